This is an optimization exercise on Yosys and OpenROAD, whose aim is small area and few clock cycles per item, not a production implementation. At most, simulation tests tie the RTL to the original design; equivalence was not proved. Order is by start time. A run may have started before the one above it ended, and the first run may already hold edits. Some runs may be left out. An edit can pass the tests and still lose a function that they never use. Only the layout flow was run in runs 2, 3, 6, 9, 10 and 15; the RTL was not checked for function there.

### flow/run.sh
#!/bin/bash
# synth_recipe.tcl (not shown) runs the flow's synth.tcl, then flattens the netlist and writes it again
# the make line also repeats each setting of config.mk as NAME=value (left out here)
make -C /OpenROAD-flow-scripts/flow DESIGN_CONFIG=/design/flow/config.mk WORK_HOME=/design/flow/orfs CLKGATE_MAP_FILE= SYNTH_SCRIPT=/design/flow/synth_recipe.tcl finish
### flow/config.mk
export PLATFORM = sky130hd
export DESIGN_NAME = complex_mult_stream
export DESIGN_NICKNAME = complex_mult_stream
export VERILOG_FILES = /design/flow/design.v
export SDC_FILE = /design/flow/constraint.sdc
export NUM_CORES = 4
export LEC_CHECK = 0
export CAP_MARGIN = 20
export CORE_MARGIN = 2
export CORE_UTILIZATION = 40
export PLACE_DENSITY = 0.6
export SLEW_MARGIN = 20
### flow/constraint.sdc
create_clock -name core_clock -period 7.5 [get_ports {i_clk}]
set_input_delay 1.5000 -clock core_clock [delete_from_list [all_inputs] [get_ports {i_clk}]]
set_output_delay 1.5000 -clock core_clock [all_outputs]
set_load 0.01 [all_outputs]
### flow/design.v
package cmplx_pkg;
  localparam int DIN_W_DEF  = 16;
  localparam int DOUT_W_DEF = 16;
  localparam int SHIFT_DEF  = 15;
  localparam int TAG_W_DEF  = 8;
  localparam int ACC_W = 66;
  typedef struct packed {
    logic [ACC_W-1:0] val;
    logic             ovf;
  } rs_t;
  function automatic rs_t round_sat(
    input logic signed [ACC_W-1:0] x,
    input int                      shift,
    input int                      dout_w
  );
    logic signed [ACC_W:0] one;
    logic signed [ACC_W:0] r;
    logic signed [ACC_W:0] hi;
    logic signed [ACC_W:0] lo;
    rs_t res;
    one    = '0;
    one[0] = 1'b1;
    r = {x[ACC_W-1], x};
    if (shift > 0)
      r = r + (one <<< (shift - 1));
    r  = r >>> shift;
    hi = (one <<< (dout_w - 1)) - one;
    lo = -(one <<< (dout_w - 1));
    res.val = r[ACC_W-1:0];
    res.ovf = 1'b0;
    if (r > hi) begin
      res.val = hi[ACC_W-1:0];
      res.ovf = 1'b1;
    end else if (r < lo) begin
      res.val = lo[ACC_W-1:0];
      res.ovf = 1'b1;
    end
    round_sat = res;
  endfunction
endpackage
module cmplx_round_sat
#(
  parameter int IN_W   = 34,
  parameter int DOUT_W = 16,
  parameter int SHIFT  = 15
) (
  input  logic signed [IN_W-1:0]   din,
  output logic signed [DOUT_W-1:0] dout,
  output logic                     ovf
);
  logic signed [cmplx_pkg::ACC_W-1:0] ext;
  cmplx_pkg::rs_t                     r;
  logic                               unused_hi;
  assign ext  = cmplx_pkg::ACC_W'(din);
  assign r    = cmplx_pkg::round_sat(ext, SHIFT, DOUT_W);
  assign dout = r.val[DOUT_W-1:0];
  assign ovf  = r.ovf;
  assign unused_hi = ^r.val[cmplx_pkg::ACC_W-1:DOUT_W];
endmodule
module complex_mult_stream
#(
  parameter int DIN_W  = cmplx_pkg::DIN_W_DEF,
  parameter int DOUT_W = cmplx_pkg::DOUT_W_DEF,
  parameter int SHIFT  = cmplx_pkg::SHIFT_DEF,
  parameter int TAG_W  = cmplx_pkg::TAG_W_DEF
) (
  input  logic                     i_clk,
  input  logic                     i_rst,
  input  logic                     i_valid,
  output logic                     o_ready,
  input  logic signed [DIN_W-1:0]  i_real_h,
  input  logic signed [DIN_W-1:0]  i_imag_h,
  input  logic signed [DIN_W-1:0]  i_real_y,
  input  logic signed [DIN_W-1:0]  i_imag_y,
  input  logic                     i_conj,
  input  logic [TAG_W-1:0]         i_tag,
  output logic                     o_valid,
  input  logic                     i_ready,
  output logic signed [DOUT_W-1:0] o_real,
  output logic signed [DOUT_W-1:0] o_imag,
  output logic [TAG_W-1:0]         o_tag,
  output logic                     o_ovf
);
  localparam int PROD_W = 2 * DIN_W;
  localparam int SUM_W  = 2 * DIN_W + 2;
  logic                     en;
  logic                     s1_v;
  logic signed [DIN_W-1:0]  s1_a, s1_b, s1_c, s1_d;
  logic                     s1_conj;
  logic [TAG_W-1:0]         s1_tag;
  logic                     s2_v;
  logic signed [PROD_W-1:0] s2_ac, s2_bd, s2_ad, s2_bc;
  logic                     s2_conj;
  logic [TAG_W-1:0]         s2_tag;
  logic signed [SUM_W-1:0]  sum_re, sum_im;
  logic signed [DOUT_W-1:0] rs_re, rs_im;
  logic                     ovf_re, ovf_im;
  assign en      = ~o_valid | i_ready;
  assign o_ready = en;
  always_comb begin
    if (s2_conj) begin
      sum_re = SUM_W'(s2_ac) + SUM_W'(s2_bd);
      sum_im = SUM_W'(s2_bc) - SUM_W'(s2_ad);
    end else begin
      sum_re = SUM_W'(s2_ac) - SUM_W'(s2_bd);
      sum_im = SUM_W'(s2_ad) + SUM_W'(s2_bc);
    end
  end
  cmplx_round_sat #(
    .IN_W  (SUM_W),
    .DOUT_W(DOUT_W),
    .SHIFT (SHIFT)
  ) u_rs_re (
    .din (sum_re),
    .dout(rs_re),
    .ovf (ovf_re)
  );
  cmplx_round_sat #(
    .IN_W  (SUM_W),
    .DOUT_W(DOUT_W),
    .SHIFT (SHIFT)
  ) u_rs_im (
    .din (sum_im),
    .dout(rs_im),
    .ovf (ovf_im)
  );
  always_ff @(posedge i_clk) begin
    if (i_rst) begin
      s1_v    <= 1'b0;
      s2_v    <= 1'b0;
      o_valid <= 1'b0;
      o_real  <= '0;
      o_imag  <= '0;
      o_tag   <= '0;
      o_ovf   <= 1'b0;
    end else if (en) begin
      s1_v    <= i_valid;
      s1_a    <= i_real_h;
      s1_b    <= i_imag_h;
      s1_c    <= i_real_y;
      s1_d    <= i_imag_y;
      s1_conj <= i_conj;
      s1_tag  <= i_tag;
      s2_v    <= s1_v;
      s2_ac   <= PROD_W'(s1_a) * PROD_W'(s1_c);
      s2_bd   <= PROD_W'(s1_b) * PROD_W'(s1_d);
      s2_ad   <= PROD_W'(s1_a) * PROD_W'(s1_d);
      s2_bc   <= PROD_W'(s1_b) * PROD_W'(s1_c);
      s2_conj <= s1_conj;
      s2_tag  <= s1_tag;
      o_valid <= s2_v;
      o_real  <= rs_re;
      o_imag  <= rs_im;
      o_tag   <= s2_tag;
      o_ovf   <= ovf_re | ovf_im;
    end
  end
endmodule
==> results of run 1 <==
[cell usage in the layout (no fill, tap or decap), types with 48 or more instances in the layout]
master and n:
o21ai_0 107, nand2_1 674, nor2_1 191, fa_1 1047, inv_1 1180, a21oi_1 156
xor2_1 64, ha_1 394, a211oi_1 48, edfxtp_1 210, nand2b_1 85, buf_4 147
nor3_1 55, and2_1 412, clkdlybuf4s50_1 118, xnor2_1 184
[per-layer routing]
layer	vias to the layer above	GRT usage, %
met2	890	36.3
met3	171	3.79
met4	6	7.13
met1	19100	30.2
met5	-	0
li1	17100	-
[state kept, by name, indices dropped and copies added, names as in the netlist]
register / cells
o_imag: 16
o_ovf: 1
o_real: 16
o_tag: 8
o_valid: 1
s1_a: 16
s1_b: 16
s1_c: 16
s1_conj: 1
s1_d: 16
s1_tag: 8
s1_v: 1
s2_ac: 32
s2_ad: 32
s2_bc: 32
s2_bd: 32
s2_conj: 1
s2_tag: 8
s2_v: 1
[stage by stage]
stage          instances  utilization (%)  TNS, ps  area (um2)
4_1_cts             7349             44.2        0       57100
6_report            7380             44.4        0       57400
2_1_floorplan       5507                -        0       52100
5_1_grt             7375             44.4    -6.95       57400
3_3_place_gp        7281             43.2        0       55800
3_5_place_dp        7281             43.2        0       55800
[kinds of logic (layout without fill, tap and decap cells)]
family | count (synthesis) | in the layout
adder cells (fa/ha/maj) | 1442 | 1442
other | 0 | 5
AO/OA/AOI/OAI | 534 | 534
XOR/XNOR | 248 | 248
AND/OR/NAND/NOR | 1605 | 1605
multiplexers | 11 | 11
flip-flops | 254 | 254
buffers and inverters | 1413 | 1539
[path summary, 6_finish.rpt]
kind | startpoint | to | slack (ps) | cells past startpoint
worst max register to register | s1_c[2] | s2_ac[25] | 300 | 25
worst max-delay path | s1_c[2] | s2_ac[25] | 300 | 25
worst min-delay path | s1_tag[7] | s2_tag[7] | 410 | 0
worst min register to register | s1_tag[7] | s2_tag[7] | 410 | 0
[area by class of cell]
| cell class | count | area (um2) |
|---|---|---|
| clock inverters | 25 | 309 |
| flip-flops and latches | 254 | 7190 |
| fillers | 12500 | 71900 |
| well taps | 1742 | 2180 |
| clock buffers | 43 | 991 |
| multi-input cells | 3840 | 39600 |
| repair buffers | 290 | 2720 |
| inverters | 1181 | 4430 |
| diodes | 5 | 12.5 |
[timing repair]
action,CTS,global route
endpoints found under the setup margin,0,29
setup buffers,0,25
gates resized for setup,0,14
[worst register-to-register path, delay by kind of cell, from the launching register on]
kind | cells | cell delay, ps
and+or+nand+nor | 3 | 320
xor gates and xnor gates | 1 | 150
DFF | 1 | 520
AOI/OAI and AO/OA | 6 | 1660
buffers and inverters | 8 | 970
adders and majority gates | 7 | 3310
==> impl_metrics.tcl, run 1 <==
set metrics [dict create \
    status "no timing/DRC/antenna violations" \
    cts_buffers 39 \
    avgSynthCellArea_um2 9.45 \
    die_x_um 365 \
    critPathSlowestCell "fa_1" \
    synth-main-ff-cell "edfxtp_1" \
    synthesis.area_um2 52100 \
    yosys_warnings 2 \
    critPathKind "reg -> reg" \
    synth-adder-area-share_pct 49.8 \
    firstDrtPassIters 6 \
    vias_per_cell 5.05 \
    cp_num_buf_inv 8 \
    crit_top_cell "fa_1" \
    clkLatencyLatePin_ps 650 \
    yosysMostFrequentCell "inv_1" \
    grt_pass1_wl_um 226000 \
    cts_sinks 254 \
    die-area_um2 133000 \
    cp_max_fo 7 \
    synth_edf_count 210 \
    synth.area.top_cells "fa_1, edfxtp_1, ha_1" \
    finalCriticalPeriod_ps 7200 \
    htreeDepth 2 \
    fin_skew_ps 37.1 \
    synth_top_area_share_pct 40.3 \
    wirelength_um 142000 \
    cts_tree "built" \
    crit_path_end_kind "register" \
    tightest_slew_ps 1070 \
    routedWlPerCell_um 19.3 \
    drive_gt1_share_pct 5.01 \
    cp_data_required_time_ps 7860 \
    period_share_pct 96.1 \
    io_buffers 119 \
    synth-simple-area-share_pct 15.2 \
    antenna_found_initial 12 \
    ys_types 94 \
    drc 0 \
    wl_met2_um 66300 \
    clk_root_buffer_cell "clkbuf_16" \
    drt_iter0_markers 2250 \
    report.final.slew_viol_count 0 \
    slew_headroom_pct 28.9 \
    via_count 37200 \
    pin_count 120 \
    synth_compound_area_share_pct 6.60 \
    cpLargestDelayFamily "adder cells" \
    core-area_um2 129000 \
    layout_setup_ws_ps 296 \
    start_util_pct 40.3 \
    path_clk_slew_ps 60 \
    top_layer "met5" \
    critPathArrivalTime_ps 7570 \
    first_global_vias 39400 \
    fmax_ghz 0.139 \
    slowest_delay_ps 540 \
    rows 132 \
    wl_met1_um 62400 \
    cts.hold.buffers_added 0 \
    preCtsSetupSlack_ps 108 \
    muxShareOfSynthArea_pct 0.224 \
    synth_cells 5507 \
    die_h_um 365 \
    track_usage_pct 22.3 \
    synth.ff_latch_count 254 \
    synth_seq_area_share_pct 13.8 \
    ys_top_cells_by_count "inv_1, fa_1, nand2_1" \
    cap_violations 0 \
    finalSetupViolCount 0 \
    min_path_type "reg -> reg" \
    final_nets 7125 \
    wl_met3_um 8620 \
    grt_max_degree 103 \
    grt_overflow 0 \
    cts.path.max_buffers 3 \
    globalplace.congestion 0.906 \
    hold_ws_ps 413 \
    synth_comb_area_leader "adder cells" \
    hpwl_um 118000 \
    synth_top_area_cell "fa_1" \
    start_kind "register" \
    synth_xor_area_share_pct 4.17 \
    hold_viol_final 0 \
    async_reset_ff_share_pct 0 \
    ant_nets 0 \
    syn2layout_area_growth_pct 10.3 \
]
Testbench counts, summed over its fixed seeds: cycles 4,824, items 4,800.
Power of run 1 is left out: the tool's default activity adds up to more than one toggle a clock period on the data nets, which glitch-free logic cannot reach.
==> run 2: too many edits to list; what changed since run 1 <==
flow/design.v: 158 -> 2845 lines; modules unchanged: 1
  complex_mult_stream: edited, 99 -> 2786 lines, shown in part
==> module complex_mult_stream, changes in run 2, first 72 of 2834 lines <==
@@ -22,78 +22,2765 @@
   output logic [TAG_W-1:0]         o_tag,
   output logic                     o_ovf
 );
-  localparam int PROD_W = 2 * DIN_W;
-  localparam int SUM_W  = 2 * DIN_W + 2;
-  logic                     en;
-  logic                     s1_v;
-  logic signed [DIN_W-1:0]  s1_a, s1_b, s1_c, s1_d;
-  logic                     s1_conj;
-  logic [TAG_W-1:0]         s1_tag;
-  logic                     s2_v;
-  logic signed [PROD_W-1:0] s2_ac, s2_bd, s2_ad, s2_bc;
-  logic                     s2_conj;
-  logic [TAG_W-1:0]         s2_tag;
-  logic signed [SUM_W-1:0]  sum_re, sum_im;
-  logic signed [DOUT_W-1:0] rs_re, rs_im;
-  logic                     ovf_re, ovf_im;
+  logic        en;
+  logic [15:0] a, b, c, d;
+  logic [16:0] sab, sr, st;
+  logic [32:0] re_a, re_b, im_a, im_b, re_x, im_x;
+  logic [15:0] rs_re, rs_im;
+  logic        ovf_re, ovf_im;
+  assign a = i_real_h;
+  assign b = i_imag_h;
+  assign c = i_real_y;
+  assign d = i_imag_y;
+  assign sab = {a[15], a} + {b[15], b};
+  assign sr  = {c[15], c} + ({d[15], d} ^ {17{i_conj}})  + {16'd0, i_conj};
+  assign st  = {c[15], c} + ({d[15], d} ^ {17{~i_conj}}) + {16'd0, ~i_conj};
+  logic kone1;
+  logic ktwo2;
+  logic kneg3;
+  logic kp4;
+  logic kp5;
+  logic kp6;
+  logic kp7;
+  logic kp8;
+  logic kp9;
+  logic kp10;
+  logic kp11;
+  logic kp12;
+  logic kp13;
+  logic kp14;
+  logic kp15;
+  logic kp16;
+  logic kp17;
+  logic kp18;
+  logic kp19;
+  logic kp20;
+  logic kp21;
+  logic kone22;
+  logic ktwo23;
+  logic kneg24;
+  logic kp25;
+  logic kp26;
+  logic kp27;
+  logic kp28;
+  logic kp29;
+  logic kp30;
+  logic kp31;
+  logic kp32;
+  logic kp33;
+  logic kp34;
+  logic kp35;
+  logic kp36;
+  logic kp37;
+  logic kp38;
+  logic kp39;
+  logic kp40;
+  logic kp41;
--- a/flow/config.mk
+++ b/flow/config.mk
@@ -5,6 +5,7 @@
 export SDC_FILE = /design/flow/constraint.sdc
 export NUM_CORES = 4
 export LEC_CHECK = 0
+export ABC_AREA = 1
 export CAP_MARGIN = 20
 export CORE_MARGIN = 2
 export CORE_UTILIZATION = 40
==> run 2 against run 1 <==
  * The layout now fails its checks (setup timing)
  * Synthesized cell count down 38%
  * Hold slack improved by 480 ps
  * Via count shrank 29%
  * Wire length fell by 28%
  * Clock-buffer cell count down 37
  * Non-clock buffer count rose by 590
  * Critical path type is now in -> reg
==> impl_metrics.tcl, run 2 <==
set metrics [dict create \
    status "complete, but fails checks" \
    check.faults "setup timing" \
    final_common_cell "buf_4" \
    synth_top_area_cell "fa_1" \
    pin_count 120 \
    min_to "o_valid" \
    die-area_um2 63700 \
    period_share_pct 139 \
    tightest_slew_ps 545 \
    drt_iter0_markers 3090 \
    synth-simple-area-share_pct 21.7 \
    muxShareOfSynthArea_pct 0.122 \
    wirelength_um 103000 \
    fill_cells 5837 \
    synth.ff_latch_count 42 \
    clk_root_buffer_cell "clkbuf_16" \
    synth.area.top_cells "fa_1, xor2_1, nand2_1" \
    cts_sinks 42 \
    cts.hold.buffers_added 0 \
    die_x_um 252 \
    ys_top_cells_by_count "nand2_1, inv_1, fa_1" \
    synth_compound_area_share_pct 12.3 \
    synth-adder-area-share_pct 36.2 \
    reg_top3 "o_imag: 16 flops, o_real: 16 flops, o_tag: 8 flops" \
    final_cell_mix "buf_4, nand2_1, inv_1" \
    finalSetupViolCount 33 \
    core-area_um2 61400 \
    finalCriticalPeriod_ps 10390 \
    hpwl_um 88200 \
    antenna_found_initial 2 \
    syn2layout_area_growth_pct 35.2 \
    die_h_um 252 \
    tns_ps -92970 \
    synth-main-ff-cell "edfxtp_1" \
    fin_skew_ps 1.84 \
    hold_depth 3 \
    track_usage_pct 31.9 \
    slew_headroom_pct 63.3 \
    ant_nets 0 \
    synth_xor_area_share_pct 13.0 \
    hold_ws_ps 891 \
    start_util_pct 40.2 \
    hold_viol_final 0 \
    globalplace.congestion 1.04 \
    cts_tree "built" \
    synth_cells 3392 \
    async_reset_ff_share_pct 0 \
    avgSynthCellArea_um2 7.28 \
    grt_overflow 0 \
    rows 91 \
    cts_buffers 5 \
    fmax_ghz 0.0962 \
    synthesis.area_um2 24700 \
    slowest_delay_ps 530 \
    ys_types 54 \
    cp_max_fo 8 \
    rrSetupSlack_ps 6320 \
    rsz0062_at_grt "yes" \
    grt_max_degree 44 \
    layout_setup_ws_ps -2890 \
    synth_seq_area_share_pct 5.07 \
    report.final.slew_viol_count 0 \
    r2r_start "o_valid" \
    synth_comb_area_leader "adder cells" \
    r2r_end "o_imag[8]" \
    r2r_cells 2 \
    diodes 0 \
    first_global_vias 25500 \
    min_path_type "reg -> reg" \
    yosys_warnings 1 \
    drc 0 \
    cts.path.max_buffers 2 \
    cp_data_required_time_ps 7540 \
    drive_gt1_share_pct 25.9 \
    grt_pass1_wl_um 155000 \
    final_nets 4675 \
    synth_edf_count 41 \
    crit_path_end_kind "register" \
    critPathSlowestCell "fa_1" \
    critPathKind "in -> reg" \
    firstDrtPassIters 6 \
    synth_top_area_share_pct 32.1 \
    path_clk_slew_ps 60 \
    cap_violations 0 \
    via_count 26400 \
    clkLatencyLatePin_ps 280 \
    preCtsSetupSlack_ps -3700 \
    min_from "o_valid" \
    critPathArrivalTime_ps 10430 \
    yosysMostFrequentCell "nand2_1" \
    crit_top_cell "fa_2" \
    routedWlPerCell_um 20.9 \
    htreeDepth 2 \
    io_buffers 119 \
    start_kind "input port" \
    vias_per_cell 5.36 \
]
## run 2: changes by cell type in the layout (fill, tap and decap cells not counted), moves of 196 or more
cell and change:
nand3_1 +196, xor2_1 +268, inv_1 -649, fa_1 -713, o22ai_1 +202, ha_1 -333
and2_1 -412, buf_4 +585
## run 2: layout make-up
type / instances / area [um2] / area share [%]
multi-input cells: 2623 / 21800 / 65.2
repair buffers: 880 / 7100 / 21.3
inverters: 570 / 2160 / 6.47
flip-flops and latches: 42 / 1250 / 3.75
well taps: 790 / 988 / 2.96
clock buffers: 6 / 129 / 0.386
clock inverters: 2 / 8.76 / 0.0262
## run 2: critical path: cells and delay by family
kind,cells,cell delay [ps]
adder cells (fa/ha/maj),16,5670
AND/OR/NAND/NOR,13,1640
buffers and inverters,7,850
AO/OA/AOI/OAI,4,570
XOR/XNOR,1,180
## run 2: cell families (layout without fill, tap and decap cells)
logic type | after synthesis | after routing
AO/OA/AOI/OAI | 510 | 510
flip-flops | 42 | 42
buffers and inverters | 730 | 1458
adder cells (fa/ha/maj) | 476 | 476
XOR/XNOR | 366 | 366
AND/OR/NAND/NOR | 1265 | 1268
multiplexers | 3 | 3
## run 2: how the worst max path moves through the flow
stage	end	slack, ps	start
finish	o_real[8]	-2890	i_real_h[7]
global route	o_real[14]	-3230	i_imag_h[0]
CTS	o_imag[7]	-2940	i_imag_h[0]
detailed placement	o_real[8]	-3700	i_imag_h[0]
global placement	o_imag[11]	-3560	i_conj
floorplan	o_imag[2]	-2600	i_conj
## run 2: per-layer routing
layer	share of wire, %	up-vias	GRT usage (%)
met1	42	12500	45.5
met5	0.022	-	0
met4	4.2	4	12.0
met3	11	179	5.70
li1	-	12200	-
met2	43	1480	48.1
## run 2: metrics by stage
step | instances | area, um2 | util (%)
finish | 4913 | 33400 | 54.4
global route | 4913 | 33400 | 54.4
CTS | 4903 | 32900 | 53.6
detailed placement | 4870 | 32200 | 52.4
global placement | 4870 | 32200 | 52.4
floorplan | 3392 | 25300 | -
## run 2: repair_timing
action                                  in CTS  in global routing
resized for setup                          143                112
endpoints found under the setup margin      33                 33
pin swaps                                   81                 80
hold endpoints to repair                     0                  0
setup buffers                               22                 13
cloned                                       3                  0
Power of run 2 is left out for the same reason.
==> run 3, diff against run 2 <==
--- a/flow/config.mk
+++ b/flow/config.mk
@@ -5,7 +5,6 @@
 export SDC_FILE = /design/flow/constraint.sdc
 export NUM_CORES = 4
 export LEC_CHECK = 0
-export ABC_AREA = 1
 export CAP_MARGIN = 20
 export CORE_MARGIN = 2
 export CORE_UTILIZATION = 40
==> run 3 against run 2 <==
  * The layout still fails its checks (setup timing)
  * Via count is 33% higher
  * Worst setup slack worse by 670 ps
  * Non-clock buffer count is 151 higher
  * Maximum frequency is 6.0% lower
  * Hold slack better by 19 ps
  * Final area is 16% higher
==> impl_metrics.tcl, run 3 <==
set metrics [dict create \
    die-area_um2 76700 \
    slew_headroom_pct 38.8 \
    cts.hold.buffers_added 0 \
    synth_top_area_cell "fa_1" \
    ys_top_cells_by_count "a21oi_1, clkbuf_1, fa_1" \
    cts_sinks 42 \
    start_util_pct 40.2 \
    layout_setup_ws_ps -3560 \
    tns_ps -115780 \
    vias_per_cell 6.22 \
    fill_cells 7186 \
    finalCriticalPeriod_ps 11060 \
    crit_top_cell "fa_2" \
    antenna_found_initial 4 \
    via_count 35100 \
    reg_top3 "o_imag: 16 flops, o_real: 16 flops, o_tag: 8 flops" \
    synth_seq_area_share_pct 4.20 \
    cap_violations 0 \
    synth_edf_count 41 \
    multi_input_area_um2 26500 \
    critPathArrivalTime_ps 11090 \
    path_clk_slew_ps 60 \
    finalSetupViolCount 33 \
    synth_top_area_share_pct 26.6 \
    clkLatencyLatePin_ps 280 \
    check.faults "setup timing" \
    report.final.slew_viol_count 0 \
    firstDrtPassIters 8 \
    drc 0 \
    globalplace.congestion 1.02 \
    final_cell_mix "buf_4, a21oi_1, fa_1" \
    cts_buffers 5 \
    ant_nets 0 \
    period_share_pct 147 \
    synth.area.top_cells "fa_1, a21oi_1, clkbuf_1" \
    slowest_delay_ps 510 \
    utilization_pct 52.2 \
    status "complete, but fails checks" \
    drive_gt1_share_pct 25.3 \
    grt_overflow 0 \
    hpwl_um 102000 \
    tightest_slew_ps 918 \
    track_usage_pct 32.8 \
    yosysMostFrequentCell "a21oi_1" \
    synth.ff_latch_count 42 \
    clk_root_buffer_cell "clkbuf_16" \
    crit_path_end_kind "register" \
    core-area_um2 74100 \
    wirelength_um 130000 \
    die_h_um 277 \
    routedWlPerCell_um 23.0 \
    htreeDepth 2 \
    fin_skew_ps 5.51 \
    critPathKind "in -> reg" \
    first_global_vias 32500 \
    cts_tree "built" \
    start_kind "input port" \
    cp_max_fo 8 \
    regArea_um2 1250 \
    rsz0062_at_grt "yes" \
    cp_data_required_time_ps 7530 \
    final_common_cell "buf_4" \
    yosys_warnings 1 \
    ys_types 94 \
    io_buffers 119 \
    fmax_ghz 0.0904 \
    rows 100 \
    die_x_um 277 \
    cts.path.max_buffers 2 \
    pin_count 120 \
    grt_pass1_wl_um 198000 \
    hold_viol_final 0 \
    synth_cells 4117 \
    final_nets 5217 \
    synthesis.area_um2 29800 \
    critPathSlowestCell "fa_1" \
    hold_ws_ps 910 \
    syn2layout_area_growth_pct 29.8 \
    drt_iter0_markers 4624 \
    synth-main-ff-cell "edfxtp_1" \
    async_reset_ff_share_pct 0 \
    avgSynthCellArea_um2 7.24 \
    grt_max_degree 94 \
    min_path_type "reg -> reg" \
]
## run 3: cell types whose count changed after synthesis, moves of 169 or more
| cell | change |
|---|---|
| a21oi_1 | +499 |
| nand2_1 | -475 |
| clkbuf_1 | +338 |
| xor2_1 | -269 |
| inv_1 | -222 |
| nand3_1 | -169 |
## run 3: per-layer routing
layer	part of all wire, %	vias up	global-route usage, %
li1	-	15900	-
met1	40	16700	44.9
met2	43	2106	49.5
met3	11	374	5.75
met4	6.1	2	17.1
met5	0.012	-	0
## run 3: timing repair
action / 4_1_cts / 5_1_grt
resized for setup: 101 / 65
setup buffers: 22 / 8
endpoints found under the setup margin: 33 / 33
pin swaps: 85 / 60
cloned: 2 / 1
## run 3: layout make-up
cell class	count	share of cell area, %
Antenna cell	2	0.0129
Clock inverter	3	0.0485
Inverter	336	3.28
Timing Repair Buffer	1031	21.5
Multi-Input combinational cell	3248	68.5
Sequential cell	42	3.23
Clock buffer	5	0.323
Tap cell	969	3.13
## run 3: through the flow
step	setup WS [ps]	cells	area, um2
2_1_floorplan	-3740	4117	30300
3_3_place_gp	-4260	5597	37700
3_5_place_dp	-4400	5597	37700
4_1_cts	-3610	5626	38400
5_1_grt	-3910	5634	38700
6_report	-3560	5636	38700
## run 3: path summary, 6_finish.rpt
path	start	end	slack (ps)	depth (start not counted)
min	o_valid	o_tag[4]	910	2
max	i_imag_h[1]	o_imag[3]	-3560	45
max reg2reg	o_valid	o_real[3]	6310	2
min reg2reg	o_valid	o_tag[4]	910	2
## run 3: critical path: cells and delay by family
family | cells | cell delay, ps
fa+ha+maj | 18 | 6400
buf+inv | 14 | 1220
simple gates | 7 | 990
compound gates | 5 | 760
xor+xnor | 1 | 180
## run 3: cell families (layout without fill, tap and decap cells)
group                    count (synthesis)  after routing  share of synthesized area (%)
multiplexers                             9              9                          0.311
AND/OR/NAND/NOR                        835            835                           12.5
adder cells (fa/ha/maj)                510            510                           31.1
flip-flops                              42             42                           4.20
other                                    0              2                              0
XOR/XNOR                               153            153                           4.52
AO/OA/AOI/OAI                         1740           1741                           36.8
buffers and inverters                  828           1375                           10.6
Power of run 3 is left out for the same reason.
--- run 4: outline of the changes from run 3 ---
flow/design.v: 2845 -> 2891 lines; modules unchanged: 1
  complex_mult_stream: edited, 2786 -> 2813 lines, shown in part
  cm_fa: new, 10 lines
  cm_ha: new, 9 lines
==> module complex_mult_stream as of run 4, first 74 of 2813 lines <==
module complex_mult_stream
#(
  parameter int DIN_W  = cmplx_pkg::DIN_W_DEF,
  parameter int DOUT_W = cmplx_pkg::DOUT_W_DEF,
  parameter int SHIFT  = cmplx_pkg::SHIFT_DEF,
  parameter int TAG_W  = cmplx_pkg::TAG_W_DEF
) (
  input  logic                     i_clk,
  input  logic                     i_rst,
  input  logic                     i_valid,
  output logic                     o_ready,
  input  logic signed [DIN_W-1:0]  i_real_h,
  input  logic signed [DIN_W-1:0]  i_imag_h,
  input  logic signed [DIN_W-1:0]  i_real_y,
  input  logic signed [DIN_W-1:0]  i_imag_y,
  input  logic                     i_conj,
  input  logic [TAG_W-1:0]         i_tag,
  output logic                     o_valid,
  input  logic                     i_ready,
  output logic signed [DOUT_W-1:0] o_real,
  output logic signed [DOUT_W-1:0] o_imag,
  output logic [TAG_W-1:0]         o_tag,
  output logic                     o_ovf
);
  logic        en;
  logic [15:0] a, b, c, d, dx, dn;
  logic [16:0] sab, sr, st;
  logic [32:0] re_a, re_b, im_a, im_b, re_x, im_x;
  logic [15:0] rs_re, rs_im;
  logic        ovf_re, ovf_im;
  assign a = i_real_h;
  assign b = i_imag_h;
  assign c = i_real_y;
  assign d = i_imag_y;
  logic dco1;
  logic dct2;
  logic dcn3;
  logic dco4;
  logic dct5;
  logic dcn6;
  logic dco7;
  logic dct8;
  logic dcn9;
  logic dco10;
  logic dct11;
  logic dcn12;
  logic dco13;
  logic dct14;
  logic dcn15;
  logic dco16;
  logic dct17;
  logic dcn18;
  logic dco19;
  logic dct20;
  logic dcn21;
  logic dco22;
  logic dct23;
  logic dcn24;
  logic ddo25;
  logic ddt26;
  logic ddn27;
  logic ddo28;
  logic ddt29;
  logic ddn30;
  logic ddo31;
  logic ddt32;
  logic ddn33;
  logic ddo34;
  logic ddt35;
  logic ddn36;
  logic ddo37;
  logic ddt38;
  logic ddn39;
  logic ddo40;
==> module cm_fa as of run 4 <==
module cm_fa (
  input  logic x,
  input  logic y,
  input  logic z,
  output logic s,
  output logic co
);
  assign s  = x ^ y ^ z;
  assign co = (x & y) | (z & (x ^ y));
endmodule
==> module cm_ha as of run 4 <==
module cm_ha (
  input  logic x,
  input  logic y,
  output logic s,
  output logic co
);
  assign s  = x ^ y;
  assign co = x & y;
endmodule
--- a/flow/config.mk
+++ b/flow/config.mk
@@ -5,8 +5,10 @@
 export SDC_FILE = /design/flow/constraint.sdc
 export NUM_CORES = 4
 export LEC_CHECK = 0
+export ABC_AREA = 1
 export CAP_MARGIN = 20
 export CORE_MARGIN = 2
 export CORE_UTILIZATION = 40
 export PLACE_DENSITY = 0.6
 export SLEW_MARGIN = 20
+export SYNTH_HIERARCHICAL = 1
==> run 4 against run 3 <==
  * The run now finishes clean
  * Via count shrank 29%
  * Sequential share of layout area grew 0.59 points
  * Cell count shrank 24%
  * Maximum frequency grew 50%
  * Worst setup slack gained 3700 ps
  * Critical path type unchanged
  * Critical endpoint is now o_real[2]
  * Largest cell class unchanged
==> impl_metrics.tcl, run 4 <==
set metrics [dict create \
    status "no timing/DRC/antenna violations" \
    period_share_pct 98.2 \
    tightest_slew_ps 666 \
    fill_cells 5998 \
    firstDrtPassIters 5 \
    vias_per_cell 5.79 \
    synth_seq_area_share_pct 4.90 \
    clkLatencyLatePin_ps 310 \
    cts_tree "built" \
    start_util_pct 40.5 \
    slew_headroom_pct 55.6 \
    grt_overflow 0 \
    crit_path_end_kind "register" \
    io_buffers 119 \
    core-area_um2 63100 \
    hpwl_um 86300 \
    final_common_cell "xor2_1" \
    critPathArrivalTime_ps 7440 \
    ys_types 43 \
    synthesis.area_um2 25500 \
    finalSetupViolCount 0 \
    cts.hold.buffers_added 0 \
    die_x_um 257 \
    cp_data_required_time_ps 7570 \
    top_layer "met4" \
    cp_max_fo 10 \
    min_to "o_valid" \
    clk_root_buffer_cell "clkbuf_16" \
    antenna_found_initial 1 \
    track_usage_pct 31.4 \
    via_count 24900 \
    regArea_um2 1250 \
    finalCriticalPeriod_ps 7370 \
    diodes 0 \
    drc 0 \
    hold_viol_final 0 \
    multi_input_area_um2 23400 \
    drt_iter0_markers 3158 \
    synth_edf_count 41 \
    synth_top_area_cell "fa_1" \
    synth-main-ff-cell "edfxtp_1" \
    rows 92 \
    routedWlPerCell_um 24.4 \
    pin_count 120 \
    min_path_type "reg -> reg" \
    ys_top_cells_by_count "xor2_1, fa_1, nand2_1" \
    grt_pass1_wl_um 156000 \
    utilization_pct 51.9 \
    cts.path.max_buffers 2 \
    first_global_vias 24900 \
    htreeDepth 2 \
    start_kind "input port" \
    path_clk_slew_ps 70 \
    avgSynthCellArea_um2 8.46 \
    die-area_um2 65800 \
    reg_top3 "o_imag: 16 flops, o_real: 16 flops, o_tag: 8 flops" \
    cts_buffers 5 \
    r2r_cells 2 \
    wirelength_um 105000 \
    final_cell_mix "xor2_1, buf_4, o22ai_1" \
    report.final.slew_viol_count 0 \
    tns_ps 0 \
    yosysMostFrequentCell "xor2_1" \
    synth_top_area_share_pct 36.6 \
    hold_depth 3 \
    syn2layout_area_growth_pct 28.3 \
    fin_skew_ps 4.89 \
    wl_met3_um 11200 \
    wl_met1_um 46100 \
    yosys_warnings 7 \
    r2r_start "o_valid" \
    wl_met2_um 43600 \
    final_nets 4095 \
    grt_max_degree 43 \
    synth.area.top_cells "fa_1, xor2_1, o22ai_1" \
    ant_nets 0 \
    die_h_um 257 \
    cap_violations 0 \
    rrSetupSlack_ps 5960 \
    globalplace.congestion 1.02 \
    async_reset_ff_share_pct 0 \
    drive_gt1_share_pct 22.9 \
    fmax_ghz 0.136 \
    critPathKind "in -> reg" \
    cts_sinks 42 \
    synth_cells 3018 \
    r2r_end "o_real[15]" \
    min_from "o_valid" \
    synth.ff_latch_count 42 \
]
[run 4: per-module statistics from Yosys (local to each module, per instance)]
| module | cells | flops+latches | cell area [um2] | copies in the design |
|---|---|---|---|---|
| complex_mult_stream | 2506 | 42 | 15600 | 1 |
| cm_fa | 1 | 0 | 20.0 | 466 |
| cm_ha | 1 | 0 | 12.5 | 46 |
[run 4: worst max-delay path, cell delays in order]
cell	delay (ps)
clkdlybuf4s50_1	620
clkinvlp_4	180
buf_12	170
buf_4	170
o22ai_1	210
xor2_1	240
fa_1	500
fa_1	460
fa_1	600
fa_1	450
fa_1	490
ha_2	410
nand2_1	140
nor2_1	160
nand2_1	170
nor3_2	170
nand2_2	100
nand3_1	120
nand2_4	80
o21ai_4	240
clkbuf_16	200
nand2_1	60
[run 4: cell type report]
cell class	count	area share, %
inverter	200	2.40
tap	846	3.23
clock buffer	5	0.382
clock inverter	3	0.134
timing repair buffer	653	18.6
sequential	42	3.82
multi-input combinational	2542	71.4
[run 4: timing repair]
item                       in CTS  in global routing
setup endpoints to repair      32                 32
hold endpoints to repair        0                  0
setup buffers                   0                 11
gates resized for setup        44                187
gates cloned                    0                  2
pin swaps                      12                 94
[run 4: kinds of logic (layout without fill, tap and decap cells)]
kind of cell | after synthesis | count (layout) | synth area share (%)
other cells | 1 | 18 | 0.0147
compound gates | 652 | 652 | 15.6
buf+inv | 452 | 861 | 7.17
flops | 42 | 42 | 4.90
fa+ha+maj | 574 | 574 | 41.8
xor+xnor | 522 | 522 | 18.1
simple gates | 775 | 776 | 12.4
[run 4: worst max-delay path by stage]
| stage | from | slack [ps] | cells past startpoint | end |
|---|---|---|---|---|
| 6_report | i_real_h[12] | 130 | 22 | o_real[2] |
| 4_1_cts | i_real_y[2] | 0.2 | 28 | o_real[4] |
| 5_1_grt | i_imag_y[5] | -20 | 26 | o_real[5] |
| 2_1_floorplan | i_real_y[3] | 250 | 26 | o_real[6] |
| 3_3_place_gp | i_real_y[1] | -950 | 25 | o_imag[11] |
| 3_5_place_dp | i_real_y[1] | -860 | 24 | o_imag[11] |
[run 4: through the flow]
step                hold slack (ps)  std cells  instance area [um2]  setup WS (ps)
detailed placement             1200       4270                31400           -856
CTS                            1220       4278                31800          0.202
global placement               1170       4270                31400           -950
floorplan                      1460       3035                25600            247
finish                         1170       4291                32800            132
global route                   1230       4291                32800          -22.0
[run 4: per-layer routing]
metal / track usage [%] / vias up
li1: - / 10900
met1: 47.3 / 12300
met2: 44.7 / 1497
met3: 6.13 / 180
met4: 10.0 / 0
met5: 0 / -
Testbench counts for the RTL of run 4, summed over its fixed seeds: cycles 4,808, items 4,800.
Power of run 4 is left out for the same reason.
==> run 5, diff against run 4 <==
--- a/flow/config.mk
+++ b/flow/config.mk
@@ -8,7 +8,7 @@
 export ABC_AREA = 1
 export CAP_MARGIN = 20
 export CORE_MARGIN = 2
-export CORE_UTILIZATION = 40
-export PLACE_DENSITY = 0.6
+export CORE_UTILIZATION = 60
+export PLACE_DENSITY = 0.75
 export SLEW_MARGIN = 20
 export SYNTH_HIERARCHICAL = 1
==> run 5 against run 4 <==
  * Still clean on timing, DRC and antenna
  * Cell count fell by 8.2%
  * Clock skew up 1.2 ps
  * Final area is 3.3% lower
  * Synthesized area stayed put
  * Wire length is 2.1% lower
  * Synthesized cell count did not move
  * Register-to-register slack improved by 310 ps
  * Critical path depth increased by 2
  * Maximum frequency down 0.38%
  * Clock-buffer cell count unchanged
  * Die area fell by 33%
==> impl_metrics.tcl, run 5 <==
set metrics [dict create \
    yosysMostFrequentCell "xor2_1" \
    path_clk_slew_ps 60 \
    reg_top3 "o_imag: 16 flops, o_real: 16 flops, o_tag: 8 flops" \
    routedWlPerCell_um 26.0 \
    via_count 26100 \
    yosys_warnings 7 \
    die_h_um 210 \
    synthesis.area_um2 25500 \
    rows 75 \
    finalCriticalPeriod_ps 7400 \
    synth-main-ff-cell "edfxtp_1" \
    globalplace.congestion 1.05 \
    die_x_um 210 \
    synth.ff_latch_count 42 \
    drt_iter0_markers 3744 \
    async_reset_ff_share_pct 0 \
    synth_top_area_share_pct 36.6 \
    crit_path_end_kind "register" \
    status "no timing/DRC/antenna violations" \
    period_share_pct 98.6 \
    drive_gt1_share_pct 21.9 \
    start_kind "input port" \
    cp_data_required_time_ps 7560 \
    synth_cells 3018 \
    final_cell_mix "xor2_1, nand2_1, fa_1" \
    cp_max_fo 15 \
    start_util_pct 60.8 \
    antenna_found_initial 0 \
    htreeDepth 2 \
    synth_edf_count 41 \
    utilization_pct 75.5 \
    cts_sinks 42 \
    first_global_vias 26200 \
    grt_overflow 0 \
    rsz0062_at_grt "yes" \
    final_common_cell "xor2_1" \
    synth_seq_area_share_pct 4.90 \
    firstDrtPassIters 8 \
    slew_headroom_pct 44.7 \
    io_buffers 119 \
    syn2layout_area_growth_pct 24.1 \
    hold_ws_ps 929 \
    pin_count 120 \
    clk_root_buffer_cell "clkbuf_16" \
    synth_top_area_cell "fa_1" \
    cts.path.max_buffers 2 \
    fmax_ghz 0.135 \
    min_path_type "reg -> reg" \
    cts.hold.buffers_added 0 \
    finalSetupViolCount 0 \
    avgSynthCellArea_um2 8.46 \
    hold_viol_final 0 \
    core-area_um2 41900 \
    grt_pass1_wl_um 154000 \
    grt_max_degree 44 \
    r2r_cells 2 \
    fin_skew_ps 6.08 \
    die-area_um2 44200 \
    critPathArrivalTime_ps 7450 \
    ant_nets 0 \
    wirelength_um 102000 \
    report.final.slew_viol_count 0 \
    hpwl_um 81100 \
    ys_top_cells_by_count "xor2_1, fa_1, nand2_1" \
    final_nets 4050 \
    cap_violations 0 \
    ys_types 43 \
    critPathKind "in -> reg" \
    cts_tree "built" \
    fin_area_um2 31700 \
    tightest_slew_ps 825 \
    clkLatencyLatePin_ps 310 \
    drc 0 \
    vias_per_cell 6.64 \
    track_usage_pct 46.1 \
    cts_buffers 5 \
    synth.area.top_cells "fa_1, xor2_1, o22ai_1" \
    hold_depth 3 \
    placed_area_um2 30300 \
]
[run 5: cell types whose count changed in the layout (fill, tap and decap cells not counted), moves of 5 or more]
cell,change
nor2_1,-7
fa_1,+7
clkinvlp_4,+10
nor2_2,+5
nand2_4,-7
buf_6,-11
buf_4,-19
fa_2,-7
buf_12,-17
nand2_1,+7
inv_1,-7
clkdlybuf4s50_1,-5
[run 5: worst paths after layout]
path / start / to / slack (ps)
hold reg to reg: o_valid / o_valid / 930
setup / recovery: i_real_h[7] / o_imag[7] / 100
hold / removal: o_valid / o_valid / 930
setup reg to reg: o_valid / o_real[3] / 6270
[run 5: critical path: stages]
cell and delay (ps):
clkdlybuf4s50_1 540, clkinvlp_4 120, buf_12 150, buf_4 190, o22ai_1 240, xor2_1 310, fa_1 510, fa_1 500
fa_1 570, fa_2 630, fa_1 460, ha_4 310, nand2_2 80, nor4_1 290, nand2_1 90, nand2_1 140
nand2_1 100, nand2_2 110, inv_1 70, buf_4 140, nand2_2 80, nand2_4 120, nand3_1 130, nand2_1 60
[run 5: routing by layer]
metal	global-route usage, %	part of all wire (%)	vias up
met4	22.8	6.4	0
li1	-	-	10800
met2	68.5	42	2295
met5	0	0	-
met1	62.8	38	12500
met3	12.1	14	522
[run 5: cells by family after synthesis]
family          synth area share, %
xor+xnor                       18.1
simple gates                   12.4
compound gates                 15.6
flops                          4.90
fa+ha+maj                      41.8
other cells                  0.0147
buf+inv                        7.17
[run 5: through the flow]
step | setup TNS, ps | std cells | setup WS (ps)
after floorplan | 0 | 3035 | 247
after detailed placement | -18680 | 3900 | -753
after global placement | -14540 | 3900 | -604
final | 0 | 3940 | 103
after global routing | -522 | 3939 | -85.8
after CTS | 0 | 3910 | 5.19
[run 5: what timing repair did]
action,4_1_cts,5_1_grt
setup endpoints to repair,31,33
pin swaps,6,46
resized for setup,42,182
cloned,0,3
setup buffers,2,26
[run 5: modules after synthesis (local to each module, per instance)]
module               copies in the design  flops+latches  area [um2]
cm_ha                                  46              0        12.5
cm_fa                                 466              0        20.0
complex_mult_stream                     1             42       15600
[run 5: area by class of cell]
class,count,area (um2)
clock buffers,5,125
clock inverters,3,21.3
repair inverters,2,10.0
fillers,3081,10300
flip-flops and latches,42,1250
well taps,539,674
inverters,200,821
diodes,1,2.50
multi-input cells,2541,23300
repair buffers,607,5480
Power of run 5 is left out for the same reason.
==> run 6, diff against run 5 <==
--- a/flow/design.v
+++ b/flow/design.v
@@ -2336,7 +2336,8 @@
   cm_ha u_s613 (.x(rap106), .y(rap121), .s(s613), .co(c614));
   cm_fa u_s615 (.x(rap62), .y(rap77), .z(rap92), .s(s615), .co(c616));
   cm_ha u_s617 (.x(rap107), .y(rap122), .s(s617), .co(c618));
-  cm_fa u_s619 (.x(1'b1), .y(rap63), .z(rap78), .s(s619), .co(c620));
+  assign s619 = ~(rap63 ^ rap78);
+  assign c620 = rap63 | rap78;
   cm_fa u_s621 (.x(rap93), .y(rap108), .z(rap123), .s(s621), .co(c622));
   cm_fa u_s623 (.x(rap138), .y(rap153), .z(rap168), .s(s623), .co(c624));
   cm_fa u_s625 (.x(dcn24), .y(rbp200), .z(rbp216), .s(s625), .co(c626));
@@ -2348,14 +2349,17 @@
   cm_fa u_s637 (.x(rap110), .y(rap125), .z(rap140), .s(s637), .co(c638));
   cm_fa u_s639 (.x(rap155), .y(rap170), .z(rbp202), .s(s639), .co(c640));
   cm_ha u_s641 (.x(rbp218), .y(rbp234), .s(s641), .co(c642));
-  cm_fa u_s643 (.x(1'b1), .y(rap81), .z(rap96), .s(s643), .co(c644));
+  assign s643 = ~(rap81 ^ rap96);
+  assign c644 = rap81 | rap96;
   cm_fa u_s645 (.x(rap111), .y(rap126), .z(rap141), .s(s645), .co(c646));
   cm_fa u_s647 (.x(rap156), .y(rap171), .z(rbp219), .s(s647), .co(c648));
-  cm_fa u_s649 (.x(1'b1), .y(rap82), .z(rap97), .s(s649), .co(c650));
+  assign s649 = ~(rap82 ^ rap97);
+  assign c650 = rap82 | rap97;
   cm_fa u_s651 (.x(rap112), .y(rap127), .z(rap142), .s(s651), .co(c652));
   cm_ha u_s653 (.x(rap157), .y(rap172), .s(s653), .co(c654));
   cm_fa u_s655 (.x(rap98), .y(rap113), .z(rap128), .s(s655), .co(c656));
-  cm_ha u_s657 (.x(1'b1), .y(rap99), .s(s657), .co(c658));
+  assign s657 = ~rap99;
+  assign c658 = rap99;
   cm_ha u_s659 (.x(rap55), .y(rap70), .s(s659), .co(c660));
   cm_fa u_s661 (.x(rap57), .y(rap72), .z(rap87), .s(s661), .co(c662));
   cm_ha u_s663 (.x(rap102), .y(rap117), .s(s663), .co(c664));
@@ -2407,11 +2411,13 @@
   cm_fa u_s755 (.x(rap115), .y(rap130), .z(rap145), .s(s755), .co(c756));
   cm_fa u_s757 (.x(rap160), .y(rap175), .z(rbp255), .s(s757), .co(c758));
   cm_fa u_s759 (.x(rbp271), .y(rbp287), .z(rbp303), .s(s759), .co(c760));
-  cm_fa u_s761 (.x(1'b1), .y(rap116), .z(rap131), .s(s761), .co(c762));
+  assign s761 = ~(rap116 ^ rap131);
+  assign c762 = rap116 | rap131;
   cm_fa u_s763 (.x(rap146), .y(rap161), .z(rap176), .s(s763), .co(c764));
   cm_ha u_s765 (.x(rbp256), .y(rbp272), .s(s765), .co(c766));
   cm_fa u_s767 (.x(rap132), .y(rap147), .z(rap162), .s(s767), .co(c768));
-  cm_ha u_s769 (.x(1'b1), .y(rap133), .s(s769), .co(c770));
+  assign s769 = ~rap133;
+  assign c770 = rap133;
   cm_fa u_s771 (.x(rap53), .y(rap68), .z(rap83), .s(s771), .co(c772));
   cm_ha u_s773 (.x(rap54), .y(rap69), .s(s773), .co(c774));
   cm_fa u_s775 (.x(rap85), .y(rap100), .z(dcn12), .s(s775), .co(c776));
@@ -2472,7 +2478,8 @@
   cm_fa u_s885 (.x(rbp322), .y(s769), .z(c768), .s(s885), .co(c886));
   cm_fa u_s887 (.x(rap149), .y(rap164), .z(rap179), .s(s887), .co(c888));
   cm_fa u_s889 (.x(rbp291), .y(rbp307), .z(rbp323), .s(s889), .co(c890));
-  cm_fa u_s891 (.x(1'b1), .y(rap150), .z(rap165), .s(s891), .co(c892));
+  assign s891 = ~(rap150 ^ rap165);
+  assign c892 = rap150 | rap165;
   cm_ha u_s893 (.x(rap180), .y(rbp292), .s(s893), .co(c894));
   cm_fa u_s895 (.x(rap51), .y(rap66), .z(dcn6), .s(s895), .co(c896));
   cm_ha u_s897 (.x(rap52), .y(rap67), .s(s897), .co(c898));
@@ -2524,7 +2531,8 @@
   cm_fa u_s989 (.x(c888), .y(c890), .z(s891), .s(s989), .co(c990));
   cm_fa u_s991 (.x(rap166), .y(rap181), .z(rbp309), .s(s991), .co(c992));
   cm_fa u_s993 (.x(rbp325), .y(c894), .z(c892), .s(s993), .co(c994));
-  cm_fa u_s995 (.x(1'b1), .y(rap167), .z(rap182), .s(s995), .co(c996));
+  assign s995 = ~(rap167 ^ rap182);
+  assign c996 = rap167 | rap182;
   cm_ha u_s997 (.x(rbp310), .y(rbp326), .s(s997), .co(c998));
   cm_ha u_s999 (.x(rap49), .y(dcn3), .s(s999), .co(c1000));
   cm_ha u_s1001 (.x(rbp188), .y(rbp204), .s(s1001), .co(c1002));
@@ -2555,7 +2563,8 @@
   cm_fa u_s1051 (.x(s991), .y(c988), .z(s993), .s(s1051), .co(c1052));
   cm_fa u_s1053 (.x(s997), .y(c992), .z(s995), .s(s1053), .co(c1054));
   cm_fa u_s1055 (.x(rap183), .y(rbp327), .z(c998), .s(s1055), .co(c1056));
-  cm_ha u_s1057 (.x(1'b1), .y(rap184), .s(s1057), .co(c1058));
+  assign s1057 = ~rap184;
+  assign c1058 = rap184;
   cm_ha u_s1059 (.x(rbp186), .y(rbnn185), .s(s1059), .co(c1060));
   cm_fa u_s1061 (.x(rap50), .y(rbp187), .z(c1000), .s(s1061), .co(c1062));
   cm_fa u_s1063 (.x(rbnn203), .y(s1001), .z(s895), .s(s1063), .co(c1064));
@@ -2592,7 +2601,8 @@
   cm_ha u_s1125 (.x(ibp386), .y(ibp401), .s(s1125), .co(c1126));
   cm_fa u_s1127 (.x(ibp342), .y(ibp357), .z(ibp372), .s(s1127), .co(c1128));
   cm_ha u_s1129 (.x(ibp387), .y(ibp402), .s(s1129), .co(c1130));
-  cm_fa u_s1131 (.x(1'b1), .y(ibp343), .z(ibp358), .s(s1131), .co(c1132));
+  assign s1131 = ~(ibp343 ^ ibp358);
+  assign c1132 = ibp343 | ibp358;
   cm_fa u_s1133 (.x(ibp373), .y(ibp388), .z(ibp403), .s(s1133), .co(c1134));
   cm_fa u_s1135 (.x(ibp418), .y(ibp433), .z(ibp448), .s(s1135), .co(c1136));
   cm_fa u_s1137 (.x(dcn24), .y(iap480), .z(iap496), .s(s1137), .co(c1138));
@@ -2604,14 +2614,17 @@
   cm_fa u_s1149 (.x(ibp390), .y(ibp405), .z(ibp420), .s(s1149), .co(c1150));
   cm_fa u_s1151 (.x(ibp435), .y(ibp450), .z(iap482), .s(s1151), .co(c1152));
   cm_ha u_s1153 (.x(iap498), .y(iap514), .s(s1153), .co(c1154));
-  cm_fa u_s1155 (.x(1'b1), .y(ibp361), .z(ibp376), .s(s1155), .co(c1156));
+  assign s1155 = ~(ibp361 ^ ibp376);
+  assign c1156 = ibp361 | ibp376;
   cm_fa u_s1157 (.x(ibp391), .y(ibp406), .z(ibp421), .s(s1157), .co(c1158));
   cm_fa u_s1159 (.x(ibp436), .y(ibp451), .z(iap499), .s(s1159), .co(c1160));
-  cm_fa u_s1161 (.x(1'b1), .y(ibp362), .z(ibp377), .s(s1161), .co(c1162));
+  assign s1161 = ~(ibp362 ^ ibp377);
+  assign c1162 = ibp362 | ibp377;
   cm_fa u_s1163 (.x(ibp392), .y(ibp407), .z(ibp422), .s(s1163), .co(c1164));
   cm_ha u_s1165 (.x(ibp437), .y(ibp452), .s(s1165), .co(c1166));
   cm_fa u_s1167 (.x(ibp378), .y(ibp393), .z(ibp408), .s(s1167), .co(c1168));
-  cm_ha u_s1169 (.x(1'b1), .y(ibp379), .s(s1169), .co(c1170));
+  assign s1169 = ~ibp379;
+  assign c1170 = ibp379;
   cm_ha u_s1171 (.x(ibp335), .y(ibp350), .s(s1171), .co(c1172));
   cm_fa u_s1173 (.x(ibp337), .y(ibp352), .z(ibp367), .s(s1173), .co(c1174));
   cm_ha u_s1175 (.x(ibp382), .y(ibp397), .s(s1175), .co(c1176));
@@ -2663,11 +2676,13 @@
   cm_fa u_s1267 (.x(ibp395), .y(ibp410), .z(ibp425), .s(s1267), .co(c1268));
   cm_fa u_s1269 (.x(ibp440), .y(ibp455), .z(iap535), .s(s1269), .co(c1270));
   cm_fa u_s1271 (.x(iap551), .y(iap567), .z(iap583), .s(s1271), .co(c1272));
-  cm_fa u_s1273 (.x(1'b1), .y(ibp396), .z(ibp411), .s(s1273), .co(c1274));
+  assign s1273 = ~(ibp396 ^ ibp411);
+  assign c1274 = ibp396 | ibp411;
   cm_fa u_s1275 (.x(ibp426), .y(ibp441), .z(ibp456), .s(s1275), .co(c1276));
   cm_ha u_s1277 (.x(iap536), .y(iap552), .s(s1277), .co(c1278));
   cm_fa u_s1279 (.x(ibp412), .y(ibp427), .z(ibp442), .s(s1279), .co(c1280));
-  cm_ha u_s1281 (.x(1'b1), .y(ibp413), .s(s1281), .co(c1282));
+  assign s1281 = ~ibp413;
+  assign c1282 = ibp413;
   cm_fa u_s1283 (.x(ibp333), .y(ibp348), .z(ibp363), .s(s1283), .co(c1284));
   cm_ha u_s1285 (.x(ibp334), .y(ibp349), .s(s1285), .co(c1286));
   cm_fa u_s1287 (.x(ibp365), .y(ibp380), .z(dcn12), .s(s1287), .co(c1288));
@@ -2728,7 +2743,8 @@
   cm_fa u_s1397 (.x(iap602), .y(s1281), .z(c1280), .s(s1397), .co(c1398));
   cm_fa u_s1399 (.x(ibp429), .y(ibp444), .z(ibp459), .s(s1399), .co(c1400));
   cm_fa u_s1401 (.x(iap571), .y(iap587), .z(iap603), .s(s1401), .co(c1402));
-  cm_fa u_s1403 (.x(1'b1), .y(ibp430), .z(ibp445), .s(s1403), .co(c1404));
+  assign s1403 = ~(ibp430 ^ ibp445);
+  assign c1404 = ibp430 | ibp445;
   cm_ha u_s1405 (.x(ibp460), .y(iap572), .s(s1405), .co(c1406));
   cm_fa u_s1407 (.x(ibp331), .y(ibp346), .z(dcn6), .s(s1407), .co(c1408));
   cm_ha u_s1409 (.x(ibp332), .y(ibp347), .s(s1409), .co(c1410));
@@ -2780,7 +2796,8 @@
   cm_fa u_s1501 (.x(c1400), .y(c1402), .z(s1403), .s(s1501), .co(c1502));
   cm_fa u_s1503 (.x(ibp446), .y(ibp461), .z(iap589), .s(s1503), .co(c1504));
   cm_fa u_s1505 (.x(iap605), .y(c1406), .z(c1404), .s(s1505), .co(c1506));
-  cm_fa u_s1507 (.x(1'b1), .y(ibp447), .z(ibp462), .s(s1507), .co(c1508));
+  assign s1507 = ~(ibp447 ^ ibp462);
+  assign c1508 = ibp447 | ibp462;
   cm_ha u_s1509 (.x(iap590), .y(iap606), .s(s1509), .co(c1510));
   cm_ha u_s1511 (.x(ibp329), .y(dcn3), .s(s1511), .co(c1512));
   cm_ha u_s1513 (.x(iap468), .y(iap484), .s(s1513), .co(c1514));
@@ -2811,7 +2828,8 @@
   cm_fa u_s1563 (.x(s1503), .y(c1500), .z(s1505), .s(s1563), .co(c1564));
   cm_fa u_s1565 (.x(s1509), .y(c1504), .z(s1507), .s(s1565), .co(c1566));
   cm_fa u_s1567 (.x(ibp463), .y(iap607), .z(c1510), .s(s1567), .co(c1568));
-  cm_ha u_s1569 (.x(1'b1), .y(ibp464), .s(s1569), .co(c1570));
+  assign s1569 = ~ibp464;
+  assign c1570 = ibp464;
   cm_ha u_s1571 (.x(iap466), .y(iann465), .s(s1571), .co(c1572));
   cm_fa u_s1573 (.x(ibp330), .y(iap467), .z(c1512), .s(s1573), .co(c1574));
   cm_fa u_s1575 (.x(iann483), .y(s1513), .z(s1407), .s(s1575), .co(c1576));
@@ -2843,12 +2861,728 @@
   cm_fa u_s1627 (.x(c1506), .y(s1565), .z(c1564), .s(s1627), .co(c1628));
   cm_fa u_s1629 (.x(c1508), .y(s1567), .z(c1566), .s(s1629), .co(c1630));
   cm_fa u_s1631 (.x(iap608), .y(s1569), .z(c1568), .s(s1631), .co(c1632));
-  assign re_a = {1'b1, c1058, s1119, s1117, s1115, s1113, s1111, s1109, s1107, s1105, s1103, s1101, s1099, s1097, s1095, s1093, s1091, s1089, s1087, s1085, s1083, s1081, s1079, s1077, s1075, s1073, s1071, s1069, s1067, s1065, s1063, s1061, s1059};
-  assign re_b = {1'b0, c1120, c1118, c1116, c1114, c1112, c1110, c1108, c1106, c1104, c1102, c1100, c1098, c1096, c1094, c1092, c1090, c1088, c1086, c1084, c1082, c1080, c1078, c1076, c1074, c1072, c1070, c1068, c1066, c1064, c1062, c1060, s999};
-  assign im_a = {1'b1, c1570, s1631, s1629, s1627, s1625, s1623, s1621, s1619, s1617, s1615, s1613, s1611, s1609, s1607, s1605, s1603, s1601, s1599, s1597, s1595, s1593, s1591, s1589, s1587, s1585, s1583, s1581, s1579, s1577, s1575, s1573, s1571};
-  assign im_b = {1'b0, c1632, c1630, c1628, c1626, c1624, c1622, c1620, c1618, c1616, c1614, c1612, c1610, c1608, c1606, c1604, c1602, c1600, c1598, c1596, c1594, c1592, c1590, c1588, c1586, c1584, c1582, c1580, c1578, c1576, c1574, c1572, s1511};
-  assign re_x = re_a + re_b;
-  assign im_x = im_a + im_b;
+  logic arpp1633;
+  logic arpp1634;
+  logic arpp1635;
+  logic arpp1636;
+  logic arpp1637;
+  logic arpp1638;
+  logic arpp1639;
+  logic arpp1640;
+  logic arpp1641;
+  logic arpp1642;
+  logic arpp1643;
+  logic arpp1644;
+  logic arpp1645;
+  logic arpp1646;
+  logic arpp1647;
+  logic arpp1648;
+  logic arpp1649;
+  logic arpp1650;
+  logic arpp1651;
+  logic arpp1652;
+  logic arpp1653;
+  logic arpp1654;
+  logic arpp1655;
+  logic arpp1656;
+  logic arpp1657;
+  logic arpp1658;
+  logic arpp1659;
+  logic arpp1660;
+  logic arpp1661;
+  logic arpp1662;
+  logic arpp1663;
+  logic arpp1664;
+  logic arpp1665;
+  logic arg1666;
+  logic arg1667;
+  logic arp1668;
+  logic arg1669;
+  logic arp1670;
+  logic arg1671;
+  logic arp1672;
+  logic arg1673;
+  logic arp1674;
+  logic arg1675;
+  logic arp1676;
+  logic arg1677;
+  logic arp1678;
+  logic arg1679;
+  logic arp1680;
+  logic arg1681;
+  logic arp1682;
+  logic arg1683;
+  logic arp1684;
+  logic arg1685;
+  logic arp1686;
+  logic arg1687;
+  logic arp1688;
+  logic arg1689;
+  logic arp1690;
+  logic arg1691;
+  logic arp1692;
+  logic arg1693;
+  logic arp1694;
+  logic arg1695;
+  logic arp1696;
+  logic arg1697;
+  logic arg1698;
+  logic arg1699;
+  logic arp1700;
+  logic arg1701;
+  logic arp1702;
+  logic arg1703;
+  logic arp1704;
+  logic arg1705;
+  logic arp1706;
+  logic arg1707;
+  logic arp1708;
+  logic arg1709;
+  logic arp1710;
+  logic arg1711;
+  logic arp1712;
+  logic arg1713;
+  logic arp1714;
+  logic arg1715;
+  logic arp1716;
+  logic arg1717;
+  logic arp1718;
+  logic arg1719;
+  logic arp1720;
+  logic arg1721;
+  logic arp1722;
+  logic arg1723;
+  logic arp1724;
+  logic arg1725;
+  logic arp1726;
+  logic arg1727;
+  logic arg1728;
+  logic arg1729;
+  logic arg1730;
+  logic arg1731;
+  logic arp1732;
+  logic arg1733;
+  logic arp1734;
+  logic arg1735;
+  logic arp1736;
+  logic arg1737;
+  logic arp1738;
+  logic arg1739;
+  logic arp1740;
+  logic arg1741;
+  logic arp1742;
+  logic arg1743;
+  logic arp1744;
+  logic arg1745;
+  logic arp1746;
+  logic arg1747;
+  logic arp1748;
+  logic arg1749;
+  logic arp1750;
+  logic arg1751;
+  logic arp1752;
+  logic arg1753;
+  logic arp1754;
+  logic arg1755;
+  logic arg1756;
+  logic arg1757;
+  logic arg1758;
+  logic arg1759;
+  logic arg1760;
+  logic arg1761;
+  logic arg1762;
+  logic arg1763;
+  logic arp1764;
+  logic arg1765;
+  logic arp1766;
+  logic arg1767;
+  logic arp1768;
+  logic arg1769;
+  logic arp1770;
+  logic arg1771;
+  logic arp1772;
+  logic arg1773;
+  logic arp1774;
+  logic arg1775;
+  logic arp1776;
+  logic arg1777;
+  logic arp1778;
+  logic arg1779;
+  logic arg1780;
+  logic arg1781;
+  logic arg1782;
+  logic arg1783;
+  logic arg1784;
+  logic arg1785;
+  logic arg1786;
+  logic arg1787;
+  logic arg1788;
+  logic arg1789;
+  logic arg1790;
+  logic arg1791;
+  logic arg1792;
+  logic arg1793;
+  logic arg1794;
+  logic arx1795;
+  logic arx1796;
+  logic arx1797;
+  logic arx1798;
+  logic arx1799;
+  logic arx1800;
+  logic arx1801;
+  logic arx1802;
+  logic arx1803;
+  logic arx1804;
+  logic arx1805;
+  logic arx1806;
+  logic arx1807;
+  logic arx1808;
+  logic arx1809;
+  logic arx1810;
+  logic arx1811;
+  logic arx1812;
+  logic aipp1813;
+  logic aipp1814;
+  logic aipp1815;
+  logic aipp1816;
+  logic aipp1817;
+  logic aipp1818;
+  logic aipp1819;
+  logic aipp1820;
+  logic aipp1821;
+  logic aipp1822;
+  logic aipp1823;
+  logic aipp1824;
+  logic aipp1825;
+  logic aipp1826;
+  logic aipp1827;
+  logic aipp1828;
+  logic aipp1829;
+  logic aipp1830;
+  logic aipp1831;
+  logic aipp1832;
+  logic aipp1833;
+  logic aipp1834;
+  logic aipp1835;
+  logic aipp1836;
+  logic aipp1837;
+  logic aipp1838;
+  logic aipp1839;
+  logic aipp1840;
+  logic aipp1841;
+  logic aipp1842;
+  logic aipp1843;
+  logic aipp1844;
+  logic aipp1845;
+  logic aig1846;
+  logic aig1847;
+  logic aip1848;
+  logic aig1849;
+  logic aip1850;
+  logic aig1851;
+  logic aip1852;
+  logic aig1853;
+  logic aip1854;
+  logic aig1855;
+  logic aip1856;
+  logic aig1857;
+  logic aip1858;
+  logic aig1859;
+  logic aip1860;
+  logic aig1861;
+  logic aip1862;
+  logic aig1863;
+  logic aip1864;
+  logic aig1865;
+  logic aip1866;
+  logic aig1867;
+  logic aip1868;
+  logic aig1869;
+  logic aip1870;
+  logic aig1871;
+  logic aip1872;
+  logic aig1873;
+  logic aip1874;
+  logic aig1875;
+  logic aip1876;
+  logic aig1877;
+  logic aig1878;
+  logic aig1879;
+  logic aip1880;
+  logic aig1881;
+  logic aip1882;
+  logic aig1883;
+  logic aip1884;
+  logic aig1885;
+  logic aip1886;
+  logic aig1887;
+  logic aip1888;
+  logic aig1889;
+  logic aip1890;
+  logic aig1891;
+  logic aip1892;
+  logic aig1893;
+  logic aip1894;
+  logic aig1895;
+  logic aip1896;
+  logic aig1897;
+  logic aip1898;
+  logic aig1899;
+  logic aip1900;
+  logic aig1901;
+  logic aip1902;
+  logic aig1903;
+  logic aip1904;
+  logic aig1905;
+  logic aip1906;
+  logic aig1907;
+  logic aig1908;
+  logic aig1909;
+  logic aig1910;
+  logic aig1911;
+  logic aip1912;
+  logic aig1913;
+  logic aip1914;
+  logic aig1915;
+  logic aip1916;
+  logic aig1917;
+  logic aip1918;
+  logic aig1919;
+  logic aip1920;
+  logic aig1921;
+  logic aip1922;
+  logic aig1923;
+  logic aip1924;
+  logic aig1925;
+  logic aip1926;
+  logic aig1927;
+  logic aip1928;
+  logic aig1929;
+  logic aip1930;
+  logic aig1931;
+  logic aip1932;
+  logic aig1933;
+  logic aip1934;
+  logic aig1935;
+  logic aig1936;
+  logic aig1937;
+  logic aig1938;
+  logic aig1939;
+  logic aig1940;
+  logic aig1941;
+  logic aig1942;
+  logic aig1943;
+  logic aip1944;
+  logic aig1945;
+  logic aip1946;
+  logic aig1947;
+  logic aip1948;
+  logic aig1949;
+  logic aip1950;
+  logic aig1951;
+  logic aip1952;
+  logic aig1953;
+  logic aip1954;
+  logic aig1955;
+  logic aip1956;
+  logic aig1957;
+  logic aip1958;
+  logic aig1959;
+  logic aig1960;
+  logic aig1961;
+  logic aig1962;
+  logic aig1963;
+  logic aig1964;
+  logic aig1965;
+  logic aig1966;
+  logic aig1967;
+  logic aig1968;
+  logic aig1969;
+  logic aig1970;
+  logic aig1971;
+  logic aig1972;
+  logic aig1973;
+  logic aig1974;
+  logic aix1975;
+  logic aix1976;
+  logic aix1977;
+  logic aix1978;
+  logic aix1979;
+  logic aix1980;
+  logic aix1981;
+  logic aix1982;
+  logic aix1983;
+  logic aix1984;
+  logic aix1985;
+  logic aix1986;
+  logic aix1987;
+  logic aix1988;
+  logic aix1989;
+  logic aix1990;
+  logic aix1991;
+  logic aix1992;
+  assign arpp1633 = s1059 ^ s999;
+  assign arpp1634 = s1061 ^ c1060;
+  assign arpp1635 = s1063 ^ c1062;
+  assign arpp1636 = s1065 ^ c1064;
+  assign arpp1637 = s1067 ^ c1066;
+  assign arpp1638 = s1069 ^ c1068;
+  assign arpp1639 = s1071 ^ c1070;
+  assign arpp1640 = s1073 ^ c1072;
+  assign arpp1641 = s1075 ^ c1074;
+  assign arpp1642 = s1077 ^ c1076;
+  assign arpp1643 = s1079 ^ c1078;
+  assign arpp1644 = s1081 ^ c1080;
+  assign arpp1645 = s1083 ^ c1082;
+  assign arpp1646 = s1085 ^ c1084;
+  assign arpp1647 = s1087 ^ c1086;
+  assign arpp1648 = s1089 ^ c1088;
+  assign arpp1649 = s1091 ^ c1090;
+  assign arpp1650 = s1093 ^ c1092;
+  assign arpp1651 = s1095 ^ c1094;
+  assign arpp1652 = s1097 ^ c1096;
+  assign arpp1653 = s1099 ^ c1098;
+  assign arpp1654 = s1101 ^ c1100;
+  assign arpp1655 = s1103 ^ c1102;
+  assign arpp1656 = s1105 ^ c1104;
+  assign arpp1657 = s1107 ^ c1106;
+  assign arpp1658 = s1109 ^ c1108;
+  assign arpp1659 = s1111 ^ c1110;
+  assign arpp1660 = s1113 ^ c1112;
+  assign arpp1661 = s1115 ^ c1114;
+  assign arpp1662 = s1117 ^ c1116;
+  assign arpp1663 = s1119 ^ c1118;
+  assign arpp1664 = c1058 ^ c1120;
+  assign arpp1665 = 1'b1 ^ 1'b0;
+  assign arg1666 = (s1061 & c1060) | (arpp1634 & (s1059 & s999));
+  assign arg1667 = (s1065 & c1064) | (arpp1636 & (s1063 & c1062));
+  assign arp1668 = arpp1636 & arpp1635;
+  assign arg1669 = (s1069 & c1068) | (arpp1638 & (s1067 & c1066));
+  assign arp1670 = arpp1638 & arpp1637;
+  assign arg1671 = (s1073 & c1072) | (arpp1640 & (s1071 & c1070));
+  assign arp1672 = arpp1640 & arpp1639;
+  assign arg1673 = (s1077 & c1076) | (arpp1642 & (s1075 & c1074));
+  assign arp1674 = arpp1642 & arpp1641;
+  assign arg1675 = (s1081 & c1080) | (arpp1644 & (s1079 & c1078));
+  assign arp1676 = arpp1644 & arpp1643;
+  assign arg1677 = (s1085 & c1084) | (arpp1646 & (s1083 & c1082));
+  assign arp1678 = arpp1646 & arpp1645;
+  assign arg1679 = (s1089 & c1088) | (arpp1648 & (s1087 & c1086));
+  assign arp1680 = arpp1648 & arpp1647;
+  assign arg1681 = (s1093 & c1092) | (arpp1650 & (s1091 & c1090));
+  assign arp1682 = arpp1650 & arpp1649;
+  assign arg1683 = (s1097 & c1096) | (arpp1652 & (s1095 & c1094));
+  assign arp1684 = arpp1652 & arpp1651;
+  assign arg1685 = (s1101 & c1100) | (arpp1654 & (s1099 & c1098));
+  assign arp1686 = arpp1654 & arpp1653;
+  assign arg1687 = (s1105 & c1104) | (arpp1656 & (s1103 & c1102));
+  assign arp1688 = arpp1656 & arpp1655;
+  assign arg1689 = (s1109 & c1108) | (arpp1658 & (s1107 & c1106));
+  assign arp1690 = arpp1658 & arpp1657;
+  assign arg1691 = (s1113 & c1112) | (arpp1660 & (s1111 & c1110));
+  assign arp1692 = arpp1660 & arpp1659;
+  assign arg1693 = (s1117 & c1116) | (arpp1662 & (s1115 & c1114));
+  assign arp1694 = arpp1662 & arpp1661;
+  assign arg1695 = (c1058 & c1120) | (arpp1664 & (s1119 & c1118));
+  assign arp1696 = arpp1664 & arpp1663;
+  assign arg1697 = (s1063 & c1062) | (arpp1635 & arg1666);
+  assign arg1698 = arg1667 | (arp1668 & arg1666);
+  assign arg1699 = (s1071 & c1070) | (arpp1639 & arg1669);
+  assign arp1700 = arpp1639 & arp1670;
+  assign arg1701 = arg1671 | (arp1672 & arg1669);
+  assign arp1702 = arp1672 & arp1670;
+  assign arg1703 = (s1079 & c1078) | (arpp1643 & arg1673);
+  assign arp1704 = arpp1643 & arp1674;
+  assign arg1705 = arg1675 | (arp1676 & arg1673);
+  assign arp1706 = arp1676 & arp1674;
+  assign arg1707 = (s1087 & c1086) | (arpp1647 & arg1677);
+  assign arp1708 = arpp1647 & arp1678;
+  assign arg1709 = arg1679 | (arp1680 & arg1677);
+  assign arp1710 = arp1680 & arp1678;
+  assign arg1711 = (s1095 & c1094) | (arpp1651 & arg1681);
+  assign arp1712 = arpp1651 & arp1682;
+  assign arg1713 = arg1683 | (arp1684 & arg1681);
+  assign arp1714 = arp1684 & arp1682;
+  assign arg1715 = (s1103 & c1102) | (arpp1655 & arg1685);
+  assign arp1716 = arpp1655 & arp1686;
+  assign arg1717 = arg1687 | (arp1688 & arg1685);
+  assign arp1718 = arp1688 & arp1686;
+  assign arg1719 = (s1111 & c1110) | (arpp1659 & arg1689);
+  assign arp1720 = arpp1659 & arp1690;
+  assign arg1721 = arg1691 | (arp1692 & arg1689);
+  assign arp1722 = arp1692 & arp1690;
+  assign arg1723 = (s1119 & c1118) | (arpp1663 & arg1693);
+  assign arp1724 = arpp1663 & arp1694;
+  assign arg1725 = arg1695 | (arp1696 & arg1693);
+  assign arp1726 = arp1696 & arp1694;
+  assign arg1727 = (s1067 & c1066) | (arpp1637 & arg1698);
+  assign arg1728 = arg1669 | (arp1670 & arg1698);
+  assign arg1729 = arg1699 | (arp1700 & arg1698);
+  assign arg1730 = arg1701 | (arp1702 & arg1698);
+  assign arg1731 = (s1083 & c1082) | (arpp1645 & arg1705);
+  assign arp1732 = arpp1645 & arp1706;
+  assign arg1733 = arg1677 | (arp1678 & arg1705);
+  assign arp1734 = arp1678 & arp1706;
+  assign arg1735 = arg1707 | (arp1708 & arg1705);
+  assign arp1736 = arp1708 & arp1706;
+  assign arg1737 = arg1709 | (arp1710 & arg1705);
+  assign arp1738 = arp1710 & arp1706;
+  assign arg1739 = (s1099 & c1098) | (arpp1653 & arg1713);
+  assign arp1740 = arpp1653 & arp1714;
+  assign arg1741 = arg1685 | (arp1686 & arg1713);
+  assign arp1742 = arp1686 & arp1714;
+  assign arg1743 = arg1715 | (arp1716 & arg1713);
+  assign arp1744 = arp1716 & arp1714;
+  assign arg1745 = arg1717 | (arp1718 & arg1713);
+  assign arp1746 = arp1718 & arp1714;
+  assign arg1747 = (s1115 & c1114) | (arpp1661 & arg1721);
+  assign arp1748 = arpp1661 & arp1722;
+  assign arg1749 = arg1693 | (arp1694 & arg1721);
+  assign arp1750 = arp1694 & arp1722;
+  assign arg1751 = arg1723 | (arp1724 & arg1721);
+  assign arp1752 = arp1724 & arp1722;
+  assign arg1753 = arg1725 | (arp1726 & arg1721);
+  assign arp1754 = arp1726 & arp1722;
+  assign arg1755 = (s1075 & c1074) | (arpp1641 & arg1730);
+  assign arg1756 = arg1673 | (arp1674 & arg1730);
+  assign arg1757 = arg1703 | (arp1704 & arg1730);
+  assign arg1758 = arg1705 | (arp1706 & arg1730);
+  assign arg1759 = arg1731 | (arp1732 & arg1730);
+  assign arg1760 = arg1733 | (arp1734 & arg1730);
+  assign arg1761 = arg1735 | (arp1736 & arg1730);
+  assign arg1762 = arg1737 | (arp1738 & arg1730);
+  assign arg1763 = (s1107 & c1106) | (arpp1657 & arg1745);
+  assign arp1764 = arpp1657 & arp1746;
+  assign arg1765 = arg1689 | (arp1690 & arg1745);
+  assign arp1766 = arp1690 & arp1746;
+  assign arg1767 = arg1719 | (arp1720 & arg1745);
+  assign arp1768 = arp1720 & arp1746;
+  assign arg1769 = arg1721 | (arp1722 & arg1745);
+  assign arp1770 = arp1722 & arp1746;
+  assign arg1771 = arg1747 | (arp1748 & arg1745);
+  assign arp1772 = arp1748 & arp1746;
+  assign arg1773 = arg1749 | (arp1750 & arg1745);
+  assign arp1774 = arp1750 & arp1746;
+  assign arg1775 = arg1751 | (arp1752 & arg1745);
+  assign arp1776 = arp1752 & arp1746;
+  assign arg1777 = arg1753 | (arp1754 & arg1745);
+  assign arp1778 = arp1754 & arp1746;
+  assign arg1779 = (s1091 & c1090) | (arpp1649 & arg1762);
+  assign arg1780 = arg1681 | (arp1682 & arg1762);
+  assign arg1781 = arg1711 | (arp1712 & arg1762);
+  assign arg1782 = arg1713 | (arp1714 & arg1762);
+  assign arg1783 = arg1739 | (arp1740 & arg1762);
+  assign arg1784 = arg1741 | (arp1742 & arg1762);
+  assign arg1785 = arg1743 | (arp1744 & arg1762);
+  assign arg1786 = arg1745 | (arp1746 & arg1762);
+  assign arg1787 = arg1763 | (arp1764 & arg1762);
+  assign arg1788 = arg1765 | (arp1766 & arg1762);
+  assign arg1789 = arg1767 | (arp1768 & arg1762);
+  assign arg1790 = arg1769 | (arp1770 & arg1762);
+  assign arg1791 = arg1771 | (arp1772 & arg1762);
+  assign arg1792 = arg1773 | (arp1774 & arg1762);
+  assign arg1793 = arg1775 | (arp1776 & arg1762);
+  assign arg1794 = arg1777 | (arp1778 & arg1762);
+  assign arx1795 = arpp1648 ^ arg1761;
+  assign arx1796 = arpp1649 ^ arg1762;
+  assign arx1797 = arpp1650 ^ arg1779;
+  assign arx1798 = arpp1651 ^ arg1780;
+  assign arx1799 = arpp1652 ^ arg1781;
+  assign arx1800 = arpp1653 ^ arg1782;
+  assign arx1801 = arpp1654 ^ arg1783;
+  assign arx1802 = arpp1655 ^ arg1784;
+  assign arx1803 = arpp1656 ^ arg1785;
+  assign arx1804 = arpp1657 ^ arg1786;
+  assign arx1805 = arpp1658 ^ arg1787;
+  assign arx1806 = arpp1659 ^ arg1788;
+  assign arx1807 = arpp1660 ^ arg1789;
+  assign arx1808 = arpp1661 ^ arg1790;
+  assign arx1809 = arpp1662 ^ arg1791;
+  assign arx1810 = arpp1663 ^ arg1792;
+  assign arx1811 = arpp1664 ^ arg1793;
+  assign arx1812 = arpp1665 ^ arg1794;
+  assign aipp1813 = s1571 ^ s1511;
+  assign aipp1814 = s1573 ^ c1572;
+  assign aipp1815 = s1575 ^ c1574;
+  assign aipp1816 = s1577 ^ c1576;
+  assign aipp1817 = s1579 ^ c1578;
+  assign aipp1818 = s1581 ^ c1580;
+  assign aipp1819 = s1583 ^ c1582;
+  assign aipp1820 = s1585 ^ c1584;
+  assign aipp1821 = s1587 ^ c1586;
+  assign aipp1822 = s1589 ^ c1588;
+  assign aipp1823 = s1591 ^ c1590;
+  assign aipp1824 = s1593 ^ c1592;
+  assign aipp1825 = s1595 ^ c1594;
+  assign aipp1826 = s1597 ^ c1596;
+  assign aipp1827 = s1599 ^ c1598;
+  assign aipp1828 = s1601 ^ c1600;
+  assign aipp1829 = s1603 ^ c1602;
+  assign aipp1830 = s1605 ^ c1604;
+  assign aipp1831 = s1607 ^ c1606;
+  assign aipp1832 = s1609 ^ c1608;
+  assign aipp1833 = s1611 ^ c1610;
+  assign aipp1834 = s1613 ^ c1612;
+  assign aipp1835 = s1615 ^ c1614;
+  assign aipp1836 = s1617 ^ c1616;
+  assign aipp1837 = s1619 ^ c1618;
+  assign aipp1838 = s1621 ^ c1620;
+  assign aipp1839 = s1623 ^ c1622;
+  assign aipp1840 = s1625 ^ c1624;
+  assign aipp1841 = s1627 ^ c1626;
+  assign aipp1842 = s1629 ^ c1628;
+  assign aipp1843 = s1631 ^ c1630;
+  assign aipp1844 = c1570 ^ c1632;
+  assign aipp1845 = 1'b1 ^ 1'b0;
+  assign aig1846 = (s1573 & c1572) | (aipp1814 & (s1571 & s1511));
+  assign aig1847 = (s1577 & c1576) | (aipp1816 & (s1575 & c1574));
+  assign aip1848 = aipp1816 & aipp1815;
+  assign aig1849 = (s1581 & c1580) | (aipp1818 & (s1579 & c1578));
+  assign aip1850 = aipp1818 & aipp1817;
+  assign aig1851 = (s1585 & c1584) | (aipp1820 & (s1583 & c1582));
+  assign aip1852 = aipp1820 & aipp1819;
+  assign aig1853 = (s1589 & c1588) | (aipp1822 & (s1587 & c1586));
+  assign aip1854 = aipp1822 & aipp1821;
+  assign aig1855 = (s1593 & c1592) | (aipp1824 & (s1591 & c1590));
+  assign aip1856 = aipp1824 & aipp1823;
+  assign aig1857 = (s1597 & c1596) | (aipp1826 & (s1595 & c1594));
+  assign aip1858 = aipp1826 & aipp1825;
+  assign aig1859 = (s1601 & c1600) | (aipp1828 & (s1599 & c1598));
+  assign aip1860 = aipp1828 & aipp1827;
+  assign aig1861 = (s1605 & c1604) | (aipp1830 & (s1603 & c1602));
+  assign aip1862 = aipp1830 & aipp1829;
+  assign aig1863 = (s1609 & c1608) | (aipp1832 & (s1607 & c1606));
+  assign aip1864 = aipp1832 & aipp1831;
+  assign aig1865 = (s1613 & c1612) | (aipp1834 & (s1611 & c1610));
+  assign aip1866 = aipp1834 & aipp1833;
+  assign aig1867 = (s1617 & c1616) | (aipp1836 & (s1615 & c1614));
+  assign aip1868 = aipp1836 & aipp1835;
+  assign aig1869 = (s1621 & c1620) | (aipp1838 & (s1619 & c1618));
+  assign aip1870 = aipp1838 & aipp1837;
+  assign aig1871 = (s1625 & c1624) | (aipp1840 & (s1623 & c1622));
+  assign aip1872 = aipp1840 & aipp1839;
+  assign aig1873 = (s1629 & c1628) | (aipp1842 & (s1627 & c1626));
+  assign aip1874 = aipp1842 & aipp1841;
+  assign aig1875 = (c1570 & c1632) | (aipp1844 & (s1631 & c1630));
+  assign aip1876 = aipp1844 & aipp1843;
+  assign aig1877 = (s1575 & c1574) | (aipp1815 & aig1846);
+  assign aig1878 = aig1847 | (aip1848 & aig1846);
+  assign aig1879 = (s1583 & c1582) | (aipp1819 & aig1849);
+  assign aip1880 = aipp1819 & aip1850;
+  assign aig1881 = aig1851 | (aip1852 & aig1849);
+  assign aip1882 = aip1852 & aip1850;
+  assign aig1883 = (s1591 & c1590) | (aipp1823 & aig1853);
+  assign aip1884 = aipp1823 & aip1854;
+  assign aig1885 = aig1855 | (aip1856 & aig1853);
+  assign aip1886 = aip1856 & aip1854;
+  assign aig1887 = (s1599 & c1598) | (aipp1827 & aig1857);
+  assign aip1888 = aipp1827 & aip1858;
+  assign aig1889 = aig1859 | (aip1860 & aig1857);
+  assign aip1890 = aip1860 & aip1858;
+  assign aig1891 = (s1607 & c1606) | (aipp1831 & aig1861);
+  assign aip1892 = aipp1831 & aip1862;
+  assign aig1893 = aig1863 | (aip1864 & aig1861);
+  assign aip1894 = aip1864 & aip1862;
+  assign aig1895 = (s1615 & c1614) | (aipp1835 & aig1865);
+  assign aip1896 = aipp1835 & aip1866;
+  assign aig1897 = aig1867 | (aip1868 & aig1865);
+  assign aip1898 = aip1868 & aip1866;
+  assign aig1899 = (s1623 & c1622) | (aipp1839 & aig1869);
+  assign aip1900 = aipp1839 & aip1870;
+  assign aig1901 = aig1871 | (aip1872 & aig1869);
+  assign aip1902 = aip1872 & aip1870;
+  assign aig1903 = (s1631 & c1630) | (aipp1843 & aig1873);
+  assign aip1904 = aipp1843 & aip1874;
+  assign aig1905 = aig1875 | (aip1876 & aig1873);
+  assign aip1906 = aip1876 & aip1874;
+  assign aig1907 = (s1579 & c1578) | (aipp1817 & aig1878);
+  assign aig1908 = aig1849 | (aip1850 & aig1878);
+  assign aig1909 = aig1879 | (aip1880 & aig1878);
+  assign aig1910 = aig1881 | (aip1882 & aig1878);
+  assign aig1911 = (s1595 & c1594) | (aipp1825 & aig1885);
+  assign aip1912 = aipp1825 & aip1886;
+  assign aig1913 = aig1857 | (aip1858 & aig1885);
+  assign aip1914 = aip1858 & aip1886;
+  assign aig1915 = aig1887 | (aip1888 & aig1885);
+  assign aip1916 = aip1888 & aip1886;
+  assign aig1917 = aig1889 | (aip1890 & aig1885);
+  assign aip1918 = aip1890 & aip1886;
+  assign aig1919 = (s1611 & c1610) | (aipp1833 & aig1893);
+  assign aip1920 = aipp1833 & aip1894;
+  assign aig1921 = aig1865 | (aip1866 & aig1893);
+  assign aip1922 = aip1866 & aip1894;
+  assign aig1923 = aig1895 | (aip1896 & aig1893);
+  assign aip1924 = aip1896 & aip1894;
+  assign aig1925 = aig1897 | (aip1898 & aig1893);
+  assign aip1926 = aip1898 & aip1894;
+  assign aig1927 = (s1627 & c1626) | (aipp1841 & aig1901);
+  assign aip1928 = aipp1841 & aip1902;
+  assign aig1929 = aig1873 | (aip1874 & aig1901);
+  assign aip1930 = aip1874 & aip1902;
+  assign aig1931 = aig1903 | (aip1904 & aig1901);
+  assign aip1932 = aip1904 & aip1902;
+  assign aig1933 = aig1905 | (aip1906 & aig1901);
+  assign aip1934 = aip1906 & aip1902;
+  assign aig1935 = (s1587 & c1586) | (aipp1821 & aig1910);
+  assign aig1936 = aig1853 | (aip1854 & aig1910);
+  assign aig1937 = aig1883 | (aip1884 & aig1910);
+  assign aig1938 = aig1885 | (aip1886 & aig1910);
+  assign aig1939 = aig1911 | (aip1912 & aig1910);
+  assign aig1940 = aig1913 | (aip1914 & aig1910);
+  assign aig1941 = aig1915 | (aip1916 & aig1910);
+  assign aig1942 = aig1917 | (aip1918 & aig1910);
+  assign aig1943 = (s1619 & c1618) | (aipp1837 & aig1925);
+  assign aip1944 = aipp1837 & aip1926;
+  assign aig1945 = aig1869 | (aip1870 & aig1925);
+  assign aip1946 = aip1870 & aip1926;
+  assign aig1947 = aig1899 | (aip1900 & aig1925);
+  assign aip1948 = aip1900 & aip1926;
+  assign aig1949 = aig1901 | (aip1902 & aig1925);
+  assign aip1950 = aip1902 & aip1926;
+  assign aig1951 = aig1927 | (aip1928 & aig1925);
+  assign aip1952 = aip1928 & aip1926;
+  assign aig1953 = aig1929 | (aip1930 & aig1925);
+  assign aip1954 = aip1930 & aip1926;
+  assign aig1955 = aig1931 | (aip1932 & aig1925);
+  assign aip1956 = aip1932 & aip1926;
+  assign aig1957 = aig1933 | (aip1934 & aig1925);
+  assign aip1958 = aip1934 & aip1926;
+  assign aig1959 = (s1603 & c1602) | (aipp1829 & aig1942);
+  assign aig1960 = aig1861 | (aip1862 & aig1942);
+  assign aig1961 = aig1891 | (aip1892 & aig1942);
+  assign aig1962 = aig1893 | (aip1894 & aig1942);
+  assign aig1963 = aig1919 | (aip1920 & aig1942);
+  assign aig1964 = aig1921 | (aip1922 & aig1942);
+  assign aig1965 = aig1923 | (aip1924 & aig1942);
+  assign aig1966 = aig1925 | (aip1926 & aig1942);
+  assign aig1967 = aig1943 | (aip1944 & aig1942);
+  assign aig1968 = aig1945 | (aip1946 & aig1942);
+  assign aig1969 = aig1947 | (aip1948 & aig1942);
+  assign aig1970 = aig1949 | (aip1950 & aig1942);
+  assign aig1971 = aig1951 | (aip1952 & aig1942);
+  assign aig1972 = aig1953 | (aip1954 & aig1942);
+  assign aig1973 = aig1955 | (aip1956 & aig1942);
+  assign aig1974 = aig1957 | (aip1958 & aig1942);
+  assign aix1975 = aipp1828 ^ aig1941;
+  assign aix1976 = aipp1829 ^ aig1942;
+  assign aix1977 = aipp1830 ^ aig1959;
+  assign aix1978 = aipp1831 ^ aig1960;
+  assign aix1979 = aipp1832 ^ aig1961;
+  assign aix1980 = aipp1833 ^ aig1962;
+  assign aix1981 = aipp1834 ^ aig1963;
+  assign aix1982 = aipp1835 ^ aig1964;
+  assign aix1983 = aipp1836 ^ aig1965;
+  assign aix1984 = aipp1837 ^ aig1966;
+  assign aix1985 = aipp1838 ^ aig1967;
+  assign aix1986 = aipp1839 ^ aig1968;
+  assign aix1987 = aipp1840 ^ aig1969;
+  assign aix1988 = aipp1841 ^ aig1970;
+  assign aix1989 = aipp1842 ^ aig1971;
+  assign aix1990 = aipp1843 ^ aig1972;
+  assign aix1991 = aipp1844 ^ aig1973;
+  assign aix1992 = aipp1845 ^ aig1974;
+  assign re_x[32:15] = {arx1812, arx1811, arx1810, arx1809, arx1808, arx1807, arx1806, arx1805, arx1804, arx1803, arx1802, arx1801, arx1800, arx1799, arx1798, arx1797, arx1796, arx1795};
+  assign im_x[32:15] = {aix1992, aix1991, aix1990, aix1989, aix1988, aix1987, aix1986, aix1985, aix1984, aix1983, aix1982, aix1981, aix1980, aix1979, aix1978, aix1977, aix1976, aix1975};
   assign ovf_re = (re_x[32] != re_x[31]) | (re_x[31] != re_x[30]);
   assign ovf_im = (im_x[32] != im_x[31]) | (im_x[31] != im_x[30]);
   assign rs_re  = ovf_re ? {re_x[32], {15{~re_x[32]}}} : re_x[30:15];
--- a/flow/config.mk
+++ b/flow/config.mk
@@ -8,7 +8,9 @@
 export ABC_AREA = 1
 export CAP_MARGIN = 20
 export CORE_MARGIN = 2
-export CORE_UTILIZATION = 60
-export PLACE_DENSITY = 0.75
+export CORE_UTILIZATION = 45
+export GPL_TIMING_DRIVEN = 0
+export PLACE_DENSITY = 0.65
+export SETUP_SLACK_MARGIN = 0.15
 export SLEW_MARGIN = 20
 export SYNTH_HIERARCHICAL = 1
==> run 6 against run 5 <==
  * Maximum frequency is 0.68% higher
  * Clock-buffer cell count is the same
  * Register-to-register slack got worse by 40 ps
  * Global-route usage is 4.2 points lower
  * Hold slack got worse by 24 ps
  * Wire length rose by 16%
  * Largest cell class unchanged
  * Still clean on timing, DRC and antenna
  * Core utilization is 17 points lower
==> impl_metrics.tcl, run 6 <==
set metrics [dict create \
    status "no timing/DRC/antenna violations" \
    cts.hold.buffers_added 0 \
    avgSynthCellArea_um2 9.04 \
    crit_path_end_kind "register" \
    finalCriticalPeriod_ps 7350 \
    fmax_ghz 0.136 \
    wirelength_um 119000 \
    min_path_type "reg -> reg" \
    critPathSlowestCell "fa_2" \
    drive_gt1_share_pct 26.9 \
    grt_pass1_wl_um 167000 \
    vias_per_cell 6.51 \
    synth.area.top_cells "fa_1, xor2_1, o22ai_1" \
    grt_overflow 0 \
    hpwl_um 94700 \
    synth_edf_count 41 \
    cts_tree "built" \
    clk_root_buffer_cell "clkbuf_16" \
    r2r_cells 2 \
    fill_cells 4650 \
    synthesis.area_um2 24200 \
    die_h_um 236 \
    antenna_found_initial 2 \
    rsz0062_at_grt "yes" \
    rrSetupSlack_ps 6230 \
    muxShareOfSynthArea_pct 0 \
    track_usage_pct 41.9 \
    synth_xor_area_share_pct 18.9 \
    synth-main-ff-cell "edfxtp_1" \
    io_buffers 113 \
    firstDrtPassIters 7 \
    synth.ff_latch_count 42 \
    critPathKind "in -> reg" \
    routedWlPerCell_um 33.2 \
    tightest_slew_ps 941 \
    start_kind "input port" \
    cp_num_buf_inv 6 \
    path_depth 26 \
    die-area_um2 55600 \
    r2r_end "o_imag[1]" \
    reg_top3 "o_imag: 16 flops, o_real: 16 flops, o_tag: 8 flops" \
    report.final.slew_viol_count 0 \
    synth_comb_area_leader "adder cells" \
    startpoint "i_imag_h[10]" \
    synth-simple-area-share_pct 9.10 \
    yosys_warnings 7 \
    syn2layout_area_growth_pct 27.5 \
    finalSetupViolCount 0 \
    stdcell_count 3582 \
    final_common_cell "xor2_1" \
    path_clk_slew_ps 60 \
    htreeDepth 2 \
    critPathArrivalTime_ps 7400 \
    ys_top_cells_by_count "xor2_1, fa_1, o22ai_1" \
    cpLargestDelayFamily "adder cells" \
    final_cell_mix "xor2_1, fa_1, o22ai_1" \
    clkLatencyLatePin_ps 300 \
    hold_viol_final 0 \
    synth_seq_area_share_pct 5.17 \
    drc 0 \
    start_util_pct 45.7 \
    cp-endpoint "o_imag[10]" \
    ant_nets 0 \
    fin_skew_ps 9.44 \
    synth_cells 2674 \
    ys_types 47 \
    dp_cells 3476 \
    synth-adder-area-share_pct 43.7 \
    cts_sinks 42 \
    synth_compound_area_share_pct 16.1 \
    globalplace.congestion 1.04 \
    synth_top_area_cell "fa_1" \
    synth_top_area_share_pct 37.8 \
    cp_max_fo 10 \
    cts_buffers 5 \
    rows 84 \
    via_count 23300 \
    first_global_vias 23800 \
    slowest_delay_ps 590 \
    r2r_start "o_valid" \
    async_reset_ff_share_pct 0 \
    slew_headroom_pct 37.3 \
    drt_iter0_markers 2878 \
    core-area_um2 52900 \
    grt_max_degree 25 \
    cp_data_required_time_ps 7560 \
    die_x_um 236 \
    cap_violations 0 \
    yosysMostFrequentCell "xor2_1" \
    period_share_pct 98.0 \
    cts.path.max_buffers 2 \
    pin_count 120 \
    final_nets 3539 \
]
==> run 6: per-stage QoR <==
| stage | area (um2) | setup TNS [ps] | utilization (%) | hold WS [ps] | worst slack (ps) |
|---|---|---|---|---|---|
| after floorplan | 24200 | 0 | - | 1460 | 168 |
| after global placement | 26200 | -53370 | 49.5 | 1710 | -1900 |
| after detailed placement | 26200 | -56160 | 49.6 | 894 | -1940 |
| after CTS | 28800 | 0 | 54.5 | 907 | 152 |
| after global routing | 30800 | 0 | 58.3 | 948 | 30.8 |
| final | 30800 | 0 | 58.3 | 905 | 153 |
==> run 6: kinds of logic after synthesis <==
family | count (synthesis)
fa+ha+maj | 570
buf+inv | 415
compound gates | 632
xor+xnor | 515
simple gates | 500
flops | 42
==> run 6: layout make-up <==
class / instances / area, um2 / share of cell area [%]
Sequential cell: 42 / 1250 / 4.06
Antenna cell: 1 / 2.50 / 0.00812
Tap cell: 688 / 861 / 2.79
Timing Repair Buffer: 211 / 2060 / 6.69
Clock buffer: 5 / 125 / 0.406
Multi-Input combinational cell: 2217 / 23200 / 75.4
Clock inverter: 3 / 16.3 / 0.0528
Inverter: 166 / 731 / 2.37
Buffer: 249 / 2540 / 8.25
==> run 6: worst min-delay path by stage <==
| stage | start | end | slack [ps] | cells past startpoint |
|---|---|---|---|---|
| 5_1_grt | o_valid | o_valid | 950 | 2 |
| 6_report | o_valid | o_valid | 900 | 2 |
| 3_5_place_dp | o_valid | o_valid | 890 | 2 |
| 2_1_floorplan | o_valid | o_valid | 1460 | 2 |
| 3_3_place_gp | o_valid | o_valid | 1710 | 2 |
| 4_1_cts | o_valid | o_valid | 910 | 2 |
==> run 6: what timing repair did <==
| action | CTS | global route |
|---|---|---|
| pin swaps | 77 | 140 |
| cloned | 2 | 4 |
| resized for setup | 731 | 473 |
| endpoints found under the setup margin | 33 | 31 |
| setup buffers | 39 | 52 |
==> run 6: modules after synthesis (local to each module, per instance) <==
| module | times used | area, um2 | cells | flip-flops and latches |
|---|---|---|---|---|
| complex_mult_stream | 1 | 14600 | 2180 | 42 |
| cm_fa | 454 | 20.0 | 1 | 0 |
| cm_ha | 40 | 12.5 | 1 | 0 |
==> run 6: worst reg2reg max path, cell delays in order, from the launching register on <==
cell and delay (ps):
dfxtp_1 320, nand2_2 390, buf_16 240
==> run 6: metal layers <==
layer  up-vias  track usage, %  wire length, um
met2      1661            62.9            51900
li1       9484               -                -
met3       371            11.7            14300
met5         -           0.606               57
met4         4            20.2             6900
met1     11800            55.8            45800
Power of run 6 is left out for the same reason.
==> run 7, diff against run 6 <==
--- a/flow/design.v
+++ b/flow/design.v
@@ -85,7 +85,7 @@
   logic [15:0] a, b, c, d, dx, dn;
   logic [16:0] sab, sr, st;
   logic [32:0] re_a, re_b, im_a, im_b, re_x, im_x;
-  logic [15:0] rs_re, rs_im;
+  logic [17:0] q_re, q_im;
   logic        ovf_re, ovf_im;
   assign a = i_real_h;
   assign b = i_imag_h;
@@ -3583,10 +3583,6 @@
   assign aix1992 = aipp1845 ^ aig1974;
   assign re_x[32:15] = {arx1812, arx1811, arx1810, arx1809, arx1808, arx1807, arx1806, arx1805, arx1804, arx1803, arx1802, arx1801, arx1800, arx1799, arx1798, arx1797, arx1796, arx1795};
   assign im_x[32:15] = {aix1992, aix1991, aix1990, aix1989, aix1988, aix1987, aix1986, aix1985, aix1984, aix1983, aix1982, aix1981, aix1980, aix1979, aix1978, aix1977, aix1976, aix1975};
-  assign ovf_re = (re_x[32] != re_x[31]) | (re_x[31] != re_x[30]);
-  assign ovf_im = (im_x[32] != im_x[31]) | (im_x[31] != im_x[30]);
-  assign rs_re  = ovf_re ? {re_x[32], {15{~re_x[32]}}} : re_x[30:15];
-  assign rs_im  = ovf_im ? {im_x[32], {15{~im_x[32]}}} : im_x[30:15];
   assign en      = ~o_valid | i_ready;
   assign o_ready = en;
   always_ff @(posedge i_clk) begin
@@ -3597,12 +3593,16 @@
   end
   always_ff @(posedge i_clk) begin
     if (en) begin
-      o_real <= rs_re;
-      o_imag <= rs_im;
-      o_tag  <= i_tag;
-      o_ovf  <= ovf_re | ovf_im;
+      q_re  <= re_x[32:15];
+      q_im  <= im_x[32:15];
+      o_tag <= i_tag;
     end
   end
+  assign ovf_re = (q_re[17] != q_re[16]) | (q_re[16] != q_re[15]);
+  assign ovf_im = (q_im[17] != q_im[16]) | (q_im[16] != q_im[15]);
+  assign o_real = ovf_re ? {q_re[17], {15{~q_re[17]}}} : q_re[15:0];
+  assign o_imag = ovf_im ? {q_im[17], {15{~q_im[17]}}} : q_im[15:0];
+  assign o_ovf  = ovf_re | ovf_im;
 endmodule
 module cm_fa (
   input  logic x,
--- a/flow/config.mk
+++ b/flow/config.mk
@@ -8,9 +8,7 @@
 export ABC_AREA = 1
 export CAP_MARGIN = 20
 export CORE_MARGIN = 2
-export CORE_UTILIZATION = 45
-export GPL_TIMING_DRIVEN = 0
-export PLACE_DENSITY = 0.65
-export SETUP_SLACK_MARGIN = 0.15
+export CORE_UTILIZATION = 60
+export PLACE_DENSITY = 0.75
 export SLEW_MARGIN = 20
 export SYNTH_HIERARCHICAL = 1
==> run 7 against run 6 <==
  * Flip-flop and latch count grew 3
  * Via count shrank 3.6%
  * Wire length shrank 25%
  * Global-route usage grew 1.4 points
  * Clock skew shrank 5.8 ps
  * Clock-buffer cell count is the same
  * Final area shrank 11%
  * Cell count shrank 5.9%
  * Critical path type unchanged
==> impl_metrics.tcl, run 7 <==
set metrics [dict create \
    path_clk_slew_ps 70 \
    stdcell_count 3371 \
    start_util_pct 60.8 \
    tightest_slew_ps 782 \
    diodes 0 \
    via_count 22500 \
    cts_resized 0 \
    regArea_um2 1340 \
    reg_top3 "q_im: 18 flops, q_re: 18 flops, o_tag: 8 flops" \
    clk_root_buffer_cell "clkbuf_16" \
    synth_top_area_share_pct 37.8 \
    core-area_um2 39700 \
    start_kind "input port" \
    dp_cells 3362 \
    ys_types 34 \
    first_global_vias 23600 \
    die_h_um 205 \
    drc 0 \
    synth_edf_count 44 \
    critPathArrivalTime_ps 7390 \
    cts_buffers 5 \
    period_share_pct 97.5 \
    pin_count 120 \
    drive_gt1_share_pct 12.0 \
    io_buffers 119 \
    grt_pass1_wl_um 136000 \
    slowest_delay_ps 590 \
    drt_iter0_markers 2647 \
    multi_input_area_um2 21000 \
    crit_top_cell "fa_1" \
    fin_skew_ps 3.66 \
    final_common_cell "xor2_1" \
    cap_violations 0 \
    yosysMostFrequentCell "xor2_1" \
    final_nets 3492 \
    cts_sinks 45 \
    min_path_type "reg -> reg" \
    crit_path_end_kind "register" \
    hold_viol_final 0 \
    fmax_ghz 0.137 \
    cts_tree "built" \
    report.final.slew_viol_count 0 \
    hold_ws_ps 1050 \
    cts_setup_buffers 0 \
    rows 73 \
    status "no timing/DRC/antenna violations" \
    yosys_warnings 7 \
    cp_data_required_time_ps 7580 \
    antenna_found_initial 0 \
    slew_headroom_pct 47.9 \
    die_x_um 205 \
    cp_max_fo 17 \
    globalplace.congestion 1.03 \
    fill_cells 3121 \
    critPathSlowestCell "fa_1" \
    ys_top_cells_by_count "xor2_1, fa_1, o22ai_1" \
    vias_per_cell 6.67 \
    cts.hold.buffers_added 0 \
    avgSynthCellArea_um2 8.94 \
    synth_top_area_cell "fa_1" \
    finalCriticalPeriod_ps 7310 \
    track_usage_pct 43.3 \
    routedWlPerCell_um 26.3 \
    synth.ff_latch_count 45 \
    wirelength_um 88700 \
    placed_area_um2 27200 \
    htreeDepth 2 \
    finalSetupViolCount 0 \
    synth_cells 2703 \
    cts.path.max_buffers 2 \
    synthesis.area_um2 24200 \
    rsz0062_at_grt "yes" \
    grt_max_degree 46 \
    final_cell_mix "xor2_1, o22ai_1, fa_1" \
    async_reset_ff_share_pct 0 \
    critPathKind "in -> reg" \
    grt_overflow 0 \
    die-area_um2 41900 \
    synth.area.top_cells "fa_1, xor2_1, o22ai_1" \
    firstDrtPassIters 8 \
    ant_nets 0 \
    clkLatencyLatePin_ps 330 \
    fin_area_um2 27400 \
    synth_seq_area_share_pct 5.55 \
    hpwl_um 69000 \
    synth-main-ff-cell "edfxtp_1" \
    cp_cell_sequence "clkdlybuf4s50_1 -> nand2_1 -> inv_1 -> nor2_4 -> inv_4 -> buf_4 -> o22ai_1 -> xor2_1 -> fa_1 -> fa_1 -> fa_1 -> fa_1 -> fa_1 -> fa_1 -> ha_1 -> a21oi_1 -> o21ai_0 -> a21oi_1 -> nand2_2 -> buf_6 -> nand2_1 -> nand2_1 -> nand2_1 -> nand2_1" \
    utilization_pct 69.1 \
    syn2layout_area_growth_pct 13.5 \
]
==> run 7: changes by cell type after synthesis, moves of 11 or more <==
cell / delta
buf_2: +67
nand3_1: -59
nand2_2: -26
a21o_1: -15
inv_1: +29
nand2_1: +75
buf_4: -11
nor2_1: +33
clkbuf_1: -58
==> run 7: layout make-up <==
class	count	area share, %
inverters	182	2.56
repair buffers	385	12.9
clock inverters	3	0.0775
flip-flops and latches	45	4.89
repair inverters	1	0.0274
multi-input cells	2225	76.7
well taps	525	2.39
clock buffers	5	0.456
==> run 7: worst max-delay path, delay by kind of cell <==
kind | cells | cell delay, ps
AO/OA/AOI/OAI | 4 | 630
AND/OR/NAND/NOR | 7 | 710
adder cells (fa/ha/maj) | 7 | 3290
XOR/XNOR | 1 | 200
buffers and inverters | 5 | 1020
==> run 7: worst paths after layout <==
| check | startpoint | to | slack [ps] | cells after the start |
|---|---|---|---|---|
| hold / removal | o_valid | o_valid | 1050 | 3 |
| hold reg to reg | o_valid | o_valid | 1050 | 3 |
| setup reg to reg | o_valid | q_im[2] | 6070 | 2 |
| setup / recovery | i_real_y[10] | q_re[13] | 190 | 24 |
==> run 7: cell families after synthesis <==
group,synth area share (%)
and+or+nand+nor,8.46
xor gates and xnor gates,19.0
buffers and inverters,7.83
DFF,5.55
AOI/OAI and AO/OA,15.5
adders and majority gates,43.7
==> run 7: routing by layer <==
metal	up-vias	share of wire (%)	global-route usage (%)
met5	-	0	0.952
met4	0	6.7	24.5
met3	429	11	10.1
met2	1713	45	67.9
met1	11000	37	55.3
li1	9336	-	-
==> run 7: per-stage QoR <==
stage	setup WS (ps)	setup TNS (ps)
2_1_floorplan	355	0
3_3_place_gp	-115	-1310
3_5_place_dp	-289	-4960
4_1_cts	76.0	0
5_1_grt	-12.8	-18.9
6_report	189	0
==> run 7: per-module statistics from Yosys, one instance, submodules excluded <==
| module | copies in the design | cells inside | flip-flops and latches | cell area, um2 |
|---|---|---|---|---|
| cm_ha | 40 | 1 | 0 | 12.5 |
| complex_mult_stream | 1 | 2209 | 45 | 14600 |
| cm_fa | 454 | 1 | 0 | 20.0 |
Testbench counts for the RTL of run 7, summed over its fixed seeds: cycles 4,808, items 4,800.
Power of run 7 is left out for the same reason.
==> run 8, diff against run 7 <==
==> flow/flow/run.sh (new file) <==
#!/bin/bash
# The standard layout (standard.sh), except that the port buffers that
# buffer_ports inserts are buf_2 cells rather than the resizer's default pick.
set -o pipefail
export BUFFER_PORTS_ARGS="-buffer_cell sky130_fd_sc_hd__buf_2"
bash standard.sh > standard.log 2>&1
==> flow/standard.sh (new file) <==
#!/bin/bash
# synth_recipe.tcl (not shown) runs the flow's synth.tcl, then flattens the netlist and writes it again
# the make line also repeats each setting of config.mk as NAME=value (left out here)
make -C /OpenROAD-flow-scripts/flow DESIGN_CONFIG=/design/flow/config.mk WORK_HOME=/design/flow/orfs CLKGATE_MAP_FILE= SYNTH_SCRIPT=/design/flow/synth_recipe.tcl "${@:-finish}"
removed: flow/run.sh
==> run 8 against run 7 <==
  * Still clean
  * Maximum frequency up 1.3%
  * Sequential share of layout area up 0.24 points
  * Clock skew up 3.3 ps
  * Clock-buffer cell count unchanged
  * Flip-flop and latch count unchanged
  * First-iteration DRC count down 2.1%
  * Cell count down 2.3%
  * Register-to-register slack better by 110 ps
  * Wire length down 4.0%
  * Critical endpoint is now q_im[10]
==> impl_metrics.tcl, run 8 <==
set metrics [dict create \
    cp_max_fo 11 \
    final_nets 3413 \
    cap_violations 0 \
    drive_gt1_share_pct 13.0 \
    slew_headroom_pct 48.4 \
    status "no timing/DRC/antenna violations" \
    cts_buffers 5 \
    first_global_vias 23000 \
    preCtsSetupSlack_ps -57.8 \
    report.final.slew_viol_count 0 \
    track_usage_pct 41.8 \
    r2r_end "q_im[1]" \
    routedWlPerCell_um 25.9 \
    hpwl_um 66200 \
    cts_resized 0 \
    cts.path.max_buffers 2 \
    pin_count 120 \
    cts.hold.buffers_added 0 \
    min_path_type "reg -> reg" \
    firstDrtPassIters 7 \
    finalSetupViolCount 0 \
    fin_skew_ps 6.98 \
    final_common_cell "xor2_1" \
    slowest_delay_ps 560 \
    die-area_um2 41900 \
    avgSynthCellArea_um2 8.94 \
    grt_max_degree 47 \
    fmax_ghz 0.139 \
    critPathSlowestCell "fa_1" \
    r2r_start "o_valid" \
    synth_cells 2703 \
    startpoint "i_real_y[7]" \
    synth.area.top_cells "fa_1, xor2_1, o22ai_1" \
    ys_top_cells_by_count "xor2_1, fa_1, o22ai_1" \
    synth_edf_count 44 \
    cp_cell_sequence "buf_2 -> nor2_1 -> nor2_1 -> inv_2 -> buf_4 -> o22ai_1 -> xor2_1 -> fa_1 -> fa_1 -> fa_1 -> fa_1 -> fa_1 -> fa_1 -> ha_1 -> a21oi_1 -> o21ai_1 -> nand2_1 -> nand2_1 -> a21oi_1 -> nand2_1 -> nand2_1 -> nand2_1" \
    fill_cells 3304 \
    crit_top_cell "fa_1" \
    period_share_pct 96.2 \
    io_buffers 119 \
    syn2layout_area_growth_pct 8.27 \
    cts_sinks 45 \
    start_kind "input port" \
    multi_input_area_um2 21000 \
    hold_ws_ps 925 \
    vias_per_cell 6.60 \
    tns_ps 0 \
    ant_nets 0 \
    via_count 21700 \
    finalCriticalPeriod_ps 7220 \
    die_x_um 205 \
    path_depth 22 \
    path_clk_slew_ps 70 \
    critPathKind "in -> reg" \
    async_reset_ff_share_pct 0 \
    antenna_found_initial 1 \
    hold_viol_final 0 \
    ys_types 34 \
    tightest_slew_ps 774 \
    synthesis.area_um2 24200 \
    drt_iter0_markers 2592 \
    cp-endpoint "q_im[10]" \
    core-area_um2 39700 \
    htreeDepth 2 \
    yosys_warnings 7 \
    reg_top3 "q_im: 18 flops, q_re: 18 flops, o_tag: 8 flops" \
    grt_overflow 0 \
    cp_data_required_time_ps 7580 \
    start_util_pct 60.8 \
    cp_num_buf_inv 3 \
    fin_area_um2 26200 \
    synth-main-ff-cell "edfxtp_1" \
    cts_setup_buffers 0 \
    synth_top_area_share_pct 37.8 \
    layout_setup_ws_ps 284 \
    rows 73 \
    regArea_um2 1340 \
    yosysMostFrequentCell "xor2_1" \
    grt_pass1_wl_um 132000 \
    drc 0 \
    crit_path_end_kind "register" \
    critPathArrivalTime_ps 7300 \
    synth.ff_latch_count 45 \
    placed_area_um2 26000 \
    clk_root_buffer_cell "clkbuf_16" \
    clkLatencyLatePin_ps 330 \
    synth_top_area_cell "fa_1" \
    cpLargestDelayFamily "adder cells" \
    globalplace.congestion 1.05 \
    wirelength_um 85200 \
    rrSetupSlack_ps 6180 \
    cts_tree "built" \
    die_h_um 205 \
    synth_seq_area_share_pct 5.55 \
    final_cell_mix "xor2_1, fa_1, o22ai_1" \
    r2r_cells 2 \
]
run 8: changes by cell type in the layout (fill, tap and decap cells not counted), moves of 3 or more:
cell / delta
buf_2: +110
clkdlybuf4s50_1: -108
buf_4: -70
buf_12: -7
nor2_1: +4
fa_1: +3
fa_2: -3
run 8: cell families (layout without fill, tap and decap cells):
| family | Yosys count | after routing | share of synthesized area [%] |
|---|---|---|---|
| other | 0 | 1 | 0 |
| AOI/OAI and AO/OA | 625 | 625 | 15.5 |
| buffers and inverters | 433 | 497 | 7.83 |
| DFF | 45 | 45 | 5.55 |
| and+or+nand+nor | 521 | 521 | 8.46 |
| xor gates and xnor gates | 509 | 509 | 19.0 |
| adders and majority gates | 570 | 570 | 43.7 |
run 8: worst min path at each step:
| stage | from | endpoint | slack [ps] | cells past startpoint |
|---|---|---|---|---|
| floorplan | o_valid | o_valid | 1520 | 2 |
| global placement | o_valid | o_valid | 890 | 3 |
| detailed placement | o_valid | q_re[0] | 940 | 2 |
| CTS | o_valid | q_re[0] | 950 | 2 |
| global route | o_valid | q_re[0] | 1000 | 2 |
| finish | o_valid | q_re[0] | 920 | 2 |
run 8: stage by stage:
step,instances,utilization (%)
floorplan,2703,-
finish,3293,65.9
global placement,3284,65.4
detailed placement,3284,65.4
CTS,3292,65.8
global route,3292,65.9
run 8: modules after synthesis (local to each module, per instance):
module / times used / cell area [um2] / flip-flops and latches / cells inside
complex_mult_stream: 1 / 14600 / 45 / 2209
cm_fa: 454 / 20.0 / 0 / 1
cm_ha: 40 / 12.5 / 0 / 1
run 8: worst register-to-register path: stages (launching register included):
cell     delay [ps]
dfxtp_1         320
nand2_2          60
buf_4           500
run 8: per-layer routing:
layer	vias up	GRT usage, %	routed length (um)
met2	1572	66.1	39200
met5	-	0	0
met4	0	22.1	5170
met1	10600	53.4	31400
met3	353	9.72	9440
li1	9187	-	-
run 8: area by class of cell:
class / instances / share of cell area, %
well taps: 525 / 2.51
flip-flops and latches: 45 / 5.13
clock inverters: 3 / 0.0813
repair buffers: 307 / 8.82
multi-input cells: 2225 / 80.3
clock buffers: 5 / 0.478
diodes: 1 / 0.00956
inverters: 182 / 2.69
Power of run 8 is left out for the same reason.
==> run 9, diff against run 8 <==
--- a/flow/design.v
+++ b/flow/design.v
@@ -2896,37 +2896,37 @@
   logic arpp1665;
   logic arg1666;
   logic arg1667;
-  logic arp1668;
+  logic arg1668;
   logic arg1669;
-  logic arp1670;
+  logic arg1670;
   logic arg1671;
-  logic arp1672;
-  logic arg1673;
-  logic arp1674;
-  logic arg1675;
-  logic arp1676;
-  logic arg1677;
-  logic arp1678;
-  logic arg1679;
-  logic arp1680;
-  logic arg1681;
-  logic arp1682;
-  logic arg1683;
-  logic arp1684;
-  logic arg1685;
-  logic arp1686;
-  logic arg1687;
-  logic arp1688;
-  logic arg1689;
-  logic arp1690;
-  logic arg1691;
-  logic arp1692;
-  logic arg1693;
-  logic arp1694;
-  logic arg1695;
-  logic arp1696;
+  logic arg1672;
+  logic arp1673;
+  logic arg1674;
+  logic arp1675;
+  logic arg1676;
+  logic arp1677;
+  logic arg1678;
+  logic arp1679;
+  logic arg1680;
+  logic arp1681;
+  logic arg1682;
+  logic arp1683;
+  logic arg1684;
+  logic arp1685;
+  logic arg1686;
+  logic arp1687;
+  logic arg1688;
+  logic arp1689;
+  logic arg1690;
+  logic arp1691;
+  logic arg1692;
+  logic arp1693;
+  logic arg1694;
+  logic arp1695;
+  logic arg1696;
   logic arg1697;
-  logic arg1698;
+  logic arp1698;
   logic arg1699;
   logic arp1700;
   logic arg1701;
@@ -2936,291 +2936,171 @@
   logic arg1705;
   logic arp1706;
   logic arg1707;
-  logic arp1708;
-  logic arg1709;
-  logic arp1710;
-  logic arg1711;
-  logic arp1712;
+  logic arg1708;
+  logic arp1709;
+  logic arg1710;
+  logic arp1711;
+  logic arg1712;
   logic arg1713;
-  logic arp1714;
+  logic arg1714;
   logic arg1715;
-  logic arp1716;
+  logic arg1716;
   logic arg1717;
-  logic arp1718;
+  logic arg1718;
   logic arg1719;
-  logic arp1720;
+  logic arg1720;
   logic arg1721;
-  logic arp1722;
+  logic arg1722;
   logic arg1723;
-  logic arp1724;
+  logic arg1724;
   logic arg1725;
-  logic arp1726;
+  logic arg1726;
   logic arg1727;
   logic arg1728;
   logic arg1729;
   logic arg1730;
   logic arg1731;
-  logic arp1732;
+  logic arg1732;
   logic arg1733;
-  logic arp1734;
-  logic arg1735;
-  logic arp1736;
-  logic arg1737;
-  logic arp1738;
-  logic arg1739;
-  logic arp1740;
-  logic arg1741;
-  logic arp1742;
-  logic arg1743;
-  logic arp1744;
-  logic arg1745;
-  logic arp1746;
-  logic arg1747;
-  logic arp1748;
-  logic arg1749;
-  logic arp1750;
-  logic arg1751;
-  logic arp1752;
-  logic arg1753;
-  logic arp1754;
-  logic arg1755;
-  logic arg1756;
-  logic arg1757;
-  logic arg1758;
-  logic arg1759;
-  logic arg1760;
-  logic arg1761;
-  logic arg1762;
-  logic arg1763;
-  logic arp1764;
-  logic arg1765;
-  logic arp1766;
-  logic arg1767;
-  logic arp1768;
-  logic arg1769;
-  logic arp1770;
-  logic arg1771;
-  logic arp1772;
-  logic arg1773;
-  logic arp1774;
-  logic arg1775;
-  logic arp1776;
-  logic arg1777;
-  logic arp1778;
-  logic arg1779;
-  logic arg1780;
-  logic arg1781;
-  logic arg1782;
-  logic arg1783;
-  logic arg1784;
-  logic arg1785;
-  logic arg1786;
-  logic arg1787;
-  logic arg1788;
-  logic arg1789;
-  logic arg1790;
-  logic arg1791;
-  logic arg1792;
-  logic arg1793;
-  logic arg1794;
-  logic arx1795;
-  logic arx1796;
-  logic arx1797;
-  logic arx1798;
-  logic arx1799;
-  logic arx1800;
-  logic arx1801;
-  logic arx1802;
-  logic arx1803;
-  logic arx1804;
-  logic arx1805;
-  logic arx1806;
-  logic arx1807;
-  logic arx1808;
-  logic arx1809;
-  logic arx1810;
-  logic arx1811;
-  logic arx1812;
-  logic aipp1813;
-  logic aipp1814;
-  logic aipp1815;
-  logic aipp1816;
-  logic aipp1817;
-  logic aipp1818;
-  logic aipp1819;
-  logic aipp1820;
-  logic aipp1821;
-  logic aipp1822;
-  logic aipp1823;
-  logic aipp1824;
-  logic aipp1825;
-  logic aipp1826;
-  logic aipp1827;
-  logic aipp1828;
-  logic aipp1829;
-  logic aipp1830;
-  logic aipp1831;
-  logic aipp1832;
-  logic aipp1833;
-  logic aipp1834;
-  logic aipp1835;
-  logic aipp1836;
-  logic aipp1837;
-  logic aipp1838;
-  logic aipp1839;
-  logic aipp1840;
-  logic aipp1841;
-  logic aipp1842;
-  logic aipp1843;
-  logic aipp1844;
-  logic aipp1845;
+  logic arg1734;
+  logic arx1735;
+  logic arx1736;
+  logic arx1737;
+  logic arx1738;
+  logic arx1739;
+  logic arx1740;
+  logic arx1741;
+  logic arx1742;
+  logic arx1743;
+  logic arx1744;
+  logic arx1745;
+  logic arx1746;
+  logic arx1747;
+  logic arx1748;
+  logic arx1749;
+  logic arx1750;
+  logic arx1751;
+  logic arx1752;
+  logic aipp1753;
+  logic aipp1754;
+  logic aipp1755;
+  logic aipp1756;
+  logic aipp1757;
+  logic aipp1758;
+  logic aipp1759;
+  logic aipp1760;
+  logic aipp1761;
+  logic aipp1762;
+  logic aipp1763;
+  logic aipp1764;
+  logic aipp1765;
+  logic aipp1766;
+  logic aipp1767;
+  logic aipp1768;
+  logic aipp1769;
+  logic aipp1770;
+  logic aipp1771;
+  logic aipp1772;
+  logic aipp1773;
+  logic aipp1774;
+  logic aipp1775;
+  logic aipp1776;
+  logic aipp1777;
+  logic aipp1778;
+  logic aipp1779;
+  logic aipp1780;
+  logic aipp1781;
+  logic aipp1782;
+  logic aipp1783;
+  logic aipp1784;
+  logic aipp1785;
+  logic aig1786;
+  logic aig1787;
+  logic aig1788;
+  logic aig1789;
+  logic aig1790;
+  logic aig1791;
+  logic aig1792;
+  logic aip1793;
+  logic aig1794;
+  logic aip1795;
+  logic aig1796;
+  logic aip1797;
+  logic aig1798;
+  logic aip1799;
+  logic aig1800;
+  logic aip1801;
+  logic aig1802;
+  logic aip1803;
+  logic aig1804;
+  logic aip1805;
+  logic aig1806;
+  logic aip1807;
+  logic aig1808;
+  logic aip1809;
+  logic aig1810;
+  logic aip1811;
+  logic aig1812;
+  logic aip1813;
+  logic aig1814;
+  logic aip1815;
+  logic aig1816;
+  logic aig1817;
+  logic aip1818;
+  logic aig1819;
+  logic aip1820;
+  logic aig1821;
+  logic aip1822;
+  logic aig1823;
+  logic aip1824;
+  logic aig1825;
+  logic aip1826;
+  logic aig1827;
+  logic aig1828;
+  logic aip1829;
+  logic aig1830;
+  logic aip1831;
+  logic aig1832;
+  logic aig1833;
+  logic aig1834;
+  logic aig1835;
+  logic aig1836;
+  logic aig1837;
+  logic aig1838;
+  logic aig1839;
+  logic aig1840;
+  logic aig1841;
+  logic aig1842;
+  logic aig1843;
+  logic aig1844;
+  logic aig1845;
   logic aig1846;
   logic aig1847;
-  logic aip1848;
+  logic aig1848;
   logic aig1849;
-  logic aip1850;
+  logic aig1850;
   logic aig1851;
-  logic aip1852;
+  logic aig1852;
   logic aig1853;
-  logic aip1854;
-  logic aig1855;
-  logic aip1856;
-  logic aig1857;
-  logic aip1858;
-  logic aig1859;
-  logic aip1860;
-  logic aig1861;
-  logic aip1862;
-  logic aig1863;
-  logic aip1864;
-  logic aig1865;
-  logic aip1866;
-  logic aig1867;
-  logic aip1868;
-  logic aig1869;
-  logic aip1870;
-  logic aig1871;
-  logic aip1872;
-  logic aig1873;
-  logic aip1874;
-  logic aig1875;
-  logic aip1876;
-  logic aig1877;
-  logic aig1878;
-  logic aig1879;
-  logic aip1880;
-  logic aig1881;
-  logic aip1882;
-  logic aig1883;
-  logic aip1884;
-  logic aig1885;
-  logic aip1886;
-  logic aig1887;
-  logic aip1888;
-  logic aig1889;
-  logic aip1890;
-  logic aig1891;
-  logic aip1892;
-  logic aig1893;
-  logic aip1894;
-  logic aig1895;
-  logic aip1896;
-  logic aig1897;
-  logic aip1898;
-  logic aig1899;
-  logic aip1900;
-  logic aig1901;
-  logic aip1902;
-  logic aig1903;
-  logic aip1904;
-  logic aig1905;
-  logic aip1906;
-  logic aig1907;
-  logic aig1908;
-  logic aig1909;
-  logic aig1910;
-  logic aig1911;
-  logic aip1912;
-  logic aig1913;
-  logic aip1914;
-  logic aig1915;
-  logic aip1916;
-  logic aig1917;
-  logic aip1918;
-  logic aig1919;
-  logic aip1920;
-  logic aig1921;
-  logic aip1922;
-  logic aig1923;
-  logic aip1924;
-  logic aig1925;
-  logic aip1926;
-  logic aig1927;
-  logic aip1928;
-  logic aig1929;
-  logic aip1930;
-  logic aig1931;
-  logic aip1932;
-  logic aig1933;
-  logic aip1934;
-  logic aig1935;
-  logic aig1936;
-  logic aig1937;
-  logic aig1938;
-  logic aig1939;
-  logic aig1940;
-  logic aig1941;
-  logic aig1942;
-  logic aig1943;
-  logic aip1944;
-  logic aig1945;
-  logic aip1946;
-  logic aig1947;
-  logic aip1948;
-  logic aig1949;
-  logic aip1950;
-  logic aig1951;
-  logic aip1952;
-  logic aig1953;
-  logic aip1954;
-  logic aig1955;
-  logic aip1956;
-  logic aig1957;
-  logic aip1958;
-  logic aig1959;
-  logic aig1960;
-  logic aig1961;
-  logic aig1962;
-  logic aig1963;
-  logic aig1964;
-  logic aig1965;
-  logic aig1966;
-  logic aig1967;
-  logic aig1968;
-  logic aig1969;
-  logic aig1970;
-  logic aig1971;
-  logic aig1972;
-  logic aig1973;
-  logic aig1974;
-  logic aix1975;
-  logic aix1976;
-  logic aix1977;
-  logic aix1978;
-  logic aix1979;
-  logic aix1980;
-  logic aix1981;
-  logic aix1982;
-  logic aix1983;
-  logic aix1984;
-  logic aix1985;
-  logic aix1986;
-  logic aix1987;
-  logic aix1988;
-  logic aix1989;
-  logic aix1990;
-  logic aix1991;
-  logic aix1992;
+  logic aig1854;
+  logic aix1855;
+  logic aix1856;
+  logic aix1857;
+  logic aix1858;
+  logic aix1859;
+  logic aix1860;
+  logic aix1861;
+  logic aix1862;
+  logic aix1863;
+  logic aix1864;
+  logic aix1865;
+  logic aix1866;
+  logic aix1867;
+  logic aix1868;
+  logic aix1869;
+  logic aix1870;
+  logic aix1871;
+  logic aix1872;
   assign arpp1633 = s1059 ^ s999;
   assign arpp1634 = s1061 ^ c1060;
   assign arpp1635 = s1063 ^ c1062;
@@ -3255,334 +3135,214 @@
   assign arpp1664 = c1058 ^ c1120;
   assign arpp1665 = 1'b1 ^ 1'b0;
   assign arg1666 = (s1061 & c1060) | (arpp1634 & (s1059 & s999));
-  assign arg1667 = (s1065 & c1064) | (arpp1636 & (s1063 & c1062));
-  assign arp1668 = arpp1636 & arpp1635;
-  assign arg1669 = (s1069 & c1068) | (arpp1638 & (s1067 & c1066));
-  assign arp1670 = arpp1638 & arpp1637;
-  assign arg1671 = (s1073 & c1072) | (arpp1640 & (s1071 & c1070));
-  assign arp1672 = arpp1640 & arpp1639;
-  assign arg1673 = (s1077 & c1076) | (arpp1642 & (s1075 & c1074));
-  assign arp1674 = arpp1642 & arpp1641;
-  assign arg1675 = (s1081 & c1080) | (arpp1644 & (s1079 & c1078));
-  assign arp1676 = arpp1644 & arpp1643;
-  assign arg1677 = (s1085 & c1084) | (arpp1646 & (s1083 & c1082));
-  assign arp1678 = arpp1646 & arpp1645;
-  assign arg1679 = (s1089 & c1088) | (arpp1648 & (s1087 & c1086));
-  assign arp1680 = arpp1648 & arpp1647;
-  assign arg1681 = (s1093 & c1092) | (arpp1650 & (s1091 & c1090));
-  assign arp1682 = arpp1650 & arpp1649;
-  assign arg1683 = (s1097 & c1096) | (arpp1652 & (s1095 & c1094));
-  assign arp1684 = arpp1652 & arpp1651;
-  assign arg1685 = (s1101 & c1100) | (arpp1654 & (s1099 & c1098));
-  assign arp1686 = arpp1654 & arpp1653;
-  assign arg1687 = (s1105 & c1104) | (arpp1656 & (s1103 & c1102));
-  assign arp1688 = arpp1656 & arpp1655;
-  assign arg1689 = (s1109 & c1108) | (arpp1658 & (s1107 & c1106));
-  assign arp1690 = arpp1658 & arpp1657;
-  assign arg1691 = (s1113 & c1112) | (arpp1660 & (s1111 & c1110));
-  assign arp1692 = arpp1660 & arpp1659;
-  assign arg1693 = (s1117 & c1116) | (arpp1662 & (s1115 & c1114));
-  assign arp1694 = arpp1662 & arpp1661;
-  assign arg1695 = (c1058 & c1120) | (arpp1664 & (s1119 & c1118));
-  assign arp1696 = arpp1664 & arpp1663;
-  assign arg1697 = (s1063 & c1062) | (arpp1635 & arg1666);
-  assign arg1698 = arg1667 | (arp1668 & arg1666);
-  assign arg1699 = (s1071 & c1070) | (arpp1639 & arg1669);
-  assign arp1700 = arpp1639 & arp1670;
-  assign arg1701 = arg1671 | (arp1672 & arg1669);
-  assign arp1702 = arp1672 & arp1670;
-  assign arg1703 = (s1079 & c1078) | (arpp1643 & arg1673);
-  assign arp1704 = arpp1643 & arp1674;
-  assign arg1705 = arg1675 | (arp1676 & arg1673);
-  assign arp1706 = arp1676 & arp1674;
-  assign arg1707 = (s1087 & c1086) | (arpp1647 & arg1677);
-  assign arp1708 = arpp1647 & arp1678;
-  assign arg1709 = arg1679 | (arp1680 & arg1677);
-  assign arp1710 = arp1680 & arp1678;
-  assign arg1711 = (s1095 & c1094) | (arpp1651 & arg1681);
-  assign arp1712 = arpp1651 & arp1682;
-  assign arg1713 = arg1683 | (arp1684 & arg1681);
-  assign arp1714 = arp1684 & arp1682;
-  assign arg1715 = (s1103 & c1102) | (arpp1655 & arg1685);
-  assign arp1716 = arpp1655 & arp1686;
-  assign arg1717 = arg1687 | (arp1688 & arg1685);
-  assign arp1718 = arp1688 & arp1686;
-  assign arg1719 = (s1111 & c1110) | (arpp1659 & arg1689);
-  assign arp1720 = arpp1659 & arp1690;
-  assign arg1721 = arg1691 | (arp1692 & arg1689);
-  assign arp1722 = arp1692 & arp1690;
-  assign arg1723 = (s1119 & c1118) | (arpp1663 & arg1693);
-  assign arp1724 = arpp1663 & arp1694;
-  assign arg1725 = arg1695 | (arp1696 & arg1693);
-  assign arp1726 = arp1696 & arp1694;
-  assign arg1727 = (s1067 & c1066) | (arpp1637 & arg1698);
-  assign arg1728 = arg1669 | (arp1670 & arg1698);
-  assign arg1729 = arg1699 | (arp1700 & arg1698);
-  assign arg1730 = arg1701 | (arp1702 & arg1698);
-  assign arg1731 = (s1083 & c1082) | (arpp1645 & arg1705);
-  assign arp1732 = arpp1645 & arp1706;
-  assign arg1733 = arg1677 | (arp1678 & arg1705);
-  assign arp1734 = arp1678 & arp1706;
-  assign arg1735 = arg1707 | (arp1708 & arg1705);
-  assign arp1736 = arp1708 & arp1706;
-  assign arg1737 = arg1709 | (arp1710 & arg1705);
-  assign arp1738 = arp1710 & arp1706;
-  assign arg1739 = (s1099 & c1098) | (arpp1653 & arg1713);
-  assign arp1740 = arpp1653 & arp1714;
-  assign arg1741 = arg1685 | (arp1686 & arg1713);
-  assign arp1742 = arp1686 & arp1714;
-  assign arg1743 = arg1715 | (arp1716 & arg1713);
-  assign arp1744 = arp1716 & arp1714;
-  assign arg1745 = arg1717 | (arp1718 & arg1713);
-  assign arp1746 = arp1718 & arp1714;
-  assign arg1747 = (s1115 & c1114) | (arpp1661 & arg1721);
-  assign arp1748 = arpp1661 & arp1722;
-  assign arg1749 = arg1693 | (arp1694 & arg1721);
-  assign arp1750 = arp1694 & arp1722;
-  assign arg1751 = arg1723 | (arp1724 & arg1721);
-  assign arp1752 = arp1724 & arp1722;
-  assign arg1753 = arg1725 | (arp1726 & arg1721);
-  assign arp1754 = arp1726 & arp1722;
-  assign arg1755 = (s1075 & c1074) | (arpp1641 & arg1730);
-  assign arg1756 = arg1673 | (arp1674 & arg1730);
-  assign arg1757 = arg1703 | (arp1704 & arg1730);
-  assign arg1758 = arg1705 | (arp1706 & arg1730);
-  assign arg1759 = arg1731 | (arp1732 & arg1730);
-  assign arg1760 = arg1733 | (arp1734 & arg1730);
-  assign arg1761 = arg1735 | (arp1736 & arg1730);
-  assign arg1762 = arg1737 | (arp1738 & arg1730);
-  assign arg1763 = (s1107 & c1106) | (arpp1657 & arg1745);
-  assign arp1764 = arpp1657 & arp1746;
-  assign arg1765 = arg1689 | (arp1690 & arg1745);
-  assign arp1766 = arp1690 & arp1746;
-  assign arg1767 = arg1719 | (arp1720 & arg1745);
-  assign arp1768 = arp1720 & arp1746;
-  assign arg1769 = arg1721 | (arp1722 & arg1745);
-  assign arp1770 = arp1722 & arp1746;
-  assign arg1771 = arg1747 | (arp1748 & arg1745);
-  assign arp1772 = arp1748 & arp1746;
-  assign arg1773 = arg1749 | (arp1750 & arg1745);
-  assign arp1774 = arp1750 & arp1746;
-  assign arg1775 = arg1751 | (arp1752 & arg1745);
-  assign arp1776 = arp1752 & arp1746;
-  assign arg1777 = arg1753 | (arp1754 & arg1745);
-  assign arp1778 = arp1754 & arp1746;
-  assign arg1779 = (s1091 & c1090) | (arpp1649 & arg1762);
-  assign arg1780 = arg1681 | (arp1682 & arg1762);
-  assign arg1781 = arg1711 | (arp1712 & arg1762);
-  assign arg1782 = arg1713 | (arp1714 & arg1762);
-  assign arg1783 = arg1739 | (arp1740 & arg1762);
-  assign arg1784 = arg1741 | (arp1742 & arg1762);
-  assign arg1785 = arg1743 | (arp1744 & arg1762);
-  assign arg1786 = arg1745 | (arp1746 & arg1762);
-  assign arg1787 = arg1763 | (arp1764 & arg1762);
-  assign arg1788 = arg1765 | (arp1766 & arg1762);
-  assign arg1789 = arg1767 | (arp1768 & arg1762);
-  assign arg1790 = arg1769 | (arp1770 & arg1762);
-  assign arg1791 = arg1771 | (arp1772 & arg1762);
-  assign arg1792 = arg1773 | (arp1774 & arg1762);
-  assign arg1793 = arg1775 | (arp1776 & arg1762);
-  assign arg1794 = arg1777 | (arp1778 & arg1762);
-  assign arx1795 = arpp1648 ^ arg1761;
-  assign arx1796 = arpp1649 ^ arg1762;
-  assign arx1797 = arpp1650 ^ arg1779;
-  assign arx1798 = arpp1651 ^ arg1780;
-  assign arx1799 = arpp1652 ^ arg1781;
-  assign arx1800 = arpp1653 ^ arg1782;
-  assign arx1801 = arpp1654 ^ arg1783;
-  assign arx1802 = arpp1655 ^ arg1784;
-  assign arx1803 = arpp1656 ^ arg1785;
-  assign arx1804 = arpp1657 ^ arg1786;
-  assign arx1805 = arpp1658 ^ arg1787;
-  assign arx1806 = arpp1659 ^ arg1788;
-  assign arx1807 = arpp1660 ^ arg1789;
-  assign arx1808 = arpp1661 ^ arg1790;
-  assign arx1809 = arpp1662 ^ arg1791;
-  assign arx1810 = arpp1663 ^ arg1792;
-  assign arx1811 = arpp1664 ^ arg1793;
-  assign arx1812 = arpp1665 ^ arg1794;
-  assign aipp1813 = s1571 ^ s1511;
-  assign aipp1814 = s1573 ^ c1572;
-  assign aipp1815 = s1575 ^ c1574;
-  assign aipp1816 = s1577 ^ c1576;
-  assign aipp1817 = s1579 ^ c1578;
-  assign aipp1818 = s1581 ^ c1580;
-  assign aipp1819 = s1583 ^ c1582;
-  assign aipp1820 = s1585 ^ c1584;
-  assign aipp1821 = s1587 ^ c1586;
-  assign aipp1822 = s1589 ^ c1588;
-  assign aipp1823 = s1591 ^ c1590;
-  assign aipp1824 = s1593 ^ c1592;
-  assign aipp1825 = s1595 ^ c1594;
-  assign aipp1826 = s1597 ^ c1596;
-  assign aipp1827 = s1599 ^ c1598;
-  assign aipp1828 = s1601 ^ c1600;
-  assign aipp1829 = s1603 ^ c1602;
-  assign aipp1830 = s1605 ^ c1604;
-  assign aipp1831 = s1607 ^ c1606;
-  assign aipp1832 = s1609 ^ c1608;
-  assign aipp1833 = s1611 ^ c1610;
-  assign aipp1834 = s1613 ^ c1612;
-  assign aipp1835 = s1615 ^ c1614;
-  assign aipp1836 = s1617 ^ c1616;
-  assign aipp1837 = s1619 ^ c1618;
-  assign aipp1838 = s1621 ^ c1620;
-  assign aipp1839 = s1623 ^ c1622;
-  assign aipp1840 = s1625 ^ c1624;
-  assign aipp1841 = s1627 ^ c1626;
-  assign aipp1842 = s1629 ^ c1628;
-  assign aipp1843 = s1631 ^ c1630;
-  assign aipp1844 = c1570 ^ c1632;
-  assign aipp1845 = 1'b1 ^ 1'b0;
-  assign aig1846 = (s1573 & c1572) | (aipp1814 & (s1571 & s1511));
-  assign aig1847 = (s1577 & c1576) | (aipp1816 & (s1575 & c1574));
-  assign aip1848 = aipp1816 & aipp1815;
-  assign aig1849 = (s1581 & c1580) | (aipp1818 & (s1579 & c1578));
-  assign aip1850 = aipp1818 & aipp1817;
-  assign aig1851 = (s1585 & c1584) | (aipp1820 & (s1583 & c1582));
-  assign aip1852 = aipp1820 & aipp1819;
-  assign aig1853 = (s1589 & c1588) | (aipp1822 & (s1587 & c1586));
-  assign aip1854 = aipp1822 & aipp1821;
-  assign aig1855 = (s1593 & c1592) | (aipp1824 & (s1591 & c1590));
-  assign aip1856 = aipp1824 & aipp1823;
-  assign aig1857 = (s1597 & c1596) | (aipp1826 & (s1595 & c1594));
-  assign aip1858 = aipp1826 & aipp1825;
-  assign aig1859 = (s1601 & c1600) | (aipp1828 & (s1599 & c1598));
-  assign aip1860 = aipp1828 & aipp1827;
-  assign aig1861 = (s1605 & c1604) | (aipp1830 & (s1603 & c1602));
-  assign aip1862 = aipp1830 & aipp1829;
-  assign aig1863 = (s1609 & c1608) | (aipp1832 & (s1607 & c1606));
-  assign aip1864 = aipp1832 & aipp1831;
-  assign aig1865 = (s1613 & c1612) | (aipp1834 & (s1611 & c1610));
-  assign aip1866 = aipp1834 & aipp1833;
-  assign aig1867 = (s1617 & c1616) | (aipp1836 & (s1615 & c1614));
-  assign aip1868 = aipp1836 & aipp1835;
-  assign aig1869 = (s1621 & c1620) | (aipp1838 & (s1619 & c1618));
-  assign aip1870 = aipp1838 & aipp1837;
-  assign aig1871 = (s1625 & c1624) | (aipp1840 & (s1623 & c1622));
-  assign aip1872 = aipp1840 & aipp1839;
-  assign aig1873 = (s1629 & c1628) | (aipp1842 & (s1627 & c1626));
-  assign aip1874 = aipp1842 & aipp1841;
-  assign aig1875 = (c1570 & c1632) | (aipp1844 & (s1631 & c1630));
-  assign aip1876 = aipp1844 & aipp1843;
-  assign aig1877 = (s1575 & c1574) | (aipp1815 & aig1846);
-  assign aig1878 = aig1847 | (aip1848 & aig1846);
-  assign aig1879 = (s1583 & c1582) | (aipp1819 & aig1849);
-  assign aip1880 = aipp1819 & aip1850;
-  assign aig1881 = aig1851 | (aip1852 & aig1849);
-  assign aip1882 = aip1852 & aip1850;
-  assign aig1883 = (s1591 & c1590) | (aipp1823 & aig1853);
-  assign aip1884 = aipp1823 & aip1854;
-  assign aig1885 = aig1855 | (aip1856 & aig1853);
-  assign aip1886 = aip1856 & aip1854;
-  assign aig1887 = (s1599 & c1598) | (aipp1827 & aig1857);
-  assign aip1888 = aipp1827 & aip1858;
-  assign aig1889 = aig1859 | (aip1860 & aig1857);
-  assign aip1890 = aip1860 & aip1858;
-  assign aig1891 = (s1607 & c1606) | (aipp1831 & aig1861);
-  assign aip1892 = aipp1831 & aip1862;
-  assign aig1893 = aig1863 | (aip1864 & aig1861);
-  assign aip1894 = aip1864 & aip1862;
-  assign aig1895 = (s1615 & c1614) | (aipp1835 & aig1865);
-  assign aip1896 = aipp1835 & aip1866;
-  assign aig1897 = aig1867 | (aip1868 & aig1865);
-  assign aip1898 = aip1868 & aip1866;
-  assign aig1899 = (s1623 & c1622) | (aipp1839 & aig1869);
-  assign aip1900 = aipp1839 & aip1870;
-  assign aig1901 = aig1871 | (aip1872 & aig1869);
-  assign aip1902 = aip1872 & aip1870;
-  assign aig1903 = (s1631 & c1630) | (aipp1843 & aig1873);
-  assign aip1904 = aipp1843 & aip1874;
-  assign aig1905 = aig1875 | (aip1876 & aig1873);
-  assign aip1906 = aip1876 & aip1874;
-  assign aig1907 = (s1579 & c1578) | (aipp1817 & aig1878);
-  assign aig1908 = aig1849 | (aip1850 & aig1878);
-  assign aig1909 = aig1879 | (aip1880 & aig1878);
-  assign aig1910 = aig1881 | (aip1882 & aig1878);
-  assign aig1911 = (s1595 & c1594) | (aipp1825 & aig1885);
-  assign aip1912 = aipp1825 & aip1886;
-  assign aig1913 = aig1857 | (aip1858 & aig1885);
-  assign aip1914 = aip1858 & aip1886;
-  assign aig1915 = aig1887 | (aip1888 & aig1885);
-  assign aip1916 = aip1888 & aip1886;
-  assign aig1917 = aig1889 | (aip1890 & aig1885);
-  assign aip1918 = aip1890 & aip1886;
-  assign aig1919 = (s1611 & c1610) | (aipp1833 & aig1893);
-  assign aip1920 = aipp1833 & aip1894;
-  assign aig1921 = aig1865 | (aip1866 & aig1893);
-  assign aip1922 = aip1866 & aip1894;
-  assign aig1923 = aig1895 | (aip1896 & aig1893);
-  assign aip1924 = aip1896 & aip1894;
-  assign aig1925 = aig1897 | (aip1898 & aig1893);
-  assign aip1926 = aip1898 & aip1894;
-  assign aig1927 = (s1627 & c1626) | (aipp1841 & aig1901);
-  assign aip1928 = aipp1841 & aip1902;
-  assign aig1929 = aig1873 | (aip1874 & aig1901);
-  assign aip1930 = aip1874 & aip1902;
-  assign aig1931 = aig1903 | (aip1904 & aig1901);
-  assign aip1932 = aip1904 & aip1902;
-  assign aig1933 = aig1905 | (aip1906 & aig1901);
-  assign aip1934 = aip1906 & aip1902;
-  assign aig1935 = (s1587 & c1586) | (aipp1821 & aig1910);
-  assign aig1936 = aig1853 | (aip1854 & aig1910);
-  assign aig1937 = aig1883 | (aip1884 & aig1910);
-  assign aig1938 = aig1885 | (aip1886 & aig1910);
-  assign aig1939 = aig1911 | (aip1912 & aig1910);
-  assign aig1940 = aig1913 | (aip1914 & aig1910);
-  assign aig1941 = aig1915 | (aip1916 & aig1910);
-  assign aig1942 = aig1917 | (aip1918 & aig1910);
-  assign aig1943 = (s1619 & c1618) | (aipp1837 & aig1925);
-  assign aip1944 = aipp1837 & aip1926;
-  assign aig1945 = aig1869 | (aip1870 & aig1925);
-  assign aip1946 = aip1870 & aip1926;
-  assign aig1947 = aig1899 | (aip1900 & aig1925);
-  assign aip1948 = aip1900 & aip1926;
-  assign aig1949 = aig1901 | (aip1902 & aig1925);
-  assign aip1950 = aip1902 & aip1926;
-  assign aig1951 = aig1927 | (aip1928 & aig1925);
-  assign aip1952 = aip1928 & aip1926;
-  assign aig1953 = aig1929 | (aip1930 & aig1925);
-  assign aip1954 = aip1930 & aip1926;
-  assign aig1955 = aig1931 | (aip1932 & aig1925);
-  assign aip1956 = aip1932 & aip1926;
-  assign aig1957 = aig1933 | (aip1934 & aig1925);
-  assign aip1958 = aip1934 & aip1926;
-  assign aig1959 = (s1603 & c1602) | (aipp1829 & aig1942);
-  assign aig1960 = aig1861 | (aip1862 & aig1942);
-  assign aig1961 = aig1891 | (aip1892 & aig1942);
-  assign aig1962 = aig1893 | (aip1894 & aig1942);
-  assign aig1963 = aig1919 | (aip1920 & aig1942);
-  assign aig1964 = aig1921 | (aip1922 & aig1942);
-  assign aig1965 = aig1923 | (aip1924 & aig1942);
-  assign aig1966 = aig1925 | (aip1926 & aig1942);
-  assign aig1967 = aig1943 | (aip1944 & aig1942);
-  assign aig1968 = aig1945 | (aip1946 & aig1942);
-  assign aig1969 = aig1947 | (aip1948 & aig1942);
-  assign aig1970 = aig1949 | (aip1950 & aig1942);
-  assign aig1971 = aig1951 | (aip1952 & aig1942);
-  assign aig1972 = aig1953 | (aip1954 & aig1942);
-  assign aig1973 = aig1955 | (aip1956 & aig1942);
-  assign aig1974 = aig1957 | (aip1958 & aig1942);
-  assign aix1975 = aipp1828 ^ aig1941;
-  assign aix1976 = aipp1829 ^ aig1942;
-  assign aix1977 = aipp1830 ^ aig1959;
-  assign aix1978 = aipp1831 ^ aig1960;
-  assign aix1979 = aipp1832 ^ aig1961;
-  assign aix1980 = aipp1833 ^ aig1962;
-  assign aix1981 = aipp1834 ^ aig1963;
-  assign aix1982 = aipp1835 ^ aig1964;
-  assign aix1983 = aipp1836 ^ aig1965;
-  assign aix1984 = aipp1837 ^ aig1966;
-  assign aix1985 = aipp1838 ^ aig1967;
-  assign aix1986 = aipp1839 ^ aig1968;
-  assign aix1987 = aipp1840 ^ aig1969;
-  assign aix1988 = aipp1841 ^ aig1970;
-  assign aix1989 = aipp1842 ^ aig1971;
-  assign aix1990 = aipp1843 ^ aig1972;
-  assign aix1991 = aipp1844 ^ aig1973;
-  assign aix1992 = aipp1845 ^ aig1974;
-  assign re_x[32:15] = {arx1812, arx1811, arx1810, arx1809, arx1808, arx1807, arx1806, arx1805, arx1804, arx1803, arx1802, arx1801, arx1800, arx1799, arx1798, arx1797, arx1796, arx1795};
-  assign im_x[32:15] = {aix1992, aix1991, aix1990, aix1989, aix1988, aix1987, aix1986, aix1985, aix1984, aix1983, aix1982, aix1981, aix1980, aix1979, aix1978, aix1977, aix1976, aix1975};
+  assign arg1667 = (s1063 & c1062) | (arpp1635 & arg1666);
+  assign arg1668 = (s1065 & c1064) | (arpp1636 & arg1667);
+  assign arg1669 = (s1067 & c1066) | (arpp1637 & arg1668);
+  assign arg1670 = (s1069 & c1068) | (arpp1638 & arg1669);
+  assign arg1671 = (s1071 & c1070) | (arpp1639 & arg1670);
+  assign arg1672 = (s1075 & c1074) | (arpp1641 & (s1073 & c1072));
+  assign arp1673 = arpp1641 & arpp1640;
+  assign arg1674 = (s1079 & c1078) | (arpp1643 & (s1077 & c1076));
+  assign arp1675 = arpp1643 & arpp1642;
+  assign arg1676 = (s1083 & c1082) | (arpp1645 & (s1081 & c1080));
+  assign arp1677 = arpp1645 & arpp1644;
+  assign arg1678 = (s1087 & c1086) | (arpp1647 & (s1085 & c1084));
+  assign arp1679 = arpp1647 & arpp1646;
+  assign arg1680 = (s1091 & c1090) | (arpp1649 & (s1089 & c1088));
+  assign arp1681 = arpp1649 & arpp1648;
+  assign arg1682 = (s1095 & c1094) | (arpp1651 & (s1093 & c1092));
+  assign arp1683 = arpp1651 & arpp1650;
+  assign arg1684 = (s1099 & c1098) | (arpp1653 & (s1097 & c1096));
+  assign arp1685 = arpp1653 & arpp1652;
+  assign arg1686 = (s1103 & c1102) | (arpp1655 & (s1101 & c1100));
+  assign arp1687 = arpp1655 & arpp1654;
+  assign arg1688 = (s1107 & c1106) | (arpp1657 & (s1105 & c1104));
+  assign arp1689 = arpp1657 & arpp1656;
+  assign arg1690 = (s1111 & c1110) | (arpp1659 & (s1109 & c1108));
+  assign arp1691 = arpp1659 & arpp1658;
+  assign arg1692 = (s1115 & c1114) | (arpp1661 & (s1113 & c1112));
+  assign arp1693 = arpp1661 & arpp1660;
+  assign arg1694 = (s1119 & c1118) | (arpp1663 & (s1117 & c1116));
+  assign arp1695 = arpp1663 & arpp1662;
+  assign arg1696 = arg1672 | (arp1673 & arg1671);
+  assign arg1697 = arg1676 | (arp1677 & arg1674);
+  assign arp1698 = arp1677 & arp1675;
+  assign arg1699 = arg1680 | (arp1681 & arg1678);
+  assign arp1700 = arp1681 & arp1679;
+  assign arg1701 = arg1684 | (arp1685 & arg1682);
+  assign arp1702 = arp1685 & arp1683;
+  assign arg1703 = arg1688 | (arp1689 & arg1686);
+  assign arp1704 = arp1689 & arp1687;
+  assign arg1705 = arg1692 | (arp1693 & arg1690);
+  assign arp1706 = arp1693 & arp1691;
+  assign arg1707 = arg1697 | (arp1698 & arg1696);
+  assign arg1708 = arg1701 | (arp1702 & arg1699);
+  assign arp1709 = arp1702 & arp1700;
+  assign arg1710 = arg1705 | (arp1706 & arg1703);
+  assign arp1711 = arp1706 & arp1704;
+  assign arg1712 = arg1708 | (arp1709 & arg1707);
+  assign arg1713 = arg1710 | (arp1711 & arg1712);
+  assign arg1714 = arg1699 | (arp1700 & arg1707);
+  assign arg1715 = arg1703 | (arp1704 & arg1712);
+  assign arg1716 = arg1674 | (arp1675 & arg1696);
+  assign arg1717 = arg1678 | (arp1679 & arg1707);
+  assign arg1718 = arg1682 | (arp1683 & arg1714);
+  assign arg1719 = arg1686 | (arp1687 & arg1712);
+  assign arg1720 = arg1690 | (arp1691 & arg1715);
+  assign arg1721 = arg1694 | (arp1695 & arg1713);
+  assign arg1722 = (s1073 & c1072) | (arpp1640 & arg1671);
+  assign arg1723 = (s1077 & c1076) | (arpp1642 & arg1696);
+  assign arg1724 = (s1081 & c1080) | (arpp1644 & arg1716);
+  assign arg1725 = (s1085 & c1084) | (arpp1646 & arg1707);
+  assign arg1726 = (s1089 & c1088) | (arpp1648 & arg1717);
+  assign arg1727 = (s1093 & c1092) | (arpp1650 & arg1714);
+  assign arg1728 = (s1097 & c1096) | (arpp1652 & arg1718);
+  assign arg1729 = (s1101 & c1100) | (arpp1654 & arg1712);
+  assign arg1730 = (s1105 & c1104) | (arpp1656 & arg1719);
+  assign arg1731 = (s1109 & c1108) | (arpp1658 & arg1715);
+  assign arg1732 = (s1113 & c1112) | (arpp1660 & arg1720);
+  assign arg1733 = (s1117 & c1116) | (arpp1662 & arg1713);
+  assign arg1734 = (c1058 & c1120) | (arpp1664 & arg1721);
+  assign arx1735 = arpp1648 ^ arg1717;
+  assign arx1736 = arpp1649 ^ arg1726;
+  assign arx1737 = arpp1650 ^ arg1714;
+  assign arx1738 = arpp1651 ^ arg1727;
+  assign arx1739 = arpp1652 ^ arg1718;
+  assign arx1740 = arpp1653 ^ arg1728;
+  assign arx1741 = arpp1654 ^ arg1712;
+  assign arx1742 = arpp1655 ^ arg1729;
+  assign arx1743 = arpp1656 ^ arg1719;
+  assign arx1744 = arpp1657 ^ arg1730;
+  assign arx1745 = arpp1658 ^ arg1715;
+  assign arx1746 = arpp1659 ^ arg1731;
+  assign arx1747 = arpp1660 ^ arg1720;
+  assign arx1748 = arpp1661 ^ arg1732;
+  assign arx1749 = arpp1662 ^ arg1713;
+  assign arx1750 = arpp1663 ^ arg1733;
+  assign arx1751 = arpp1664 ^ arg1721;
+  assign arx1752 = arpp1665 ^ arg1734;
+  assign aipp1753 = s1571 ^ s1511;
+  assign aipp1754 = s1573 ^ c1572;
+  assign aipp1755 = s1575 ^ c1574;
+  assign aipp1756 = s1577 ^ c1576;
+  assign aipp1757 = s1579 ^ c1578;
+  assign aipp1758 = s1581 ^ c1580;
+  assign aipp1759 = s1583 ^ c1582;
+  assign aipp1760 = s1585 ^ c1584;
+  assign aipp1761 = s1587 ^ c1586;
+  assign aipp1762 = s1589 ^ c1588;
+  assign aipp1763 = s1591 ^ c1590;
+  assign aipp1764 = s1593 ^ c1592;
+  assign aipp1765 = s1595 ^ c1594;
+  assign aipp1766 = s1597 ^ c1596;
+  assign aipp1767 = s1599 ^ c1598;
+  assign aipp1768 = s1601 ^ c1600;
+  assign aipp1769 = s1603 ^ c1602;
+  assign aipp1770 = s1605 ^ c1604;
+  assign aipp1771 = s1607 ^ c1606;
+  assign aipp1772 = s1609 ^ c1608;
+  assign aipp1773 = s1611 ^ c1610;
+  assign aipp1774 = s1613 ^ c1612;
+  assign aipp1775 = s1615 ^ c1614;
+  assign aipp1776 = s1617 ^ c1616;
+  assign aipp1777 = s1619 ^ c1618;
+  assign aipp1778 = s1621 ^ c1620;
+  assign aipp1779 = s1623 ^ c1622;
+  assign aipp1780 = s1625 ^ c1624;
+  assign aipp1781 = s1627 ^ c1626;
+  assign aipp1782 = s1629 ^ c1628;
+  assign aipp1783 = s1631 ^ c1630;
+  assign aipp1784 = c1570 ^ c1632;
+  assign aipp1785 = 1'b1 ^ 1'b0;
+  assign aig1786 = (s1573 & c1572) | (aipp1754 & (s1571 & s1511));
+  assign aig1787 = (s1575 & c1574) | (aipp1755 & aig1786);
+  assign aig1788 = (s1577 & c1576) | (aipp1756 & aig1787);
+  assign aig1789 = (s1579 & c1578) | (aipp1757 & aig1788);
+  assign aig1790 = (s1581 & c1580) | (aipp1758 & aig1789);
+  assign aig1791 = (s1583 & c1582) | (aipp1759 & aig1790);
+  assign aig1792 = (s1587 & c1586) | (aipp1761 & (s1585 & c1584));
+  assign aip1793 = aipp1761 & aipp1760;
+  assign aig1794 = (s1591 & c1590) | (aipp1763 & (s1589 & c1588));
+  assign aip1795 = aipp1763 & aipp1762;
+  assign aig1796 = (s1595 & c1594) | (aipp1765 & (s1593 & c1592));
+  assign aip1797 = aipp1765 & aipp1764;
+  assign aig1798 = (s1599 & c1598) | (aipp1767 & (s1597 & c1596));
+  assign aip1799 = aipp1767 & aipp1766;
+  assign aig1800 = (s1603 & c1602) | (aipp1769 & (s1601 & c1600));
+  assign aip1801 = aipp1769 & aipp1768;
+  assign aig1802 = (s1607 & c1606) | (aipp1771 & (s1605 & c1604));
+  assign aip1803 = aipp1771 & aipp1770;
+  assign aig1804 = (s1611 & c1610) | (aipp1773 & (s1609 & c1608));
+  assign aip1805 = aipp1773 & aipp1772;
+  assign aig1806 = (s1615 & c1614) | (aipp1775 & (s1613 & c1612));
+  assign aip1807 = aipp1775 & aipp1774;
+  assign aig1808 = (s1619 & c1618) | (aipp1777 & (s1617 & c1616));
+  assign aip1809 = aipp1777 & aipp1776;
+  assign aig1810 = (s1623 & c1622) | (aipp1779 & (s1621 & c1620));
+  assign aip1811 = aipp1779 & aipp1778;
+  assign aig1812 = (s1627 & c1626) | (aipp1781 & (s1625 & c1624));
+  assign aip1813 = aipp1781 & aipp1780;
+  assign aig1814 = (s1631 & c1630) | (aipp1783 & (s1629 & c1628));
+  assign aip1815 = aipp1783 & aipp1782;
+  assign aig1816 = aig1792 | (aip1793 & aig1791);
+  assign aig1817 = aig1796 | (aip1797 & aig1794);
+  assign aip1818 = aip1797 & aip1795;
+  assign aig1819 = aig1800 | (aip1801 & aig1798);
+  assign aip1820 = aip1801 & aip1799;
+  assign aig1821 = aig1804 | (aip1805 & aig1802);
+  assign aip1822 = aip1805 & aip1803;
+  assign aig1823 = aig1808 | (aip1809 & aig1806);
+  assign aip1824 = aip1809 & aip1807;
+  assign aig1825 = aig1812 | (aip1813 & aig1810);
+  assign aip1826 = aip1813 & aip1811;
+  assign aig1827 = aig1817 | (aip1818 & aig1816);
+  assign aig1828 = aig1821 | (aip1822 & aig1819);
+  assign aip1829 = aip1822 & aip1820;
+  assign aig1830 = aig1825 | (aip1826 & aig1823);
+  assign aip1831 = aip1826 & aip1824;
+  assign aig1832 = aig1828 | (aip1829 & aig1827);
+  assign aig1833 = aig1830 | (aip1831 & aig1832);
+  assign aig1834 = aig1819 | (aip1820 & aig1827);
+  assign aig1835 = aig1823 | (aip1824 & aig1832);
+  assign aig1836 = aig1794 | (aip1795 & aig1816);
+  assign aig1837 = aig1798 | (aip1799 & aig1827);
+  assign aig1838 = aig1802 | (aip1803 & aig1834);
+  assign aig1839 = aig1806 | (aip1807 & aig1832);
+  assign aig1840 = aig1810 | (aip1811 & aig1835);
+  assign aig1841 = aig1814 | (aip1815 & aig1833);
+  assign aig1842 = (s1585 & c1584) | (aipp1760 & aig1791);
+  assign aig1843 = (s1589 & c1588) | (aipp1762 & aig1816);
+  assign aig1844 = (s1593 & c1592) | (aipp1764 & aig1836);
+  assign aig1845 = (s1597 & c1596) | (aipp1766 & aig1827);
+  assign aig1846 = (s1601 & c1600) | (aipp1768 & aig1837);
+  assign aig1847 = (s1605 & c1604) | (aipp1770 & aig1834);
+  assign aig1848 = (s1609 & c1608) | (aipp1772 & aig1838);
+  assign aig1849 = (s1613 & c1612) | (aipp1774 & aig1832);
+  assign aig1850 = (s1617 & c1616) | (aipp1776 & aig1839);
+  assign aig1851 = (s1621 & c1620) | (aipp1778 & aig1835);
+  assign aig1852 = (s1625 & c1624) | (aipp1780 & aig1840);
+  assign aig1853 = (s1629 & c1628) | (aipp1782 & aig1833);
+  assign aig1854 = (c1570 & c1632) | (aipp1784 & aig1841);
+  assign aix1855 = aipp1768 ^ aig1837;
+  assign aix1856 = aipp1769 ^ aig1846;
+  assign aix1857 = aipp1770 ^ aig1834;
+  assign aix1858 = aipp1771 ^ aig1847;
+  assign aix1859 = aipp1772 ^ aig1838;
+  assign aix1860 = aipp1773 ^ aig1848;
+  assign aix1861 = aipp1774 ^ aig1832;
+  assign aix1862 = aipp1775 ^ aig1849;
+  assign aix1863 = aipp1776 ^ aig1839;
+  assign aix1864 = aipp1777 ^ aig1850;
+  assign aix1865 = aipp1778 ^ aig1835;
+  assign aix1866 = aipp1779 ^ aig1851;
+  assign aix1867 = aipp1780 ^ aig1840;
+  assign aix1868 = aipp1781 ^ aig1852;
+  assign aix1869 = aipp1782 ^ aig1833;
+  assign aix1870 = aipp1783 ^ aig1853;
+  assign aix1871 = aipp1784 ^ aig1841;
+  assign aix1872 = aipp1785 ^ aig1854;
+  assign re_x[32:15] = {arx1752, arx1751, arx1750, arx1749, arx1748, arx1747, arx1746, arx1745, arx1744, arx1743, arx1742, arx1741, arx1740, arx1739, arx1738, arx1737, arx1736, arx1735};
+  assign im_x[32:15] = {aix1872, aix1871, aix1870, aix1869, aix1868, aix1867, aix1866, aix1865, aix1864, aix1863, aix1862, aix1861, aix1860, aix1859, aix1858, aix1857, aix1856, aix1855};
   assign en      = ~o_valid | i_ready;
   assign o_ready = en;
   always_ff @(posedge i_clk) begin
==> run 9 against run 8 <==
  * Worst setup slack got worse by 77 ps
  * Maximum frequency down 1.1%
  * Register-to-register slack gained 30 ps
  * Highest routed layer unchanged
  * Via count down 5.2%
  * Still clean
  * Wire length is 3.4% lower
  * Non-clock buffer count increased by 83
==> impl_metrics.tcl, run 9 <==
set metrics [dict create \
    status "no timing/DRC/antenna violations" \
    slew_headroom_pct 48.5 \
    syn2layout_area_growth_pct 12.2 \
    die-area_um2 40600 \
    synthesis.area_um2 23400 \
    yosys_warnings 7 \
    globalplace.congestion 1.02 \
    synth_seq_area_share_pct 5.73 \
    start_kind "input port" \
    grt_max_degree 47 \
    ant_nets 0 \
    diodes 0 \
    grt_pass1_wl_um 128000 \
    grt_overflow 0 \
    synth_edf_count 44 \
    cts_buffers 5 \
    fmax_ghz 0.137 \
    period_share_pct 97.2 \
    synth_cells 2422 \
    critPathKind "in -> reg" \
    vias_per_cell 6.67 \
    core-area_um2 38600 \
    start_util_pct 60.7 \
    synth_top_area_cell "fa_1" \
    final_common_cell "xor2_1" \
    htreeDepth 2 \
    io_buffers 119 \
    avgSynthCellArea_um2 9.67 \
    cts_sinks 45 \
    cap_violations 0 \
    multi_input_area_um2 20500 \
    cp_max_fo 6 \
    reg_top3 "q_im: 18 flops, q_re: 18 flops, o_tag: 8 flops" \
    die_x_um 202 \
    synth_top_area_share_pct 40.4 \
    clk_root_buffer_cell "clkbuf_16" \
    drc 0 \
    fin_skew_ps 4.80 \
    die_h_um 202 \
    final_nets 3233 \
    rsz0062_at_grt "no" \
    min_path_type "reg -> reg" \
    via_count 20600 \
    ys_types 34 \
    hold_viol_final 0 \
    ys_top_cells_by_count "xor2_1, o22ai_1, fa_1" \
    track_usage_pct 41.4 \
    drt_iter0_markers 2120 \
    clkLatencyLatePin_ps 310 \
    cts.path.max_buffers 2 \
    synth.area.top_cells "fa_1, xor2_1, o22ai_1" \
    rows 72 \
    async_reset_ff_share_pct 0 \
    drive_gt1_share_pct 17.6 \
    report.final.slew_viol_count 0 \
    critPathArrivalTime_ps 7350 \
    synth.ff_latch_count 45 \
    regArea_um2 1340 \
    first_global_vias 21900 \
    yosysMostFrequentCell "xor2_1" \
    final_cell_mix "xor2_1, o22ai_1, fa_1" \
    pin_count 120 \
    finalCriticalPeriod_ps 7290 \
    path_clk_slew_ps 60 \
    crit_path_end_kind "register" \
    routedWlPerCell_um 26.6 \
    cts_tree "built" \
    synth-main-ff-cell "edfxtp_1" \
    firstDrtPassIters 6 \
    finalSetupViolCount 0 \
    wirelength_um 82300 \
    tightest_slew_ps 764 \
    cts_setup_buffers 0 \
    cp_data_required_time_ps 7560 \
    hpwl_um 64500 \
    cts.hold.buffers_added 0 \
    hold_ws_ps 934 \
    antenna_found_initial 0 \
    fill_cells 3005 \
]
-- run 9: changes by cell type after synthesis, moves of 23 or more --
cell      delta
xor2_1      +42
o21ai_0     -25
o22ai_1     +24
a21oi_1     -62
buf_2       -34
nand2_1    -139
clkbuf_1    +23
nor2_1      -65
inv_1       -34
-- run 9: through the flow --
stage               setup slack, ps  TNS, ps  utilization (%)  instances  cell area (um2)
floorplan                       202        0                -       2422            23400
global placement              -59.8     -185             67.7       3083            26100
detailed placement             -220    -1040             67.7       3083            26100
CTS                             102        0             68.1       3091            26300
global route                   2.24        0             68.2       3091            26300
finish                          208        0             68.2       3091            26300
-- run 9: layout make-up --
class / count / share of cell area [%]
Sequential cell: 45 / 5.10
Timing Repair Buffer: 390 / 11.8
Clock buffer: 5 / 0.476
Multi-Input combinational cell: 1986 / 78.0
Inverter: 144 / 2.12
Clock inverter: 3 / 0.0666
Tap cell: 518 / 2.47
-- run 9: final timing paths --
path,from,endpoint,slack (ps),depth (start not counted)
max,i_real_y[3],q_im[13],210,24
min,o_valid,o_valid,930,3
max reg2reg,o_valid,q_im[3],6210,2
min reg2reg,o_valid,o_valid,930,3
-- run 9: worst max-delay path, stage by stage --
cell and delay, ps:
buf_2 130, nor2_1 120, buf_4 160, o21ai_2 70
buf_4 170, buf_4 160, o22ai_1 140, xor2_1 230
fa_1 550, fa_1 610, fa_1 450, fa_1 430
fa_1 540, fa_1 440, ha_1 340, a21oi_1 200
o221a_2 240, nand2_4 80, nand2_2 60, nand2_2 50
nand2_1 50, nand2_1 60, fa_1 380, xor2_1 170
-- run 9: what timing repair did --
| action | CTS | global route |
|---|---|---|
| gates resized for setup | 0 | 6 |
| endpoints found under the setup margin | 0 | 10 |
| hold endpoints to repair | 0 | 0 |
-- run 9: per-layer routing --
metal / GRT usage (%) / share of wire (%) / vias up
li1: - / - / 8484
met1: 53.3 / 36 / 10200
met2: 66.0 / 46 / 1605
met3: 10.6 / 12 / 362
met4: 19.2 / 5.3 / 0
met5: 0 / 0 / -
-- run 9: per-module statistics from Yosys, one instance, submodules excluded --
module,cells inside,cell area [um2]
cm_ha,1,12.5
cm_fa,1,20.0
complex_mult_stream,1928,13800
-- run 9: cell families after synthesis --
family                   after synthesis  synth area share, %
adder cells (fa/ha/maj)              584                 46.3
AO/OA/AOI/OAI                        549                 14.5
XOR/XNOR                             549                 21.1
buffers and inverters                391                 7.04
AND/OR/NAND/NOR                      304                 5.29
flip-flops                            45                 5.73
Power of run 9 is left out for the same reason.
==> run 10, diff against run 9 <==
--- a/flow/config.mk
+++ b/flow/config.mk
@@ -8,7 +8,7 @@
 export ABC_AREA = 1
 export CAP_MARGIN = 20
 export CORE_MARGIN = 2
-export CORE_UTILIZATION = 60
-export PLACE_DENSITY = 0.75
+export CORE_UTILIZATION = 65
+export PLACE_DENSITY = 0.8
 export SLEW_MARGIN = 20
 export SYNTH_HIERARCHICAL = 1
==> run 10 against run 9 <==
  * Still clean on timing, DRC and antenna
  * Critical path depth fell by 1
  * Register-to-register slack got worse by 220 ps
  * Synthesized cell count did not move
  * First-iteration DRC count fell by 2.3%
  * Final area fell by 0.12%
  * Maximum frequency fell by 0.43%
  * Sequential share of layout area barely moved
  * Global-route usage rose by 3.6 points
  * Hold slack improved by 220 ps
  * Die area fell by 7.5%
  * Critical endpoint is now q_re[16]
==> impl_metrics.tcl, run 10 <==
set metrics [dict create \
    status "no timing/DRC/antenna violations" \
    globalplace.congestion 1.08 \
    reg_top3 "q_im: 18 flops, q_re: 18 flops, o_tag: 8 flops" \
    first_global_vias 22100 \
    final_cell_mix "xor2_1, o22ai_1, fa_1" \
    start_kind "input port" \
    min_path_type "reg -> reg" \
    synth-main-ff-cell "edfxtp_1" \
    cap_violations 0 \
    cts_tree "built" \
    async_reset_ff_share_pct 0 \
    synth_top_area_share_pct 40.4 \
    synth.area.top_cells "fa_1, xor2_1, o22ai_1" \
    cts.hold.buffers_added 0 \
    crit_top_cell "fa_1" \
    report.final.slew_viol_count 0 \
    cp_max_fo 15 \
    start_util_pct 66.0 \
    cts_sinks 45 \
    io_buffers 119 \
    synth_top_area_cell "fa_1" \
    drt_iter0_markers 2072 \
    yosysMostFrequentCell "xor2_1" \
    die_h_um 194 \
    firstDrtPassIters 6 \
    pin_count 120 \
    vias_per_cell 6.80 \
    ant_nets 0 \
    synth_edf_count 44 \
    final_nets 3243 \
    fin_area_um2 26300 \
    syn2layout_area_growth_pct 12.1 \
    synth.ff_latch_count 45 \
    ys_top_cells_by_count "xor2_1, o22ai_1, fa_1" \
    die-area_um2 37600 \
    ys_types 34 \
    stdcell_count 3045 \
    synth_cells 2422 \
    critPathArrivalTime_ps 7380 \
    clkLatencyLatePin_ps 310 \
    cp_cell_sequence "buf_2 -> nor2_1 -> buf_4 -> o21ai_2 -> buf_12 -> o22ai_1 -> xor2_1 -> fa_1 -> fa_2 -> fa_1 -> fa_2 -> fa_1 -> fa_1 -> ha_1 -> a21oi_1 -> o21ai_0 -> inv_1 -> nor4_1 -> a2111oi_1 -> nand2_2 -> nand2_2 -> nand2_2 -> fa_1" \
    fin_skew_ps 8.00 \
    hold_ws_ps 1160 \
    period_share_pct 97.7 \
    synth_seq_area_share_pct 5.73 \
    via_count 20700 \
    tightest_slew_ps 882 \
    rows 69 \
    drive_gt1_share_pct 18.2 \
    hold_viol_final 0 \
    yosys_warnings 7 \
    finalCriticalPeriod_ps 7320 \
    cts.path.max_buffers 2 \
    cts_buffers 5 \
    htreeDepth 2 \
    routedWlPerCell_um 27.3 \
    critPathKind "in -> reg" \
    fmax_ghz 0.137 \
    antenna_found_initial 3 \
    grt_max_degree 46 \
    crit_path_end_kind "register" \
    critPathSlowestCell "fa_1" \
    slew_headroom_pct 40.6 \
    die_x_um 194 \
    wirelength_um 83200 \
    track_usage_pct 45.0 \
    synthesis.area_um2 23400 \
    hpwl_um 66700 \
    path_clk_slew_ps 70 \
    slowest_delay_ps 530 \
    final_common_cell "xor2_1" \
    drc 0 \
    grt_pass1_wl_um 129000 \
    placed_area_um2 26000 \
    clk_root_buffer_cell "clkbuf_16" \
    avgSynthCellArea_um2 9.67 \
    cp_data_required_time_ps 7550 \
    grt_overflow 0 \
    finalSetupViolCount 0 \
    core-area_um2 35500 \
    dp_cells 3036 \
]
-- run 10: cell counts after synthesis --
Identical to the previous run, type by type.
-- run 10: kinds of logic (layout without fill, tap and decap cells) --
logic type / after synthesis / count (layout) / share of synthesized area [%]
buffers and inverters: 391 / 552 / 7.04
adder cells (fa/ha/maj): 584 / 584 / 46.3
other: 0 / 1 / 0
AND/OR/NAND/NOR: 304 / 304 / 5.29
AO/OA/AOI/OAI: 549 / 549 / 14.5
XOR/XNOR: 549 / 549 / 21.1
flip-flops: 45 / 45 / 5.73
-- run 10: modules after synthesis, one instance, submodules excluded --
module | flops+latches | cells inside | copies in the design
complex_mult_stream | 45 | 1928 | 1
cm_fa | 0 | 1 | 454
cm_ha | 0 | 1 | 40
-- run 10: metal layers --
| metal | vias up | global-route usage [%] | share of wire, % |
|---|---|---|---|
| met4 | 4 | 19.9 | 5.3 |
| li1 | 8495 | - | - |
| met1 | 10200 | 57.5 | 36 |
| met5 | - | 0 | 0.028 |
| met3 | 361 | 13.4 | 12 |
| met2 | 1607 | 71.3 | 46 |
-- run 10: final timing paths --
kind                                  start       end  slack [ps]  depth (start not counted)
worst min-delay path                o_valid   q_re[5]        1160                          2
worst min register to register      o_valid   q_re[5]        1160                          2
worst max-delay path            i_real_y[9]  q_re[16]         180                         23
worst max register to register      o_valid   q_im[2]        5990                          2
-- run 10: worst max-delay path: cells and delay by family --
kind / cells / cell delay [ps]
fa+ha+maj: 8 / 3580
compound gates: 5 / 990
buf+inv: 4 / 640
simple gates: 5 / 450
xor+xnor: 1 / 190
-- run 10: layout make-up --
class | count | area (um2)
clock inverters | 3 | 17.5
flip-flops and latches | 45 | 1340
repair buffers | 400 | 3100
well taps | 461 | 577
inverters | 144 | 558
clock buffers | 5 | 125
diodes | 1 | 2.50
multi-input cells | 1986 | 20500
fillers | 2594 | 9230
-- run 10: timing repair --
action / 4_1_cts / 5_1_grt
setup buffers: 0 / 0
hold endpoints to repair: 0 / 0
setup endpoints to repair: 0 / 12
resized for setup: 0 / 14
-- run 10: stage by stage --
step / util [%] / setup TNS, ps / setup WS (ps)
after CTS: 73.8 / 0 / 132
final: 74.0 / 0 / 176
after detailed placement: 73.4 / -1110 / -183
after global routing: 74.0 / -3.98 / -3.98
after global placement: 73.4 / -11.6 / -11.6
after floorplan: - / 0 / 202
Power of run 10 is left out for the same reason.
==> run 11, diff against run 10 <==
==> flow/design.v: back to that of run 7 <==
--- a/flow/config.mk
+++ b/flow/config.mk
@@ -8,7 +8,7 @@
 export ABC_AREA = 1
 export CAP_MARGIN = 20
 export CORE_MARGIN = 2
-export CORE_UTILIZATION = 65
-export PLACE_DENSITY = 0.8
+export CORE_UTILIZATION = 55
+export PLACE_DENSITY = 0.7
 export SLEW_MARGIN = 20
 export SYNTH_HIERARCHICAL = 1
==> run 11 against run 10 <==
  * Register-to-register slack improved by 280 ps
  * Wire length increased by 4.9%
  * Synthesized cell count increased by 12%
  * Clock-buffer cell count is the same
  * Core utilization is 13 points lower
  * Maximum frequency down 0.55%
  * First-iteration DRC count up 17%
  * Highest routed layer unchanged
  * Synthesized area is 3.2% higher
  * Hold slack got worse by 120 ps
  * Critical path depth is 2 lower
  * Worst setup slack got worse by 41 ps
==> impl_metrics.tcl, run 11 <==
set metrics [dict create \
    vias_per_cell 6.40 \
    fin_area_um2 26400 \
    syn2layout_area_growth_pct 9.28 \
    ys_top_cells_by_count "xor2_1, fa_1, o22ai_1" \
    htreeDepth 2 \
    first_global_vias 22500 \
    ys_types 34 \
    ant_nets 0 \
    cts_sinks 45 \
    synth_seq_area_share_pct 5.55 \
    globalplace.congestion 1.02 \
    synth-main-ff-cell "edfxtp_1" \
    synth_compound_area_share_pct 15.5 \
    placed_area_um2 26200 \
    pin_count 120 \
    synth.area.top_cells "fa_1, xor2_1, o22ai_1" \
    synth.ff_latch_count 45 \
    fill_cells 3710 \
    yosys_warnings 7 \
    cts.path.max_buffers 2 \
    grt_pass1_wl_um 133000 \
    drive_gt1_share_pct 13.5 \
    critPathKind "in -> reg" \
    clk_root_buffer_cell "clkbuf_16" \
    cpLargestDelayFamily "adder cells" \
    track_usage_pct 39.4 \
    r2r_start "o_valid" \
    synth-simple-area-share_pct 8.46 \
    r2r_cells 1 \
    drt_iter0_markers 2419 \
    slowest_delay_ps 610 \
    period_share_pct 98.2 \
    avgSynthCellArea_um2 8.94 \
    crit_top_cell "fa_1" \
    status "no timing/DRC/antenna violations" \
    fmax_ghz 0.136 \
    clkLatencyLatePin_ps 330 \
    final_common_cell "xor2_1" \
    synthesis.area_um2 24200 \
    muxShareOfSynthArea_pct 0 \
    cap_violations 0 \
    cts.hold.buffers_added 0 \
    path_depth 21 \
    cts_setup_buffers 0 \
    cp_num_buf_inv 5 \
    finalSetupViolCount 0 \
    via_count 21600 \
    die-area_um2 45600 \
    rows 76 \
    cts_resized 0 \
    reg_top3 "q_im: 18 flops, q_re: 18 flops, o_tag: 8 flops" \
    firstDrtPassIters 8 \
    core-area_um2 43300 \
    synth_xor_area_share_pct 19.0 \
    cp_max_fo 20 \
    start_kind "input port" \
    min_path_type "reg -> reg" \
    synth_edf_count 44 \
    path_clk_slew_ps 80 \
    drc 0 \
    cp_data_required_time_ps 7570 \
    yosysMostFrequentCell "xor2_1" \
    antenna_found_initial 2 \
    rrSetupSlack_ps 6270 \
    routedWlPerCell_um 25.9 \
    final_cell_mix "xor2_1, fa_1, o22ai_1" \
    fin_skew_ps 13.0 \
    wirelength_um 87300 \
    start_util_pct 55.9 \
    synth-adder-area-share_pct 43.7 \
    hold_viol_final 0 \
    async_reset_ff_share_pct 0 \
    synth_top_area_share_pct 37.8 \
    hpwl_um 68400 \
    min_from "o_valid" \
    grt_max_degree 47 \
    synth_top_area_cell "fa_1" \
    r2r_end "q_re[0]" \
    die_x_um 214 \
    slew_headroom_pct 42.4 \
    die_h_um 214 \
    cts_buffers 5 \
    cp_cell_sequence "buf_2 -> nor2_1 -> inv_1 -> nand2_1 -> buf_4 -> o22ai_1 -> xor2_1 -> fa_1 -> fa_1 -> fa_1 -> fa_1 -> fa_1 -> ha_1 -> a21oi_1 -> o21ai_0 -> buf_4 -> a21oi_1 -> nand2_1 -> inv_1 -> fa_1 -> xnor2_1" \
    critPathSlowestCell "fa_1" \
    min_to "o_valid" \
    finalCriticalPeriod_ps 7370 \
    final_nets 3430 \
    hold_depth 2 \
    tns_ps 0 \
    synth_comb_area_leader "adder cells" \
    critPathArrivalTime_ps 7440 \
    io_buffers 119 \
    synth_cells 2703 \
    crit_path_end_kind "register" \
    cts_tree "built" \
    report.final.slew_viol_count 0 \
    tightest_slew_ps 864 \
    rsz0062_at_grt "no" \
    grt_overflow 0 \
]
==> run 11: cell types whose count changed in the layout (fill, tap and decap cells not counted), sizes merged, moves of 24 or more <==
cell,delta
nor2,+66
a21oi,+62
o21ai,+31
nand2,+123
inv,+38
buf,-75
xor2,-42
o22ai,-24
==> run 11: modules after synthesis (local to each module, per instance) <==
| module | cells inside | flops+latches | area [um2] |
|---|---|---|---|
| complex_mult_stream | 2209 | 45 | 14600 |
| cm_fa | 1 | 0 | 20.0 |
| cm_ha | 1 | 0 | 12.5 |
==> run 11: cell type report <==
cell class              count  area (um2)  share of cell area, %
diodes                      1        2.50                0.00947
clock buffers               5         125                  0.474
clock inverters             3        47.5                  0.180
inverters                 182         701                   2.65
multi-input cells        2225       21000                   79.5
flip-flops and latches     45        1340                   5.08
well taps                 585         732                   2.77
repair buffers            324        2460                   9.31
==> run 11: how the worst max path moves through the flow <==
stage / start / to / slack (ps)
2_1_floorplan: i_real_y[9] / q_im[1] / 360
3_3_place_gp: i_real_y[7] / q_im[13] / 150
3_5_place_dp: i_real_y[7] / q_re[10] / 60
4_1_cts: i_real_y[7] / q_im[2] / 390
5_1_grt: i_real_y[1] / q_im[16] / 20
6_report: i_real_y[1] / q_re[2] / 130
==> run 11: logic make-up (layout without fill, tap and decap cells) <==
logic type | after synthesis | after routing
AOI/OAI and AO/OA | 625 | 625
and+or+nand+nor | 521 | 521
adders and majority gates | 570 | 570
DFF | 45 | 45
buffers and inverters | 433 | 514
xor gates and xnor gates | 509 | 509
other | 0 | 1
==> run 11: routing by layer <==
metal  wire length, um  track usage (%)  part of all wire, %  vias up
li1                  -                -                    -     9215
met1             33200             51.3                   38    10600
met2             39400             61.0                   45     1435
met3              9740             10.3                   11      305
met4              4920             20.3                  5.6        2
met5                 8                0               0.0092        -
==> run 11: metrics by stage <==
stage	cells	hold slack, ps	util, %	setup slack [ps]
floorplan	2703	1520	-	355
global placement	3361	1340	60.6	152
detailed placement	3361	1410	60.6	55.2
CTS	3369	1300	61.0	386
global route	3369	1120	61.0	21.7
finish	3370	1030	61.0	135
Testbench counts for the RTL of run 11, summed over its fixed seeds: cycles 4,808, items 4,800.
Power of run 11 is left out for the same reason.
==> run 12, diff against run 11 <==
--- a/flow/config.mk
+++ b/flow/config.mk
@@ -6,9 +6,9 @@
 export NUM_CORES = 4
 export LEC_CHECK = 0
 export ABC_AREA = 1
-export CAP_MARGIN = 20
+export CAP_MARGIN = 5
 export CORE_MARGIN = 2
-export CORE_UTILIZATION = 55
-export PLACE_DENSITY = 0.7
-export SLEW_MARGIN = 20
+export CORE_UTILIZATION = 60
+export PLACE_DENSITY = 0.75
+export SLEW_MARGIN = 5
 export SYNTH_HIERARCHICAL = 1
==> run 12 against run 11 <==
  * Still clean on timing, DRC and antenna
  * Non-clock buffer count is 17 lower
  * Sequential share of layout area barely moved
  * Via count grew 0.75%
  * Hold slack got worse by 110 ps
  * Global-route usage rose by 2.3 points
  * Clock skew down 6.0 ps
  * Synthesized cell count unchanged
  * Clock-buffer cell count is the same
  * Final area fell by 0.93%
  * Critical path type unchanged
  * Highest routed layer is now met4
==> impl_metrics.tcl, run 12 <==
set metrics [dict create \
    via_count 21700 \
    ys_top_cells_by_count "xor2_1, fa_1, o22ai_1" \
    synth_seq_area_share_pct 5.55 \
    synth-main-ff-cell "edfxtp_1" \
    critPathKind "in -> reg" \
    io_buffers 119 \
    rows 73 \
    synth.ff_latch_count 45 \
    htreeDepth 2 \
    avgSynthCellArea_um2 8.94 \
    critPathArrivalTime_ps 7300 \
    globalplace.congestion 1.05 \
    fmax_ghz 0.139 \
    fin_skew_ps 6.98 \
    drive_gt1_share_pct 13.0 \
    die-area_um2 41900 \
    cap_violations 0 \
    crit_path_end_kind "register" \
    synth_top_area_cell "fa_1" \
    vias_per_cell 6.60 \
    die_x_um 205 \
    antenna_found_initial 1 \
    core-area_um2 39700 \
    final_nets 3413 \
    hpwl_um 66200 \
    final_cell_mix "xor2_1, fa_1, o22ai_1" \
    hold_viol_final 0 \
    cts_tree "built" \
    path_clk_slew_ps 70 \
    routedWlPerCell_um 25.9 \
    layout_setup_ws_ps 284 \
    finalCriticalPeriod_ps 7220 \
    cts_setup_buffers 0 \
    drt_iter0_markers 2592 \
    start_kind "input port" \
    cp_data_required_time_ps 7580 \
    die_h_um 205 \
    syn2layout_area_growth_pct 8.27 \
    slew_headroom_pct 48.4 \
    synth_top_area_share_pct 37.8 \
    yosysMostFrequentCell "xor2_1" \
    synth_edf_count 44 \
    cts_buffers 5 \
    hold_depth 2 \
    clk_root_buffer_cell "clkbuf_16" \
    grt_pass1_wl_um 132000 \
    synthesis.area_um2 24200 \
    cp_max_fo 11 \
    period_share_pct 96.2 \
    cp_cell_sequence "buf_2 -> nor2_1 -> nor2_1 -> inv_2 -> buf_4 -> o22ai_1 -> xor2_1 -> fa_1 -> fa_1 -> fa_1 -> fa_1 -> fa_1 -> fa_1 -> ha_1 -> a21oi_1 -> o21ai_1 -> nand2_1 -> nand2_1 -> a21oi_1 -> nand2_1 -> nand2_1 -> nand2_1" \
    critPathSlowestCell "fa_1" \
    final_common_cell "xor2_1" \
    grt_max_degree 47 \
    yosys_warnings 7 \
    min_path_type "reg -> reg" \
    cts_sinks 45 \
    pin_count 120 \
    cts.hold.buffers_added 0 \
    wirelength_um 85200 \
    cts.path.max_buffers 2 \
    first_global_vias 23000 \
    reg_top3 "q_im: 18 flops, q_re: 18 flops, o_tag: 8 flops" \
    ant_nets 0 \
    clkLatencyLatePin_ps 330 \
    synth.area.top_cells "fa_1, xor2_1, o22ai_1" \
    status "no timing/DRC/antenna violations" \
    crit_top_cell "fa_1" \
    slowest_delay_ps 560 \
    firstDrtPassIters 7 \
    start_util_pct 60.8 \
    ys_types 34 \
    grt_overflow 0 \
    drc 0 \
    preCtsSetupSlack_ps -57.8 \
    synth_cells 2703 \
    async_reset_ff_share_pct 0 \
    tightest_slew_ps 774 \
    track_usage_pct 41.8 \
    report.final.slew_viol_count 0 \
    r2r_cells 2 \
    finalSetupViolCount 0 \
]
## run 12: cell families after synthesis
logic type	count (synthesis)	synth area share, %
AO/OA/AOI/OAI	625	15.5
XOR/XNOR	509	19.0
adder cells (fa/ha/maj)	570	43.7
buffers and inverters	433	7.83
flip-flops	45	5.55
AND/OR/NAND/NOR	521	8.46
## run 12: through the flow
| step | hold WS [ps] | instance area, um2 | std cells | TNS, ps | utilization [%] |
|---|---|---|---|---|---|
| 3_3_place_gp | 891 | 26000 | 3284 | 0 | 65.4 |
| 5_1_grt | 1000 | 26200 | 3292 | -14.7 | 65.9 |
| 2_1_floorplan | 1520 | 24200 | 2703 | 0 | - |
| 6_report | 925 | 26200 | 3293 | 0 | 65.9 |
| 3_5_place_dp | 942 | 26000 | 3284 | -151 | 65.4 |
| 4_1_cts | 953 | 26100 | 3292 | 0 | 65.8 |
## run 12: repair_timing
action,4_1_cts,5_1_grt
endpoints found under the hold margin,0,0
resized for setup,0,5
setup endpoints to repair,0,10
## run 12: final timing paths
check / startpoint / endpoint / slack [ps]
worst max register to register: o_valid / q_im[1] / 6180
worst min-delay path: o_valid / q_re[0] / 920
worst min register to register: o_valid / q_re[0] / 920
worst max-delay path: i_real_y[7] / q_im[10] / 280
## run 12: worst max-delay path: cells and delay by family
kind                     cells  cell delay (ps)
XOR/XNOR                     1              320
adder cells (fa/ha/maj)      7             3230
buffers and inverters        3              610
AND/OR/NAND/NOR              7              790
AO/OA/AOI/OAI                4              840
## run 12: layer usage
| layer | GRT usage [%] | up-vias | wire length (um) | part of all wire [%] |
|---|---|---|---|---|
| li1 | - | 9187 | - | - |
| met1 | 53.4 | 10600 | 31400 | 37 |
| met4 | 22.1 | 0 | 5170 | 6.1 |
| met2 | 66.1 | 1572 | 39200 | 46 |
| met5 | 0 | - | 0 | 0 |
| met3 | 9.72 | 353 | 9440 | 11 |
## run 12: final cells by class
class,instances,area (um2)
multi-input combinational,2225,21000
fill,3304,13600
timing repair buffer,307,2310
sequential,45,1340
inverter,182,704
tap,525,657
clock buffer,5,125
clock inverter,3,21.3
antenna,1,2.50
## run 12: modules after synthesis (local to each module, per instance)
module,area (um2),copies in the design
complex_mult_stream,14600,1
cm_fa,20.0,454
cm_ha,12.5,40
Power of run 12 is left out for the same reason.
==> run 13, diff against run 12 <==
==> flow/flow/run.sh (replaced) <==
#!/bin/bash
# The standard layout (standard.sh), except that the port buffers that
# buffer_ports inserts are buf_1 cells rather than the resizer's default pick.
set -o pipefail
export BUFFER_PORTS_ARGS="-buffer_cell sky130_fd_sc_hd__buf_1"
bash standard.sh > standard.log 2>&1
--- a/flow/config.mk
+++ b/flow/config.mk
@@ -6,9 +6,9 @@
 export NUM_CORES = 4
 export LEC_CHECK = 0
 export ABC_AREA = 1
-export CAP_MARGIN = 5
+export CAP_MARGIN = 0
 export CORE_MARGIN = 2
 export CORE_UTILIZATION = 60
 export PLACE_DENSITY = 0.75
-export SLEW_MARGIN = 5
+export SLEW_MARGIN = 0
 export SYNTH_HIERARCHICAL = 1
==> run 13 against run 12 <==
  * Global-route usage shrank 0.20 points
  * First-iteration DRC count shrank 0.31%
  * Hold slack lost 5.1 ps
  * Register-to-register slack gained 30 ps
  * Synthesized area is the same
  * Clock skew is essentially flat
  * Via count grew 1.7%
  * Critical path depth grew 1
  * Final area shrank 0.66%
  * Flip-flop and latch count is the same
==> impl_metrics.tcl, run 13 <==
set metrics [dict create \
    ys_types 34 \
    cts.hold.buffers_added 0 \
    cts_tree "built" \
    rsz0062_at_grt "yes" \
    final_nets 3399 \
    clkLatencyLatePin_ps 330 \
    async_reset_ff_share_pct 0 \
    clk_root_buffer_cell "clkbuf_16" \
    grt_max_degree 49 \
    grt_pass1_wl_um 132000 \
    hold_depth 2 \
    slew_headroom_pct 20.2 \
    critPathArrivalTime_ps 7290 \
    drive_gt1_share_pct 8.75 \
    ant_nets 0 \
    yosys_warnings 7 \
    cts_buffers 5 \
    synth_edf_count 44 \
    antenna_found_initial 1 \
    die_h_um 205 \
    firstDrtPassIters 6 \
    cp_max_fo 19 \
    start_util_pct 60.8 \
    syn2layout_area_growth_pct 7.55 \
    path_clk_slew_ps 70 \
    yosysMostFrequentCell "xor2_1" \
    layout_setup_ws_ps 286 \
    die_x_um 205 \
    vias_per_cell 6.74 \
    drt_iter0_markers 2584 \
    r2r_cells 2 \
    grt_overflow 0 \
    htreeDepth 2 \
    routedWlPerCell_um 25.9 \
    start_kind "input port" \
    finalCriticalPeriod_ps 7210 \
    synth_seq_area_share_pct 5.55 \
    tightest_slew_ps 1190 \
    min_path_type "reg -> reg" \
    synth_cells 2703 \
    pin_count 120 \
    cp_data_required_time_ps 7580 \
    final_cell_mix "xor2_1, fa_1, o22ai_1" \
    cts_setup_buffers 0 \
    period_share_pct 96.2 \
    synth_top_area_cell "fa_1" \
    synthesis.area_um2 24200 \
    synth.area.top_cells "fa_1, xor2_1, o22ai_1" \
    final_common_cell "xor2_1" \
    io_buffers 119 \
    via_count 22100 \
    synth_top_area_share_pct 37.8 \
    preCtsSetupSlack_ps -269 \
    globalplace.congestion 1.04 \
    wirelength_um 85000 \
    fin_skew_ps 7.44 \
    first_global_vias 23200 \
    rows 73 \
    cap_violations 0 \
    critPathKind "in -> reg" \
    avgSynthCellArea_um2 8.94 \
    die-area_um2 41900 \
    reg_top3 "q_im: 18 flops, q_re: 18 flops, o_tag: 8 flops" \
    ys_top_cells_by_count "xor2_1, fa_1, o22ai_1" \
    fmax_ghz 0.139 \
    cts_sinks 45 \
    crit_path_end_kind "register" \
    cts.path.max_buffers 2 \
    hold_viol_final 0 \
    report.final.slew_viol_count 0 \
    synth-main-ff-cell "edfxtp_1" \
    track_usage_pct 41.6 \
    finalSetupViolCount 0 \
    synth.ff_latch_count 45 \
    drc 0 \
    core-area_um2 39700 \
    hpwl_um 64700 \
    status "no timing/DRC/antenna violations" \
]
run 13: worst max-delay path: stages:
cell and delay (ps):
clkbuf_2 210, nand2_1 140, inv_1 60, nor2_1 180, inv_1 80, buf_4 220, o22ai_1 210, xor2_1 230
fa_1 490, fa_1 620, fa_1 490, fa_1 460, fa_1 460, fa_1 430, ha_1 360, a21oi_2 240
o21ai_2 150, nand2_1 80, nand2_1 210, a21oi_1 260, nand2_1 80, nand2_1 60, nand2_1 50
run 13: modules after synthesis (local to each module, per instance):
module / flip-flops and latches / cells inside / cell area, um2 / times used
cm_fa: 0 / 1 / 20.0 / 454
complex_mult_stream: 45 / 2209 / 14600 / 1
cm_ha: 0 / 1 / 12.5 / 40
run 13: cell families (layout without fill, tap and decap cells):
logic type,after synthesis,in the layout,share of synthesized area (%)
AOI/OAI and AO/OA,625,625,15.5
xor gates and xnor gates,509,509,19.0
adders and majority gates,570,570,43.7
buffers and inverters,433,483,7.83
DFF,45,45,5.55
other,0,1,0
and+or+nand+nor,521,521,8.46
run 13: routing by layer:
| metal | up-vias | track usage (%) | share of wire (%) |
|---|---|---|---|
| li1 | 9145 | - | - |
| met1 | 10800 | 52.4 | 36 |
| met2 | 1775 | 65.1 | 45 |
| met3 | 431 | 12.2 | 13 |
| met4 | 0 | 21.1 | 6.0 |
| met5 | - | 0 | 0 |
run 13: stage by stage:
step / cells / TNS, ps / hold WS [ps] / area, um2 / utilization [%]
after global routing: 3278 / -5.36 / 992 / 26000 / 65.4
after CTS: 3278 / 0 / 942 / 26000 / 65.4
after floorplan: 2703 / 0 / 1520 / 24200 / -
after detailed placement: 3270 / -3110 / 941 / 25800 / 65.0
after global placement: 3270 / -1910 / 900 / 25800 / 65.0
final: 3279 / 0 / 920 / 26000 / 65.4
run 13: worst paths after layout:
path / from / to / slack, ps
worst min register to register: o_valid / q_re[0] / 920
worst min-delay path: o_valid / q_re[0] / 920
worst max-delay path: i_real_y[7] / q_re[16] / 290
worst max register to register: o_valid / q_im[1] / 6210
run 13: repair_timing:
action                                  4_1_cts  5_1_grt
gates resized for setup                       1        8
pin swaps                                     0        0
endpoints found under the hold margin         0        0
endpoints found under the setup margin        1       17
gates cloned                                  0        0
run 13: area by class of cell:
cell class | instances | area [um2]
Antenna cell | 1 | 2.50
Clock buffer | 5 | 125
Clock inverter | 3 | 21.3
Fill cell | 3328 | 13700
Inverter | 182 | 704
Multi-Input combinational cell | 2225 | 21000
Sequential cell | 45 | 1340
Tap cell | 525 | 657
Timing Repair Buffer | 293 | 2130
Power of run 13 is left out for the same reason.
==> run 14, diff against run 13 <==
--- a/flow/config.mk
+++ b/flow/config.mk
@@ -6,9 +6,9 @@
 export NUM_CORES = 4
 export LEC_CHECK = 0
 export ABC_AREA = 1
-export CAP_MARGIN = 0
+export CAP_MARGIN = 20
 export CORE_MARGIN = 2
 export CORE_UTILIZATION = 60
 export PLACE_DENSITY = 0.75
-export SLEW_MARGIN = 0
+export SLEW_MARGIN = 20
 export SYNTH_HIERARCHICAL = 1
==> run 14 against run 13 <==
  * Synthesized area unchanged
  * Via count fell by 0.53%
  * Clock skew is 0.64 ps higher
  * Die area unchanged
  * Worst setup slack worse by 58 ps
  * Sequential share of layout area is essentially flat
  * Final area is 0.12% higher
  * Still clean
  * Clock-buffer cell count is the same
  * Maximum frequency shrank 0.79%
  * Global-route usage up 0.079 points
  * Critical path depth fell by 1
  * Wire length down 0.36%
==> impl_metrics.tcl, run 14 <==
set metrics [dict create \
    synth_cells 2703 \
    synth_comb_area_leader "adder cells" \
    report.final.slew_viol_count 0 \
    utilization_pct 65.5 \
    clk_root_buffer_cell "clkbuf_16" \
    htreeDepth 2 \
    hold_depth 2 \
    synth_top_area_share_pct 37.8 \
    reg_top3 "q_im: 18 flops, q_re: 18 flops, o_tag: 8 flops" \
    hpwl_um 64900 \
    crit_top_cell "fa_1" \
    synth_top_area_cell "fa_1" \
    finalCriticalPeriod_ps 7270 \
    synthesis.area_um2 24200 \
    r2r_cells 2 \
    rsz0062_at_grt "no" \
    muxShareOfSynthArea_pct 0 \
    final_common_cell "xor2_1" \
    fmax_ghz 0.138 \
    yosys_warnings 7 \
    layout_setup_ws_ps 229 \
    die_x_um 205 \
    cp_max_fo 19 \
    drive_gt1_share_pct 8.86 \
    critPathArrivalTime_ps 7350 \
    start_util_pct 60.8 \
    rows 73 \
    drt_iter0_markers 2612 \
    globalplace.congestion 1.04 \
    crit_path_end_kind "register" \
    cts_tree "built" \
    synth_seq_area_share_pct 5.55 \
    status "no timing/DRC/antenna violations" \
    cts_setup_buffers 0 \
    die-area_um2 41900 \
    synth_edf_count 44 \
    die_h_um 205 \
    synth-main-ff-cell "edfxtp_1" \
    fill_cells 3327 \
    io_buffers 119 \
    grt_overflow 0 \
    synth-simple-area-share_pct 8.46 \
    preCtsSetupSlack_ps -260 \
    min_path_type "reg -> reg" \
    ant_nets 0 \
    critPathKind "in -> reg" \
    final_cell_mix "xor2_1, fa_1, o22ai_1" \
    finalSetupViolCount 0 \
    core-area_um2 39700 \
    wirelength_um 84700 \
    ys_top_cells_by_count "xor2_1, fa_1, o22ai_1" \
    cts_buffers 5 \
    slowest_delay_ps 610 \
    fin_skew_ps 8.07 \
    pin_count 120 \
    synth-adder-area-share_pct 43.7 \
    cp_cell_sequence "clkbuf_2 -> nand2_1 -> inv_1 -> nor2_1 -> inv_1 -> buf_4 -> o22ai_1 -> xor2_1 -> fa_1 -> fa_1 -> fa_1 -> fa_1 -> fa_1 -> fa_1 -> ha_4 -> inv_1 -> nor3_1 -> nand2_1 -> nand2_1 -> inv_1 -> fa_1 -> xnor2_1" \
    hold_viol_final 0 \
    avgSynthCellArea_um2 8.94 \
    period_share_pct 97.0 \
    grt_pass1_wl_um 132000 \
    cp_data_required_time_ps 7580 \
    track_usage_pct 41.6 \
    final_nets 3400 \
    tns_ps 0 \
    yosysMostFrequentCell "xor2_1" \
    path_clk_slew_ps 70 \
    synth_compound_area_share_pct 15.5 \
    cts_sinks 45 \
    first_global_vias 23200 \
    routedWlPerCell_um 25.8 \
    drc 0 \
    synth.area.top_cells "fa_1, xor2_1, o22ai_1" \
    synth_xor_area_share_pct 19.0 \
    start_kind "input port" \
    via_count 22000 \
    antenna_found_initial 2 \
    critPathSlowestCell "fa_1" \
    async_reset_ff_share_pct 0 \
    vias_per_cell 6.70 \
    firstDrtPassIters 6 \
    syn2layout_area_growth_pct 7.68 \
    cts.path.max_buffers 2 \
    clkLatencyLatePin_ps 330 \
    cap_violations 0 \
    ys_types 34 \
    grt_max_degree 49 \
    tightest_slew_ps 652 \
    synth.ff_latch_count 45 \
    rrSetupSlack_ps 6210 \
    slew_headroom_pct 56.6 \
    hold_ws_ps 927 \
]
## run 14: Yosys stat by module (local to each module, per instance)
module	flops+latches	area, um2	times used	cells
complex_mult_stream	45	14600	1	2209
cm_fa	0	20.0	454	1
cm_ha	0	12.5	40	1
## run 14: critical path: cells and delay by family
family                   cells  cell delay, ps
adder cells (fa/ha/maj)      8            3790
AND/OR/NAND/NOR              5             720
buffers and inverters        6             740
XOR/XNOR                     2             380
AO/OA/AOI/OAI                1             210
## run 14: cell type report
| cell class | instances | area [um2] | share of cell area (%) |
|---|---|---|---|
| diodes | 3 | 7.51 | 0.0288 |
| clock buffers | 5 | 125 | 0.481 |
| clock inverters | 3 | 21.3 | 0.0817 |
| inverters | 182 | 704 | 2.71 |
| multi-input cells | 2225 | 21000 | 80.8 |
| flip-flops and latches | 45 | 1340 | 5.15 |
| well taps | 525 | 657 | 2.52 |
| repair buffers | 294 | 2130 | 8.20 |
## run 14: path summary, 6_finish.rpt
path                     from      end
setup / recovery  i_real_y[7]  q_re[2]
hold / removal        o_valid  q_re[0]
setup reg to reg      o_valid  q_im[1]
hold reg to reg       o_valid  q_re[0]
## run 14: cells by family (layout without fill, tap and decap cells)
kind of cell / count (synthesis) / count (layout)
AO/OA/AOI/OAI: 625 / 625
adder cells (fa/ha/maj): 570 / 570
AND/OR/NAND/NOR: 521 / 521
XOR/XNOR: 509 / 509
buffers and inverters: 433 / 484
flip-flops: 45 / 45
other: 0 / 3
## run 14: metrics by stage
| step | instance area, um2 | std cells |
|---|---|---|
| 6_report | 26000 | 3282 |
| 5_1_grt | 26000 | 3280 |
| 4_1_cts | 26000 | 3279 |
| 3_5_place_dp | 25800 | 3271 |
| 3_3_place_gp | 25800 | 3270 |
| 2_1_floorplan | 24200 | 2703 |
## run 14: per-layer routing
| metal | global-route usage, % | wire (um) | up-vias |
|---|---|---|---|
| li1 | - | - | 9157 |
| met1 | 53.3 | 30700 | 10600 |
| met5 | 0 | 0 | - |
| met2 | 64.7 | 37900 | 1809 |
| met3 | 11.6 | 11000 | 414 |
| met4 | 21.4 | 5190 | 0 |
## run 14: timing repair
action	in CTS	in global routing
resized for setup	0	11
endpoints found under the setup margin	0	27
hold buffers	0	0
Power of run 14 is left out for the same reason.
==> run 15, diff against run 14 <==
--- a/flow/design.v
+++ b/flow/design.v
@@ -2927,20 +2927,20 @@
   logic arp1696;
   logic arg1697;
   logic arg1698;
-  logic arg1699;
-  logic arp1700;
-  logic arg1701;
-  logic arp1702;
-  logic arg1703;
-  logic arp1704;
-  logic arg1705;
-  logic arp1706;
-  logic arg1707;
-  logic arp1708;
-  logic arg1709;
-  logic arp1710;
-  logic arg1711;
-  logic arp1712;
+  logic arp1699;
+  logic arg1700;
+  logic arp1701;
+  logic arg1702;
+  logic arp1703;
+  logic arg1704;
+  logic arp1705;
+  logic arg1706;
+  logic arp1707;
+  logic arg1708;
+  logic arp1709;
+  logic arg1710;
+  logic arp1711;
+  logic arg1712;
   logic arg1713;
   logic arp1714;
   logic arg1715;
@@ -2948,132 +2948,132 @@
   logic arg1717;
   logic arp1718;
   logic arg1719;
-  logic arp1720;
-  logic arg1721;
-  logic arp1722;
+  logic arg1720;
+  logic arp1721;
+  logic arg1722;
   logic arg1723;
-  logic arp1724;
+  logic arg1724;
   logic arg1725;
-  logic arp1726;
+  logic arg1726;
   logic arg1727;
   logic arg1728;
   logic arg1729;
   logic arg1730;
   logic arg1731;
-  logic arp1732;
+  logic arg1732;
   logic arg1733;
-  logic arp1734;
+  logic arg1734;
   logic arg1735;
-  logic arp1736;
+  logic arg1736;
   logic arg1737;
-  logic arp1738;
+  logic arg1738;
   logic arg1739;
-  logic arp1740;
+  logic arg1740;
   logic arg1741;
-  logic arp1742;
+  logic arg1742;
   logic arg1743;
-  logic arp1744;
+  logic arg1744;
   logic arg1745;
-  logic arp1746;
+  logic arg1746;
   logic arg1747;
-  logic arp1748;
-  logic arg1749;
-  logic arp1750;
-  logic arg1751;
-  logic arp1752;
-  logic arg1753;
-  logic arp1754;
-  logic arg1755;
-  logic arg1756;
-  logic arg1757;
-  logic arg1758;
-  logic arg1759;
-  logic arg1760;
-  logic arg1761;
-  logic arg1762;
-  logic arg1763;
-  logic arp1764;
-  logic arg1765;
-  logic arp1766;
-  logic arg1767;
-  logic arp1768;
-  logic arg1769;
-  logic arp1770;
-  logic arg1771;
-  logic arp1772;
-  logic arg1773;
-  logic arp1774;
-  logic arg1775;
-  logic arp1776;
-  logic arg1777;
-  logic arp1778;
-  logic arg1779;
-  logic arg1780;
-  logic arg1781;
-  logic arg1782;
-  logic arg1783;
-  logic arg1784;
-  logic arg1785;
-  logic arg1786;
-  logic arg1787;
-  logic arg1788;
-  logic arg1789;
-  logic arg1790;
-  logic arg1791;
-  logic arg1792;
-  logic arg1793;
-  logic arg1794;
-  logic arx1795;
-  logic arx1796;
-  logic arx1797;
-  logic arx1798;
-  logic arx1799;
-  logic arx1800;
-  logic arx1801;
-  logic arx1802;
-  logic arx1803;
-  logic arx1804;
-  logic arx1805;
-  logic arx1806;
-  logic arx1807;
-  logic arx1808;
-  logic arx1809;
-  logic arx1810;
-  logic arx1811;
-  logic arx1812;
-  logic aipp1813;
-  logic aipp1814;
-  logic aipp1815;
-  logic aipp1816;
-  logic aipp1817;
-  logic aipp1818;
-  logic aipp1819;
-  logic aipp1820;
-  logic aipp1821;
-  logic aipp1822;
-  logic aipp1823;
-  logic aipp1824;
-  logic aipp1825;
-  logic aipp1826;
-  logic aipp1827;
-  logic aipp1828;
-  logic aipp1829;
-  logic aipp1830;
-  logic aipp1831;
-  logic aipp1832;
-  logic aipp1833;
-  logic aipp1834;
-  logic aipp1835;
-  logic aipp1836;
-  logic aipp1837;
-  logic aipp1838;
-  logic aipp1839;
-  logic aipp1840;
-  logic aipp1841;
-  logic aipp1842;
-  logic aipp1843;
-  logic aipp1844;
-  logic aipp1845;
+  logic arg1748;
+  logic arx1749;
+  logic arx1750;
+  logic arx1751;
+  logic arx1752;
+  logic arx1753;
+  logic arx1754;
+  logic arx1755;
+  logic arx1756;
+  logic arx1757;
+  logic arx1758;
+  logic arx1759;
+  logic arx1760;
+  logic arx1761;
+  logic arx1762;
+  logic arx1763;
+  logic arx1764;
+  logic arx1765;
+  logic arx1766;
+  logic aipp1767;
+  logic aipp1768;
+  logic aipp1769;
+  logic aipp1770;
+  logic aipp1771;
+  logic aipp1772;
+  logic aipp1773;
+  logic aipp1774;
+  logic aipp1775;
+  logic aipp1776;
+  logic aipp1777;
+  logic aipp1778;
+  logic aipp1779;
+  logic aipp1780;
+  logic aipp1781;
+  logic aipp1782;
+  logic aipp1783;
+  logic aipp1784;
+  logic aipp1785;
+  logic aipp1786;
+  logic aipp1787;
+  logic aipp1788;
+  logic aipp1789;
+  logic aipp1790;
+  logic aipp1791;
+  logic aipp1792;
+  logic aipp1793;
+  logic aipp1794;
+  logic aipp1795;
+  logic aipp1796;
+  logic aipp1797;
+  logic aipp1798;
+  logic aipp1799;
+  logic aig1800;
+  logic aig1801;
+  logic aip1802;
+  logic aig1803;
+  logic aip1804;
+  logic aig1805;
+  logic aip1806;
+  logic aig1807;
+  logic aip1808;
+  logic aig1809;
+  logic aip1810;
+  logic aig1811;
+  logic aip1812;
+  logic aig1813;
+  logic aip1814;
+  logic aig1815;
+  logic aip1816;
+  logic aig1817;
+  logic aip1818;
+  logic aig1819;
+  logic aip1820;
+  logic aig1821;
+  logic aip1822;
+  logic aig1823;
+  logic aip1824;
+  logic aig1825;
+  logic aip1826;
+  logic aig1827;
+  logic aip1828;
+  logic aig1829;
+  logic aip1830;
+  logic aig1831;
+  logic aig1832;
+  logic aip1833;
+  logic aig1834;
+  logic aip1835;
+  logic aig1836;
+  logic aip1837;
+  logic aig1838;
+  logic aip1839;
+  logic aig1840;
+  logic aip1841;
+  logic aig1842;
+  logic aip1843;
+  logic aig1844;
+  logic aip1845;
   logic aig1846;
   logic aig1847;
   logic aip1848;
@@ -3082,145 +3082,53 @@
   logic aig1851;
   logic aip1852;
   logic aig1853;
-  logic aip1854;
-  logic aig1855;
-  logic aip1856;
+  logic aig1854;
+  logic aip1855;
+  logic aig1856;
   logic aig1857;
-  logic aip1858;
+  logic aig1858;
   logic aig1859;
-  logic aip1860;
+  logic aig1860;
   logic aig1861;
-  logic aip1862;
+  logic aig1862;
   logic aig1863;
-  logic aip1864;
+  logic aig1864;
   logic aig1865;
-  logic aip1866;
+  logic aig1866;
   logic aig1867;
-  logic aip1868;
+  logic aig1868;
   logic aig1869;
-  logic aip1870;
+  logic aig1870;
   logic aig1871;
-  logic aip1872;
+  logic aig1872;
   logic aig1873;
-  logic aip1874;
+  logic aig1874;
   logic aig1875;
-  logic aip1876;
+  logic aig1876;
   logic aig1877;
   logic aig1878;
   logic aig1879;
-  logic aip1880;
+  logic aig1880;
   logic aig1881;
-  logic aip1882;
-  logic aig1883;
-  logic aip1884;
-  logic aig1885;
-  logic aip1886;
-  logic aig1887;
-  logic aip1888;
-  logic aig1889;
-  logic aip1890;
-  logic aig1891;
-  logic aip1892;
-  logic aig1893;
-  logic aip1894;
-  logic aig1895;
-  logic aip1896;
-  logic aig1897;
-  logic aip1898;
-  logic aig1899;
-  logic aip1900;
-  logic aig1901;
-  logic aip1902;
-  logic aig1903;
-  logic aip1904;
-  logic aig1905;
-  logic aip1906;
-  logic aig1907;
-  logic aig1908;
-  logic aig1909;
-  logic aig1910;
-  logic aig1911;
-  logic aip1912;
-  logic aig1913;
-  logic aip1914;
-  logic aig1915;
-  logic aip1916;
-  logic aig1917;
-  logic aip1918;
-  logic aig1919;
-  logic aip1920;
-  logic aig1921;
-  logic aip1922;
-  logic aig1923;
-  logic aip1924;
-  logic aig1925;
-  logic aip1926;
-  logic aig1927;
-  logic aip1928;
-  logic aig1929;
-  logic aip1930;
-  logic aig1931;
-  logic aip1932;
-  logic aig1933;
-  logic aip1934;
-  logic aig1935;
-  logic aig1936;
-  logic aig1937;
-  logic aig1938;
-  logic aig1939;
-  logic aig1940;
-  logic aig1941;
-  logic aig1942;
-  logic aig1943;
-  logic aip1944;
-  logic aig1945;
-  logic aip1946;
-  logic aig1947;
-  logic aip1948;
-  logic aig1949;
-  logic aip1950;
-  logic aig1951;
-  logic aip1952;
-  logic aig1953;
-  logic aip1954;
-  logic aig1955;
-  logic aip1956;
-  logic aig1957;
-  logic aip1958;
-  logic aig1959;
-  logic aig1960;
-  logic aig1961;
-  logic aig1962;
-  logic aig1963;
-  logic aig1964;
-  logic aig1965;
-  logic aig1966;
-  logic aig1967;
-  logic aig1968;
-  logic aig1969;
-  logic aig1970;
-  logic aig1971;
-  logic aig1972;
-  logic aig1973;
-  logic aig1974;
-  logic aix1975;
-  logic aix1976;
-  logic aix1977;
-  logic aix1978;
-  logic aix1979;
-  logic aix1980;
-  logic aix1981;
-  logic aix1982;
-  logic aix1983;
-  logic aix1984;
-  logic aix1985;
-  logic aix1986;
-  logic aix1987;
-  logic aix1988;
-  logic aix1989;
-  logic aix1990;
-  logic aix1991;
-  logic aix1992;
+  logic aig1882;
+  logic aix1883;
+  logic aix1884;
+  logic aix1885;
+  logic aix1886;
+  logic aix1887;
+  logic aix1888;
+  logic aix1889;
+  logic aix1890;
+  logic aix1891;
+  logic aix1892;
+  logic aix1893;
+  logic aix1894;
+  logic aix1895;
+  logic aix1896;
+  logic aix1897;
+  logic aix1898;
+  logic aix1899;
+  logic aix1900;
   assign arpp1633 = s1059 ^ s999;
   assign arpp1634 = s1061 ^ c1060;
   assign arpp1635 = s1063 ^ c1062;
@@ -3285,304 +3193,212 @@
   assign arp1694 = arpp1662 & arpp1661;
   assign arg1695 = (c1058 & c1120) | (arpp1664 & (s1119 & c1118));
   assign arp1696 = arpp1664 & arpp1663;
-  assign arg1697 = (s1063 & c1062) | (arpp1635 & arg1666);
-  assign arg1698 = arg1667 | (arp1668 & arg1666);
-  assign arg1699 = (s1071 & c1070) | (arpp1639 & arg1669);
-  assign arp1700 = arpp1639 & arp1670;
-  assign arg1701 = arg1671 | (arp1672 & arg1669);
-  assign arp1702 = arp1672 & arp1670;
-  assign arg1703 = (s1079 & c1078) | (arpp1643 & arg1673);
-  assign arp1704 = arpp1643 & arp1674;
-  assign arg1705 = arg1675 | (arp1676 & arg1673);
-  assign arp1706 = arp1676 & arp1674;
-  assign arg1707 = (s1087 & c1086) | (arpp1647 & arg1677);
-  assign arp1708 = arpp1647 & arp1678;
-  assign arg1709 = arg1679 | (arp1680 & arg1677);
-  assign arp1710 = arp1680 & arp1678;
-  assign arg1711 = (s1095 & c1094) | (arpp1651 & arg1681);
-  assign arp1712 = arpp1651 & arp1682;
-  assign arg1713 = arg1683 | (arp1684 & arg1681);
-  assign arp1714 = arp1684 & arp1682;
-  assign arg1715 = (s1103 & c1102) | (arpp1655 & arg1685);
-  assign arp1716 = arpp1655 & arp1686;
-  assign arg1717 = arg1687 | (arp1688 & arg1685);
-  assign arp1718 = arp1688 & arp1686;
-  assign arg1719 = (s1111 & c1110) | (arpp1659 & arg1689);
-  assign arp1720 = arpp1659 & arp1690;
-  assign arg1721 = arg1691 | (arp1692 & arg1689);
-  assign arp1722 = arp1692 & arp1690;
-  assign arg1723 = (s1119 & c1118) | (arpp1663 & arg1693);
-  assign arp1724 = arpp1663 & arp1694;
-  assign arg1725 = arg1695 | (arp1696 & arg1693);
-  assign arp1726 = arp1696 & arp1694;
-  assign arg1727 = (s1067 & c1066) | (arpp1637 & arg1698);
-  assign arg1728 = arg1669 | (arp1670 & arg1698);
-  assign arg1729 = arg1699 | (arp1700 & arg1698);
-  assign arg1730 = arg1701 | (arp1702 & arg1698);
-  assign arg1731 = (s1083 & c1082) | (arpp1645 & arg1705);
-  assign arp1732 = arpp1645 & arp1706;
-  assign arg1733 = arg1677 | (arp1678 & arg1705);
-  assign arp1734 = arp1678 & arp1706;
-  assign arg1735 = arg1707 | (arp1708 & arg1705);
-  assign arp1736 = arp1708 & arp1706;
-  assign arg1737 = arg1709 | (arp1710 & arg1705);
-  assign arp1738 = arp1710 & arp1706;
-  assign arg1739 = (s1099 & c1098) | (arpp1653 & arg1713);
-  assign arp1740 = arpp1653 & arp1714;
-  assign arg1741 = arg1685 | (arp1686 & arg1713);
-  assign arp1742 = arp1686 & arp1714;
-  assign arg1743 = arg1715 | (arp1716 & arg1713);
-  assign arp1744 = arp1716 & arp1714;
-  assign arg1745 = arg1717 | (arp1718 & arg1713);
-  assign arp1746 = arp1718 & arp1714;
-  assign arg1747 = (s1115 & c1114) | (arpp1661 & arg1721);
-  assign arp1748 = arpp1661 & arp1722;
-  assign arg1749 = arg1693 | (arp1694 & arg1721);
-  assign arp1750 = arp1694 & arp1722;
-  assign arg1751 = arg1723 | (arp1724 & arg1721);
-  assign arp1752 = arp1724 & arp1722;
-  assign arg1753 = arg1725 | (arp1726 & arg1721);
-  assign arp1754 = arp1726 & arp1722;
-  assign arg1755 = (s1075 & c1074) | (arpp1641 & arg1730);
-  assign arg1756 = arg1673 | (arp1674 & arg1730);
-  assign arg1757 = arg1703 | (arp1704 & arg1730);
-  assign arg1758 = arg1705 | (arp1706 & arg1730);
-  assign arg1759 = arg1731 | (arp1732 & arg1730);
-  assign arg1760 = arg1733 | (arp1734 & arg1730);
-  assign arg1761 = arg1735 | (arp1736 & arg1730);
-  assign arg1762 = arg1737 | (arp1738 & arg1730);
-  assign arg1763 = (s1107 & c1106) | (arpp1657 & arg1745);
-  assign arp1764 = arpp1657 & arp1746;
-  assign arg1765 = arg1689 | (arp1690 & arg1745);
-  assign arp1766 = arp1690 & arp1746;
-  assign arg1767 = arg1719 | (arp1720 & arg1745);
-  assign arp1768 = arp1720 & arp1746;
-  assign arg1769 = arg1721 | (arp1722 & arg1745);
-  assign arp1770 = arp1722 & arp1746;
-  assign arg1771 = arg1747 | (arp1748 & arg1745);
-  assign arp1772 = arp1748 & arp1746;
-  assign arg1773 = arg1749 | (arp1750 & arg1745);
-  assign arp1774 = arp1750 & arp1746;
-  assign arg1775 = arg1751 | (arp1752 & arg1745);
-  assign arp1776 = arp1752 & arp1746;
-  assign arg1777 = arg1753 | (arp1754 & arg1745);
-  assign arp1778 = arp1754 & arp1746;
-  assign arg1779 = (s1091 & c1090) | (arpp1649 & arg1762);
-  assign arg1780 = arg1681 | (arp1682 & arg1762);
-  assign arg1781 = arg1711 | (arp1712 & arg1762);
-  assign arg1782 = arg1713 | (arp1714 & arg1762);
-  assign arg1783 = arg1739 | (arp1740 & arg1762);
-  assign arg1784 = arg1741 | (arp1742 & arg1762);
-  assign arg1785 = arg1743 | (arp1744 & arg1762);
-  assign arg1786 = arg1745 | (arp1746 & arg1762);
-  assign arg1787 = arg1763 | (arp1764 & arg1762);
-  assign arg1788 = arg1765 | (arp1766 & arg1762);
-  assign arg1789 = arg1767 | (arp1768 & arg1762);
-  assign arg1790 = arg1769 | (arp1770 & arg1762);
-  assign arg1791 = arg1771 | (arp1772 & arg1762);
-  assign arg1792 = arg1773 | (arp1774 & arg1762);
-  assign arg1793 = arg1775 | (arp1776 & arg1762);
-  assign arg1794 = arg1777 | (arp1778 & arg1762);
-  assign arx1795 = arpp1648 ^ arg1761;
-  assign arx1796 = arpp1649 ^ arg1762;
-  assign arx1797 = arpp1650 ^ arg1779;
-  assign arx1798 = arpp1651 ^ arg1780;
-  assign arx1799 = arpp1652 ^ arg1781;
-  assign arx1800 = arpp1653 ^ arg1782;
-  assign arx1801 = arpp1654 ^ arg1783;
-  assign arx1802 = arpp1655 ^ arg1784;
-  assign arx1803 = arpp1656 ^ arg1785;
-  assign arx1804 = arpp1657 ^ arg1786;
-  assign arx1805 = arpp1658 ^ arg1787;
-  assign arx1806 = arpp1659 ^ arg1788;
-  assign arx1807 = arpp1660 ^ arg1789;
-  assign arx1808 = arpp1661 ^ arg1790;
-  assign arx1809 = arpp1662 ^ arg1791;
-  assign arx1810 = arpp1663 ^ arg1792;
-  assign arx1811 = arpp1664 ^ arg1793;
-  assign arx1812 = arpp1665 ^ arg1794;
-  assign aipp1813 = s1571 ^ s1511;
-  assign aipp1814 = s1573 ^ c1572;
-  assign aipp1815 = s1575 ^ c1574;
-  assign aipp1816 = s1577 ^ c1576;
-  assign aipp1817 = s1579 ^ c1578;
-  assign aipp1818 = s1581 ^ c1580;
-  assign aipp1819 = s1583 ^ c1582;
-  assign aipp1820 = s1585 ^ c1584;
-  assign aipp1821 = s1587 ^ c1586;
-  assign aipp1822 = s1589 ^ c1588;
-  assign aipp1823 = s1591 ^ c1590;
-  assign aipp1824 = s1593 ^ c1592;
-  assign aipp1825 = s1595 ^ c1594;
-  assign aipp1826 = s1597 ^ c1596;
-  assign aipp1827 = s1599 ^ c1598;
-  assign aipp1828 = s1601 ^ c1600;
-  assign aipp1829 = s1603 ^ c1602;
-  assign aipp1830 = s1605 ^ c1604;
-  assign aipp1831 = s1607 ^ c1606;
-  assign aipp1832 = s1609 ^ c1608;
-  assign aipp1833 = s1611 ^ c1610;
-  assign aipp1834 = s1613 ^ c1612;
-  assign aipp1835 = s1615 ^ c1614;
-  assign aipp1836 = s1617 ^ c1616;
-  assign aipp1837 = s1619 ^ c1618;
-  assign aipp1838 = s1621 ^ c1620;
-  assign aipp1839 = s1623 ^ c1622;
-  assign aipp1840 = s1625 ^ c1624;
-  assign aipp1841 = s1627 ^ c1626;
-  assign aipp1842 = s1629 ^ c1628;
-  assign aipp1843 = s1631 ^ c1630;
-  assign aipp1844 = c1570 ^ c1632;
-  assign aipp1845 = 1'b1 ^ 1'b0;
-  assign aig1846 = (s1573 & c1572) | (aipp1814 & (s1571 & s1511));
-  assign aig1847 = (s1577 & c1576) | (aipp1816 & (s1575 & c1574));
-  assign aip1848 = aipp1816 & aipp1815;
-  assign aig1849 = (s1581 & c1580) | (aipp1818 & (s1579 & c1578));
-  assign aip1850 = aipp1818 & aipp1817;
-  assign aig1851 = (s1585 & c1584) | (aipp1820 & (s1583 & c1582));
-  assign aip1852 = aipp1820 & aipp1819;
-  assign aig1853 = (s1589 & c1588) | (aipp1822 & (s1587 & c1586));
-  assign aip1854 = aipp1822 & aipp1821;
-  assign aig1855 = (s1593 & c1592) | (aipp1824 & (s1591 & c1590));
-  assign aip1856 = aipp1824 & aipp1823;
-  assign aig1857 = (s1597 & c1596) | (aipp1826 & (s1595 & c1594));
-  assign aip1858 = aipp1826 & aipp1825;
-  assign aig1859 = (s1601 & c1600) | (aipp1828 & (s1599 & c1598));
-  assign aip1860 = aipp1828 & aipp1827;
-  assign aig1861 = (s1605 & c1604) | (aipp1830 & (s1603 & c1602));
-  assign aip1862 = aipp1830 & aipp1829;
-  assign aig1863 = (s1609 & c1608) | (aipp1832 & (s1607 & c1606));
-  assign aip1864 = aipp1832 & aipp1831;
-  assign aig1865 = (s1613 & c1612) | (aipp1834 & (s1611 & c1610));
-  assign aip1866 = aipp1834 & aipp1833;
-  assign aig1867 = (s1617 & c1616) | (aipp1836 & (s1615 & c1614));
-  assign aip1868 = aipp1836 & aipp1835;
-  assign aig1869 = (s1621 & c1620) | (aipp1838 & (s1619 & c1618));
-  assign aip1870 = aipp1838 & aipp1837;
-  assign aig1871 = (s1625 & c1624) | (aipp1840 & (s1623 & c1622));
-  assign aip1872 = aipp1840 & aipp1839;
-  assign aig1873 = (s1629 & c1628) | (aipp1842 & (s1627 & c1626));
-  assign aip1874 = aipp1842 & aipp1841;
-  assign aig1875 = (c1570 & c1632) | (aipp1844 & (s1631 & c1630));
-  assign aip1876 = aipp1844 & aipp1843;
-  assign aig1877 = (s1575 & c1574) | (aipp1815 & aig1846);
-  assign aig1878 = aig1847 | (aip1848 & aig1846);
-  assign aig1879 = (s1583 & c1582) | (aipp1819 & aig1849);
-  assign aip1880 = aipp1819 & aip1850;
-  assign aig1881 = aig1851 | (aip1852 & aig1849);
-  assign aip1882 = aip1852 & aip1850;
-  assign aig1883 = (s1591 & c1590) | (aipp1823 & aig1853);
-  assign aip1884 = aipp1823 & aip1854;
-  assign aig1885 = aig1855 | (aip1856 & aig1853);
-  assign aip1886 = aip1856 & aip1854;
-  assign aig1887 = (s1599 & c1598) | (aipp1827 & aig1857);
-  assign aip1888 = aipp1827 & aip1858;
-  assign aig1889 = aig1859 | (aip1860 & aig1857);
-  assign aip1890 = aip1860 & aip1858;
-  assign aig1891 = (s1607 & c1606) | (aipp1831 & aig1861);
-  assign aip1892 = aipp1831 & aip1862;
-  assign aig1893 = aig1863 | (aip1864 & aig1861);
-  assign aip1894 = aip1864 & aip1862;
-  assign aig1895 = (s1615 & c1614) | (aipp1835 & aig1865);
-  assign aip1896 = aipp1835 & aip1866;
-  assign aig1897 = aig1867 | (aip1868 & aig1865);
-  assign aip1898 = aip1868 & aip1866;
-  assign aig1899 = (s1623 & c1622) | (aipp1839 & aig1869);
-  assign aip1900 = aipp1839 & aip1870;
-  assign aig1901 = aig1871 | (aip1872 & aig1869);
-  assign aip1902 = aip1872 & aip1870;
-  assign aig1903 = (s1631 & c1630) | (aipp1843 & aig1873);
-  assign aip1904 = aipp1843 & aip1874;
-  assign aig1905 = aig1875 | (aip1876 & aig1873);
-  assign aip1906 = aip1876 & aip1874;
-  assign aig1907 = (s1579 & c1578) | (aipp1817 & aig1878);
-  assign aig1908 = aig1849 | (aip1850 & aig1878);
-  assign aig1909 = aig1879 | (aip1880 & aig1878);
-  assign aig1910 = aig1881 | (aip1882 & aig1878);
-  assign aig1911 = (s1595 & c1594) | (aipp1825 & aig1885);
-  assign aip1912 = aipp1825 & aip1886;
-  assign aig1913 = aig1857 | (aip1858 & aig1885);
-  assign aip1914 = aip1858 & aip1886;
-  assign aig1915 = aig1887 | (aip1888 & aig1885);
-  assign aip1916 = aip1888 & aip1886;
-  assign aig1917 = aig1889 | (aip1890 & aig1885);
-  assign aip1918 = aip1890 & aip1886;
-  assign aig1919 = (s1611 & c1610) | (aipp1833 & aig1893);
-  assign aip1920 = aipp1833 & aip1894;
-  assign aig1921 = aig1865 | (aip1866 & aig1893);
-  assign aip1922 = aip1866 & aip1894;
-  assign aig1923 = aig1895 | (aip1896 & aig1893);
-  assign aip1924 = aip1896 & aip1894;
-  assign aig1925 = aig1897 | (aip1898 & aig1893);
-  assign aip1926 = aip1898 & aip1894;
-  assign aig1927 = (s1627 & c1626) | (aipp1841 & aig1901);
-  assign aip1928 = aipp1841 & aip1902;
-  assign aig1929 = aig1873 | (aip1874 & aig1901);
-  assign aip1930 = aip1874 & aip1902;
-  assign aig1931 = aig1903 | (aip1904 & aig1901);
-  assign aip1932 = aip1904 & aip1902;
-  assign aig1933 = aig1905 | (aip1906 & aig1901);
-  assign aip1934 = aip1906 & aip1902;
-  assign aig1935 = (s1587 & c1586) | (aipp1821 & aig1910);
-  assign aig1936 = aig1853 | (aip1854 & aig1910);
-  assign aig1937 = aig1883 | (aip1884 & aig1910);
-  assign aig1938 = aig1885 | (aip1886 & aig1910);
-  assign aig1939 = aig1911 | (aip1912 & aig1910);
-  assign aig1940 = aig1913 | (aip1914 & aig1910);
-  assign aig1941 = aig1915 | (aip1916 & aig1910);
-  assign aig1942 = aig1917 | (aip1918 & aig1910);
-  assign aig1943 = (s1619 & c1618) | (aipp1837 & aig1925);
-  assign aip1944 = aipp1837 & aip1926;
-  assign aig1945 = aig1869 | (aip1870 & aig1925);
-  assign aip1946 = aip1870 & aip1926;
-  assign aig1947 = aig1899 | (aip1900 & aig1925);
-  assign aip1948 = aip1900 & aip1926;
-  assign aig1949 = aig1901 | (aip1902 & aig1925);
-  assign aip1950 = aip1902 & aip1926;
-  assign aig1951 = aig1927 | (aip1928 & aig1925);
-  assign aip1952 = aip1928 & aip1926;
-  assign aig1953 = aig1929 | (aip1930 & aig1925);
-  assign aip1954 = aip1930 & aip1926;
-  assign aig1955 = aig1931 | (aip1932 & aig1925);
-  assign aip1956 = aip1932 & aip1926;
-  assign aig1957 = aig1933 | (aip1934 & aig1925);
-  assign aip1958 = aip1934 & aip1926;
-  assign aig1959 = (s1603 & c1602) | (aipp1829 & aig1942);
-  assign aig1960 = aig1861 | (aip1862 & aig1942);
-  assign aig1961 = aig1891 | (aip1892 & aig1942);
-  assign aig1962 = aig1893 | (aip1894 & aig1942);
-  assign aig1963 = aig1919 | (aip1920 & aig1942);
-  assign aig1964 = aig1921 | (aip1922 & aig1942);
-  assign aig1965 = aig1923 | (aip1924 & aig1942);
-  assign aig1966 = aig1925 | (aip1926 & aig1942);
-  assign aig1967 = aig1943 | (aip1944 & aig1942);
-  assign aig1968 = aig1945 | (aip1946 & aig1942);
-  assign aig1969 = aig1947 | (aip1948 & aig1942);
-  assign aig1970 = aig1949 | (aip1950 & aig1942);
-  assign aig1971 = aig1951 | (aip1952 & aig1942);
-  assign aig1972 = aig1953 | (aip1954 & aig1942);
-  assign aig1973 = aig1955 | (aip1956 & aig1942);
-  assign aig1974 = aig1957 | (aip1958 & aig1942);
-  assign aix1975 = aipp1828 ^ aig1941;
-  assign aix1976 = aipp1829 ^ aig1942;
-  assign aix1977 = aipp1830 ^ aig1959;
-  assign aix1978 = aipp1831 ^ aig1960;
-  assign aix1979 = aipp1832 ^ aig1961;
-  assign aix1980 = aipp1833 ^ aig1962;
-  assign aix1981 = aipp1834 ^ aig1963;
-  assign aix1982 = aipp1835 ^ aig1964;
-  assign aix1983 = aipp1836 ^ aig1965;
-  assign aix1984 = aipp1837 ^ aig1966;
-  assign aix1985 = aipp1838 ^ aig1967;
-  assign aix1986 = aipp1839 ^ aig1968;
-  assign aix1987 = aipp1840 ^ aig1969;
-  assign aix1988 = aipp1841 ^ aig1970;
-  assign aix1989 = aipp1842 ^ aig1971;
-  assign aix1990 = aipp1843 ^ aig1972;
-  assign aix1991 = aipp1844 ^ aig1973;
-  assign aix1992 = aipp1845 ^ aig1974;
-  assign re_x[32:15] = {arx1812, arx1811, arx1810, arx1809, arx1808, arx1807, arx1806, arx1805, arx1804, arx1803, arx1802, arx1801, arx1800, arx1799, arx1798, arx1797, arx1796, arx1795};
-  assign im_x[32:15] = {aix1992, aix1991, aix1990, aix1989, aix1988, aix1987, aix1986, aix1985, aix1984, aix1983, aix1982, aix1981, aix1980, aix1979, aix1978, aix1977, aix1976, aix1975};
+  assign arg1697 = arg1667 | (arp1668 & arg1666);
+  assign arg1698 = arg1671 | (arp1672 & arg1669);
+  assign arp1699 = arp1672 & arp1670;
+  assign arg1700 = arg1675 | (arp1676 & arg1673);
+  assign arp1701 = arp1676 & arp1674;
+  assign arg1702 = arg1679 | (arp1680 & arg1677);
+  assign arp1703 = arp1680 & arp1678;
+  assign arg1704 = arg1683 | (arp1684 & arg1681);
+  assign arp1705 = arp1684 & arp1682;
+  assign arg1706 = arg1687 | (arp1688 & arg1685);
+  assign arp1707 = arp1688 & arp1686;
+  assign arg1708 = arg1691 | (arp1692 & arg1689);
+  assign arp1709 = arp1692 & arp1690;
+  assign arg1710 = arg1695 | (arp1696 & arg1693);
+  assign arp1711 = arp1696 & arp1694;
+  assign arg1712 = arg1698 | (arp1699 & arg1697);
+  assign arg1713 = arg1702 | (arp1703 & arg1700);
+  assign arp1714 = arp1703 & arp1701;
+  assign arg1715 = arg1706 | (arp1707 & arg1704);
+  assign arp1716 = arp1707 & arp1705;
+  assign arg1717 = arg1710 | (arp1711 & arg1708);
+  assign arp1718 = arp1711 & arp1709;
+  assign arg1719 = arg1713 | (arp1714 & arg1712);
+  assign arg1720 = arg1717 | (arp1718 & arg1715);
+  assign arp1721 = arp1718 & arp1716;
+  assign arg1722 = arg1720 | (arp1721 & arg1719);
+  assign arg1723 = arg1715 | (arp1716 & arg1719);
+  assign arg1724 = arg1700 | (arp1701 & arg1712);
+  assign arg1725 = arg1704 | (arp1705 & arg1719);
+  assign arg1726 = arg1708 | (arp1709 & arg1723);
+  assign arg1727 = arg1669 | (arp1670 & arg1697);
+  assign arg1728 = arg1673 | (arp1674 & arg1712);
+  assign arg1729 = arg1677 | (arp1678 & arg1724);
+  assign arg1730 = arg1681 | (arp1682 & arg1719);
+  assign arg1731 = arg1685 | (arp1686 & arg1725);
+  assign arg1732 = arg1689 | (arp1690 & arg1723);
+  assign arg1733 = arg1693 | (arp1694 & arg1726);
+  assign arg1734 = (s1063 & c1062) | (arpp1635 & arg1666);
+  assign arg1735 = (s1067 & c1066) | (arpp1637 & arg1697);
+  assign arg1736 = (s1071 & c1070) | (arpp1639 & arg1727);
+  assign arg1737 = (s1075 & c1074) | (arpp1641 & arg1712);
+  assign arg1738 = (s1079 & c1078) | (arpp1643 & arg1728);
+  assign arg1739 = (s1083 & c1082) | (arpp1645 & arg1724);
+  assign arg1740 = (s1087 & c1086) | (arpp1647 & arg1729);
+  assign arg1741 = (s1091 & c1090) | (arpp1649 & arg1719);
+  assign arg1742 = (s1095 & c1094) | (arpp1651 & arg1730);
+  assign arg1743 = (s1099 & c1098) | (arpp1653 & arg1725);
+  assign arg1744 = (s1103 & c1102) | (arpp1655 & arg1731);
+  assign arg1745 = (s1107 & c1106) | (arpp1657 & arg1723);
+  assign arg1746 = (s1111 & c1110) | (arpp1659 & arg1732);
+  assign arg1747 = (s1115 & c1114) | (arpp1661 & arg1726);
+  assign arg1748 = (s1119 & c1118) | (arpp1663 & arg1733);
+  assign arx1749 = arpp1648 ^ arg1740;
+  assign arx1750 = arpp1649 ^ arg1719;
+  assign arx1751 = arpp1650 ^ arg1741;
+  assign arx1752 = arpp1651 ^ arg1730;
+  assign arx1753 = arpp1652 ^ arg1742;
+  assign arx1754 = arpp1653 ^ arg1725;
+  assign arx1755 = arpp1654 ^ arg1743;
+  assign arx1756 = arpp1655 ^ arg1731;
+  assign arx1757 = arpp1656 ^ arg1744;
+  assign arx1758 = arpp1657 ^ arg1723;
+  assign arx1759 = arpp1658 ^ arg1745;
+  assign arx1760 = arpp1659 ^ arg1732;
+  assign arx1761 = arpp1660 ^ arg1746;
+  assign arx1762 = arpp1661 ^ arg1726;
+  assign arx1763 = arpp1662 ^ arg1747;
+  assign arx1764 = arpp1663 ^ arg1733;
+  assign arx1765 = arpp1664 ^ arg1748;
+  assign arx1766 = arpp1665 ^ arg1722;
+  assign aipp1767 = s1571 ^ s1511;
+  assign aipp1768 = s1573 ^ c1572;
+  assign aipp1769 = s1575 ^ c1574;
+  assign aipp1770 = s1577 ^ c1576;
+  assign aipp1771 = s1579 ^ c1578;
+  assign aipp1772 = s1581 ^ c1580;
+  assign aipp1773 = s1583 ^ c1582;
+  assign aipp1774 = s1585 ^ c1584;
+  assign aipp1775 = s1587 ^ c1586;
+  assign aipp1776 = s1589 ^ c1588;
+  assign aipp1777 = s1591 ^ c1590;
+  assign aipp1778 = s1593 ^ c1592;
+  assign aipp1779 = s1595 ^ c1594;
+  assign aipp1780 = s1597 ^ c1596;
+  assign aipp1781 = s1599 ^ c1598;
+  assign aipp1782 = s1601 ^ c1600;
+  assign aipp1783 = s1603 ^ c1602;
+  assign aipp1784 = s1605 ^ c1604;
+  assign aipp1785 = s1607 ^ c1606;
+  assign aipp1786 = s1609 ^ c1608;
+  assign aipp1787 = s1611 ^ c1610;
+  assign aipp1788 = s1613 ^ c1612;
+  assign aipp1789 = s1615 ^ c1614;
+  assign aipp1790 = s1617 ^ c1616;
+  assign aipp1791 = s1619 ^ c1618;
+  assign aipp1792 = s1621 ^ c1620;
+  assign aipp1793 = s1623 ^ c1622;
+  assign aipp1794 = s1625 ^ c1624;
+  assign aipp1795 = s1627 ^ c1626;
+  assign aipp1796 = s1629 ^ c1628;
+  assign aipp1797 = s1631 ^ c1630;
+  assign aipp1798 = c1570 ^ c1632;
+  assign aipp1799 = 1'b1 ^ 1'b0;
+  assign aig1800 = (s1573 & c1572) | (aipp1768 & (s1571 & s1511));
+  assign aig1801 = (s1577 & c1576) | (aipp1770 & (s1575 & c1574));
+  assign aip1802 = aipp1770 & aipp1769;
+  assign aig1803 = (s1581 & c1580) | (aipp1772 & (s1579 & c1578));
+  assign aip1804 = aipp1772 & aipp1771;
+  assign aig1805 = (s1585 & c1584) | (aipp1774 & (s1583 & c1582));
+  assign aip1806 = aipp1774 & aipp1773;
+  assign aig1807 = (s1589 & c1588) | (aipp1776 & (s1587 & c1586));
+  assign aip1808 = aipp1776 & aipp1775;
+  assign aig1809 = (s1593 & c1592) | (aipp1778 & (s1591 & c1590));
+  assign aip1810 = aipp1778 & aipp1777;
+  assign aig1811 = (s1597 & c1596) | (aipp1780 & (s1595 & c1594));
+  assign aip1812 = aipp1780 & aipp1779;
+  assign aig1813 = (s1601 & c1600) | (aipp1782 & (s1599 & c1598));
+  assign aip1814 = aipp1782 & aipp1781;
+  assign aig1815 = (s1605 & c1604) | (aipp1784 & (s1603 & c1602));
+  assign aip1816 = aipp1784 & aipp1783;
+  assign aig1817 = (s1609 & c1608) | (aipp1786 & (s1607 & c1606));
+  assign aip1818 = aipp1786 & aipp1785;
+  assign aig1819 = (s1613 & c1612) | (aipp1788 & (s1611 & c1610));
+  assign aip1820 = aipp1788 & aipp1787;
+  assign aig1821 = (s1617 & c1616) | (aipp1790 & (s1615 & c1614));
+  assign aip1822 = aipp1790 & aipp1789;
+  assign aig1823 = (s1621 & c1620) | (aipp1792 & (s1619 & c1618));
+  assign aip1824 = aipp1792 & aipp1791;
+  assign aig1825 = (s1625 & c1624) | (aipp1794 & (s1623 & c1622));
+  assign aip1826 = aipp1794 & aipp1793;
+  assign aig1827 = (s1629 & c1628) | (aipp1796 & (s1627 & c1626));
+  assign aip1828 = aipp1796 & aipp1795;
+  assign aig1829 = (c1570 & c1632) | (aipp1798 & (s1631 & c1630));
+  assign aip1830 = aipp1798 & aipp1797;
+  assign aig1831 = aig1801 | (aip1802 & aig1800);
+  assign aig1832 = aig1805 | (aip1806 & aig1803);
+  assign aip1833 = aip1806 & aip1804;
+  assign aig1834 = aig1809 | (aip1810 & aig1807);
+  assign aip1835 = aip1810 & aip1808;
+  assign aig1836 = aig1813 | (aip1814 & aig1811);
+  assign aip1837 = aip1814 & aip1812;
+  assign aig1838 = aig1817 | (aip1818 & aig1815);
+  assign aip1839 = aip1818 & aip1816;
+  assign aig1840 = aig1821 | (aip1822 & aig1819);
+  assign aip1841 = aip1822 & aip1820;
+  assign aig1842 = aig1825 | (aip1826 & aig1823);
+  assign aip1843 = aip1826 & aip1824;
+  assign aig1844 = aig1829 | (aip1830 & aig1827);
+  assign aip1845 = aip1830 & aip1828;
+  assign aig1846 = aig1832 | (aip1833 & aig1831);
+  assign aig1847 = aig1836 | (aip1837 & aig1834);
+  assign aip1848 = aip1837 & aip1835;
+  assign aig1849 = aig1840 | (aip1841 & aig1838);
+  assign aip1850 = aip1841 & aip1839;
+  assign aig1851 = aig1844 | (aip1845 & aig1842);
+  assign aip1852 = aip1845 & aip1843;
+  assign aig1853 = aig1847 | (aip1848 & aig1846);
+  assign aig1854 = aig1851 | (aip1852 & aig1849);
+  assign aip1855 = aip1852 & aip1850;
+  assign aig1856 = aig1854 | (aip1855 & aig1853);
+  assign aig1857 = aig1849 | (aip1850 & aig1853);
+  assign aig1858 = aig1834 | (aip1835 & aig1846);
+  assign aig1859 = aig1838 | (aip1839 & aig1853);
+  assign aig1860 = aig1842 | (aip1843 & aig1857);
+  assign aig1861 = aig1803 | (aip1804 & aig1831);
+  assign aig1862 = aig1807 | (aip1808 & aig1846);
+  assign aig1863 = aig1811 | (aip1812 & aig1858);
+  assign aig1864 = aig1815 | (aip1816 & aig1853);
+  assign aig1865 = aig1819 | (aip1820 & aig1859);
+  assign aig1866 = aig1823 | (aip1824 & aig1857);
+  assign aig1867 = aig1827 | (aip1828 & aig1860);
+  assign aig1868 = (s1575 & c1574) | (aipp1769 & aig1800);
+  assign aig1869 = (s1579 & c1578) | (aipp1771 & aig1831);
+  assign aig1870 = (s1583 & c1582) | (aipp1773 & aig1861);
+  assign aig1871 = (s1587 & c1586) | (aipp1775 & aig1846);
+  assign aig1872 = (s1591 & c1590) | (aipp1777 & aig1862);
+  assign aig1873 = (s1595 & c1594) | (aipp1779 & aig1858);
+  assign aig1874 = (s1599 & c1598) | (aipp1781 & aig1863);
+  assign aig1875 = (s1603 & c1602) | (aipp1783 & aig1853);
+  assign aig1876 = (s1607 & c1606) | (aipp1785 & aig1864);
+  assign aig1877 = (s1611 & c1610) | (aipp1787 & aig1859);
+  assign aig1878 = (s1615 & c1614) | (aipp1789 & aig1865);
+  assign aig1879 = (s1619 & c1618) | (aipp1791 & aig1857);
+  assign aig1880 = (s1623 & c1622) | (aipp1793 & aig1866);
+  assign aig1881 = (s1627 & c1626) | (aipp1795 & aig1860);
+  assign aig1882 = (s1631 & c1630) | (aipp1797 & aig1867);
+  assign aix1883 = aipp1782 ^ aig1874;
+  assign aix1884 = aipp1783 ^ aig1853;
+  assign aix1885 = aipp1784 ^ aig1875;
+  assign aix1886 = aipp1785 ^ aig1864;
+  assign aix1887 = aipp1786 ^ aig1876;
+  assign aix1888 = aipp1787 ^ aig1859;
+  assign aix1889 = aipp1788 ^ aig1877;
+  assign aix1890 = aipp1789 ^ aig1865;
+  assign aix1891 = aipp1790 ^ aig1878;
+  assign aix1892 = aipp1791 ^ aig1857;
+  assign aix1893 = aipp1792 ^ aig1879;
+  assign aix1894 = aipp1793 ^ aig1866;
+  assign aix1895 = aipp1794 ^ aig1880;
+  assign aix1896 = aipp1795 ^ aig1860;
+  assign aix1897 = aipp1796 ^ aig1881;
+  assign aix1898 = aipp1797 ^ aig1867;
+  assign aix1899 = aipp1798 ^ aig1882;
+  assign aix1900 = aipp1799 ^ aig1856;
+  assign re_x[32:15] = {arx1766, arx1765, arx1764, arx1763, arx1762, arx1761, arx1760, arx1759, arx1758, arx1757, arx1756, arx1755, arx1754, arx1753, arx1752, arx1751, arx1750, arx1749};
+  assign im_x[32:15] = {aix1900, aix1899, aix1898, aix1897, aix1896, aix1895, aix1894, aix1893, aix1892, aix1891, aix1890, aix1889, aix1888, aix1887, aix1886, aix1885, aix1884, aix1883};
   assign en      = ~o_valid | i_ready;
   assign o_ready = en;
   always_ff @(posedge i_clk) begin
==> run 15 against run 14 <==
  * Synthesized area is 2.3% lower
  * Register-to-register slack improved by 40 ps
  * Final area rose by 3.7%
  * Critical path type unchanged
  * Highest routed layer is now met5
==> impl_metrics.tcl, run 15 <==
set metrics [dict create \
    synth_edf_count 44 \
    ys_top_cells_by_count "xor2_1, o22ai_1, fa_1" \
    critPathArrivalTime_ps 7400 \
    die_h_um 202 \
    ant_nets 0 \
    routedWlPerCell_um 27.5 \
    cts_buffers 5 \
    period_share_pct 97.6 \
    final_common_cell "xor2_1" \
    slew_headroom_pct 52.2 \
    crit_top_cell "fa_1" \
    status "no timing/DRC/antenna violations" \
    start_kind "input port" \
    start_util_pct 60.9 \
    ys_types 33 \
    grt_max_degree 47 \
    clk_root_buffer_cell "clkbuf_16" \
    core-area_um2 38700 \
    htreeDepth 2 \
    final_cell_mix "xor2_1, o22ai_1, fa_1" \
    synth.ff_latch_count 45 \
    cap_violations 0 \
    firstDrtPassIters 6 \
    globalplace.congestion 1.02 \
    antenna_found_initial 2 \
    cts_tree "built" \
    synth.area.top_cells "fa_1, xor2_1, o22ai_1" \
    drc 0 \
    report.final.slew_viol_count 0 \
    tns_ps 0 \
    vias_per_cell 6.65 \
    pin_count 120 \
    syn2layout_area_growth_pct 14.3 \
    synth-main-ff-cell "edfxtp_1" \
    drive_gt1_share_pct 16.4 \
    avgSynthCellArea_um2 9.61 \
    utilization_pct 69.6 \
    hold_viol_final 0 \
    tightest_slew_ps 717 \
    die_x_um 202 \
    synth_seq_area_share_pct 5.68 \
    fmax_ghz 0.137 \
    yosys_warnings 7 \
    synthesis.area_um2 23600 \
    hpwl_um 69500 \
    synth_cells 2456 \
    cts.path.max_buffers 2 \
    rows 72 \
    path_clk_slew_ps 80 \
    fin_skew_ps 7.60 \
    first_global_vias 22200 \
    clkLatencyLatePin_ps 320 \
    cts_sinks 45 \
    track_usage_pct 43.2 \
    async_reset_ff_share_pct 0 \
    crit_path_end_kind "register" \
    grt_pass1_wl_um 132000 \
    critPathSlowestCell "fa_1" \
    via_count 21200 \
    min_path_type "reg -> reg" \
    finalCriticalPeriod_ps 7320 \
    die-area_um2 40900 \
    synth_top_area_cell "fa_1" \
    drt_iter0_markers 2451 \
    wirelength_um 87600 \
    io_buffers 119 \
    cp_max_fo 8 \
    reg_top3 "q_im: 18 flops, q_re: 18 flops, o_tag: 8 flops" \
    grt_overflow 0 \
    slowest_delay_ps 590 \
    critPathKind "in -> reg" \
    cp_cell_sequence "buf_1 -> nor2_1 -> buf_4 -> o21ai_2 -> buf_4 -> o22ai_1 -> xor2_1 -> fa_2 -> fa_1 -> fa_1 -> fa_1 -> fa_1 -> fa_1 -> ha_1 -> a21oi_2 -> nand2_2 -> a21oi_2 -> nand2_1 -> nand2_1 -> nand2_1 -> nand2_1 -> nand2_1 -> fa_1 -> xor2_1" \
    cp_data_required_time_ps 7580 \
    yosysMostFrequentCell "xor2_1" \
    finalSetupViolCount 0 \
    cts.hold.buffers_added 0 \
    final_nets 3326 \
    synth_top_area_share_pct 39.9 \
]
run 15: kinds of logic (layout without fill, tap and decap cells):
| kind of cell | after synthesis | count (layout) | synth area share [%] |
|---|---|---|---|
| adders and majority gates | 584 | 584 | 45.9 |
| AOI/OAI and AO/OA | 571 | 571 | 14.9 |
| xor gates and xnor gates | 551 | 551 | 21.0 |
| buffers and inverters | 406 | 616 | 7.57 |
| and+or+nand+nor | 299 | 299 | 4.98 |
| DFF | 45 | 45 | 5.68 |
| other | 0 | 1 | 0 |
run 15: cell type report:
cell class              instances  area (um2)
repair buffers                449        3460
clock inverters                 3        25.0
fillers                      2974       11800
clock buffers                   5         125
inverters                     159         619
diodes                          1        2.50
multi-input cells            2005       20800
well taps                     518         648
flip-flops and latches         45        1340
run 15: per-layer routing:
| metal | global-route usage, % | part of all wire (%) | vias to the layer above |
|---|---|---|---|
| li1 | - | - | 8711 |
| met1 | 56.1 | 37 | 10500 |
| met2 | 68.8 | 46 | 1606 |
| met3 | 9.03 | 11 | 357 |
| met4 | 22.0 | 6.2 | 2 |
| met5 | 0 | 0.013 | - |
run 15: worst max-delay path: cells and delay by family:
kind	cells	cell delay, ps
buf+inv	3	600
simple gates	7	640
fa+ha+maj	8	3660
compound gates	4	630
xor+xnor	2	350
run 15: per-stage QoR:
stage	hold WS, ps	area, um2	worst slack, ps	std cells
after floorplan	1520	23600	227	2456
after global placement	1300	26600	-276	3175
after detailed placement	1370	26600	-427	3175
after CTS	1320	26700	28.9	3183
after global routing	1090	27000	-45.0	3184
final	1030	27000	178	3185
run 15: path summary, 6_finish.rpt:
check	startpoint	end	slack (ps)	depth (start not counted)
min reg2reg	o_valid	o_valid	1030	2
max	i_real_y[10]	q_im[16]	180	24
min	o_valid	o_valid	1030	2
max reg2reg	o_valid	q_im[0]	6250	1
run 15: Yosys stat by module (local to each module, per instance):
| module | cell area [um2] | flops+latches | cells | copies in the design |
|---|---|---|---|---|
| cm_ha | 12.5 | 0 | 1 | 40 |
| cm_fa | 20.0 | 0 | 1 | 454 |
| complex_mult_stream | 14000 | 45 | 1962 | 1 |
run 15: repair_timing:
action / 4_1_cts / 5_1_grt
pin swaps: 1 / 34
setup buffers: 0 / 1
setup endpoints to repair: 4 / 26
resized for setup: 5 / 70
Power of run 15 is left out for the same reason.
==> run 16, diff against run 15 <==
==> flow/design.v: back to that of run 7 <==
--- a/flow/config.mk
+++ b/flow/config.mk
@@ -9,6 +9,6 @@
 export CAP_MARGIN = 20
 export CORE_MARGIN = 2
 export CORE_UTILIZATION = 60
-export PLACE_DENSITY = 0.75
+export PLACE_DENSITY = 0.7
 export SLEW_MARGIN = 20
 export SYNTH_HIERARCHICAL = 1
==> run 16 against run 15 <==
  * Wire length about the same
  * First-iteration DRC count increased by 0.41%
  * Still clean on timing, DRC and antenna
  * Worst setup slack improved by 75 ps
  * Clock-buffer cell count unchanged
  * Final area decreased by 3.1%
  * Clock skew about the same
  * Global-route usage decreased by 0.41 points
  * Synthesized area increased by 2.4%
  * Largest cell class unchanged
==> impl_metrics.tcl, run 16 <==
set metrics [dict create \
    rsz0062_at_grt "no" \
    drt_iter0_markers 2461 \
    preCtsSetupSlack_ps -29.6 \
    drc 0 \
    finalSetupViolCount 0 \
    layout_setup_ws_ps 253 \
    yosys_warnings 7 \
    fin_area_um2 26200 \
    rrSetupSlack_ps 6180 \
    synth_top_area_share_pct 37.8 \
    utilization_pct 65.8 \
    synthesis.area_um2 24200 \
    cap_violations 0 \
    cts_sinks 45 \
    met3_usage_pct 10.2 \
    wirelength_um 87600 \
    r2r_end "q_im[0]" \
    synth.ff_latch_count 45 \
    die_x_um 205 \
    pin_count 120 \
    gr-usage-met1_pct 55.9 \
    regArea_um2 1340 \
    core-area_um2 39700 \
    cts_buffers 5 \
    clk_root_buffer_cell "clkbuf_16" \
    final_cell_mix "xor2_1, fa_1, o22ai_1" \
    async_reset_ff_share_pct 0 \
    cp_cell_sequence "buf_1 -> nor2_1 -> buf_4 -> o21ai_2 -> buf_12 -> o22ai_1 -> xor2_1 -> fa_1 -> fa_1 -> fa_1 -> fa_1 -> fa_1 -> fa_1 -> ha_1 -> nand2_1 -> o21ai_1 -> nand2_1 -> nand2_1 -> a21oi_1 -> nand3_1 -> nand2_1" \
    r2r_cells 2 \
    track_usage_pct 42.8 \
    rows 73 \
    cp_data_required_time_ps 7610 \
    crit_top_cell "fa_1" \
    htreeDepth 2 \
    report.final.slew_viol_count 0 \
    hold_depth 3 \
    slowest_delay_ps 610 \
    critPathKind "in -> reg" \
    path_clk_slew_ps 80 \
    reg_top3 "q_im: 18 flops, q_re: 18 flops, o_tag: 8 flops" \
    tightest_slew_ps 678 \
    firstDrtPassIters 6 \
    synth_seq_area_share_pct 5.55 \
    grt_use_met2_pct 66.4 \
    synth_edf_count 44 \
    r2r_start "o_valid" \
    syn2layout_area_growth_pct 8.20 \
    critPathArrivalTime_ps 7350 \
    via_count 21900 \
    grt.busiest_layer "met2" \
    antenna_found_initial 1 \
    min_to "o_valid" \
    die-area_um2 41900 \
    synth_cells 2703 \
    min_from "o_valid" \
    synth-main-ff-cell "edfxtp_1" \
    cts.hold.buffers_added 0 \
    finalCriticalPeriod_ps 7250 \
    fin_skew_ps 7.48 \
    critPathSlowestCell "fa_1" \
    ys_top_cells_by_count "xor2_1, fa_1, o22ai_1" \
    cts_setup_buffers 0 \
    yosysMostFrequentCell "xor2_1" \
    slew_headroom_pct 54.8 \
    die_h_um 205 \
    fill_cells 3424 \
    vias_per_cell 6.63 \
    avgSynthCellArea_um2 8.94 \
    grt_max_degree 47 \
    grt_pass1_wl_um 133000 \
    io_buffers 119 \
    final_common_cell "xor2_1" \
    cts.path.max_buffers 2 \
    first_global_vias 22500 \
    status "no timing/DRC/antenna violations" \
    cp_max_fo 25 \
    final_nets 3421 \
    start_util_pct 60.8 \
    cts_tree "built" \
    crit_path_end_kind "register" \
    min_path_type "reg -> reg" \
    drive_gt1_share_pct 9.26 \
    synth.area.top_cells "fa_1, xor2_1, o22ai_1" \
    ys_types 34 \
    ant_nets 0 \
    start_kind "input port" \
    hpwl_um 68500 \
    period_share_pct 96.6 \
    placed_area_um2 26000 \
    globalplace.congestion 1.01 \
    multi_input_area_um2 21000 \
    cts_resized 0 \
    routedWlPerCell_um 26.5 \
    synth_top_area_cell "fa_1" \
    fmax_ghz 0.138 \
    grt_overflow 0 \
    tns_ps 0 \
    clkLatencyLatePin_ps 340 \
    hold_viol_final 0 \
]
[run 16: changes by cell type in the layout (fill, tap and decap cells not counted), sizes merged, moves of 23 or more]
| cell | before | now |
|---|---|---|
| nand2 | 188 | 336 |
| buf | 440 | 306 |
| a21oi | 38 | 92 |
| nor2 | 77 | 129 |
| xor2 | 536 | 498 |
| o21ai | 31 | 57 |
| o22ai | 478 | 454 |
| inv | 156 | 179 |
[run 16: per-stage QoR]
step	hold WS [ps]	cells
after floorplan	1520	2703
after global placement	906	3292
after detailed placement	935	3292
after CTS	947	3300
after global routing	982	3300
final	920	3301
[run 16: worst max path at each step]
| stage | from | to | slack [ps] | cells past startpoint |
|---|---|---|---|---|
| floorplan | i_real_y[9] | q_im[1] | 360 | 21 |
| detailed placement | i_real_y[3] | q_re[14] | -30 | 22 |
| CTS | i_real_y[3] | q_re[14] | 340 | 23 |
| global route | i_real_y[3] | q_re[14] | 20 | 21 |
| finish | i_real_y[12] | q_re[14] | 250 | 21 |
| global placement | i_real_y[12] | q_re[13] | 140 | 21 |
[run 16: cells by family after synthesis]
family	synth area share, %
fa+ha+maj	43.7
xor+xnor	19.0
simple gates	8.46
buf+inv	7.83
flops	5.55
compound gates	15.5
[run 16: metal layers]
layer / vias to the layer above / wire [um]
met5: - / 10
met4: 2 / 4920
met3: 323 / 10100
met2: 1604 / 39700
met1: 10800 / 32900
li1: 9193 / -
[run 16: worst max-delay path: cells and delay by family]
kind / cells / cell delay, ps
AOI/OAI and AO/OA: 4 / 1070
xor gates and xnor gates: 1 / 180
adders and majority gates: 7 / 3250
and+or+nand+nor: 6 / 740
buffers and inverters: 3 / 600
[run 16: layout make-up]
cell class | instances | area share [%]
Timing Repair Buffer | 315 | 8.81
Clock inverter | 3 | 0.0957
Clock buffer | 5 | 0.478
Tap cell | 525 | 2.51
Multi-Input combinational cell | 2225 | 80.3
Antenna cell | 1 | 0.00957
Sequential cell | 45 | 5.13
Inverter | 182 | 2.68
[run 16: modules after synthesis, one instance, submodules excluded]
module,copies in the design,cells inside
cm_fa,454,1
cm_ha,40,1
complex_mult_stream,1,2209
Testbench counts for the RTL of run 16, summed over its fixed seeds: cycles 4,808, items 4,800.
Power of run 16 is left out for the same reason.
==> run 17, diff against run 16 <==
--- a/flow/config.mk
+++ b/flow/config.mk
@@ -8,7 +8,7 @@
 export ABC_AREA = 1
 export CAP_MARGIN = 20
 export CORE_MARGIN = 2
-export CORE_UTILIZATION = 60
-export PLACE_DENSITY = 0.7
+export CORE_UTILIZATION = 62
+export PLACE_DENSITY = 0.78
 export SLEW_MARGIN = 20
 export SYNTH_HIERARCHICAL = 1
==> run 17 against run 16 <==
  * Still clean
  * Wire length fell by 0.20%
  * Maximum frequency down 1.4%
  * Synthesized cell count is the same
  * Global-route usage up 1.3 points
  * Sequential share of layout area hardly changed
  * Register-to-register slack better by 30 ps
  * Critical endpoint is now q_im[2]
==> impl_metrics.tcl, run 17 <==
set metrics [dict create \
    async_reset_ff_share_pct 0 \
    antenna_found_initial 1 \
    met3_usage_pct 9.93 \
    cts_tree "built" \
    min_from "o_valid" \
    synth_edf_count 44 \
    cts_buffers 5 \
    cts.hold.buffers_added 0 \
    ys_top_cells_by_count "xor2_1, fa_1, o22ai_1" \
    synth_seq_area_share_pct 5.55 \
    grt_max_degree 46 \
    synth_cells 2703 \
    report.final.slew_viol_count 0 \
    cts_resized 0 \
    slew_headroom_pct 51.2 \
    dp_cells 3291 \
    stdcell_count 3300 \
    avgSynthCellArea_um2 8.94 \
    track_usage_pct 44.1 \
    finalSetupViolCount 0 \
    cts_sinks 45 \
    clk_root_buffer_cell "clkbuf_16" \
    firstDrtPassIters 9 \
    fill_cells 3178 \
    cap_violations 0 \
    period_share_pct 98.0 \
    yosysMostFrequentCell "xor2_1" \
    grt_use_met2_pct 68.4 \
    critPathArrivalTime_ps 7420 \
    yosys_warnings 7 \
    drt_iter0_markers 2428 \
    routedWlPerCell_um 26.5 \
    reg_top3 "q_im: 18 flops, q_re: 18 flops, o_tag: 8 flops" \
    synth-main-ff-cell "edfxtp_1" \
    rrSetupSlack_ps 6210 \
    die-area_um2 40600 \
    via_count 22100 \
    r2r_cells 2 \
    crit_path_end_kind "register" \
    first_global_vias 23200 \
    synth_top_area_cell "fa_1" \
    ant_nets 0 \
    vias_per_cell 6.69 \
    r2r_end "q_im[1]" \
    final_common_cell "xor2_1" \
    hpwl_um 67800 \
    status "no timing/DRC/antenna violations" \
    drive_gt1_share_pct 9.78 \
    finalCriticalPeriod_ps 7350 \
    synth_top_area_share_pct 37.8 \
    r2r_start "o_valid" \
    grt_overflow 0 \
    final_nets 3427 \
    core-area_um2 38600 \
    start_util_pct 62.7 \
    ys_types 34 \
    die_x_um 201 \
    clkLatencyLatePin_ps 320 \
    cp_max_fo 6 \
    hold_depth 3 \
    die_h_um 201 \
    min_to "o_valid" \
    final_cell_mix "xor2_1, fa_1, o22ai_1" \
    synthesis.area_um2 24200 \
    cp_data_required_time_ps 7570 \
    fmax_ghz 0.136 \
    drc 0 \
    min_path_type "reg -> reg" \
    synth.area.top_cells "fa_1, xor2_1, o22ai_1" \
    tightest_slew_ps 732 \
    cts.path.max_buffers 2 \
    cts_setup_buffers 0 \
    grt.busiest_layer "met2" \
    wirelength_um 87400 \
    pin_count 120 \
    htreeDepth 2 \
    rows 72 \
    syn2layout_area_growth_pct 8.16 \
    fin_skew_ps 5.64 \
    path_clk_slew_ps 70 \
    grt_pass1_wl_um 136000 \
    rsz0062_at_grt "no" \
    gr-usage-met1_pct 56.3 \
    io_buffers 119 \
    start_kind "input port" \
    hold_viol_final 0 \
    synth.ff_latch_count 45 \
    critPathKind "in -> reg" \
    globalplace.congestion 1.04 \
]
run 17: cell types whose count changed in the layout (fill, tap and decap cells not counted), moves of 2 or more:
| cell | delta |
|---|---|
| nand2_1 | -3 |
| a21oi_1 | -5 |
| nand2_2 | +3 |
| buf_12 | -8 |
| buf_4 | +14 |
| a21oi_2 | +5 |
| inv_6 | -2 |
run 17: metal layers:
metal,share of wire [%],vias up
met3,12,427
li1,-,9207
met5,0.053,-
met4,7.6,4
met1,36,10800
met2,44,1669
run 17: logic make-up after synthesis:
group,count (synthesis),share of synthesized area [%]
fa+ha+maj,570,43.7
xor+xnor,509,19.0
simple gates,521,8.46
compound gates,625,15.5
buf+inv,433,7.83
flops,45,5.55
run 17: area by class of cell:
type,instances,area [um2],share of cell area [%]
inverter,182,701,2.68
multi-input combinational,2225,21000,80.5
clock inverter,2,38.8,0.148
tap,518,648,2.48
timing repair buffer,321,2250,8.60
clock buffer,6,129,0.493
sequential,45,1340,5.13
antenna,1,2.50,0.00957
run 17: critical path, cell delays in order:
cell	delay, ps
clkbuf_2	260
nor2_1	140
nor2_1	230
inv_1	180
o22ai_1	290
xor2_1	350
buf_4	180
fa_1	400
fa_1	550
fa_1	450
fa_1	430
fa_1	540
fa_1	420
ha_1	360
inv_1	80
nor3_1	180
nand2_1	80
nand2_1	180
inv_1	80
fa_1	380
xnor2_1	140
run 17: worst max-delay path by stage:
| stage | depth (start not counted) | startpoint | endpoint |
|---|---|---|---|
| 5_1_grt | 21 | i_real_y[11] | q_im[2] |
| 4_1_cts | 21 | i_real_y[11] | q_im[2] |
| 3_3_place_gp | 22 | i_real_y[9] | q_re[10] |
| 2_1_floorplan | 21 | i_real_y[9] | q_im[1] |
| 6_report | 21 | i_real_y[11] | q_im[2] |
| 3_5_place_dp | 21 | i_real_y[11] | q_im[2] |
run 17: modules after synthesis, one instance, submodules excluded:
module / cells inside / area [um2]
cm_fa: 1 / 20.0
cm_ha: 1 / 12.5
complex_mult_stream: 2209 / 14600
run 17: metrics by stage:
step | utilization (%) | instance area [um2] | TNS, ps | setup slack, ps | hold WS, ps
global placement | 67.3 | 25900 | 0 | 32.4 | 936
finish | 67.8 | 26100 | 0 | 148 | 959
floorplan | - | 24200 | 0 | 355 | 1520
CTS | 67.7 | 26100 | 0 | 277 | 969
global route | 67.8 | 26100 | 0 | 4.17 | 1020
detailed placement | 67.3 | 25900 | -108 | -36.7 | 953
Power of run 17 is left out for the same reason.

afterwards: timing with drivers on the ports:
The results above use ideal ports. As a check the final layouts listed here were re-extracted and re-timed, cells and wires unchanged. Step 1: set_driving_cell puts a clkbuf_16 on i_clk and a buf_2 on each other input, an assumption about the parent block. Step 2 moves the port delays by t, midway between the first and last clock arrival at a register: inputs arrive t later, outputs are due t later. That takes back most of the time a late clock gives input paths. Three values: ideal ports, drivers, drivers and shift; two values: the first two.
run | shift t [ns] | setup WS [ns] | worst hold slack (ns) | worst register clock-pin slew, ns | pins driven straight from the clock port
run 1 | 0.708 | 0.296 / 0.296 / 0.296 | 0.413 / 0.413 / 0.413 | 0.07 / 0.07 | 1
run 2 | 0.319 | -2.891 / -2.895 / -3.214 | 0.891 / 0.891 / 0.891 | 0.06 / 0.06 | 1
run 3 | 0.315 | -3.558 / -3.646 / -3.960 | 0.910 / 0.910 / 0.910 | 0.06 / 0.06 | 1
run 4 | 0.363 | 0.132 / 0.152 / -0.211 | 1.173 / 1.173 / 1.173 | 0.07 / 0.07 | 1
run 5 | 0.341 | 0.103 / 0.118 / -0.223 | 0.929 / 0.929 / 0.929 | 0.07 / 0.07 | 1
run 6 | 0.338 | 0.153 / 0.168 / -0.170 | 0.905 / 0.905 / 0.905 | 0.07 / 0.07 | 1
run 7 | 0.386 | 0.189 / 0.223 / -0.163 | 1.047 / 1.047 / 1.047 | 0.07 / 0.07 | 1
run 8 | 0.381 | 0.284 / 0.281 / -0.100 | 0.925 / 0.925 / 0.925 | 0.08 / 0.08 | 1
run 9 | 0.360 | 0.208 / 0.233 / -0.127 | 0.934 / 0.934 / 0.934 | 0.07 / 0.07 | 1
run 10 | 0.359 | 0.176 / 0.206 / -0.153 | 1.156 / 1.156 / 1.156 | 0.07 / 0.07 | 1
run 11 | 0.390 | 0.135 / 0.176 / -0.213 | 1.034 / 1.034 / 1.034 | 0.08 / 0.08 | 1
run 12 | 0.381 | 0.284 / 0.281 / -0.100 | 0.925 / 0.925 / 0.925 | 0.08 / 0.08 | 1
run 13 | 0.377 | 0.286 / 0.274 / -0.103 | 0.920 / 0.920 / 0.920 | 0.07 / 0.07 | 1
run 14 | 0.381 | 0.229 / 0.224 / -0.157 | 0.927 / 0.927 / 0.927 | 0.08 / 0.08 | 1
run 15 | 0.371 | 0.178 / 0.197 / -0.174 | 1.030 / 1.030 / 1.030 | 0.08 / 0.08 | 1
run 16 | 0.397 | 0.253 / 0.191 / -0.206 | 0.920 / 0.920 / 0.920 | 0.08 / 0.08 | 1
run 17 | 0.369 | 0.148 / 0.174 / -0.196 | 0.959 / 0.959 / 0.959 | 0.08 / 0.08 | 1
Met with ideal ports but missed after step 2: setup timing in 14 of these runs. For run 16, which loses most, drivers alone change the setup slack by -0.062 ns; drivers and shift together by -0.459 ns.
